What follows belongs to an exercise in optimizing a design on an open flow for small area and a short achievable clock period; a production flow would make more cautious choices.
Where RTL was checked, it was by simulation tests only, not by an equivalence proof against the original.
Order is by start time. A run may have started before the one above it ended, and the first run may already hold edits.
Some runs may be left out. An edit can pass the tests and still lose a function that they never use.
Function not checked in runs 3 and 4: the RTL went through the layout flow alone.
Power figures rest on the tool's default switching activity, not on a simulated workload.

==> flow/design.v <==
package exe_pkg;
  localparam int xlen = 64;
  typedef logic [4:0] reg_idx_t;
  typedef enum logic [6:0] {
    opc_load      = 7'b0000011,
    opc_op_imm    = 7'b0010011,
    opc_auipc     = 7'b0010111,
    opc_op_imm_32 = 7'b0011011,
    opc_store     = 7'b0100011,
    opc_op        = 7'b0110011,
    opc_op_32     = 7'b0111011,
    opc_branch    = 7'b1100011,
    opc_jalr      = 7'b1100111,
    opc_jal       = 7'b1101111
  } opcode_e;
  typedef enum logic [3:0] {
    cls_op, cls_op_imm, cls_op_32, cls_op_imm_32, cls_auipc,
    cls_branch, cls_jal, cls_jalr, cls_load, cls_store, cls_illegal
  } insn_class_e;
  typedef enum logic [3:0] {
    alu_add, alu_sub, alu_sll, alu_slt, alu_sltu,
    alu_xor, alu_srl, alu_sra, alu_or, alu_and
  } alu_op_e;
  typedef enum logic [2:0] {
    beq, bne, blt, bge, bltu, bgeu
  } br_cond_e;
  typedef enum logic [3:0] {
    lb  = 4'h0, lh  = 4'h1, lw  = 4'h2, ld = 4'h3,
    lbu = 4'h4, lhu = 4'h5, lwu = 4'h6,
    sb  = 4'h8, sh  = 4'h9, sw  = 4'ha, sd = 4'hb
  } mem_op_e;
  typedef struct packed {
    logic [xlen-1:0] pc;
    logic [31:0]     insn;
    logic [xlen-1:0] imm;
    logic [xlen-1:0] src1;
    logic [xlen-1:0] src2;
    reg_idx_t        rd;
  } exe_in_t;
  typedef struct packed {
    reg_idx_t        rd;
    logic [xlen-1:0] data;
    logic            long;
  } wb_t;
  typedef struct packed {
    logic [xlen-1:0] addr;
    logic [xlen-1:0] data;
    mem_op_e         op;
    reg_idx_t        rd;
  } mem_req_t;
endpackage
`timescale 1ns/1ns
module exe_decode (
  input  logic [31:0]          insn,
  output exe_pkg::insn_class_e insn_class,
  output exe_pkg::alu_op_e     alu_op,
  output exe_pkg::br_cond_e    br_cond,
  output exe_pkg::mem_op_e     mem_op
);
  localparam logic [6:0] f7_base = 7'b0000000;
  localparam logic [6:0] f7_alt  = 7'b0100000;
  exe_pkg::opcode_e opcode;
  logic [2:0]       funct3;
  logic [6:0]       funct7;
  logic [5:0]       funct6;
  assign opcode = exe_pkg::opcode_e'(insn[6:0]);
  assign funct3 = insn[14:12];
  assign funct7 = insn[31:25];
  assign funct6 = insn[31:26];
  always_comb begin
    insn_class = exe_pkg::cls_illegal;
    alu_op     = exe_pkg::alu_add;
    br_cond    = exe_pkg::beq;
    mem_op     = exe_pkg::lb;
    case (opcode)
      exe_pkg::opc_op: begin
        insn_class = exe_pkg::cls_op;
        case ({funct7, funct3})
          {f7_base, 3'd0}: alu_op = exe_pkg::alu_add;
          {f7_alt,  3'd0}: alu_op = exe_pkg::alu_sub;
          {f7_base, 3'd1}: alu_op = exe_pkg::alu_sll;
          {f7_base, 3'd2}: alu_op = exe_pkg::alu_slt;
          {f7_base, 3'd3}: alu_op = exe_pkg::alu_sltu;
          {f7_base, 3'd4}: alu_op = exe_pkg::alu_xor;
          {f7_base, 3'd5}: alu_op = exe_pkg::alu_srl;
          {f7_alt,  3'd5}: alu_op = exe_pkg::alu_sra;
          {f7_base, 3'd6}: alu_op = exe_pkg::alu_or;
          {f7_base, 3'd7}: alu_op = exe_pkg::alu_and;
          default:         insn_class = exe_pkg::cls_illegal;
        endcase
      end
      exe_pkg::opc_op_imm: begin
        insn_class = exe_pkg::cls_op_imm;
        case (funct3)
          3'd0: alu_op = exe_pkg::alu_add;
          3'd2: alu_op = exe_pkg::alu_slt;
          3'd3: alu_op = exe_pkg::alu_sltu;
          3'd4: alu_op = exe_pkg::alu_xor;
          3'd6: alu_op = exe_pkg::alu_or;
          3'd7: alu_op = exe_pkg::alu_and;
          3'd1: begin
            alu_op = exe_pkg::alu_sll;
            if (funct6 != f7_base[6:1]) insn_class = exe_pkg::cls_illegal;
          end
          default: begin
            if (funct6 == f7_base[6:1]) alu_op = exe_pkg::alu_srl;
            else if (funct6 == f7_alt[6:1]) alu_op = exe_pkg::alu_sra;
            else insn_class = exe_pkg::cls_illegal;
          end
        endcase
      end
      exe_pkg::opc_op_32: begin
        insn_class = exe_pkg::cls_op_32;
        case ({funct7, funct3})
          {f7_base, 3'd0}: alu_op = exe_pkg::alu_add;
          {f7_alt,  3'd0}: alu_op = exe_pkg::alu_sub;
          {f7_base, 3'd1}: alu_op = exe_pkg::alu_sll;
          {f7_base, 3'd5}: alu_op = exe_pkg::alu_srl;
          {f7_alt,  3'd5}: alu_op = exe_pkg::alu_sra;
          default:         insn_class = exe_pkg::cls_illegal;
        endcase
      end
      exe_pkg::opc_op_imm_32: begin
        insn_class = exe_pkg::cls_op_imm_32;
        if (funct3 == 3'd0) alu_op = exe_pkg::alu_add;
        else if ({funct7, funct3} == {f7_base, 3'd1}) alu_op = exe_pkg::alu_sll;
        else if ({funct7, funct3} == {f7_base, 3'd5}) alu_op = exe_pkg::alu_srl;
        else if ({funct7, funct3} == {f7_alt, 3'd5}) alu_op = exe_pkg::alu_sra;
        else insn_class = exe_pkg::cls_illegal;
      end
      exe_pkg::opc_auipc: insn_class = exe_pkg::cls_auipc;
      exe_pkg::opc_branch: begin
        insn_class = exe_pkg::cls_branch;
        case (funct3)
          3'd0:    br_cond = exe_pkg::beq;
          3'd1:    br_cond = exe_pkg::bne;
          3'd4:    br_cond = exe_pkg::blt;
          3'd5:    br_cond = exe_pkg::bge;
          3'd6:    br_cond = exe_pkg::bltu;
          3'd7:    br_cond = exe_pkg::bgeu;
          default: insn_class = exe_pkg::cls_illegal;
        endcase
      end
      exe_pkg::opc_jal: insn_class = exe_pkg::cls_jal;
      exe_pkg::opc_jalr: begin
        if (funct3 == 3'd0) insn_class = exe_pkg::cls_jalr;
      end
      exe_pkg::opc_load: begin
        insn_class = exe_pkg::cls_load;
        case (funct3)
          3'd0:    mem_op = exe_pkg::lb;
          3'd1:    mem_op = exe_pkg::lh;
          3'd2:    mem_op = exe_pkg::lw;
          3'd3:    mem_op = exe_pkg::ld;
          3'd4:    mem_op = exe_pkg::lbu;
          3'd5:    mem_op = exe_pkg::lhu;
          3'd6:    mem_op = exe_pkg::lwu;
          default: insn_class = exe_pkg::cls_illegal;
        endcase
      end
      exe_pkg::opc_store: begin
        insn_class = exe_pkg::cls_store;
        case (funct3)
          3'd0:    mem_op = exe_pkg::sb;
          3'd1:    mem_op = exe_pkg::sh;
          3'd2:    mem_op = exe_pkg::sw;
          3'd3:    mem_op = exe_pkg::sd;
          default: insn_class = exe_pkg::cls_illegal;
        endcase
      end
      default: insn_class = exe_pkg::cls_illegal;
    endcase
  end
endmodule
`timescale 1ns/1ns
module exe_alu (
  input  exe_pkg::exe_in_t             insn_in,
  input  exe_pkg::insn_class_e         insn_class,
  input  exe_pkg::alu_op_e             alu_op,
  output logic [exe_pkg::xlen-1:0]     result,
  output logic                         is_long,
  output logic [exe_pkg::xlen-1:0]     mem_addr
);
  logic [exe_pkg::xlen-1:0] opa;
  logic [exe_pkg::xlen-1:0] opb;
  logic [5:0]               shamt;
  logic                     is_word;
  logic [exe_pkg::xlen-1:0] res64;
  logic [31:0]              a32;
  logic [31:0]              b32;
  logic [31:0]              res32;
  assign opa = insn_in.src1;
  assign opb = (insn_class == exe_pkg::cls_op || insn_class == exe_pkg::cls_op_32) ?
               insn_in.src2 : insn_in.imm;
  assign is_word = (insn_class == exe_pkg::cls_op_32) ||
                   (insn_class == exe_pkg::cls_op_imm_32);
  assign shamt = is_word ? {1'b0, opb[4:0]} : opb[5:0];
  always_comb begin
    case (alu_op)
      exe_pkg::alu_sub:  res64 = opa - opb;
      exe_pkg::alu_sll:  res64 = opa << shamt;
      exe_pkg::alu_slt:  res64 = {{(exe_pkg::xlen-1){1'b0}}, $signed(opa) < $signed(opb)};
      exe_pkg::alu_sltu: res64 = {{(exe_pkg::xlen-1){1'b0}}, opa < opb};
      exe_pkg::alu_xor:  res64 = opa ^ opb;
      exe_pkg::alu_srl:  res64 = opa >> shamt;
      exe_pkg::alu_sra:  res64 = $signed(opa) >>> shamt;
      exe_pkg::alu_or:   res64 = opa | opb;
      exe_pkg::alu_and:  res64 = opa & opb;
      default:           res64 = opa + opb;
    endcase
  end
  assign a32 = opa[31:0];
  assign b32 = opb[31:0];
  always_comb begin
    case (alu_op)
      exe_pkg::alu_sub: res32 = a32 - b32;
      exe_pkg::alu_sll: res32 = a32 << shamt[4:0];
      exe_pkg::alu_srl: res32 = a32 >> shamt[4:0];
      exe_pkg::alu_sra: res32 = $signed(a32) >>> shamt[4:0];
      default:          res32 = a32 + b32;
    endcase
  end
  always_comb begin
    is_long = 1'b1;
    case (insn_class)
      exe_pkg::cls_op_32, exe_pkg::cls_op_imm_32: begin
        result  = {{32{res32[31]}}, res32};
        is_long = 1'b0;
      end
      exe_pkg::cls_auipc: result = insn_in.pc + insn_in.imm;
      exe_pkg::cls_jal, exe_pkg::cls_jalr: result = insn_in.pc + 64'd4;
      default: result = res64;
    endcase
  end
  assign mem_addr = insn_in.src1 + insn_in.imm;
endmodule
`timescale 1ns/1ns
module exe_branch #(
  parameter logic [exe_pkg::xlen-1:0] reset_pc = '0
) (
  input  logic                         clk,
  input  logic                         arst_n,
  input  logic                         insn_valid,
  input  exe_pkg::exe_in_t             insn_in,
  input  exe_pkg::insn_class_e         insn_class,
  input  exe_pkg::br_cond_e            br_cond,
  output logic                         accept,
  output logic                         taken,
  output logic [exe_pkg::xlen-1:0]     target
);
  logic [exe_pkg::xlen-1:0] expect_pc;
  logic [exe_pkg::xlen-1:0] jalr_sum;
  logic                     cond_true;
  always_comb begin
    case (br_cond)
      exe_pkg::bne:  cond_true = insn_in.src1 != insn_in.src2;
      exe_pkg::blt:  cond_true = $signed(insn_in.src1) < $signed(insn_in.src2);
      exe_pkg::bge:  cond_true = $signed(insn_in.src1) >= $signed(insn_in.src2);
      exe_pkg::bltu: cond_true = insn_in.src1 < insn_in.src2;
      exe_pkg::bgeu: cond_true = insn_in.src1 >= insn_in.src2;
      default:       cond_true = insn_in.src1 == insn_in.src2;
    endcase
  end
  assign accept = insn_valid && (insn_in.pc == expect_pc);
  assign jalr_sum = insn_in.src1 + insn_in.imm;
  always_comb begin
    taken  = 1'b0;
    target = insn_in.pc + insn_in.imm;
    case (insn_class)
      exe_pkg::cls_branch: taken = accept && cond_true;
      exe_pkg::cls_jal:    taken = accept;
      exe_pkg::cls_jalr: begin
        taken  = accept;
        target = {jalr_sum[exe_pkg::xlen-1:1], 1'b0};
      end
      default: taken = 1'b0;
    endcase
  end
  always_ff @(posedge clk or negedge arst_n) begin
    if (!arst_n) begin
      expect_pc <= reset_pc;
    end else if (accept) begin
      expect_pc <= taken ? target : insn_in.pc + 64'd4;
    end
  end
endmodule
`timescale 1ns/1ns
module exe_stage #(
  parameter logic [exe_pkg::xlen-1:0] reset_pc = '0
) (
  input  logic                         clk,
  input  logic                         arst_n,
  input  logic                         insn_valid,
  input  exe_pkg::exe_in_t             insn_in,
  output logic                         wb_valid,
  output exe_pkg::wb_t                 wb,
  output logic                         redirect_valid,
  output logic [exe_pkg::xlen-1:0]     redirect_target,
  output logic                         mem_valid,
  output exe_pkg::mem_req_t            mem_req
);
  exe_pkg::insn_class_e     insn_class;
  exe_pkg::alu_op_e         alu_op;
  exe_pkg::br_cond_e        br_cond;
  exe_pkg::mem_op_e         mem_op;
  logic [exe_pkg::xlen-1:0] result;
  logic                     is_long;
  logic [exe_pkg::xlen-1:0] mem_addr;
  logic                     accept;
  logic                     taken;
  logic [exe_pkg::xlen-1:0] target;
  logic                     is_wb;
  logic                     is_load;
  logic                     is_store;
  logic                     wb_valid_d;
  logic                     mem_valid_d;
  exe_pkg::wb_t             wb_d;
  exe_pkg::mem_req_t        mem_req_d;
  exe_decode exe_decode_i (
    .insn       (insn_in.insn),
    .insn_class (insn_class),
    .alu_op     (alu_op),
    .br_cond    (br_cond),
    .mem_op     (mem_op)
  );
  exe_alu exe_alu_i (
    .insn_in    (insn_in),
    .insn_class (insn_class),
    .alu_op     (alu_op),
    .result     (result),
    .is_long    (is_long),
    .mem_addr   (mem_addr)
  );
  exe_branch #(
    .reset_pc (reset_pc)
  ) exe_branch_i (
    .clk        (clk),
    .arst_n     (arst_n),
    .insn_valid (insn_valid),
    .insn_in    (insn_in),
    .insn_class (insn_class),
    .br_cond    (br_cond),
    .accept     (accept),
    .taken      (taken),
    .target     (target)
  );
  assign is_wb = (insn_class == exe_pkg::cls_op) ||
                 (insn_class == exe_pkg::cls_op_imm) ||
                 (insn_class == exe_pkg::cls_op_32) ||
                 (insn_class == exe_pkg::cls_op_imm_32) ||
                 (insn_class == exe_pkg::cls_auipc) ||
                 (insn_class == exe_pkg::cls_jal) ||
                 (insn_class == exe_pkg::cls_jalr);
  assign is_load  = insn_class == exe_pkg::cls_load;
  assign is_store = insn_class == exe_pkg::cls_store;
  assign wb_valid_d  = accept && is_wb;
  assign mem_valid_d = accept && (is_load || is_store);
  assign wb_d.rd   = insn_in.rd;
  assign wb_d.data = result;
  assign wb_d.long = is_long;
  assign mem_req_d.addr = mem_addr;
  assign mem_req_d.data = is_store ? insn_in.src2 : '0;
  assign mem_req_d.op   = mem_op;
  assign mem_req_d.rd   = is_load ? insn_in.rd : '0;
  always_ff @(posedge clk or negedge arst_n) begin
    if (!arst_n) begin
      wb_valid       <= 1'b0;
      redirect_valid <= 1'b0;
      mem_valid      <= 1'b0;
    end else begin
      wb_valid       <= wb_valid_d;
      redirect_valid <= taken;
      mem_valid      <= mem_valid_d;
    end
  end
  always_ff @(posedge clk) begin
    if (wb_valid_d) wb <= wb_d;
    if (taken) redirect_target <= target;
    if (mem_valid_d) mem_req <= mem_req_d;
  end
endmodule
`timescale 1ns/1ns
module exe_top (
  input  logic        clk,
  input  logic        arst_n,
  input  logic        insn_valid,
  input  logic [63:0] insn_pc,
  input  logic [31:0] insn_word,
  input  logic [63:0] insn_imm,
  input  logic [63:0] insn_src1,
  input  logic [63:0] insn_src2,
  input  logic [4:0]  insn_rd,
  output logic        wb_valid,
  output logic [4:0]  wb_rd,
  output logic [63:0] wb_data,
  output logic        wb_long,
  output logic        redirect_valid,
  output logic [63:0] redirect_target,
  output logic        mem_valid,
  output logic [63:0] mem_addr,
  output logic [63:0] mem_data,
  output logic [3:0]  mem_op,
  output logic [4:0]  mem_rd
);
  exe_pkg::exe_in_t  insn_in;
  exe_pkg::wb_t      wb;
  exe_pkg::mem_req_t mem_req;
  assign insn_in.pc   = insn_pc;
  assign insn_in.insn = insn_word;
  assign insn_in.imm  = insn_imm;
  assign insn_in.src1 = insn_src1;
  assign insn_in.src2 = insn_src2;
  assign insn_in.rd   = insn_rd;
  exe_stage exe_stage_i (
    .clk             (clk),
    .arst_n          (arst_n),
    .insn_valid      (insn_valid),
    .insn_in         (insn_in),
    .wb_valid        (wb_valid),
    .wb              (wb),
    .redirect_valid  (redirect_valid),
    .redirect_target (redirect_target),
    .mem_valid       (mem_valid),
    .mem_req         (mem_req)
  );
  assign wb_rd    = wb.rd;
  assign wb_data  = wb.data;
  assign wb_long  = wb.long;
  assign mem_addr = mem_req.addr;
  assign mem_data = mem_req.data;
  assign mem_op   = mem_req.op;
  assign mem_rd   = mem_req.rd;
endmodule
==> flow/run.sh <==
#!/bin/bash
# synth_recipe.tcl (not shown) runs the flow's synth.tcl, then flattens the netlist and writes it again
# the make line also repeats each setting of config.mk as NAME=value (left out here)
make -C /OpenROAD-flow-scripts/flow DESIGN_CONFIG=/design/flow/config.mk WORK_HOME=/design/flow/orfs CLKGATE_MAP_FILE= SYNTH_SCRIPT=/design/flow/synth_recipe.tcl finish
==> flow/config.mk <==
export PLATFORM = sky130hd
export DESIGN_NAME = exe_top
export DESIGN_NICKNAME = exe_top
export VERILOG_FILES = /design/flow/design.v
export SDC_FILE = /design/flow/constraint.sdc
export NUM_CORES = 4
export LEC_CHECK = 0
export CAP_MARGIN = 20
export CORE_MARGIN = 2
export CORE_UTILIZATION = 35
export SETUP_SLACK_MARGIN = 0.2
export SLEW_MARGIN = 20
==> flow/constraint.sdc <==
create_clock -name core_clock -period 10.0 [get_ports {clk}]
set_input_delay 2.0000 -clock core_clock [delete_from_list [all_inputs] [get_ports {clk}]]
set_output_delay 2.0000 -clock core_clock [all_outputs]
set_load 0.01 [all_outputs]
==> impl_results.md, run 1 <==
* GRT Resource Usage Total at 0.415
* RSZ-0062 raised after global routing: false
* Ys Warns at 4
* Critical setup path kind: in2reg
* Final hold violation count at 0
* Largest net degree at the start of global routing at roughly 130
* Maximum clock rate at ~0.10 GHz
* CP max stage delay at just under 0.9 ns
* Power per cell area at between 100 and 150 mW/mm^2
* Yosys reg bits at around 340
* Synth Flop Type: edfxtp_1
* Post-synth top area share at 0.167
* CTS root buf: clkbuf_16
* Chip height at 377 um
* CTS Buffer Depth at 3
* Crit path required time at 10.32 ns
* Full die area at approximately 0.14 mm^2
* CTS buffer count at slightly above 40
* Final setup fails at 0
* Routed vias/inst at between 6 and 7
* Worst IR Drop VDD at about 0.000095 V
* Max_cap viols at 0
* R2r startpoint: exe_stage_i.exe_branch_i.expect_pc[62]
* CTS hold repair buffers at 0
* Post-Syn Instances at approximately 6600
* Actual slew at the worst max-slew pin at about 1.3 ns
* CTS tree: built
* Critical Path Source Type: input pin
* Via count at 59000
* Tcrit/Tclk final at 0.952
* Most common cell after layout, fill and taps aside: a21oi_1
* Clock transition at path regs at about 0.070 ns
* Compound-Gate Fraction of Synth Area at 0.304
* Skew final at 0.0333 ns
* WL per Instance at between 30 and 40 um
* CP Max Fanout at 7
* Initial Utilization at 0.351
* Adder-Cell Fraction of Synth Area at 0.102
* Unique masters post-synth at between 100 and 150
* Drt pass-1 iters at 7
* Top area cells in the synthesized netlist: edfxtp_1, ha_1, a21oi_1
* Clock sinks at around 340
* Simple-gate portion of the synthesized area at 0.205
* Initial antenna violation count at 26
* Crit path launch: insn_word[13]
* Post-synthesis mux area share at 0.0652
* Global placer's final weighted congestion at approximately 1.1
* Avg Inst Size Synth at between 7 and 8 um^2
* Core area at 0.139 mm^2
* Layout overhead on the synthesized area at 22.9%
* Synth async-reset ratio at 0.198
* Slew Viols, Final at 0
* Status: complete, no violations
* Hold Crit Class: reg2reg
* Filler cells at 14300
* Syn_nets at about 7300
* Cell Area, Synth at 0.0488 mm^2
* Die Span X at between 300 and 400 um
* Initial DRC Count at roughly 9000
* Crit path top cell by count: buf_4
* IO Count at 570
* Routed wire length at 310000 um
* EDFF count, synth at approximately 270
* RR Endpoint: exe_stage_i.mem_req[73]
* XOR/XNOR Fraction of Synth Area at 0.0619
* ANT nets after route at 0
* Register area share after synthesis at 0.201
* Layout cell share with drive strength beyond 1 at 0.0897
* Post-DP HPWL at ~250000 um
* Grt ovf at 0
* Crit end category: flop
* Setup TNS at 0 ns
* DRC viols at 0
* Reg2reg path depth at 8
* Most frequent cells in the layout: a21oi_1, nand2_1, nor2_1
* Vias in the first global route at around 54000
* Crit path DAT at around 9.8 ns
* Worst setup path endpoint: exe_stage_i.wb[39]
* First-pass GRT wire length at roughly 420000 um
* Cell taking the most area after synthesis: edfxtp_1
* Nets at 7942
* Static leakage at about 25 nW
* Num rows at ~140
* Largest family of logic cells by synthesized area: compound AO/OA/AOI/OAI gates
* H-tree levels at 2
* Worst skew pair latency at ~0.63 ns
* Final Critical Period at about 9.5 ns
* Slowest CP cell: a221oi_1
* Final core area utilization at 0.432
* R2R Setup Slk at between 4 and 5 ns
* Max_slew headroom at 0.110
* IO buf count at approximately 550
-- synthesized netlist by cell type, drive strengths merged (86+ instances only) --
master and number:
nor3 189, a211oi 154, ha 393, nand3 163, edfxtp 271, clkbuf 293, nand2 700, nor2 615
a21oi 738, o21ai 577, a21o 196, a31oi 86, inv 340, xnor2 239, mux2i 203, and2 95
buf 116, xor2 106
-- through the flow --
| step | total power, mW | worst slack [ns] | hold slack (ns) | area, um^2 | cells |
|---|---|---|---|---|---|
| finish | 6.52 | 0.476 | 0.486 | 60000 | 9168 |
| global route | 6.73 | 0.291 | 0.523 | 60000 | 9161 |
| CTS | 6.39 | 0.531 | 0.488 | 59900 | 9157 |
| detailed placement | 4.84 | -0.0854 | 0.474 | 58600 | 9081 |
| global placement | 4.83 | 0.0358 | 0.465 | 58600 | 9081 |
| floorplan | 3.45 | 1.09 | 0.450 | 48800 | 6640 |
-- critical path: cells and delay by family --
kind | cells | cell delay (ns)
muxes | 1 | 0.11
xor gates and xnor gates | 1 | 0.14
buffers and inverters | 7 | 1.59
adders and majority gates | 1 | 0.30
and+or+nand+nor | 7 | 2.34
AOI/OAI and AO/OA | 14 | 3.34
-- kinds of logic (layout without fill, tap and decap cells) --
family / count (synthesis) / in the layout
other: 0 / 10
buffers and inverters: 753 / 1395
AND/OR/NAND/NOR: 2169 / 2169
multiplexers: 276 / 276
adder cells (fa/ha/maj): 397 / 397
XOR/XNOR: 345 / 345
AO/OA/AOI/OAI: 2362 / 2362
flip-flops: 338 / 338
-- metal layers --
layer,routed length [um],vias up,track usage
met2,125000,3865,0.597
met5,344,-,0
met1,129000,28800,0.572
met4,16700,28,0.193
li1,-,25700,-
met3,38600,686,0.113
-- registers in the layout (all words and copies together), names as in the netlist --
name                                count
exe_stage_i.redirect_target            64
exe_stage_i.mem_req                   137
exe_stage_i.mem_valid                   1
exe_stage_i.wb                         70
exe_stage_i.redirect_valid              1
exe_stage_i.wb_valid                    1
exe_stage_i.exe_branch_i.expect_pc     64
-- where the power goes --
group | internal [mW] | switching, mW | total, mW | leakage [nW]
clock | 0.864 | 0.684 | 1.55 | 0.660
combinational | 1.15 | 2.26 | 3.42 | 20.6
sequential | 1.56 | 0 | 1.56 | 3.23
-- worst min-delay path by stage --
stage	start	endpoint	slack, ns	cells past startpoint
3_5_place_dp	exe_stage_i.exe_branch_i.expect_pc[13]	exe_stage_i.exe_branch_i.expect_pc[13]	0.47	2
2_1_floorplan	exe_stage_i.exe_branch_i.expect_pc[13]	exe_stage_i.exe_branch_i.expect_pc[13]	0.45	2
4_1_cts	exe_stage_i.exe_branch_i.expect_pc[13]	exe_stage_i.exe_branch_i.expect_pc[13]	0.49	2
3_3_place_gp	exe_stage_i.exe_branch_i.expect_pc[13]	exe_stage_i.exe_branch_i.expect_pc[13]	0.47	2
5_1_grt	exe_stage_i.exe_branch_i.expect_pc[51]	exe_stage_i.exe_branch_i.expect_pc[51]	0.52	2
6_report	exe_stage_i.exe_branch_i.expect_pc[13]	exe_stage_i.exe_branch_i.expect_pc[13]	0.49	2
-- final cells by class --
| class | instances | area (um^2) | area share |
|---|---|---|---|
| Tap cell | 1876 | 2350 | 0.0391 |
| Sequential cell | 338 | 9810 | 0.164 |
| Multi-Input combinational cell | 5549 | 36300 | 0.604 |
| Inverter | 344 | 1300 | 0.0217 |
| Antenna cell | 10 | 25.0 | 0.000417 |
| Clock buffer | 56 | 1140 | 0.0190 |
| Clock inverter | 20 | 209 | 0.00348 |
| Timing Repair Buffer | 975 | 8900 | 0.148 |
-- timing repair --
action / 4_1_cts / 5_1_grt
setup buffers: 0 / 0
setup endpoints to repair: 0 / 4
resized for setup: 0 / 2
==> run 2: changes to the inputs <==
==> flow/design.v (replaced) <==
package exe_pkg;
  localparam int xlen = 64;
endpackage
`timescale 1ns/1ns
module exe_add #(
  parameter int W    = 64,
  parameter int KIND = 0,
  parameter int LOGW = 6
) (
  input  logic [W-1:0] a,
  input  logic [W-1:0] b,
  input  logic         cin,
  output logic [W-1:0] sum,
  output logic         cout
);
  logic [W-1:0] p, g, gg, pp, t;
  always_comb begin
    p  = a ^ b;
    g  = a & b;
    gg = g;
    pp = p;
    gg[0] = g[0] | (p[0] & cin);
    if (KIND == 0) begin
      for (int l = 0; (1 << l) < W; l++)
        for (int i = (2 << l) - 1; i < W; i += (2 << l)) begin
          gg[i] = gg[i] | (pp[i] & gg[i - (1 << l)]);
          pp[i] = pp[i] & pp[i - (1 << l)];
        end
      for (int l = LOGW - 2; l >= 0; l--)
        for (int i = 3 * (1 << l) - 1; i < W; i += (2 << l)) begin
          gg[i] = gg[i] | (pp[i] & gg[i - (1 << l)]);
          pp[i] = pp[i] & pp[i - (1 << l)];
        end
    end else if (KIND == 1) begin
      for (int l = 0; (1 << l) < W; l++)
        for (int i = 0; i < W; i++)
          if ((i >> l) & 1) begin
            gg[i] = gg[i] | (pp[i] & gg[((i >> l) << l) - 1]);
            pp[i] = pp[i] & pp[((i >> l) << l) - 1];
          end
    end else begin
      for (int l = 0; (1 << l) < W; l++) begin
        t = gg;
        for (int i = W - 1; i >= (1 << l); i--) begin
          gg[i] = gg[i] | (pp[i] & t[i - (1 << l)]);
          pp[i] = pp[i] & pp[i - (1 << l)];
        end
      end
    end
    sum  = p ^ {gg[W-2:0], cin};
    cout = gg[W-1];
  end
endmodule
`timescale 1ns/1ns
module exe_top (
  input  logic        clk,
  input  logic        arst_n,
  input  logic        insn_valid,
  input  logic [63:0] insn_pc,
  input  logic [31:0] insn_word,
  input  logic [63:0] insn_imm,
  input  logic [63:0] insn_src1,
  input  logic [63:0] insn_src2,
  input  logic [4:0]  insn_rd,
  output logic        wb_valid,
  output logic [4:0]  wb_rd,
  output logic [63:0] wb_data,
  output logic        wb_long,
  output logic        redirect_valid,
  output logic [63:0] redirect_target,
  output logic        mem_valid,
  output logic [63:0] mem_addr,
  output logic [63:0] mem_data,
  output logic [3:0]  mem_op,
  output logic [4:0]  mem_rd
);
  localparam int AKIND = 0;
  logic [63:0] expect_pc;
  logic [63:0] res_q;
  logic [63:0] data_q;
  logic [4:0]  rd_q;
  logic [3:0]  op_q;
  logic [6:0] opc;
  logic [2:0] f3;
  logic [6:0] f7;
  assign opc = insn_word[6:0];
  assign f3  = insn_word[14:12];
  assign f7  = insn_word[31:25];
  logic q11, f7z, f7a, f6z, f6a;
  assign q11 = opc[1:0] == 2'b11;
  assign f7z = f7 == 7'b0000000;
  assign f7a = f7 == 7'b0100000;
  assign f6z = f7[6:1] == 6'b000000;
  assign f6a = f7[6:1] == 6'b010000;
  logic c_op, c_opimm, c_op32, c_opimm32, c_auipc, c_branch, c_jal, c_jalr, c_load, c_store;
  assign c_op      = q11 && opc[6:2] == 5'b01100;
  assign c_opimm   = q11 && opc[6:2] == 5'b00100;
  assign c_op32    = q11 && opc[6:2] == 5'b01110;
  assign c_opimm32 = q11 && opc[6:2] == 5'b00110;
  assign c_auipc   = q11 && opc[6:2] == 5'b00101;
  assign c_branch  = q11 && opc[6:2] == 5'b11000;
  assign c_jalr    = q11 && opc[6:2] == 5'b11001;
  assign c_jal     = q11 && opc[6:2] == 5'b11011;
  assign c_load    = q11 && opc[6:2] == 5'b00000;
  assign c_store   = q11 && opc[6:2] == 5'b01000;
  logic ok_op, ok_opimm, ok_op32, ok_opimm32;
  assign ok_op      = f7z || (f7a && (f3 == 3'd0 || f3 == 3'd5));
  assign ok_opimm   = (f3 == 3'd1) ? f6z : (f3 == 3'd5) ? (f6z || f6a) : 1'b1;
  assign ok_op32    = (f7z && (f3 == 3'd0 || f3 == 3'd1 || f3 == 3'd5)) ||
                      (f7a && (f3 == 3'd0 || f3 == 3'd5));
  assign ok_opimm32 = (f3 == 3'd0) || (f3 == 3'd1 && f7z) || (f3 == 3'd5 && (f7z || f7a));
  logic is_wb, is_mem, is_br, is_jmp;
  assign is_wb  = (c_op && ok_op) || (c_opimm && ok_opimm) || (c_op32 && ok_op32) ||
                  (c_opimm32 && ok_opimm32) || c_auipc || c_jal || (c_jalr && f3 == 3'd0);
  assign is_mem = (c_load && f3 != 3'd7) || (c_store && !f3[2]);
  assign is_br  = c_branch && (f3[2] || !f3[1]);
  assign is_jmp = c_jal || (c_jalr && f3 == 3'd0);
  logic use_src2, word, sub, left, arith;
  assign use_src2 = (!opc[6] && opc[5] && opc[4]) || (opc[6] && !opc[2]);
  assign word     = opc[3] && !opc[6];
  assign sub      = (opc[6] && !opc[2]) ||
                    (opc[4] && (f3 == 3'd2 || f3 == 3'd3 || (f3 == 3'd0 && opc[5] && insn_word[30])));
  assign left     = !f3[2];
  assign arith    = insn_word[30];
  logic [63:0] a, b, bx, sum;
  logic        cout;
  assign a  = insn_src1;
  assign b  = use_src2 ? insn_src2 : insn_imm;
  assign bx = b ^ {64{sub}};
  exe_add #(.W(64), .KIND(AKIND)) add_a (.a(a), .b(bx), .cin(sub), .sum(sum), .cout(cout));
  logic ltu, lts, eq, cond;
  assign ltu  = !cout;
  assign lts  = (a[63] ^ b[63]) ? a[63] : ltu;
  assign eq   = (a ^ b) == 64'd0;
  assign cond = f3[2] ? ((f3[1] ? ltu : lts) ^ f3[0]) : (eq ^ f3[0]);
  logic [63:0] a_prep, sh_in, sh_out;
  logic [5:0]  amt;
  logic        fill;
  assign a_prep = word ? {{32{arith && a[31]}}, a[31:0]} : a;
  always_comb for (int i = 0; i < 64; i++) sh_in[i] = left ? a_prep[63-i] : a_prep[i];
  assign fill = arith && !left && a_prep[63];
  assign amt  = {b[5] && !word, b[4:0]};
  assign sh_out = 64'($signed({fill, sh_in}) >>> amt);
  logic [63:0] link, tgt_pc;
  assign link   = expect_pc + 64'd4;
  exe_add #(.W(64), .KIND(AKIND)) add_b (.a(expect_pc), .b(insn_imm), .cin(1'b0), .sum(tgt_pc), .cout());
  logic [63:0] r;
  always_comb begin
    if (opc[2]) r = opc[6] ? link : tgt_pc;
    else if (!opc[4]) r = sum;
    else begin
      case (f3)
        3'd0: r = sum;
        3'd1: for (int i = 0; i < 64; i++) r[i] = sh_out[63-i];
        3'd2, 3'd3: r = {63'd0, f3[0] ? ltu : lts};
        3'd4: r = a ^ b;
        3'd5: r = sh_out;
        3'd6: r = a | b;
        default: r = a & b;
      endcase
    end
  end
  logic accept, take;
  assign accept = insn_valid && insn_pc == expect_pc;
  assign take   = is_jmp || (is_br && cond);
  always_ff @(posedge clk or negedge arst_n) begin
    if (!arst_n) begin
      expect_pc      <= 64'd0;
      wb_valid       <= 1'b0;
      redirect_valid <= 1'b0;
      mem_valid      <= 1'b0;
    end else begin
      wb_valid       <= accept && is_wb;
      redirect_valid <= accept && take;
      mem_valid      <= accept && is_mem;
      if (accept) expect_pc <= take ? (opc[2] && !opc[3] ? {sum[63:1], 1'b0} : tgt_pc) : link;
    end
  end
  always_ff @(posedge clk) begin
    res_q  <= word ? {{32{r[31]}}, r[31:0]} : r;
    data_q <= opc[5] ? insn_src2 : 64'd0;
    rd_q   <= (opc[5] && !opc[4] && !opc[6]) ? 5'd0 : insn_rd;
    op_q   <= {(!opc[6] && !opc[4] && !opc[2]) ? opc[5] : !word, f3};
  end
  assign wb_rd           = rd_q;
  assign wb_data         = res_q;
  assign wb_long         = op_q[3];
  assign redirect_target = expect_pc;
  assign mem_addr        = res_q;
  assign mem_data        = data_q;
  assign mem_op          = op_q;
  assign mem_rd          = rd_q;
endmodule
==> run 2 against run 1 <==
Effect of this change: still clean on timing, DRC and antenna; clock skew shrank 0.013 ns; synthesized area is 40% lower; critical path depth down 7; critical endpoint is now res_q[39]; largest cell class unchanged.
==> impl_results.md, run 2 <==
* Status: complete, no violations
* Clock sinks at roughly 200
* CTS hold repair buffers at 0
* Tcrit/Tclk final at 0.887
* Critical Path Source Type: input pin
* Full die area at ~0.087 mm^2
* Reg area at 0.00442 mm^2
* Adder-Cell Fraction of Synth Area at 0.151
* Top area cells in the synthesized netlist: ha_1, dfxtp_1, mux2i_1
* Synth async-reset ratio at 0.328
* Power per cell area at around 130 mW/mm^2
* XOR/XNOR Fraction of Synth Area at 0.0678
* Simple-gate portion of the synthesized area at 0.147
* Initial antenna violation count at 25
* ANT nets after route at 0
* Final hold violation count at 0
* CTS tree: built
* Routed vias/inst at about 6.5
* Post-DP HPWL at approximately 150000 um
* Filler cells at approximately 8600
* Layout overhead on the synthesized area at 24.3%
* Compound-Gate Fraction of Synth Area at 0.261
* WL per Instance at approximately 35 um
* Clock transition at path regs at 0.06 ns
* Via count at between 30000 and 40000
* RSZ-0062 raised after global routing: false
* IO Count at 570
* Unique masters post-synth at 92
* Routed wire length at between 150000 and 200000 um
* CTS Buffer Depth at 3
* Commonest cells in the netlist: a21oi_1, nor2_1, nand2_1, ha_1, o21ai_0
* Initial DRC Count at between 5000 and 6000
* Largest net degree at the start of global routing at 83
* Max_cap viols at 0
* Worst IR Drop VDD at about 0.00014 V
* Crit path required time at 10.47 ns
* Actual slew at the worst max-slew pin at around 1.3 ns
* Register area share after synthesis at 0.150
* Static leakage at between 15 and 20 nW
* Cell Area, Synth at between 0.02 and 0.03 mm^2
* Vias in the first global route at between 30000 and 40000
* CTS root buf: clkbuf_16
* Fin Hold WS at 0.668 ns
* Tot Pwr at 4.80 mW
* Avg Inst Size Synth at ~7.9 um^2
* Skew final at 0.0199 ns
* Footprint of the multi-input gates at around 0.023 mm^2
* CP Max Fanout at 40
* Num rows at 106
* H-tree levels at 1
* Core area at around 0.084 mm^2
* First-pass GRT wire length at around 250000 um
* Dpl ws at approximately 0.94 ns
* Drt pass-1 iters at 6
* Final Critical Period at ~8.9 ns
* Max_slew headroom at 0.144
* IO buf count at roughly 550
* Initial Utilization at 0.353
* Setup TNS at 0 ns
* Most common cell after layout, fill and taps aside: clkdlybuf4s50_1
* Final worst slack at roughly 1.1 ns
* Post-synth top area share at 0.107
* Final setup fails at 0
* Cell taking the most area after synthesis: ha_1
* Final core area utilization at 0.438
* Most common cell in the netlist: a21oi_1
* EDFF count, synth at 0
* Hold Crit Class: reg2reg
* Yosys reg bits at about 200
* Most frequent cells in the layout: clkdlybuf4s50_1, a21oi_1, nand2_1
* Largest regs: data_q x64, expect_pc x64, res_q x64
* DRC viols at 0
* CTS buffer count at 27
* Maximum clock rate at roughly 0.11 GHz
* Syn_nets at 4318
* Crit path DAT at slightly above 9 ns
* Synth Flop Type: dfxtp_1
* Global placer's final weighted congestion at 1.12
* Chip height at between 200 and 300 um
* Die Span X at 294 um
* Worst skew pair latency at between 0.6 and 0.7 ns
* Critical setup path kind: in2reg
* Grt ovf at 0
* GRT Resource Usage Total at 0.408
* Slew Viols, Final at 0
* Layout cell share with drive strength beyond 1 at 0.0805
* Ys Warns at 2
* Largest family of logic cells by synthesized area: compound AO/OA/AOI/OAI gates
* Post-synthesis mux area share at 0.140
* Cts repair resizes at 0
* Postcts setup bufs at 0
* Nets at approximately 4700
* Post-Syn Instances at 3706
* Crit end category: flop
==> run 2: layer usage <==
metal | up-vias | track usage | wire, um
met5 | - | 0 | 184
met4 | 20 | 0.244 | 13700
met3 | 571 | 0.135 | 23700
li1 | 14200 | - | -
met2 | 2535 | 0.598 | 75700
met1 | 16300 | 0.518 | 69200
==> run 2: worst paths after layout <==
| path | startpoint | endpoint | slack (ns) | cells past startpoint |
|---|---|---|---|---|
| worst max-delay path | insn_word[12] | res_q[39] | 1.13 | 24 |
| worst min-delay path | expect_pc[25] | expect_pc[25] | 0.67 | 2 |
| worst min register to register | expect_pc[25] | expect_pc[25] | 0.67 | 2 |
| worst max register to register | expect_pc[2] | res_q[63] | 4.24 | 20 |
| max in group asynchronous | arst_n | redirect_valid | 7.66 | 2 |
| min in group asynchronous | arst_n | expect_pc[42] | 1.29 | 1 |
==> run 2: power breakdown <==
part / leakage [nW] / internal [mW] / switching (mW)
logic: 13.0 / 1.03 / 1.81
clock network: 0.452 / 0.596 / 0.438
registers: 2.01 / 0.887 / 0.0378
total: 15.5 / 2.51 / 2.29
==> run 2: worst max-delay path, cell delays in order <==
cell	delay, ns
clkdlybuf4s50_1	0.55
nor2b_1	0.32
a21oi_1	0.34
o21ai_4	0.66
buf_4	0.34
buf_4	0.60
xnor2_1	0.17
ha_1	0.36
a21oi_1	0.17
o21ai_0	0.14
a211oi_1	0.24
a21oi_1	0.18
nor2_1	0.25
o21bai_1	0.15
a21o_1	0.19
a21o_1	0.18
fa_1	0.39
xnor2_1	0.28
buf_4	0.22
o21ai_0	0.08
a2111oi_0	0.81
o31ai_1	0.29
a211oi_1	0.25
o21ai_1	0.12
==> run 2: area by class of cell <==
cell class              instances  area share
diodes                         12    0.000820
well taps                    1080      0.0369
inverters                     204      0.0210
clock buffers                  39      0.0225
flip-flops and latches        204       0.121
repair buffers                671       0.176
clock inverters                10     0.00246
multi-input cells            2958       0.620
==> run 2: per-stage QoR <==
stage | instance area, um^2 | cells
3_5_place_dp | 35700 | 5116
6_report | 36600 | 5178
3_3_place_gp | 35700 | 5116
4_1_cts | 36600 | 5165
2_1_floorplan | 29500 | 3706
5_1_grt | 36600 | 5168
==> run 2: cell families (layout without fill, tap and decap cells) <==
family,Yosys count,after routing
buffers and inverters,544,924
other,0,12
muxes,309,309
xor gates and xnor gates,228,228
and+or+nand+nor,924,924
DFF,204,204
AOI/OAI and AO/OA,1181,1181
adders and majority gates,316,316
==> run 3: changes to the inputs <==
--- a/flow/design.v
+++ b/flow/design.v
@@ -13,5 +13,7 @@
   output logic [W-1:0] sum,
-  output logic         cout
+  output logic         cout,
+  output logic [W-1:0] p,
+  output logic [W-1:0] g
 );
-  logic [W-1:0] p, g, gg, pp, t;
+  logic [W-1:0] gg, pp, t;
   always_comb begin
@@ -124,3 +126,3 @@
   assign arith    = insn_word[30];
-  logic [63:0] a, b, bx, sum;
+  logic [63:0] a, b, bx, sum, ap, ag;
   logic        cout;
@@ -129,3 +131,3 @@
   assign bx = b ^ {64{sub}};
-  exe_add #(.W(64), .KIND(AKIND)) add_a (.a(a), .b(bx), .cin(sub), .sum(sum), .cout(cout));
+  exe_add #(.W(64), .KIND(AKIND)) add_a (.a(a), .b(bx), .cin(sub), .sum(sum), .cout(cout), .p(ap), .g(ag));
   logic ltu, lts, eq, cond;
@@ -133,3 +135,3 @@
   assign lts  = (a[63] ^ b[63]) ? a[63] : ltu;
-  assign eq   = (a ^ b) == 64'd0;
+  assign eq   = &ap;
   assign cond = f3[2] ? ((f3[1] ? ltu : lts) ^ f3[0]) : (eq ^ f3[0]);
@@ -142,21 +144,48 @@
   assign amt  = {b[5] && !word, b[4:0]};
-  assign sh_out = 64'($signed({fill, sh_in}) >>> amt);
+  always_comb begin
+    logic [63:0] t;
+    t = sh_in;
+    for (int k = 0; k < 6; k++)
+      for (int i = 0; i < 64; i++)
+        if (amt[k]) t[i] = (i + (1 << k) < 64) ? t[i + (1 << k)] : fill;
+    sh_out = t;
+  end
   logic [63:0] link, tgt_pc;
-  assign link   = expect_pc + 64'd4;
-  exe_add #(.W(64), .KIND(AKIND)) add_b (.a(expect_pc), .b(insn_imm), .cin(1'b0), .sum(tgt_pc), .cout());
+  logic [15:0] grp_all, grp_cin;
+  always_comb begin
+    for (int j = 0; j < 16; j++) begin
+      grp_all[j] = 1'b1;
+      for (int k = 0; k < 4; k++)
+        if (4*j + k >= 2) grp_all[j] = grp_all[j] & expect_pc[4*j + k];
+    end
+    grp_cin[0] = 1'b1;
+    for (int j = 1; j < 16; j++) grp_cin[j] = grp_cin[j-1] & grp_all[j-1];
+    link[1:0] = expect_pc[1:0];
+    for (int j = 0; j < 16; j++) begin
+      logic c;
+      c = grp_cin[j];
+      for (int k = 0; k < 4; k++)
+        if (4*j + k >= 2) begin
+          link[4*j + k] = expect_pc[4*j + k] ^ c;
+          c = c & expect_pc[4*j + k];
+        end
+    end
+  end
+  exe_add #(.W(64), .KIND(AKIND)) add_b (.a(expect_pc), .b(insn_imm), .cin(1'b0), .sum(tgt_pc), .cout(), .p(), .g());
+  logic s_tgt, s_link, s_sum, s_sll, s_slt, s_srl, s_px, s_ga;
+  assign s_tgt  = opc[2] && !opc[6];
+  assign s_link = opc[2] && opc[6];
+  assign s_sum  = !opc[2] && (!opc[4] || f3 == 3'd0);
+  assign s_sll  = !opc[2] && opc[4] && f3 == 3'd1;
+  assign s_slt  = !opc[2] && opc[4] && f3[2:1] == 2'b01;
+  assign s_srl  = !opc[2] && opc[4] && f3 == 3'd5;
+  assign s_px   = !opc[2] && opc[4] && (f3 == 3'd4 || f3 == 3'd6);
+  assign s_ga   = !opc[2] && opc[4] && f3[2:1] == 2'b11;
   logic [63:0] r;
   always_comb begin
-    if (opc[2]) r = opc[6] ? link : tgt_pc;
-    else if (!opc[4]) r = sum;
-    else begin
-      case (f3)
-        3'd0: r = sum;
-        3'd1: for (int i = 0; i < 64; i++) r[i] = sh_out[63-i];
-        3'd2, 3'd3: r = {63'd0, f3[0] ? ltu : lts};
-        3'd4: r = a ^ b;
-        3'd5: r = sh_out;
-        3'd6: r = a | b;
-        default: r = a & b;
-      endcase
-    end
+    for (int i = 0; i < 64; i++)
+      r[i] = (s_tgt && tgt_pc[i]) || (s_link && link[i]) || (s_sum && sum[i]) ||
+             (s_sll && sh_out[63-i]) || (s_srl && sh_out[i]) ||
+             (s_px && ap[i]) || (s_ga && ag[i]);
+    r[0] = r[0] || (s_slt && (f3[0] ? ltu : lts));
   end
@@ -165,2 +194,13 @@
   assign take   = is_jmp || (is_br && cond);
+  logic n_hold, n_link, n_jalr, n_tgt;
+  logic [63:0] nxt_pc;
+  assign n_hold = !accept;
+  assign n_link = accept && !take;
+  assign n_jalr = accept && take && opc[2] && !opc[3];
+  assign n_tgt  = accept && take && !(opc[2] && !opc[3]);
+  always_comb begin
+    for (int i = 0; i < 64; i++)
+      nxt_pc[i] = (n_hold && expect_pc[i]) || (n_link && link[i]) ||
+                  (n_jalr && sum[i] && i != 0) || (n_tgt && tgt_pc[i]);
+  end
   always_ff @(posedge clk or negedge arst_n) begin
@@ -175,3 +215,3 @@
       mem_valid      <= accept && is_mem;
-      if (accept) expect_pc <= take ? (opc[2] && !opc[3] ? {sum[63:1], 1'b0} : tgt_pc) : link;
+      expect_pc      <= nxt_pc;
     end
==> flow/flow/run.sh (new file) <==
#!/bin/bash
# standard layout; port buffers use the smallest buffer, repair_timing sizes them
set -euo pipefail
bash standard.sh 'BUFFER_PORTS_ARGS=-buffer_cell sky130_fd_sc_hd__buf_1' finish > standard.log 2>&1
==> flow/standard.sh (new file) <==
#!/bin/bash
# synth_recipe.tcl (not shown) runs the flow's synth.tcl, then flattens the netlist and writes it again
# the make line also repeats each setting of config.mk as NAME=value (left out here)
make -C /OpenROAD-flow-scripts/flow DESIGN_CONFIG=/design/flow/config.mk WORK_HOME=/design/flow/orfs CLKGATE_MAP_FILE= SYNTH_SCRIPT=/design/flow/synth_recipe.tcl "${@:-finish}"
--- a/flow/config.mk
+++ b/flow/config.mk
@@ -10,3 +10,3 @@
 export CORE_UTILIZATION = 35
-export SETUP_SLACK_MARGIN = 0.2
+export SETUP_SLACK_MARGIN = 4.5
 export SLEW_MARGIN = 20
removed: flow/run.sh
==> run 3 against run 2 <==
Effect of this change: clock power increased by 7%; synthesized area decreased by 13%; first-iteration DRC count decreased by 30%; critical path depth decreased by 1; via count decreased by 11%; critical endpoint is now res_q[34]; clock skew increased by 0.00064 ns; largest cell class unchanged; die area decreased by 13%; critical path type unchanged; clock-buffer cell count decreased by 4; highest routed layer unchanged; sequential power about the same; worst hold slack got worse by 0.025 ns.
==> impl_results.md, run 3 <==
* Setup TNS at 0 ns
* Ys Warns at 2
* Cell taking the most area after synthesis: dfxtp_1
* CTS hold repair buffers at 0
* Global placer's final weighted congestion at 1.09
* Tot Pwr at roughly 4.6 mW
* Crit path required time at around 11 ns
* Cell Area, Synth at roughly 0.026 mm^2
* Largest net degree at the start of global routing at 81
* Final Critical Period at roughly 6.7 ns
* Routed vias/inst at ~6.3
* Crit path DAT at just over 7 ns
* GRT Resource Usage Total at 0.384
* Synth async-reset ratio at 0.328
* Worst IR Drop VDD at 0.000125 V
* Final worst slack at 3.29 ns
* Final setup fails at 0
* Avg Inst Size Synth at roughly 8.0 um^2
* Chip height at 274 um
* Worst skew pair latency at between 0.6 and 0.7 ns
* Maximum clock rate at roughly 0.15 GHz
* ANT nets after route at 0
* Most common cell after layout, fill and taps aside: buf_1
* Final hold violation count at 0
* CTS Buffer Depth at 3
* Via count at 30000
* Clock sinks at ~200
* Synth Flop Type: dfxtp_1
* Compound-Gate Fraction of Synth Area at 0.235
* Initial Utilization at 0.352
* Critical Path Source Type: input pin
* Crit-path leading delay family: compound AO/OA/AOI/OAI gates
* CTS tree: built
* Top area cells in the synthesized netlist: dfxtp_1, ha_1, dfrtp_1
* WL per Instance at around 32 um
* CTS root buf: clkbuf_16
* Register area share after synthesis at 0.173
* Initial antenna violation count at 18
* Commonest cells in the netlist: nand2_1, nor2_1, o21ai_0, a21oi_1, ha_1
* Initial DRC Count at between 3000 and 4000
* Post-synth top area share at 0.107
* CP max stage delay at 0.77 ns
* Filler cells at approximately 7200
* Layout overhead on the synthesized area at 31.7%
* IO buf count at between 500 and 600
* Post-Syn Instances at 3182
* Buf/Inv on CP at 5
* Finished Layout Cells at about 4700
* Skew final at a little over 0.02 ns
* Die Span X at 274 um
* Cell Area, Placed at between 0.02 and 0.03 mm^2
* Unique masters post-synth at 92
* First-pass GRT wire length at between 200000 and 250000 um
* Static leakage at 13.6 nW
* Drt pass-1 iters at 12
* Slowest CP cell: a222oi_1
* Crit path top cell by count: buf_4
* Slew Viols, Final at 0
* Power per cell area at 136 mW/mm^2
* Nets at roughly 4300
* IO Count at 570
* Grt ovf at 0
* Core area at just over 0.07 mm^2
* Dpl ws at ~1.3 ns
* Layout cell share with drive strength beyond 1 at 0.215
* Simple-gate portion of the synthesized area at 0.179
* Full die area at roughly 0.075 mm^2
* Routed wire length at approximately 150000 um
* Syn_nets at roughly 3700
* Crit end category: flop
* RSZ-0062 raised after global routing: true
* Tcrit/Tclk final at 0.671
* XOR/XNOR Fraction of Synth Area at 0.0648
* Vias in the first global route at around 28000
* EDFF count, synth at 0
* Critical setup path kind: in2reg
* Max_slew headroom at 0.175
* Placed Cells incl. Taps at 4493
* Actual slew at the worst max-slew pin at roughly 1.2 ns
* Most frequent cells in the layout: buf_1, nand2_1, nor2_1
* Max_cap viols at 0
* Clock transition at path regs at roughly 0.060 ns
* Status: complete, no violations
* Post-synthesis mux area share at 0.140
* Yosys reg bits at 204
* Post-route cell area at approximately 0.034 mm^2
* R2R Setup Slk at 3.67 ns
* Largest regs: data_q x64, expect_pc x64, res_q x64
* Most common cell in the netlist: nand2_1
* Num rows at 99
* CP Max Fanout at 7
* Adder-Cell Fraction of Synth Area at 0.134
* H-tree levels at 1
* CTS buffer count at 27
* Critical-path cell list: buf_4 > nand3b_4 > buf_6 > nand2_8 > mux2i_1 > xnor2_1 > ha_1 > buf_4 > nand4_1 > nor4_4 > o31ai_4 > nand3_2 > nand2_2 > nand2_4 > buf_4 > buf_4 > a21o_1 > a21o_1 > fa_1 > a222oi_1 > o2111a_2 > o221a_4 > nor2_4
* Hold Crit Class: reg2reg
* Largest family of logic cells by synthesized area: compound AO/OA/AOI/OAI gates
* Post-DP HPWL at 112000 um
* DRC viols at 0
==> run 3: changes by cell type after synthesis, sizes merged, moves of 22 or more <==
cell | before | now
a222oi | 0 | 28
a221oi | 23 | 49
a2bb2oi | 25 | 0
a21oi | 320 | 223
a22oi | 42 | 20
o22a | 33 | 2
o221ai | 32 | 9
ha | 252 | 171
inv | 204 | 107
clkbuf | 185 | 142
a21o | 101 | 75
mux2i | 198 | 160
nand2 | 275 | 364
xnor2 | 163 | 126
==> run 3: timing repair <==
action                     4_1_cts  5_1_grt
pin swaps                      164       90
cloned                          22        1
setup buffers                  134       37
setup endpoints to repair      129      125
resized for setup              435      120
==> run 3: logic make-up (layout without fill, tap and decap cells) <==
family,count (synthesis),in the layout
AO/OA/AOI/OAI,910,910
flip-flops,204,204
other,0,10
AND/OR/NAND/NOR,978,984
multiplexers,271,271
XOR/XNOR,189,189
adder cells (fa/ha/maj),235,235
buffers and inverters,395,987
==> run 3: final cells by class <==
class	count	area, um^2	area share
multi-input cells	2589	21500	0.639
repair buffers	830	5090	0.151
flip-flops and latches	204	4420	0.131
well taps	959	1200	0.0357
clock buffers	35	800	0.0238
inverters	107	423	0.0126
clock inverters	15	188	0.00558
diodes	10	25.0	0.000744
==> run 3: power breakdown <==
part	internal [mW]	leakage (nW)	switching [mW]
Clock	0.648	0.485	0.451
Sequential	0.889	2.07	0.0365
Combinational	0.986	11.0	1.55
==> run 3: worst paths after layout <==
kind                               start  depth (start not counted)             to
min reg2reg                expect_pc[62]                          2  expect_pc[62]
min in group asynchronous         arst_n                          2  expect_pc[44]
min                        expect_pc[62]                          2  expect_pc[62]
max                         insn_word[4]                         23      res_q[34]
max reg2reg                 expect_pc[2]                         23      res_q[62]
max in group asynchronous         arst_n                          3   expect_pc[8]
==> run 3: per-stage QoR <==
step,hold WS (ns),util
final,0.642,0.463
after global routing,0.637,0.463
after CTS,0.615,0.450
after detailed placement,0.586,0.389
after global placement,0.592,0.389
after floorplan,0.558,-
==> run 3: layer usage <==
metal / GRT usage / part of all wire / routed length (um)
met4: 0.273 / 0.087 / 13100
met5: 0 / 0.00065 / 98
met2: 0.578 / 0.42 / 63700
met3: 0.117 / 0.13 / 19200
met1: 0.466 / 0.36 / 54400
==> run 3: worst register-to-register path: cells and delay by family, from the launching register on <==
kind | cells | cell delay (ns)
simple gates | 9 | 3.05
compound gates | 6 | 1.14
fa+ha+maj | 4 | 0.93
flops | 1 | 0.62
buf+inv | 4 | 0.47
==> run 4: changes to the inputs <==
--- a/flow/design.v
+++ b/flow/design.v
@@ -120,6 +120,5 @@
   logic use_src2, word, sub, left, arith;
-  assign use_src2 = (!opc[6] && opc[5] && opc[4]) || (opc[6] && !opc[2]);
+  assign use_src2 = opc[5] && opc[4];
   assign word     = opc[3] && !opc[6];
-  assign sub      = (opc[6] && !opc[2]) ||
-                    (opc[4] && (f3 == 3'd2 || f3 == 3'd3 || (f3 == 3'd0 && opc[5] && insn_word[30])));
+  assign sub      = opc[4] && !f3[2] && (f3[1] || (opc[5] && insn_word[30]));
   assign left     = !f3[2];
@@ -132,7 +131,11 @@
   exe_add #(.W(64), .KIND(AKIND)) add_a (.a(a), .b(bx), .cin(sub), .sum(sum), .cout(cout), .p(ap), .g(ag));
-  logic ltu, lts, eq, cond;
+  logic ltu, lts;
   assign ltu  = !cout;
   assign lts  = (a[63] ^ b[63]) ? a[63] : ltu;
-  assign eq   = &ap;
-  assign cond = f3[2] ? ((f3[1] ? ltu : lts) ^ f3[0]) : (eq ^ f3[0]);
+  logic bgeu_c, bltu, blts, beq, cond;
+  exe_add #(.W(64), .KIND(AKIND)) cmp_b (.a(insn_src1), .b(~insn_src2), .cin(1'b1), .sum(), .cout(bgeu_c), .p(), .g());
+  assign bltu = !bgeu_c;
+  assign blts = (insn_src1[63] ^ insn_src2[63]) ? insn_src1[63] : bltu;
+  assign beq  = insn_src1 == insn_src2;
+  assign cond = f3[2] ? ((f3[1] ? bltu : blts) ^ f3[0]) : (beq ^ f3[0]);
   logic [63:0] a_prep, sh_in, sh_out;
==> flow/flow/run.sh (replaced) <==
#!/bin/bash
# Standard layout (standard.sh) with two changes:
#  - ADDER_MAP_FILE empty: Yosys does not pre-map full/half adders, so ABC
#    sees and times the whole datapath (registers are untouched)
#  - port buffers use the smallest buffer; repair_design/repair_timing size them
set -euo pipefail
bash standard.sh ADDER_MAP_FILE= 'BUFFER_PORTS_ARGS=-buffer_cell sky130_fd_sc_hd__buf_1' finish > standard.log 2>&1
--- a/flow/config.mk
+++ b/flow/config.mk
@@ -7,2 +7,3 @@
 export LEC_CHECK = 0
+export ABC_AREA = 1
 export CAP_MARGIN = 20
@@ -10,3 +11,3 @@
 export CORE_UTILIZATION = 35
-export SETUP_SLACK_MARGIN = 4.5
+export SETUP_SLACK_MARGIN = 5
 export SLEW_MARGIN = 20
==> run 4 against run 3 <==
Effect of this change: combinational power down 31%; synthesized cell count up 57%; sequential cell count unchanged; non-clock buffer count down 139; fmax up 34%; sequential share of layout area up 0.41 points; core utilization down 3.5 points; largest cell class unchanged.
==> impl_results.md, run 4 <==
* Switching share of total power at 0.456
* WL per Instance at about 25 um
* Full die area at between 0.07 and 0.08 mm^2
* First-pass GRT wire length at 217000 um
* Critical Path Source Type: input pin
* ANT nets after route at 0
* Final worst slack at 4.98 ns
* DRC viols at 0
* Most common cell in the netlist: nand2_1
* NetSw at between 1.5 and 2 mW
* Register area share after synthesis at 0.164
* Static leakage at between 15 and 20 nW
* Yosys reg bits at around 200
* Setup TNS at 0 ns
* Final setup fails at 0
* Actual slew at the worst max-slew pin at 0.816 ns
* Tcrit/Tclk final at 0.502
* Hold Startpoint: expect_pc[37]
* Flop pwr share at 0.239
* Crit path DAT at 5.53 ns
* Global placer's final weighted congestion at 1.06
* Comb pwr share at 0.456
* Nets at between 5000 and 6000
* Core area at 0.0761 mm^2
* Filler cells at ~8500
* Synth Flop Type: dfxtp_1
* Commonest cells in the netlist: nand2_1, inv_1, nor2_1, o21ai_0, nand3_1
* Final hold violation count at 0
* CP Max Fanout at 26
* Reg area at ~0.0044 mm^2
* Crit path required time at between 10 and 15 ns
* Post-synth top area share at 0.232
* Clock sinks at 204
* Worst IR Drop VDD at between 0.0001 and 0.00015 V
* Layout overhead on the synthesized area at 21.0%
* Worst skew pair latency at 0.64 ns
* Initial antenna violation count at 24
* Avg Inst Size Synth at between 5 and 6 um^2
* Status: complete, no violations
* CTS root buf: clkbuf_16
* Die Span X at approximately 280 um
* Skew final at between 0.02 and 0.03 ns
* Unique masters post-synth at 73
* Power per cell area at between 100 and 150 mW/mm^2
* Largest net degree at the start of global routing at 79
* Routed wire length at around 160000 um
* Footprint of the multi-input gates at 0.0195 mm^2
* Initial Utilization at 0.354
* Chip height at between 200 and 300 um
* R2r startpoint: expect_pc[2]
* Max_cap viols at 0
* Ys Warns at 2
* EDFF count, synth at 0
* Num rows at between 100 and 150
* Final Critical Period at around 5 ns
* Largest regs: data_q x64, expect_pc x64, res_q x64
* Critical setup path kind: in2reg
* CTS tree: built
* CTS hold repair buffers at 0
* Maximum clock rate at about 0.20 GHz
* Via count at between 30000 and 40000
* Max_slew headroom at 0.451
* Post-DP HPWL at 121000 um
* H-tree levels at 1
* Drt pass-1 iters at 8
* Top area cells in the synthesized netlist: nand2_1, dfxtp_1, inv_1
* IO Count at between 500 and 600
* Post-Syn Instances at 4980
* IO buf count at 554
* Synth async-reset ratio at 0.328
* Most frequent cells in the layout: nand2_1, inv_1, buf_1
* Final core area utilization at 0.429
* CTS buffer count at 30
* Layout cell share with drive strength beyond 1 at 0.104
* Crit end category: flop
* Fin Hold WS at ~0.62 ns
* GRT Resource Usage Total at 0.377
* RSZ-0062 raised after global routing: false
* Syn_nets at 5276
* Cell taking the most area after synthesis: nand2_1
* Power share of the clock group at 0.305
* Internal at a little over 2 mW
* CTS Buffer Depth at 3
* Vias in the first global route at about 32000
* Grt ovf at 0
* Cell Area, Synth at about 0.027 mm^2
* Slew Viols, Final at 0
* Hold Crit Class: reg2reg
* Initial DRC Count at around 5300
* Routed vias/inst at about 5.6
* Crit path launch: insn_word[4]
* Clock transition at path regs at 0.06 ns
* Most common cell after layout, fill and taps aside: nand2_1
* Dpl ws at approximately 2.8 ns
## run 4: cell count changes in the layout (fill, tap and decap cells not counted), sizes merged, moves of 133 or more
cell and delta:
buf -157, ha -171, inv +520, mux2i -133
nand2 +1339, nand3 +286, nor2 +293, o21ai +161
## run 4: path summary, 6_finish.rpt
| path | slack [ns] | to | cells after the start |
|---|---|---|---|
| max in group asynchronous | 7.42 | expect_pc[29] | 2 |
| min reg2reg | 0.62 | expect_pc[37] | 2 |
| min in group asynchronous | 1.42 | expect_pc[27] | 1 |
| max | 4.98 | res_q[46] | 16 |
| max reg2reg | 5.37 | res_q[63] | 23 |
| min | 0.62 | expect_pc[37] | 2 |
## run 4: stage by stage
step,std cells,total power [mW],cell area [um^2]
6_report,6504,3.82,32600
5_1_grt,6502,3.98,32600
4_1_cts,6431,3.66,31300
3_5_place_dp,6335,2.42,29200
3_3_place_gp,6335,2.42,29200
2_1_floorplan,4980,1.95,27000
## run 4: layer usage
metal  wire (um)  share of wire  global-route usage
met1       60600           0.38               0.479
met2       65500           0.41               0.555
met3       20300           0.13              0.0922
met4       14100          0.088               0.268
met5         102        0.00063                   0
## run 4: power groups by stage
stage	combinational, mW	sequential, mW	clock [mW]
6_report	1.74	0.912	1.16
5_1_grt	1.86	0.917	1.20
4_1_cts	1.57	0.912	1.18
3_5_place_dp	1.50	0.928	0
3_3_place_gp	1.50	0.927	0
2_1_floorplan	0.995	0.955	0
## run 4: kinds of logic after synthesis
kind of cell	count (synthesis)	synth area share
XOR/XNOR	160	0.0528
multiplexers	27	0.0100
AO/OA/AOI/OAI	795	0.174
buffers and inverters	915	0.148
flip-flops	204	0.164
AND/OR/NAND/NOR	2879	0.451
## run 4: critical path: stages
cell and delay, ns:
clkbuf_2 0.10, buf_12 0.14, buf_12 0.14, buf_4 0.18, inv_1 0.09, nor2_1 0.05, inv_1 0.21, nor3_2 0.06
buf_4 0.26, inv_2 0.56, buf_4 0.48, o22ai_1 0.30, nor3_2 0.52, nand4_1 0.19, nand2_1 0.10, nand2_1 0.05
## run 4: repair_timing
item                       in CTS  in global routing
cloned                         15                 16
resized for setup             133                220
setup endpoints to repair     129                119
pin swaps                      15                 45
setup buffers                  25                 40
## run 4: final cells by class
cell class | instances | share of cell area
clock buffer | 40 | 0.0280
multi-input combinational | 3870 | 0.598
sequential | 204 | 0.135
tap | 1030 | 0.0395
antenna | 16 | 0.00123
timing repair inverter | 3 | 0.000767
inverter | 634 | 0.0752
timing repair buffer | 691 | 0.118
clock inverter | 16 | 0.00433
==> run 5: changes to the inputs <==
--- a/flow/design.v
+++ b/flow/design.v
@@ -78,3 +78,3 @@
 );
-  localparam int AKIND = 0;
+  localparam int AKIND = 1;
   logic [63:0] expect_pc;
@@ -120,5 +120,6 @@
   logic use_src2, word, sub, left, arith;
-  assign use_src2 = opc[5] && opc[4];
+  assign use_src2 = (!opc[6] && opc[5] && opc[4]) || (opc[6] && !opc[2]);
   assign word     = opc[3] && !opc[6];
-  assign sub      = opc[4] && !f3[2] && (f3[1] || (opc[5] && insn_word[30]));
+  assign sub      = (opc[6] && !opc[2]) ||
+                    (opc[4] && (f3 == 3'd2 || f3 == 3'd3 || (f3 == 3'd0 && opc[5] && insn_word[30])));
   assign left     = !f3[2];
@@ -131,11 +132,7 @@
   exe_add #(.W(64), .KIND(AKIND)) add_a (.a(a), .b(bx), .cin(sub), .sum(sum), .cout(cout), .p(ap), .g(ag));
-  logic ltu, lts;
+  logic ltu, lts, eq, cond;
   assign ltu  = !cout;
   assign lts  = (a[63] ^ b[63]) ? a[63] : ltu;
-  logic bgeu_c, bltu, blts, beq, cond;
-  exe_add #(.W(64), .KIND(AKIND)) cmp_b (.a(insn_src1), .b(~insn_src2), .cin(1'b1), .sum(), .cout(bgeu_c), .p(), .g());
-  assign bltu = !bgeu_c;
-  assign blts = (insn_src1[63] ^ insn_src2[63]) ? insn_src1[63] : bltu;
-  assign beq  = insn_src1 == insn_src2;
-  assign cond = f3[2] ? ((f3[1] ? bltu : blts) ^ f3[0]) : (beq ^ f3[0]);
+  assign eq   = &ap;
+  assign cond = f3[2] ? ((f3[1] ? ltu : lts) ^ f3[0]) : (eq ^ f3[0]);
   logic [63:0] a_prep, sh_in, sh_out;
==> run 5 against run 4 <==
Effect of this change: sequential power about the same; critical path depth grew 13; non-clock buffer count up 149; critical path type unchanged; cell area increased by 14%.
==> impl_results.md, run 5 <==
* Status: complete, no violations
* CTS buffer count at 28
* Top area cells in the synthesized netlist: nand2_1, inv_1, dfxtp_1
* Hold Crit Class: reg2reg
* Compound-Gate Fraction of Synth Area at 0.142
* Layout overhead on the synthesized area at 30.9%
* Power per cell area at about 110 mW/mm^2
* Clock sinks at just over 200
* Slew Viols, Final at 0
* Core area at ~0.080 mm^2
* Final setup fails at 0
* Register area share after synthesis at 0.156
* Drt pass-1 iters at 7
* IO Count at between 500 and 600
* Vias in the first global route at about 35000
* Crit path top cell by count: nand2_2
* Worst IR Drop VDD at 0.000136 V
* Slowest CP cell: a21oi_4
* IO buf count at about 550
* ANT nets after route at 0
* Setup TNS at 0 ns
* Syn_nets at around 5600
* Grt ovf at 0
* Filler cells at roughly 8500
* CTS hold repair buffers at 0
* Skew final at 0.0191 ns
* Chip height at ~290 um
* Static leakage at ~19 nW
* EDFF count, synth at 0
* H-tree levels at 1
* Most frequent cells in the layout: nand2_1, inv_1, buf_1
* Adder-Cell Fraction of Synth Area at 0
* Synth Flop Type: dfxtp_1
* Crit end category: flop
* CTS Buffer Depth at 3
* Final Critical Period at between 5 and 6 ns
* Synth async-reset ratio at 0.328
* Routed wire length at roughly 180000 um
* Initial Utilization at 0.352
* Yosys reg bits at approximately 200
* Placed Cells incl. Taps at 6628
* Maximum clock rate at approximately 0.19 GHz
* Clock transition at path regs at roughly 0.060 ns
* RSZ-0062 raised after global routing: true
* Post-DP HPWL at 127000 um
* Nets at just over 6000
* Max_cap viols at 0
* Simple-gate portion of the synthesized area at 0.475
* Initial antenna violation count at 20
* Cell taking the most area after synthesis: nand2_1
* CP max stage delay at ~0.28 ns
* Most common cell after layout, fill and taps aside: nand2_1
* Die Span X at 288 um
* Worst skew pair latency at 0.60 ns
* GRT Resource Usage Total at 0.395
* Commonest cells in the netlist: nand2_1, inv_1, nor2_1, nand3_1, o21ai_0
* Actual slew at the worst max-slew pin at 1.26 ns
* Largest family of logic cells by synthesized area: simple AND/OR/NAND/NOR gates
* Post-synthesis mux area share at 0.0138
* Via count at slightly above 40000
* Num rows at roughly 100
* First-pass GRT wire length at about 240000 um
* Max_slew headroom at 0.157
* CTS tree: built
* Finished Layout Cells at roughly 7000
* Critical Path Source Type: input pin
* Avg Inst Size Synth at around 5.3 um^2
* XOR/XNOR Fraction of Synth Area at 0.0430
* Largest regs: data_q x64, expect_pc x64, res_q x64
* Fin Hold WS at about 0.6 ns
* Post-synth top area share at 0.233
* Initial DRC Count at between 5000 and 6000
* Post-Syn Instances at 5300
* Ys Warns at 2
* Routed vias/inst at 5.82
* CTS root buf: clkbuf_16
* Cell Area, Synth at 0.0283 mm^2
* Crit path DAT at between 5 and 6 ns
* Tcrit/Tclk final at 0.525
* Crit path required time at 10.47 ns
* Global placer's final weighted congestion at roughly 1.1
* Final hold violation count at 0
* Critical setup path kind: in2reg
* Largest net degree at the start of global routing at 87
* DRC viols at 0
* Layout cell share with drive strength beyond 1 at 0.155
* Most common cell in the netlist: nand2_1
* Full die area at roughly 0.083 mm^2
* WL per Instance at 25.9 um
* CP Max Fanout at 6
* R2R Setup Slk at slightly above 5 ns
* Unique masters post-synth at 64
==> run 5: cell types whose count changed in the layout (fill, tap and decap cells not counted), sizes merged, moves of 18 or more <==
| cell | before | now |
|---|---|---|
| and2 | 4 | 27 |
| buf | 667 | 796 |
| clkbuf | 57 | 76 |
| inv | 633 | 785 |
| nand2 | 1709 | 1785 |
| nand3 | 343 | 381 |
| nand3b | 9 | 29 |
| nand4 | 76 | 255 |
| nor2 | 551 | 435 |
| o21ai | 420 | 375 |
| o221ai | 30 | 12 |
| xor2 | 126 | 106 |
==> run 5: area by class of cell <==
class,count,area (um^2),share of cell area
diodes,17,42.5,0.00115
clock buffers,41,886,0.0239
clock inverters,10,77.6,0.00209
inverters,790,2990,0.0808
multi-input cells,3981,21400,0.578
flip-flops and latches,204,4420,0.119
well taps,1060,1330,0.0358
repair buffers,840,5880,0.159
==> run 5: per-stage QoR <==
step / instance area [um^2] / power, mW / util / setup slack, ns
floorplan: 28300 / 2.03 / - / 5.16
global placement: 30400 / 2.61 / 0.378 / 1.95
detailed placement: 30400 / 2.62 / 0.378 / 1.92
CTS: 34100 / 3.91 / 0.425 / 4.97
global route: 37000 / 4.39 / 0.461 / 4.69
finish: 37000 / 4.24 / 0.461 / 4.75
==> run 5: layer usage <==
metal  GRT usage  vias up  wire, um
li1            -    18100         -
met1       0.480    18500     63000
met2       0.587     2963     73100
met3      0.0865      787     23700
met4       0.348        6     20000
met5           0        -        41
==> run 5: worst paths after layout <==
path	startpoint	to	cells past startpoint
worst min-delay path	expect_pc[0]	expect_pc[0]	2
worst max register to register	expect_pc[3]	res_q[62]	23
worst max-delay path	insn_word[6]	expect_pc[38]	29
max in group asynchronous	arst_n	expect_pc[60]	2
min in group asynchronous	arst_n	expect_pc[15]	1
worst min register to register	expect_pc[0]	expect_pc[0]	2
==> run 5: what timing repair did <==
item | 4_1_cts | 5_1_grt
cloned | 28 | 38
endpoints found under the setup margin | 129 | 126
gates resized for setup | 384 | 406
setup buffers | 97 | 84
pin swaps | 79 | 139
==> run 5: report_power, final <==
group | total, mW | switching, mW | internal (mW)
sequential | 0.914 | 0.0308 | 0.883
clock | 1.07 | 0.455 | 0.618
combinational | 2.25 | 1.53 | 0.721
==> run 5: cells by family (layout without fill, tap and decap cells) <==
logic type | after synthesis | count (layout)
simple gates | 3087 | 3101
buf+inv | 1130 | 1681
compound gates | 702 | 703
flops | 204 | 204
xor+xnor | 138 | 138
mux | 39 | 39
other cells | 0 | 17
==> run 5: critical path: cells and delay by family <==
family | cells | cell delay [ns]
simple gates | 17 | 1.85
buf+inv | 9 | 1.15
compound gates | 2 | 0.44
xor+xnor | 1 | 0.19
==> run 6: changes to the inputs <==
--- a/flow/design.v
+++ b/flow/design.v
@@ -78,3 +78,3 @@
 );
-  localparam int AKIND = 1;
+  localparam int AKIND = 0;
   logic [63:0] expect_pc;
@@ -119,7 +119,7 @@
   assign is_jmp = c_jal || (c_jalr && f3 == 3'd0);
-  logic use_src2, word, sub, left, arith;
-  assign use_src2 = (!opc[6] && opc[5] && opc[4]) || (opc[6] && !opc[2]);
+  logic use_src2, use_pc, word, sub, left, arith;
+  assign use_src2 = opc[5] && opc[4];
+  assign use_pc   = (opc[6] ^ opc[2]) || (opc[6] && opc[3]);
   assign word     = opc[3] && !opc[6];
-  assign sub      = (opc[6] && !opc[2]) ||
-                    (opc[4] && (f3 == 3'd2 || f3 == 3'd3 || (f3 == 3'd0 && opc[5] && insn_word[30])));
+  assign sub      = opc[5] && opc[4] && insn_word[30];
   assign left     = !f3[2];
@@ -127,11 +127,14 @@
   logic [63:0] a, b, bx, sum, ap, ag;
-  logic        cout;
-  assign a  = insn_src1;
+  logic        cout_unused;
+  assign a  = use_pc ? expect_pc : insn_src1;
   assign b  = use_src2 ? insn_src2 : insn_imm;
   assign bx = b ^ {64{sub}};
-  exe_add #(.W(64), .KIND(AKIND)) add_a (.a(a), .b(bx), .cin(sub), .sum(sum), .cout(cout), .p(ap), .g(ag));
-  logic ltu, lts, eq, cond;
-  assign ltu  = !cout;
-  assign lts  = (a[63] ^ b[63]) ? a[63] : ltu;
-  assign eq   = &ap;
+  exe_add #(.W(64), .KIND(AKIND)) add_a (.a(a), .b(bx), .cin(sub), .sum(sum), .cout(cout_unused), .p(ap), .g(ag));
+  logic [63:0] cb;
+  logic geu_c, ltu, lts, eq, cond;
+  assign cb   = opc[5] ? insn_src2 : insn_imm;
+  exe_add #(.W(64), .KIND(AKIND)) cmp_b (.a(insn_src1), .b(~cb), .cin(1'b1), .sum(), .cout(geu_c), .p(), .g());
+  assign ltu  = !geu_c;
+  assign lts  = (insn_src1[63] ^ cb[63]) ? insn_src1[63] : ltu;
+  assign eq   = insn_src1 == cb;
   assign cond = f3[2] ? ((f3[1] ? ltu : lts) ^ f3[0]) : (eq ^ f3[0]);
@@ -140,3 +143,3 @@
   logic        fill;
-  assign a_prep = word ? {{32{arith && a[31]}}, a[31:0]} : a;
+  assign a_prep = word ? {{32{arith && insn_src1[31]}}, insn_src1[31:0]} : insn_src1;
   always_comb for (int i = 0; i < 64; i++) sh_in[i] = left ? a_prep[63-i] : a_prep[i];
@@ -152,3 +155,3 @@
   end
-  logic [63:0] link, tgt_pc;
+  logic [63:0] link;
   logic [15:0] grp_all, grp_cin;
@@ -173,7 +176,5 @@
   end
-  exe_add #(.W(64), .KIND(AKIND)) add_b (.a(expect_pc), .b(insn_imm), .cin(1'b0), .sum(tgt_pc), .cout(), .p(), .g());
-  logic s_tgt, s_link, s_sum, s_sll, s_slt, s_srl, s_px, s_ga;
-  assign s_tgt  = opc[2] && !opc[6];
+  logic s_link, s_sum, s_sll, s_slt, s_srl, s_px, s_ga;
   assign s_link = opc[2] && opc[6];
-  assign s_sum  = !opc[2] && (!opc[4] || f3 == 3'd0);
+  assign s_sum  = (opc[2] && !opc[6]) || (!opc[2] && (!opc[4] || f3 == 3'd0));
   assign s_sll  = !opc[2] && opc[4] && f3 == 3'd1;
@@ -186,3 +187,3 @@
     for (int i = 0; i < 64; i++)
-      r[i] = (s_tgt && tgt_pc[i]) || (s_link && link[i]) || (s_sum && sum[i]) ||
+      r[i] = (s_link && link[i]) || (s_sum && sum[i]) ||
              (s_sll && sh_out[63-i]) || (s_srl && sh_out[i]) ||
@@ -194,12 +195,12 @@
   assign take   = is_jmp || (is_br && cond);
-  logic n_hold, n_link, n_jalr, n_tgt;
+  logic n_hold, n_link, n_tgt, jalr_sel;
   logic [63:0] nxt_pc;
-  assign n_hold = !accept;
-  assign n_link = accept && !take;
-  assign n_jalr = accept && take && opc[2] && !opc[3];
-  assign n_tgt  = accept && take && !(opc[2] && !opc[3]);
+  assign n_hold   = !accept;
+  assign n_link   = accept && !take;
+  assign n_tgt    = accept && take;
+  assign jalr_sel = opc[2] && !opc[3];
   always_comb begin
     for (int i = 0; i < 64; i++)
-      nxt_pc[i] = (n_hold && expect_pc[i]) || (n_link && link[i]) ||
-                  (n_jalr && sum[i] && i != 0) || (n_tgt && tgt_pc[i]);
+      nxt_pc[i] = (n_hold && expect_pc[i]) || (n_link && link[i]) || (n_tgt && sum[i]);
+    nxt_pc[0] = (n_hold && expect_pc[0]) || (n_link && link[0]) || (n_tgt && sum[0] && !jalr_sel);
   end
==> run 6 against run 5 <==
Effect of this change: still clean; cell area is 19% lower; worst hold slack worse by 0.074 ns; synthesized area is 13% lower; first-iteration DRC count is 32% lower; via count is 19% lower; critical path depth is 19 lower; fmax is 3.0% higher; synthesized cell count is 15% lower; global-route usage is 0.94 points lower.
==> impl_results.md, run 6 <==
* Met3 Usage GRT at 0.0631
* Clock transition at path regs at approximately 0.06 ns
* Routed wire length at 151000 um
* Tcrit/Tclk final at 0.510
* Slowest CP cell: xnor2_1
* EDFF count, synth at 0
* Most common cell after layout, fill and taps aside: nand2_1
* Power share of the clock group at 0.284
* Chip height at approximately 270 um
* DRC viols at 0
* Post-Syn Instances at 4482
* Core area at about 0.07 mm^2
* Setup TNS at 0 ns
* Cell Area, Synth at between 0.02 and 0.025 mm^2
* IO buf count at between 500 and 600
* Most frequent cells in the layout: nand2_1, buf_1, inv_1
* Global placer's final weighted congestion at 1.06
* Routed vias/inst at around 5.6
* Yosys reg bits at between 200 and 250
* CP Max Fanout at 36
* CTS Buffer Depth at 3
* Most common cell in the netlist: nand2_1
* Crit path DAT at 5.60 ns
* CTS root buf: clkbuf_16
* Largest regs: data_q x64, expect_pc x64, res_q x64
* Crit-path leading delay family: simple AND/OR/NAND/NOR gates
* Internal at 2.02 mW
* Drt pass-1 iters at 8
* Final Critical Period at about 5 ns
* Register area share after synthesis at 0.180
* Unique masters post-synth at 68
* M1 GR Usage at 0.491
* Worst skew pair latency at ~0.58 ns
* Flop pwr share at 0.256
* Critical setup path kind: in2reg
* Syn_nets at about 4800
* Max_slew headroom at 0.219
* H-tree levels at 1
* Die Span X at around 270 um
* Commonest cells in the netlist: nand2_1, inv_1, o21ai_0, nor2_1, nand3_1
* Synth Flop Type: dfxtp_1
* Post-synth top area share at 0.248
* Largest net degree at the start of global routing at 73
* RSZ-0062 raised after global routing: true
* Switching share of total power at 0.449
* Crit end category: flop
* Final hold violation count at 0
* Tot Pwr at about 3.7 mW
* Initial DRC Count at slightly below 4000
* Crit path required time at around 11 ns
* IO Count at 570
* GRT Resource Usage Total at 0.386
* Slew Viols, Final at 0
* Ys Warns at 2
* Maximum clock rate at between 0.15 and 0.2 GHz
* Initial Utilization at 0.353
* Power per cell area at approximately 120 mW/mm^2
* CTS tree: built
* Worst IR Drop VDD at 0.000128 V
* Initial antenna violation count at 8
* M2 GR Usage at 0.601
* Layout overhead on the synthesized area at 22.3%
* Skew final at ~0.013 ns
* ANT nets after route at 0
* Vias in the first global route at 29700
* Max_cap viols at 0
* Hold Crit Class: reg2reg
* Buf/Inv on CP at 3
* Nets at roughly 5200
* Post-DP HPWL at about 120000 um
* First-pass GRT wire length at 205000 um
* CTS buffer count at 25
* Status: complete, no violations
* Clock sinks at 204
* Final setup fails at 0
* Synth async-reset ratio at 0.328
* CTS hold repair buffers at 0
* Critical-path cell list: buf_1 > xnor2_1 > nand4_1 > nor4b_2 > nand3_4 > buf_4 > a21oi_2 > buf_4 > nand3_1 > nand3_1
* CP max stage delay at ~0.78 ns
* Comb pwr share at 0.460
* Grt ovf at 0
* Full die area at ~0.072 mm^2
* Via count at 32900
* Cell taking the most area after synthesis: nand2_1
* Critical Path Source Type: input pin
* NetSw at about 1.6 mW
* Num rows at 97
* Avg Inst Size Synth at 5.49 um^2
* Layout cell share with drive strength beyond 1 at 0.0978
* Actual slew at the worst max-slew pin at between 1 and 1.5 ns
* GRT busiest layer: met2
* WL per Instance at between 20 and 30 um
* Static leakage at ~15 nW
* Top area cells in the synthesized netlist: nand2_1, dfxtp_1, inv_1
-- run 6: cell types whose count changed after synthesis, moves of 29 or more --
cell	before	now
xnor2_1	32	76
nand2_1	1756	1624
nor2_1	422	314
clkbuf_1	180	92
o21ai_1	24	57
inv_1	761	539
or2_2	63	34
a21oi_1	129	164
nand3_1	379	260
o21ai_0	348	377
nand4_1	254	51
-- run 6: repair_timing --
item,4_1_cts,5_1_grt
hold endpoints to repair,0,0
setup buffers,24,31
pin swaps,18,53
resized for setup,180,231
endpoints found under the setup margin,129,124
gates cloned,17,22
-- run 6: logic make-up (layout without fill, tap and decap cells) --
logic type / after synthesis / in the layout / synth area share
other: 0 / 6 / 0
muxes: 49 / 49 / 0.0199
DFF: 204 / 204 / 0.180
buffers and inverters: 838 / 1278 / 0.150
xor gates and xnor gates: 154 / 154 / 0.0551
AOI/OAI and AO/OA: 778 / 781 / 0.178
and+or+nand+nor: 2459 / 2475 / 0.418
-- run 6: per-layer routing --
layer  vias to the layer above  wire (um)
met4                         2      12500
li1                      15200          -
met2                      1944      64300
met3                       430      14800
met5                         -          5
met1                     15300      59500
-- run 6: path summary, 6_finish.rpt --
| path | to | start | slack (ns) | depth (start not counted) |
|---|---|---|---|---|
| worst min register to register | expect_pc[33] | expect_pc[33] | 0.53 | 2 |
| max in group asynchronous | wb_valid | arst_n | 7.50 | 2 |
| worst min-delay path | expect_pc[33] | expect_pc[33] | 0.53 | 2 |
| worst max-delay path | expect_pc[22] | insn_pc[36] | 4.90 | 10 |
| worst max register to register | res_q[53] | expect_pc[2] | 5.55 | 25 |
| min in group asynchronous | expect_pc[10] | arst_n | 1.34 | 1 |
-- run 6: metrics by stage --
stage	cells	area (um^2)	setup WS, ns	hold WS [ns]	util
detailed placement	5741	26700	2.80	0.510	0.382
finish	5887	30100	4.90	0.533	0.432
global route	5884	30100	4.94	0.540	0.432
CTS	5828	28700	4.98	0.524	0.411
floorplan	4482	24600	5.31	0.550	-
global placement	5741	26700	2.78	0.522	0.382
-- run 6: final cells by class --
type                    count  area, um^2
inverters                 565        2210
clock buffers              34         719
clock inverters            12         196
fillers                  7979       39700
multi-input cells        3459       17700
repair inverters            3        27.5
diodes                      6        15.0
well taps                 940        1180
flip-flops and latches    204        4420
repair buffers            664        3650
-- run 6: worst register-to-register path, cell delays in order, from the launching register on --
cell      delay (ns)
dfrtp_1         0.57
nand2_1         0.15
inv_2           0.08
nand2_1         0.10
nor2_1          0.15
nand2_1         0.11
nor2_1          0.17
nand2_1         0.19
nor3_2          0.20
nand2_1         0.12
nor2_1          0.17
nand2_1         0.15
nor2_2          0.32
nand3_1         0.28
nor2_2          0.23
nand2_2         0.12
nor2_4          0.17
nand2_1         0.10
nor2_1          0.14
inv_1           0.07
nand2_1         0.14
o211ai_1        0.11
nor2_1          0.26
nand2_1         0.10
nand2_1         0.07
nand2_1         0.05
-- run 6: power groups by stage --
stage | clock, mW | combinational (mW) | sequential (mW)
floorplan | 0 | 0.937 | 0.975
global placement | 0 | 1.45 | 0.953
detailed placement | 0 | 1.45 | 0.953
CTS | 1.05 | 1.52 | 0.938
global route | 1.09 | 1.79 | 0.943
finish | 1.04 | 1.69 | 0.938
==> run 7: changes to the inputs <==
--- a/flow/design.v
+++ b/flow/design.v
@@ -15,3 +15,4 @@
   output logic [W-1:0] p,
-  output logic [W-1:0] g
+  output logic [W-1:0] g,
+  output logic         pall
 );
@@ -53,2 +54,3 @@
     cout = gg[W-1];
+    pall = &p;
   end
@@ -131,3 +133,3 @@
   assign bx = b ^ {64{sub}};
-  exe_add #(.W(64), .KIND(AKIND)) add_a (.a(a), .b(bx), .cin(sub), .sum(sum), .cout(cout_unused), .p(ap), .g(ag));
+  exe_add #(.W(64), .KIND(AKIND)) add_a (.a(a), .b(bx), .cin(sub), .sum(sum), .cout(cout_unused), .p(ap), .g(ag), .pall());
   logic [63:0] cb;
@@ -135,6 +137,5 @@
   assign cb   = opc[5] ? insn_src2 : insn_imm;
-  exe_add #(.W(64), .KIND(AKIND)) cmp_b (.a(insn_src1), .b(~cb), .cin(1'b1), .sum(), .cout(geu_c), .p(), .g());
+  exe_add #(.W(64), .KIND(AKIND)) cmp_b (.a(insn_src1), .b(~cb), .cin(1'b1), .sum(), .cout(geu_c), .p(), .g(), .pall(eq));
   assign ltu  = !geu_c;
   assign lts  = (insn_src1[63] ^ cb[63]) ? insn_src1[63] : ltu;
-  assign eq   = insn_src1 == cb;
   assign cond = f3[2] ? ((f3[1] ? ltu : lts) ^ f3[0]) : (eq ^ f3[0]);
@@ -156,19 +157,19 @@
   logic [63:0] link;
-  logic [15:0] grp_all, grp_cin;
-  always_comb begin
-    for (int j = 0; j < 16; j++) begin
+  logic [3:0] grp_all, grp_cin;
+  always_comb begin
+    for (int j = 0; j < 4; j++) begin
       grp_all[j] = 1'b1;
-      for (int k = 0; k < 4; k++)
-        if (4*j + k >= 2) grp_all[j] = grp_all[j] & expect_pc[4*j + k];
+      for (int k = 0; k < 16; k++)
+        if (16*j + k >= 2) grp_all[j] = grp_all[j] & expect_pc[16*j + k];
     end
     grp_cin[0] = 1'b1;
-    for (int j = 1; j < 16; j++) grp_cin[j] = grp_cin[j-1] & grp_all[j-1];
+    for (int j = 1; j < 4; j++) grp_cin[j] = grp_cin[j-1] & grp_all[j-1];
     link[1:0] = expect_pc[1:0];
-    for (int j = 0; j < 16; j++) begin
+    for (int j = 0; j < 4; j++) begin
       logic c;
       c = grp_cin[j];
-      for (int k = 0; k < 4; k++)
-        if (4*j + k >= 2) begin
-          link[4*j + k] = expect_pc[4*j + k] ^ c;
-          c = c & expect_pc[4*j + k];
+      for (int k = 0; k < 16; k++)
+        if (16*j + k >= 2) begin
+          link[16*j + k] = expect_pc[16*j + k] ^ c;
+          c = c & expect_pc[16*j + k];
         end
==> run 7 against run 6 <==
Effect of this change: non-clock buffer count up 47; global-route usage up 1.6 points; register-to-register slack worse by 0.21 ns; sequential share of layout area down 0.098 points; worst hold slack better by 0.048 ns; highest routed layer unchanged.
==> impl_results.md, run 7 <==
* Status: complete, no violations
* CTS buffer count at 28
* Maximum clock rate at just under 0.2 GHz
* Slowest CP cell: a31oi_1
* Most common cell after layout, fill and taps aside: nand2_1
* Flop pwr share at 0.237
* Ys Warns at 2
* Slew Viols, Final at 0
* Initial DRC Count at ~4600
* CP Max Fanout at 25
* Yosys reg bits at about 200
* Num rows at between 90 and 100
* R2R Setup Slk at approximately 5.3 ns
* Final setup fails at 0
* Internal at between 2 and 2.5 mW
* Die Span X at between 200 and 300 um
* Max_cap viols at 0
* Finished Layout Cells at roughly 5600
* H-tree levels at 1
* Clock sinks at ~200
* Via count at between 30000 and 40000
* First-pass GRT wire length at 205000 um
* Synth async-reset ratio at 0.328
* Synth Flop Type: dfxtp_1
* Critical Path Source Type: input pin
* Skew final at 0.0501 ns
* Setup TNS at 0 ns
* XOR/XNOR Fraction of Synth Area at 0.0498
* R2r startpoint: expect_pc[3]
* Post-synthesis mux area share at 0.0197
* EDFF count, synth at 0
* CTS Buffer Depth at 3
* Grt ovf at 0
* Power share of the clock group at 0.289
* Worst IR Drop VDD at about 0.00015 V
* Hold Startpoint: expect_pc[0]
* Dpl ws at between 2 and 3 ns
* Static leakage at roughly 14 nW
* Compound-Gate Fraction of Synth Area at 0.214
* Max_slew headroom at 0.280
* Post-synth top area share at 0.222
* WL per Instance at around 27 um
* Actual slew at the worst max-slew pin at roughly 1.1 ns
* Tot Pwr at 3.90 mW
* Power per cell area at 129 mW/mm^2
* IO buf count at ~550
* CTS hold repair buffers at 0
* Hold worst-path end: expect_pc[0]
* Post-DP HPWL at approximately 110000 um
* Layout overhead on the synthesized area at 26.8%
* Commonest cells in the netlist: nand2_1, inv_1, o21ai_0, nor2_1, nand3_1
* Register area share after synthesis at 0.185
* Routed wire length at around 150000 um
* Drt pass-1 iters at 6
* NetSw at 1.79 mW
* IO Count at 570
* Hold Crit Class: reg2reg
* Worst skew pair latency at between 0.6 and 0.7 ns
* CTS root buf: clkbuf_16
* RSZ-0062 raised after global routing: true
* Clock transition at path regs at around 0.070 ns
* Largest regs: data_q x64, expect_pc x64, res_q x64
* Cell Area, Synth at 0.0239 mm^2
* Initial antenna violation count at 13
* Final worst slack at 4.92 ns
* CTS tree: built
* Largest family of logic cells by synthesized area: simple AND/OR/NAND/NOR gates
* Critical setup path kind: in2reg
* Tcrit/Tclk final at 0.508
* Final hold violation count at 0
* Post-Syn Instances at roughly 4200
* Most frequent cells in the layout: nand2_1, buf_1, inv_1
* DRC viols at 0
* Crit path DAT at around 5.5 ns
* RR Endpoint: res_q[45]
* Reg2reg path depth at 21
* Crit path required time at 10.43 ns
* Most common cell in the netlist: nand2_1
* Core area at 0.0674 mm^2
* Switching share of total power at 0.459
* Placed Cells incl. Taps at approximately 5400
* Hold depth at 2
* Avg Inst Size Synth at 5.65 um^2
* Chip height at 265 um
* GRT Resource Usage Total at 0.401
* Global placer's final weighted congestion at approximately 1.1
* Routed vias/inst at roughly 5.9
* Critical-path cell list: clkbuf_16 > nand2_8 > buf_12 > inv_12 > nand2_4 > o21ai_4 > buf_12 > buf_4 > inv_8 > nand2_1 > o21ai_1 > o21ai_0 > o21ai_0 > mux2i_1 > o21ai_0 > nand2_1 > a31oi_1 > o2111ai_1
* ANT nets after route at 0
* Layout cell share with drive strength beyond 1 at 0.128
* Unique masters post-synth at between 60 and 70
* Full die area at ~0.070 mm^2
* Adder-Cell Fraction of Synth Area at 0
* Initial Utilization at 0.355
* Vias in the first global route at approximately 30000
* Top area cells in the synthesized netlist: nand2_1, dfxtp_1, o21ai_0
* Simple-gate portion of the synthesized area at 0.389
* CP max stage delay at 0.52 ns
* Final Critical Period at between 5 and 6 ns
* Syn_nets at approximately 4500
* Cell taking the most area after synthesis: nand2_1
* Crit end category: flop
* Nets at around 5000
* Largest net degree at the start of global routing at slightly below 80
* Comb pwr share at 0.474
* Crit path top cell by count: o21ai_0
[run 7: timing repair]
| item | 4_1_cts | 5_1_grt |
|---|---|---|
| resized for setup | 222 | 290 |
| setup buffers | 24 | 63 |
| endpoints found under the setup margin | 129 | 127 |
| cloned | 25 | 24 |
| pin swaps | 14 | 74 |
[run 7: how the worst max path moves through the flow]
stage                 start            end  slack (ns)  cells after the start
2_1_floorplan  insn_word[5]      res_q[46]        5.34                     26
3_3_place_gp   insn_word[5]      res_q[24]        2.61                     18
3_5_place_dp   insn_word[5]      res_q[24]        2.60                     18
4_1_cts        insn_word[5]  expect_pc[55]        4.98                     23
5_1_grt        insn_word[5]      res_q[63]        4.85                     23
6_report       insn_word[5]      res_q[13]        4.92                     18
[run 7: per-stage QoR]
| step | util | hold WS, ns | area (um^2) |
|---|---|---|---|
| after global placement | 0.385 | 0.554 | 25900 |
| after floorplan | - | 0.555 | 23900 |
| final | 0.450 | 0.581 | 30300 |
| after global routing | 0.450 | 0.601 | 30300 |
| after detailed placement | 0.385 | 0.551 | 25900 |
| after CTS | 0.421 | 0.566 | 28300 |
[run 7: power groups by stage]
stage,clock [mW],combinational [mW],sequential [mW]
3_3_place_gp,0,1.51,0.942
5_1_grt,1.15,1.95,0.934
4_1_cts,1.12,1.62,0.927
3_5_place_dp,0,1.51,0.942
2_1_floorplan,0,0.967,0.975
6_report,1.13,1.85,0.926
[run 7: layer usage]
metal,global-route usage,share of wire,vias up
met2,0.614,0.42,2354
met1,0.485,0.36,15400
met3,0.104,0.13,629
li1,-,-,14900
met4,0.298,0.093,8
met5,0,0.00030,-
[run 7: cells by family after synthesis]
kind of cell | count (synthesis)
and+or+nand+nor | 2205
buffers and inverters | 769
muxes | 47
DFF | 204
xor gates and xnor gates | 136
AOI/OAI and AO/OA | 869
[run 7: critical path: cells and delay by family]
family | cells | cell delay, ns
compound gates | 7 | 1.89
buf+inv | 6 | 0.88
simple gates | 4 | 0.53
mux | 1 | 0.17
[run 7: cell type report]
class | instances | area, um^2
fillers | 7391 | 37100
repair buffers | 711 | 4240
flip-flops and latches | 204 | 4420
diodes | 11 | 27.5
well taps | 873 | 1090
multi-input cells | 3274 | 17500
repair inverters | 3 | 33.8
clock inverters | 11 | 105
inverters | 503 | 2000
clock buffers | 40 | 901
==> run 8: changes to the inputs <==
==> flow/flow/run.sh (replaced) <==
#!/bin/bash
# Standard layout (standard.sh) with these changes:
#  - ADDER_MAP_FILE empty: Yosys does not pre-map full/half adders, so ABC
#    sees and times the whole datapath (registers are untouched)
#  - repair_timing aims for 6 ns of setup slack, on the worst path only
#    (TNS_END_PERCENT 0 in config.mk)
#  - port buffers use the smallest buffer; repair_design/repair_timing size them
set -euo pipefail
bash standard.sh ADDER_MAP_FILE= SETUP_SLACK_MARGIN=6 'BUFFER_PORTS_ARGS=-buffer_cell sky130_fd_sc_hd__buf_1' finish > standard.log 2>&1
--- a/flow/config.mk
+++ b/flow/config.mk
@@ -13 +13,2 @@
 export SLEW_MARGIN = 20
+export TNS_END_PERCENT = 0
==> run 8 against run 7 <==
Effect of this change: still clean on timing, DRC and antenna; register-to-register slack better by 0.06 ns; worst hold slack better by 0.016 ns; via count is 0.48% higher; clock skew is 0.020 ns lower; combinational power is 5% higher; critical path depth is 1 lower; worst setup slack better by 0.14 ns; largest cell class unchanged; highest routed layer unchanged.
==> impl_results.md, run 8 <==
* Final Critical Period at 4.94 ns
* Global placer's final weighted congestion at about 1.0
* Final setup fails at 0
* IO buf count at 554
* Crit path launch: insn_src1[31]
* Clock transition at path regs at about 0.06 ns
* Chip height at 265 um
* Switching share of total power at 0.468
* Critical setup path kind: in2reg
* Tcrit/Tclk final at 0.494
* Post-route cell area at about 0.03 mm^2
* Flop pwr share at 0.233
* Syn_nets at between 4000 and 5000
* Static leakage at roughly 15 nW
* Largest regs: data_q x64, expect_pc x64, res_q x64
* RSZ-0062 raised after global routing: true
* Full die area at 0.0704 mm^2
* Final hold violation count at 0
* Vias in the first global route at about 31000
* ANT nets after route at 0
* Crit path required time at 10.47 ns
* Power share of the clock group at 0.278
* Most frequent cells in the layout: nand2_1, buf_1, inv_1
* Synth async-reset ratio at 0.328
* CTS Buffer Depth at 3
* Met3 Usage GRT at 0.120
* Reg2reg path depth at 21
* Skew final at about 0.030 ns
* Routed vias/inst at 5.91
* Nets at between 5000 and 6000
* Critical Path Source Type: input pin
* Comb pwr share at 0.488
* Unique masters post-synth at 63
* Crit path DAT at 5.42 ns
* Slew Viols, Final at 0
* Layout cell share with drive strength beyond 1 at 0.160
* Avg Inst Size Synth at ~5.7 um^2
* Power per cell area at ~130 mW/mm^2
* DRC viols at 0
* Max_slew headroom at 0.234
* Commonest cells in the netlist: nand2_1, inv_1, o21ai_0, nor2_1, nand3_1
* CTS tree: built
* Post-DP HPWL at around 120000 um
* Most common cell after layout, fill and taps aside: nand2_1
* Internal at around 2.1 mW
* Grt ovf at 0
* M1 GR Usage at 0.514
* Cell taking the most area after synthesis: nand2_1
* Cell Area, Synth at 0.0239 mm^2
* Maximum clock rate at 0.202 GHz
* Most common cell in the netlist: nand2_1
* Initial DRC Count at 4346
* EDFF count, synth at 0
* WL per Instance at between 20 and 30 um
* RR Endpoint: res_q[45]
* Ys Warns at 2
* Largest net degree at the start of global routing at 68
* CTS root buf: clkbuf_16
* Worst IR Drop VDD at 0.000151 V
* Actual slew at the worst max-slew pin at approximately 1.1 ns
* Worst skew pair latency at between 0.6 and 0.7 ns
* Setup TNS at 0 ns
* Reg area at between 0.004 and 0.005 mm^2
* Via count at 33500
* Layout overhead on the synthesized area at 29.3%
* R2R Setup Slk at 5.40 ns
* Core area at ~0.067 mm^2
* Initial antenna violation count at 11
* Post-Syn Instances at ~4200
* CTS hold repair buffers at 0
* Synth Flop Type: dfxtp_1
* Register area share after synthesis at 0.185
* CP Max Fanout at 8
* IO Count at 570
* Crit end category: flop
* NetSw at ~1.9 mW
* Die Span X at about 270 um
* Post-synth top area share at 0.222
* R2r startpoint: expect_pc[3]
* Filler cells at 7453
* Footprint of the multi-input gates at between 0.015 and 0.02 mm^2
* Initial Utilization at 0.355
* GRT Resource Usage Total at 0.426
* Routed wire length at approximately 160000 um
* Drt pass-1 iters at 8
* Max_cap viols at 0
* Yosys reg bits at 204
* Hold depth at 2
* Hold Crit Class: reg2reg
* First-pass GRT wire length at about 220000 um
* Num rows at 95
* H-tree levels at 1
* Worst setup path endpoint: res_q[11]
* Status: complete, no violations
* Top area cells in the synthesized netlist: nand2_1, dfxtp_1, o21ai_0
* Clock sinks at 204
* M2 GR Usage at 0.643
* Cell Area, Placed at approximately 0.026 mm^2
* GRT busiest layer: met2
* CTS buffer count at 27
==> run 8: power by group through the flow <==
stage / logic [mW] / clock network [mW] / registers, mW
global route: 2.04 / 1.13 / 0.934
CTS: 1.80 / 1.11 / 0.929
global placement: 1.53 / 0 / 0.944
detailed placement: 1.53 / 0 / 0.945
finish: 1.94 / 1.11 / 0.927
floorplan: 0.976 / 0 / 0.975
==> run 8: layer usage <==
metal,up-vias,routed length [um],share of wire
li1,15000,-,-
met1,15600,56800,0.36
met2,2279,65300,0.42
met3,608,19700,0.13
met4,4,14500,0.093
met5,-,16,0.00010
==> run 8: worst min path at each step <==
stage / to / startpoint
2_1_floorplan: expect_pc[0] / expect_pc[0]
3_3_place_gp: expect_pc[0] / expect_pc[0]
3_5_place_dp: expect_pc[0] / expect_pc[0]
4_1_cts: expect_pc[0] / expect_pc[0]
5_1_grt: expect_pc[56] / expect_pc[56]
6_report: expect_pc[56] / expect_pc[56]
==> run 8: what timing repair did <==
item / CTS / global route
pin swaps: 111 / 73
gates resized for setup: 505 / 152
cloned: 45 / 3
setup buffers: 111 / 23
setup endpoints to repair: 131 / 131
hold endpoints to repair: 0 / 0
==> run 8: kinds of logic after synthesis <==
| group | share of synthesized area |
|---|---|
| AOI/OAI and AO/OA | 0.214 |
| xor gates and xnor gates | 0.0498 |
| buffers and inverters | 0.143 |
| DFF | 0.185 |
| muxes | 0.0197 |
| and+or+nand+nor | 0.389 |
==> run 8: cell type report <==
type	count	share of cell area
Clock inverter	23	0.00866
Tap cell	873	0.0353
Sequential cell	204	0.143
Timing Repair inverter	8	0.00194
Antenna cell	3	0.000243
Inverter	503	0.0645
Multi-Input combinational cell	3271	0.580
Clock buffer	27	0.0218
Timing Repair Buffer	750	0.145
==> run 8: through the flow <==
stage	cells	setup slack [ns]	power, mW	hold slack (ns)	utilization
after floorplan	4230	5.46	1.95	0.553	-
after global placement	5426	2.54	2.47	0.560	0.386
after detailed placement	5426	2.46	2.47	0.569	0.386
after CTS	5632	5.42	3.84	0.584	0.448
after global routing	5659	5.10	4.11	0.611	0.459
final	5662	5.06	3.97	0.597	0.459
==> run 8: worst max-delay path, stage by stage <==
cell and delay [ns]:
buf_1 0.10, buf_6 0.18, inv_2 0.10, o21ai_4 0.19, buf_4 0.17, clkbuf_16 0.17
o21ai_0 0.11, o21ai_1 0.29, mux2i_2 0.19, or2_2 0.30, o21ai_1 0.11, nand2_1 0.08
nand2_1 0.16, nor2_1 0.06, o311ai_1 0.47, o21ai_2 0.26, o2111ai_1 0.46
==> run 9: changes to the inputs <==
--- a/flow/config.mk
+++ b/flow/config.mk
@@ -11,2 +11,3 @@
 export CORE_UTILIZATION = 35
+export PLACE_DENSITY = 0.75
 export SETUP_SLACK_MARGIN = 5
==> run 9 against run 8 <==
Effect of this change: sequential share of layout area is 0.81 points higher; cell area decreased by 5.4%; global-route usage fell by 2.7 points; critical path type unchanged; die area unchanged; synthesized area stayed put; first-iteration DRC count up 8.2%; synthesized cell count unchanged; non-clock buffer count is 77 lower; via count decreased by 0.15%; combinational power shrank 9.8%; still clean on timing, DRC and antenna; largest cell class unchanged; routed wire length shrank 4.9%; clock-buffer cell count grew 10.
==> impl_results.md, run 9 <==
* Clock sinks at roughly 200
* Status: complete, no violations
* Most frequent cells in the layout: nand2_1, buf_1, inv_1
* Slew Viols, Final at 0
* DRC viols at 0
* First-pass GRT wire length at 204000 um
* CTS buffer count at 27
* Drt pass-1 iters at 10
* Synth async-reset ratio at 0.328
* Post-route cell area at between 0.02 and 0.03 mm^2
* Post-DP HPWL at between 100000 and 150000 um
* Final core area utilization at 0.434
* Tcrit/Tclk final at 0.510
* Fin Hold WS at between 0.5 and 0.6 ns
* Final Critical Period at about 5.1 ns
* CTS tree: built
* CTS root buf: clkbuf_16
* Syn_nets at 4526
* Nets at between 4000 and 5000
* Static leakage at between 10 and 15 nW
* Num rows at 95
* Skew final at 0.0433 ns
* Largest net degree at the start of global routing at ~100
* Vias in the first global route at around 30000
* Finished Layout Cells at 5589
* Global placer's final weighted congestion at between 1 and 1.5
* Top area cells in the synthesized netlist: nand2_1, dfxtp_1, o21ai_0
* Actual slew at the worst max-slew pin at 1.06 ns
* Ys Warns at 2
* Post-Syn Instances at between 4000 and 5000
* Synth Flop Type: dfxtp_1
* Avg Inst Size Synth at 5.65 um^2
* Cell taking the most area after synthesis: nand2_1
* Final setup fails at 0
* Most common cell in the netlist: nand2_1
* Grt ovf at 0
* Buf/Inv on CP at 4
* Initial DRC Count at around 4700
* Critical-path cell list: clkbuf_16 > inv_4 > o21ai_4 > buf_4 > o21ai_0 > inv_1 > nand2_1 > o21a_1 > nand2_1 > o21ai_1 > nand2_1 > nand2_1 > o21ai_0 > nand2_1 > o21ai_0 > o21ai_0 > o22ai_1 > nand2_1 > nand4_1 > o21ai_1 > nand2_1
* Critical setup path kind: in2reg
* Worst skew pair latency at between 0.6 and 0.7 ns
* Core area at 0.0674 mm^2
* Max_cap viols at 0
* Clock transition at path regs at around 0.06 ns
* Met3 Usage GRT at 0.112
* Final hold violation count at 0
* Most common cell after layout, fill and taps aside: nand2_1
* Final worst slack at 4.90 ns
* Crit end category: flop
* WL per Instance at between 20 and 30 um
* Commonest cells in the netlist: nand2_1, inv_1, o21ai_0, nor2_1, nand3_1
* CP max stage delay at 0.67 ns
* Crit path required time at about 11 ns
* Post-synth top area share at 0.222
* Hold Crit Class: reg2reg
* Full die area at approximately 0.070 mm^2
* Crit-path leading delay family: compound AO/OA/AOI/OAI gates
* Layout overhead on the synthesized area at 22.4%
* CTS Buffer Depth at 3
* Initial antenna violation count at 17
* Slowest CP cell: o22ai_1
* M1 GR Usage at 0.476
* Yosys reg bits at 204
* RSZ-0062 raised after global routing: true
* Register area share after synthesis at 0.185
* Unique masters post-synth at between 60 and 70
* Routed wire length at roughly 150000 um
* Max_slew headroom at 0.283
* CP Max Fanout at 26
* IO Count at between 500 and 600
* Crit path top cell by count: nand2_1
* Worst IR Drop VDD at ~0.00016 V
* GRT Resource Usage Total at 0.399
* Cell Area, Synth at ~0.024 mm^2
* Routed vias/inst at around 6.0
* Chip height at approximately 270 um
* Die Span X at approximately 270 um
* H-tree levels at 1
* Placed Cells incl. Taps at approximately 5400
* Setup TNS at 0 ns
* ANT nets after route at 0
* Layout cell share with drive strength beyond 1 at 0.108
* M2 GR Usage at 0.601
* Critical Path Source Type: input pin
* IO buf count at between 500 and 600
* Largest regs: data_q x64, expect_pc x64, res_q x64
* EDFF count, synth at 0
* Cell Area, Placed at 0.0260 mm^2
* Dpl ws at around 2.5 ns
* GRT busiest layer: met2
* Initial Utilization at 0.355
* Power per cell area at about 130 mW/mm^2
* CTS hold repair buffers at 0
* Tot Pwr at 3.74 mW
* Maximum clock rate at around 0.20 GHz
* Via count at about 33000
* Crit path DAT at between 5 and 6 ns
## run 9: changes by cell type in the layout (fill, tap and decap cells not counted), sizes merged
cell / change
buf: -70
inv: -10
clkbuf: +8
diode: +8
bufbuf: -5
clkinvlp: -3
bufinv: -2
clkinv: +2
nand2: -2
o21ai: +1
## run 9: tightest hold or removal path: stages, from the launching register on
cell and delay (ns):
dfrtp_1 0.40, nand2_1 0.07, o211ai_1 0.09
## run 9: repair_timing
action	4_1_cts	5_1_grt
setup buffers	40	30
gates cloned	25	7
gates resized for setup	195	125
endpoints found under the setup margin	129	129
pin swaps	26	36
## run 9: metal layers
metal  up-vias  part of all wire
met5         -           0.00038
met4        10              0.10
met3       669              0.13
met2      2606              0.41
met1     15300              0.35
li1      14800                 -
## run 9: layout make-up
class / count / area (um^2)
fill: 7344 / 38100
inverter: 503 / 1990
timing repair buffer: 673 / 3610
tap: 873 / 1090
sequential: 204 / 4420
multi-input combinational: 3270 / 17100
timing repair inverter: 6 / 58.8
antenna: 11 / 27.5
clock buffer: 37 / 817
clock inverter: 12 / 143
## run 9: logic make-up after synthesis
group | count (synthesis) | synth area share
flops | 204 | 0.185
buf+inv | 769 | 0.143
compound gates | 869 | 0.214
simple gates | 2205 | 0.389
xor+xnor | 136 | 0.0498
mux | 47 | 0.0197
## run 9: where the power goes
part           internal, mW  leakage, nW  total (mW)  switching [mW]
Combinational         0.520         11.6        1.75            1.23
Clock                 0.627        0.469        1.07           0.438
Sequential            0.891         1.83       0.931          0.0401
Total                  2.04         13.9        3.74            1.71
## run 9: final timing paths
check	startpoint	slack [ns]	end	depth (start not counted)
setup / recovery	insn_word[30]	4.90	res_q[45]	21
hold / removal	expect_pc[56]	0.60	expect_pc[56]	2
setup reg to reg	expect_pc[3]	5.24	res_q[45]	21
hold reg to reg	expect_pc[56]	0.60	expect_pc[56]	2
max in group asynchronous	arst_n	7.84	expect_pc[53]	2
min in group asynchronous	arst_n	1.54	expect_pc[27]	2
==> run 10: changes to the inputs <==
--- a/flow/flow/run.sh
+++ b/flow/flow/run.sh
@@ -6,4 +6,5 @@
 #    (TNS_END_PERCENT 0 in config.mk)
+#  - MATCH_CELL_FOOTPRINT 0: repair may resize a cell to a wider footprint
 #  - port buffers use the smallest buffer; repair_design/repair_timing size them
 set -euo pipefail
-bash standard.sh ADDER_MAP_FILE= SETUP_SLACK_MARGIN=6 'BUFFER_PORTS_ARGS=-buffer_cell sky130_fd_sc_hd__buf_1' finish > standard.log 2>&1
+bash standard.sh ADDER_MAP_FILE= SETUP_SLACK_MARGIN=6 MATCH_CELL_FOOTPRINT=0 'BUFFER_PORTS_ARGS=-buffer_cell sky130_fd_sc_hd__buf_1' finish > standard.log 2>&1
--- a/flow/config.mk
+++ b/flow/config.mk
@@ -11,3 +11,2 @@
 export CORE_UTILIZATION = 35
-export PLACE_DENSITY = 0.75
 export SETUP_SLACK_MARGIN = 5
==> run 10 against run 9 <==
Effect of this change: via count down 1.1%; highest routed layer unchanged; worst setup slack improved by 0.091 ns; clock-buffer cell count up 1; critical path depth grew 1; global-route usage rose by 1.4 points; sequential share of layout area down 0.28 points; cell area increased by 1.9%; still clean on timing, DRC and antenna; register-to-register slack better by 0.27 ns.
==> impl_results.md, run 10 <==
* Max_slew headroom at 0.315
* Reg2reg path depth at 21
* Buf/Inv on CP at 7
* H-tree levels at 1
* Yosys reg bits at 204
* Critical-path cell list: buf_16 > clkinvlp_4 > buf_6 > clkbuf_16 > a21oi_1 > xnor2_1 > nor3_2 > nand4_1 > nor2_4 > o2111ai_1 > nor2_2 > nor2_2 > a21oi_2 > nand2_2 > nand2_2 > nand3_4 > nand3_4 > buf_12 > clkinvlp_4 > buf_8 > nand3_2 > o211ai_1
* Drt pass-1 iters at 10
* Hold Crit Class: reg2reg
* Core area at a little under 0.07 mm^2
* Crit path DAT at ~5.5 ns
* Initial DRC Count at roughly 4500
* Unique masters post-synth at 63
* Post-DP HPWL at about 120000 um
* CTS buffer count at 28
* Chip height at 265 um
* Nets at around 5000
* Via count at 33000
* Register area share after synthesis at 0.185
* Crit end category: flop
* Initial antenna violation count at 10
* ANT nets after route at 0
* Die Span X at roughly 270 um
* Largest regs: data_q x64, expect_pc x64, res_q x64
* Hold Startpoint: expect_pc[0]
* Cell taking the most area after synthesis: nand2_1
* CTS root buf: clkbuf_16
* Grt ovf at 0
* Status: complete, no violations
* Commonest cells in the netlist: nand2_1, inv_1, o21ai_0, nor2_1, nand3_1
* Global placer's final weighted congestion at between 1 and 1.5
* WL per Instance at 27.5 um
* Syn_nets at approximately 4500
* Critical Path Source Type: input pin
* Cell Area, Synth at about 0.024 mm^2
* Num rows at 95
* Layout overhead on the synthesized area at 24.7%
* Slew Viols, Final at 0
* Actual slew at the worst max-slew pin at 1.02 ns
* Tcrit/Tclk final at 0.501
* Most frequent cells in the layout: nand2_1, buf_1, inv_1
* Layout cell share with drive strength beyond 1 at 0.125
* Final setup fails at 0
* Cell Area, Placed at 0.0260 mm^2
* Most common cell in the netlist: nand2_1
* CTS hold repair buffers at 0
* GRT Resource Usage Total at 0.413
* Post-Syn Instances at 4230
* IO buf count at 554
* CTS tree: built
* Initial Utilization at 0.355
* Hold depth at 2
* Worst skew pair latency at about 0.62 ns
* IO Count at between 500 and 600
* Clock sinks at 204
* Power per cell area at 129 mW/mm^2
* CTS Buffer Depth at 3
* Slowest CP cell: a21oi_1
* Routed vias/inst at between 5 and 6
* Crit path required time at about 10 ns
* Most common cell after layout, fill and taps aside: nand2_1
* Avg Inst Size Synth at about 5.7 um^2
* CP Max Fanout at 17
* Dpl ws at 2.60 ns
* DRC viols at 0
* Static leakage at about 14 nW
* CP max stage delay at roughly 0.26 ns
* EDFF count, synth at 0
* Final worst slack at between 4 and 5 ns
* Tot Pwr at 3.84 mW
* Post-synth top area share at 0.222
* R2r startpoint: expect_pc[3]
* Skew final at roughly 0.027 ns
* Full die area at between 0.07 and 0.08 mm^2
* Hold worst-path end: expect_pc[0]
* Max_cap viols at 0
* First-pass GRT wire length at approximately 210000 um
* RR Endpoint: res_q[45]
* Maximum clock rate at 0.200 GHz
* Setup TNS at 0 ns
* Ys Warns at 2
* Routed wire length at around 150000 um
* Largest net degree at the start of global routing at 76
* Final Critical Period at 5.01 ns
* Synth async-reset ratio at 0.328
* Worst IR Drop VDD at about 0.00013 V
* R2R Setup Slk at approximately 5.5 ns
* Post-route cell area at 0.0298 mm^2
* RSZ-0062 raised after global routing: true
* Filler cells at approximately 7500
* Crit-path leading delay family: simple AND/OR/NAND/NOR gates
* Clock transition at path regs at about 0.08 ns
* Synth Flop Type: dfxtp_1
* Critical setup path kind: in2reg
* Vias in the first global route at about 30000
* Final hold violation count at 0
* Top area cells in the synthesized netlist: nand2_1, dfxtp_1, o21ai_0
## run 10: cell counts after synthesis
No cell type changed its count.
## run 10: worst register-to-register path, stage by stage (launching register included)
cell	delay, ns
dfrtp_1	0.68
nand3_1	0.21
nor2_1	0.16
nand4_1	0.13
nor2_1	0.17
nand4_1	0.18
nor2_1	0.18
nand4_2	0.33
inv_1	0.35
nand4_1	0.25
nor2_1	0.26
inv_2	0.07
nor2_1	0.12
nand4_1	0.23
nor2_1	0.23
nand2_1	0.14
inv_2	0.09
nand2_1	0.08
nand3_1	0.11
nand4_1	0.11
o21ai_2	0.20
nand2_1	0.07
## run 10: how the worst max path moves through the flow
stage,from,to,slack (ns),depth (start not counted)
CTS,insn_word[5],expect_pc[31],5.23,25
global route,insn_word[2],res_q[55],4.92,29
floorplan,insn_word[2],res_q[45],5.46,27
detailed placement,insn_word[5],res_q[47],2.60,18
global placement,insn_word[5],res_q[55],2.59,18
finish,insn_word[5],expect_pc[31],4.99,22
## run 10: per-stage QoR
stage | std cells | utilization | hold WS, ns
finish | 5597 | 0.442 | 0.577
detailed placement | 5427 | 0.386 | 0.547
CTS | 5567 | 0.431 | 0.564
floorplan | 4230 | - | 0.553
global route | 5595 | 0.442 | 0.622
global placement | 5427 | 0.386 | 0.532
## run 10: timing repair
action,in CTS,in global routing
gates resized for setup,348,123
pin swaps,46,50
hold endpoints to repair,0,0
setup buffers,60,19
endpoints found under the setup margin,130,131
cloned,28,8
## run 10: cell type report
cell class | instances | area (um^2) | share of cell area
Multi-Input combinational cell | 3272 | 17500 | 0.586
Inverter | 503 | 2010 | 0.0675
Sequential cell | 204 | 4420 | 0.148
Antenna cell | 2 | 5.00 | 0.000168
Timing Repair inverter | 4 | 40.0 | 0.00134
Timing Repair Buffer | 687 | 3810 | 0.128
Clock inverter | 14 | 105 | 0.00352
Clock buffer | 38 | 853 | 0.0286
Tap cell | 873 | 1090 | 0.0366
## run 10: power by group
part	switching [mW]	total [mW]	internal [mW]
Combinational	1.28	1.83	0.544
Clock	0.476	1.08	0.604
Sequential	0.0364	0.928	0.891
Total	1.80	3.84	2.04
## run 10: cell families after synthesis
family                    synth area share
AOI/OAI and AO/OA                    0.214
xor gates and xnor gates            0.0498
buffers and inverters                0.143
DFF                                  0.185
muxes                               0.0197
and+or+nand+nor                      0.389
## run 10: layer usage
layer | global-route usage | share of wire | wire [um]
met2 | 0.628 | 0.42 | 64400
met1 | 0.504 | 0.37 | 57400
met4 | 0.299 | 0.088 | 13600
met5 | 0 | 0.0014 | 213
met3 | 0.109 | 0.12 | 18000
==> run 11: changes to the inputs <==
--- a/flow/design.v
+++ b/flow/design.v
@@ -132,3 +132,3 @@
   assign b  = use_src2 ? insn_src2 : insn_imm;
-  assign bx = b ^ {64{sub}};
+  assign bx = use_src2 ? (insn_src2 ^ {64{insn_word[30]}}) : insn_imm;
   exe_add #(.W(64), .KIND(AKIND)) add_a (.a(a), .b(bx), .cin(sub), .sum(sum), .cout(cout_unused), .p(ap), .g(ag), .pall());
==> flow/flow/run.sh (replaced) <==
#!/bin/bash
# Standard layout (standard.sh) with these changes:
#  - ADDER_MAP_FILE empty: Yosys does not pre-map full/half adders, so ABC
#    sees and times the whole datapath (registers are untouched)
#  - repair_timing aims for 6 ns of setup slack, on the worst path only
#    (TNS_END_PERCENT 0 in config.mk)
#  - port buffers use the smallest buffer; repair_design/repair_timing size them
set -euo pipefail
bash standard.sh ADDER_MAP_FILE= SETUP_SLACK_MARGIN=6 'BUFFER_PORTS_ARGS=-buffer_cell sky130_fd_sc_hd__buf_1' finish > standard.log 2>&1
--- a/flow/config.mk
+++ b/flow/config.mk
@@ -11,2 +11,3 @@
 export CORE_UTILIZATION = 35
+export PLACE_DENSITY = 0.75
 export SETUP_SLACK_MARGIN = 5
==> run 11 against run 10 <==
Effect of this change: via count is 2.6% lower; critical path type unchanged; global-route usage fell by 2.8 points; largest cell class unchanged; total power decreased by 3.0%; sequential share of layout area up 0.30 points; worst hold slack improved by 0.054 ns; synthesized cell count down 2.8%; cell area is 2.0% lower; fmax is 0.23% lower; highest routed layer unchanged; clock skew decreased by 0.0092 ns; sequential cell count unchanged.
==> impl_results.md, run 11 <==
* First-pass GRT wire length at a little under 200000 um
* Vias in the first global route at approximately 30000
* Initial antenna violation count at 14
* Initial Utilization at 0.353
* CP Max Fanout at 22
* Critical Path Source Type: input pin
* Layout cell share with drive strength beyond 1 at 0.126
* GRT Resource Usage Total at 0.386
* Maximum clock rate at 0.199 GHz
* Layout overhead on the synthesized area at 23.8%
* Syn_nets at 4409
* Most common cell after layout, fill and taps aside: nand2_1
* Final hold violation count at 0
* Finished Layout Cells at approximately 5500
* Crit path DAT at about 5.5 ns
* Slew Viols, Final at 0
* Grt ovf at 0
* Ys Warns at 2
* Cell taking the most area after synthesis: nand2_1
* Max_cap viols at 0
* Tcrit/Tclk final at 0.502
* Via count at roughly 32000
* Flop pwr share at 0.251
* Largest net degree at the start of global routing at 90
* Crit path required time at 10.43 ns
* Routed vias/inst at 5.88
* H-tree levels at 1
* Final worst slack at approximately 5 ns
* Initial DRC Count at 4334
* Cell Area, Placed at around 0.026 mm^2
* Most frequent cells in the layout: nand2_1, buf_1, inv_1
* Most common cell in the netlist: nand2_1
* Power per cell area at approximately 130 mW/mm^2
* Cell Area, Synth at ~0.024 mm^2
* CTS buffer count at 27
* Die Span X at 264 um
* Nets at 4867
* Skew final at ~0.018 ns
* Clock transition at path regs at about 0.07 ns
* Hold Crit Class: reg2reg
* NetSw at 1.72 mW
* ANT nets after route at 0
* Final setup fails at 0
* Global placer's final weighted congestion at about 1.1
* IO Count at 570
* Switching share of total power at 0.462
* Register area share after synthesis at 0.187
* DRC viols at 0
* Chip height at 264 um
* Critical setup path kind: in2reg
* Status: complete, no violations
* EDFF count, synth at 0
* Synth async-reset ratio at 0.328
* Post-DP HPWL at around 110000 um
* Worst skew pair latency at about 0.60 ns
* Placed Cells incl. Taps at between 5000 and 6000
* Post-route cell area at slightly below 0.03 mm^2
* Setup TNS at 0 ns
* Largest regs: data_q x64, expect_pc x64, res_q x64
* Dpl ws at around 2.3 ns
* Comb pwr share at 0.476
* Num rows at between 90 and 100
* IO buf count at 554
* Top area cells in the synthesized netlist: nand2_1, dfxtp_1, o21ai_0
* Crit end category: flop
* Final Critical Period at 5.02 ns
* Power share of the clock group at 0.274
* Final core area utilization at 0.437
* Internal at 2.00 mW
* Max_slew headroom at 0.446
* Avg Inst Size Synth at ~5.7 um^2
* Commonest cells in the netlist: nand2_1, inv_1, o21ai_0, nor2_1, nand3_1
* Yosys reg bits at approximately 200
* CTS tree: built
* CTS Buffer Depth at 3
* Tot Pwr at approximately 3.7 mW
* Drt pass-1 iters at 14
* Fin Hold WS at 0.631 ns
* RSZ-0062 raised after global routing: true
* Actual slew at the worst max-slew pin at 0.831 ns
* Full die area at 0.0695 mm^2
* Worst IR Drop VDD at 0.000129 V
* Post-synth top area share at 0.201
* Core area at about 0.067 mm^2
* Clock sinks at about 200
* CTS root buf: clkbuf_16
* WL per Instance at 25.8 um
* Post-Syn Instances at 4113
* Routed wire length at ~140000 um
* Unique masters post-synth at 66
* Static leakage at around 13 nW
* Synth Flop Type: dfxtp_1
[run 11: cell count changes in the layout (fill, tap and decap cells not counted), sizes merged, moves of 29 or more]
cell | before | now
a21oi | 137 | 174
o211ai | 51 | 82
nor2 | 294 | 323
nand2 | 1452 | 1289
inv | 495 | 458
nand3 | 196 | 234
[run 11: path summary, 6_finish.rpt]
check	from	cells past startpoint	slack (ns)	endpoint
setup / recovery	insn_word[3]	17	4.98	res_q[1]
hold / removal	expect_pc[42]	2	0.63	expect_pc[42]
max in group asynchronous	arst_n	2	7.84	mem_valid
setup reg to reg	expect_pc[4]	19	5.18	res_q[40]
hold reg to reg	expect_pc[42]	2	0.63	expect_pc[42]
min in group asynchronous	arst_n	2	1.54	redirect_valid
[run 11: power by group through the flow]
stage | clock network [mW] | registers [mW] | logic (mW)
3_5_place_dp | 0 | 0.948 | 1.50
3_3_place_gp | 0 | 0.946 | 1.50
4_1_cts | 1.03 | 0.932 | 1.66
2_1_floorplan | 0 | 0.978 | 0.974
5_1_grt | 1.05 | 0.938 | 1.87
6_report | 1.02 | 0.932 | 1.77
[run 11: logic make-up after synthesis]
kind of cell	Yosys count	synth area share
and+or+nand+nor	2091	0.375
AOI/OAI and AO/OA	897	0.224
buffers and inverters	728	0.139
DFF	204	0.187
xor gates and xnor gates	139	0.0522
muxes	54	0.0229
[run 11: timing repair]
action                                  CTS  global route
endpoints found under the setup margin  129           130
hold buffers                              0             0
setup buffers                            55            19
resized for setup                       356           111
gates cloned                             21             4
pin swaps                                53            40
[run 11: critical path, stage by stage]
cell and delay, ns:
buf_4 0.14, inv_4 0.06, nor2_4 0.13, buf_4 0.16, bufbuf_16 0.41, o21ai_1 0.11, or2_2 0.29, o21ai_0 0.19
mux2i_1 0.19, mux2i_1 0.35, o21ai_0 0.16, mux2i_1 0.23, nand2_1 0.10, nand3_1 0.28, o21ai_2 0.15, o221a_2 0.27
o21ai_0 0.22
[run 11: area by class of cell]
type / count / area, um^2
fill: 7212 / 37700
sequential: 204 / 4420
clock inverter: 17 / 148
timing repair buffer: 687 / 3770
inverter: 459 / 1800
clock buffer: 33 / 749
timing repair inverter: 4 / 32.5
tap: 873 / 1090
antenna: 4 / 10.0
multi-input combinational: 3188 / 17200
[run 11: layer usage]
layer | routed length (um) | GRT usage | up-vias
met5 | 110 | 0 | -
met4 | 15300 | 0.333 | 16
met3 | 16100 | 0.0983 | 706
met2 | 59600 | 0.592 | 2258
met1 | 50000 | 0.448 | 14700
li1 | - | - | 14500
==> run 12: changes to the inputs <==
--- a/flow/flow/run.sh
+++ b/flow/flow/run.sh
@@ -6,4 +6,5 @@
 #    (TNS_END_PERCENT 0 in config.mk)
+#  - MATCH_CELL_FOOTPRINT 0: repair may resize a cell to a wider footprint
 #  - port buffers use the smallest buffer; repair_design/repair_timing size them
 set -euo pipefail
-bash standard.sh ADDER_MAP_FILE= SETUP_SLACK_MARGIN=6 'BUFFER_PORTS_ARGS=-buffer_cell sky130_fd_sc_hd__buf_1' finish > standard.log 2>&1
+bash standard.sh ADDER_MAP_FILE= SETUP_SLACK_MARGIN=6 MATCH_CELL_FOOTPRINT=0 'BUFFER_PORTS_ARGS=-buffer_cell sky130_fd_sc_hd__buf_1' finish > standard.log 2>&1
==> run 12 against run 11 <==
Effect of this change: core utilization up 1.6 points; sequential cell count unchanged; worst setup slack better by 0.098 ns; final cell count up 0.84%; combinational power up 6%; critical path depth up 8; clock power about the same.
==> impl_results.md, run 12 <==
* Layout overhead on the synthesized area at 28.2%
* CTS tree: built
* Reg area at 0.00442 mm^2
* Crit path depth at 25
* Crit path launch: insn_word[5]
* GRT Resource Usage Total at 0.390
* Drt pass-1 iters at 10
* IO Count at 570
* Post-synth top area share at 0.201
* Ys Warns at 2
* Via count at 32600
* Initial DRC Count at around 4600
* Hold Crit Class: reg2reg
* Status: complete, no violations
* WL per Instance at 26.5 um
* Tcrit/Tclk final at 0.493
* Max_cap viols at 0
* EDFF count, synth at 0
* Commonest cells in the netlist: nand2_1, inv_1, o21ai_0, nor2_1, nand3_1
* Avg Inst Size Synth at 5.74 um^2
* DRC viols at 0
* CTS root buf: clkbuf_16
* Critical Path Source Type: input pin
* Routed vias/inst at between 5 and 6
* Clock transition at path regs at roughly 0.070 ns
* Static leakage at 13.5 nW
* RSZ-0062 raised after global routing: true
* Die Span X at between 200 and 300 um
* H-tree levels at 1
* IO buf count at between 500 and 600
* Buf/Inv on CP at 6
* Crit-path leading delay family: simple AND/OR/NAND/NOR gates
* CP Max Fanout at 7
* Largest regs: data_q x64, expect_pc x64, res_q x64
* Reg2reg path depth at 20
* Actual slew at the worst max-slew pin at approximately 0.86 ns
* Routed wire length at approximately 150000 um
* Full die area at between 0.06 and 0.07 mm^2
* Cell taking the most area after synthesis: nand2_1
* Top area cells in the synthesized netlist: nand2_1, dfxtp_1, o21ai_0
* Cell Area, Synth at 0.0236 mm^2
* Final Critical Period at 4.93 ns
* Slew Viols, Final at 0
* Worst skew pair latency at 0.60 ns
* Synth Flop Type: dfxtp_1
* RR Endpoint: res_q[40]
* Vias in the first global route at between 20000 and 30000
* Global placer's final weighted congestion at approximately 1.1
* Synth async-reset ratio at 0.328
* Worst IR Drop VDD at approximately 0.00013 V
* CTS Buffer Depth at 3
* Crit end category: flop
* Crit path required time at approximately 10 ns
* Nets at 4912
* Final setup fails at 0
* Largest net degree at the start of global routing at 90
* Unique masters post-synth at 66
* CP max stage delay at about 0.38 ns
* Slowest CP cell: nor4_4
* First-pass GRT wire length at roughly 200000 um
* Most common cell in the netlist: nand2_1
* Crit path DAT at roughly 5.4 ns
* R2r startpoint: expect_pc[4]
* Maximum clock rate at just over 0.2 GHz
* Critical setup path kind: in2reg
* CTS buffer count at 27
* Layout cell share with drive strength beyond 1 at 0.154
* Worst setup path endpoint: expect_pc[44]
* Syn_nets at between 4000 and 5000
* Clock sinks at approximately 200
* Max_slew headroom at 0.424
* Post-DP HPWL at around 110000 um
* CTS hold repair buffers at 0
* Most common cell after layout, fill and taps aside: nand2_1
* Final hold violation count at 0
* Initial antenna violation count at 12
* ANT nets after route at 0
* Power per cell area at between 100 and 150 mW/mm^2
* Most frequent cells in the layout: nand2_1, buf_1, inv_1
* Core area at around 0.067 mm^2
* Post-Syn Instances at approximately 4000
* Initial Utilization at 0.353
* Skew final at roughly 0.014 ns
* Filler cells at approximately 7000
* Setup TNS at 0 ns
* R2R Setup Slk at 5.62 ns
* Yosys reg bits at between 200 and 250
* Footprint of the multi-input gates at ~0.018 mm^2
* Register area share after synthesis at 0.187
* Num rows at 95
* Tot Pwr at 3.82 mW
* Grt ovf at 0
* Chip height at approximately 260 um
==> run 12: worst register-to-register path, cell delays in order, from the launching register on <==
cell and delay, ns:
dfrtp_1 0.67, nand3_2 0.20, nor2_1 0.28, nand4_2 0.20, nor2_2 0.24, nand4_2 0.17, nor2_2 0.22, nand4_1 0.11
buf_4 0.21, nor2_1 0.24, nand4_2 0.17, nor2_1 0.23, nand3_2 0.14, nor2_1 0.17, inv_1 0.09, nor2_1 0.13
inv_1 0.09, nand3_1 0.12, o211ai_1 0.12, o31ai_2 0.37, nand2_1 0.09
==> run 12: logic make-up after synthesis <==
logic type,synth area share
AO/OA/AOI/OAI,0.224
multiplexers,0.0229
AND/OR/NAND/NOR,0.375
XOR/XNOR,0.0522
buffers and inverters,0.139
flip-flops,0.187
==> run 12: stage by stage <==
stage               area (um^2)  hold WS [ns]  cells  utilization  setup slack [ns]
floorplan                 23700         0.596   4113            -              5.36
global placement          25700         0.604   5316        0.384              2.29
detailed placement        25700         0.610   5316        0.384              2.26
CTS                       28900         0.626   5454        0.431              5.23
global route              30300         0.655   5512        0.452              5.03
finish                    30300         0.633   5515        0.452              5.07
==> run 12: repair_timing <==
item                                   CTS  global route
cloned                                  26            14
pin swaps                               52            89
endpoints found under the hold margin    0             0
setup buffers                           62            42
resized for setup                      406           252
setup endpoints to repair              129           129
==> run 12: report_power, final <==
part | internal [mW] | total, mW | switching, mW | leakage (nW)
combinational | 0.585 | 1.87 | 1.28 | 11.2
sequential | 0.892 | 0.932 | 0.0393 | 1.85
clock | 0.566 | 1.02 | 0.457 | 0.447
total | 2.04 | 3.82 | 1.78 | 13.5
==> run 12: area by class of cell <==
cell class                      instances  area share
Timing Repair inverter                  6     0.00223
Clock inverter                         17     0.00488
Multi-Input combinational cell       3190       0.584
Timing Repair Buffer                  728       0.141
Antenna cell                            5    0.000413
Inverter                              459      0.0601
Clock buffer                           33      0.0248
Sequential cell                       204       0.146
Tap cell                              873      0.0361
==> run 12: worst min path at each step <==
stage                     to     startpoint  cells past startpoint
2_1_floorplan  expect_pc[42]  expect_pc[42]                      2
3_3_place_gp   expect_pc[42]  expect_pc[42]                      2
3_5_place_dp   expect_pc[42]  expect_pc[42]                      2
4_1_cts        expect_pc[42]  expect_pc[42]                      2
5_1_grt        expect_pc[42]  expect_pc[42]                      2
6_report       expect_pc[42]  expect_pc[42]                      2
==> run 12: routing by layer <==
metal	GRT usage	wire, um	vias up	share of wire
li1	-	-	14600	-
met1	0.459	51400	15100	0.35
met2	0.599	62400	2327	0.43
met3	0.0961	17400	645	0.12
met4	0.330	14800	12	0.10
met5	0	80	-	0.00055
==> run 13: changes to the inputs <==
==> flow/flow/run.sh (replaced) <==
#!/bin/bash
# Standard layout (standard.sh) with these changes:
#  - ADDER_MAP_FILE empty: Yosys does not pre-map full/half adders, so ABC
#    sees and times the whole datapath (registers are untouched)
#  - repair_timing aims for 6 ns of setup slack, on the worst path only
#    (TNS_END_PERCENT 0 in config.mk)
#  - port buffers use the smallest buffer; repair_design/repair_timing size them
set -euo pipefail
bash standard.sh ADDER_MAP_FILE= SETUP_SLACK_MARGIN=6 'BUFFER_PORTS_ARGS=-buffer_cell sky130_fd_sc_hd__buf_1' finish > standard.log 2>&1
--- a/flow/config.mk
+++ b/flow/config.mk
@@ -11,3 +11,3 @@
 export CORE_UTILIZATION = 35
-export PLACE_DENSITY = 0.75
+export PLACE_DENSITY = 0.85
 export SETUP_SLACK_MARGIN = 5
==> run 13 against run 12 <==
Effect of this change: first-iteration DRC count decreased by 4.9%; core utilization increased by 0.19 points; worst setup slack got worse by 0.089 ns; clock skew increased by 0.011 ns; clock-buffer cell count increased by 4; synthesized cell count unchanged; critical path type unchanged; highest routed layer unchanged.
==> impl_results.md, run 13 <==
* Status: complete, no violations
* Routed wire length at about 150000 um
* Global placer's final weighted congestion at between 1 and 1.5
* Dpl ws at approximately 2.1 ns
* GRT Resource Usage Total at 0.402
* Clock transition at path regs at 0.06 ns
* Initial Utilization at 0.353
* Via count at roughly 33000
* Critical Path Source Type: input pin
* Layout cell share with drive strength beyond 1 at 0.152
* Static leakage at ~14 nW
* Post-DP HPWL at ~110000 um
* Power share of the clock group at 0.269
* Setup TNS at 0 ns
* Largest regs: data_q x64, expect_pc x64, res_q x64
* Tot Pwr at approximately 3.8 mW
* CTS Buffer Depth at 3
* Max_slew headroom at 0.409
* Slew Viols, Final at 0
* Most frequent cells in the layout: nand2_1, buf_1, inv_1
* Flop pwr share at 0.244
* Most common cell in the netlist: nand2_1
* Synth Flop Type: dfxtp_1
* Final worst slack at around 5 ns
* EDFF count, synth at 0
* Top area cells in the synthesized netlist: nand2_1, dfxtp_1, o21ai_0
* Finished Layout Cells at 5505
* Post-synth top area share at 0.201
* Commonest cells in the netlist: nand2_1, inv_1, o21ai_0, nor2_1, nand3_1
* ANT nets after route at 0
* Comb pwr share at 0.487
* Avg Inst Size Synth at between 5 and 6 um^2
* DRC viols at 0
* CP Max Fanout at 9
* Ys Warns at 2
* Most common cell after layout, fill and taps aside: nand2_1
* Filler cells at 6979
* RSZ-0062 raised after global routing: true
* Post-Syn Instances at 4113
* Full die area at around 0.070 mm^2
* Hold Crit Class: reg2reg
* Final Critical Period at 5.01 ns
* Die Span X at 264 um
* Cell taking the most area after synthesis: nand2_1
* Chip height at about 260 um
* H-tree levels at 1
* Final setup fails at 0
* Num rows at 95
* Internal at between 2 and 2.5 mW
* Yosys reg bits at just over 200
* Tcrit/Tclk final at 0.501
* Initial DRC Count at between 4000 and 5000
* IO Count at 570
* Maximum clock rate at ~0.2 GHz
* Nets at slightly below 5000
* Worst skew pair latency at approximately 0.60 ns
* Actual slew at the worst max-slew pin at 0.887 ns
* Crit path required time at around 10 ns
* CTS hold repair buffers at 0
* First-pass GRT wire length at 206000 um
* Cell Area, Synth at approximately 0.024 mm^2
* CTS buffer count at 26
* Largest net degree at the start of global routing at 90
* Critical setup path kind: in2reg
* Worst IR Drop VDD at between 0.0001 and 0.00015 V
* Syn_nets at ~4400
* Skew final at approximately 0.024 ns
* Final core area utilization at 0.454
* CTS root buf: clkbuf_16
* Clock sinks at ~200
* NetSw at 1.78 mW
* Crit end category: flop
* Core area at 0.0669 mm^2
* Synth async-reset ratio at 0.328
* Final hold violation count at 0
* IO buf count at 554
* R2R Setup Slk at 5.45 ns
* Layout overhead on the synthesized area at 28.7%
* WL per Instance at around 27 um
* Placed Cells incl. Taps at 5314
* Register area share after synthesis at 0.187
* CTS tree: built
* Drt pass-1 iters at 10
* Initial antenna violation count at 11
* Vias in the first global route at 30400
* Routed vias/inst at between 5 and 6
* Unique masters post-synth at 66
* Crit path DAT at approximately 5.5 ns
* Power per cell area at approximately 130 mW/mm^2
* Switching share of total power at 0.466
* Grt ovf at 0
* Max_cap viols at 0
run 13: cell counts after synthesis:
No cell type changed its count.
run 13: path summary, 6_finish.rpt:
path / start / to / cells after the start
min in group asynchronous: arst_n / expect_pc[26] / 2
worst min-delay path: expect_pc[25] / expect_pc[25] / 2
worst min register to register: expect_pc[25] / expect_pc[25] / 2
worst max register to register: expect_pc[4] / res_q[40] / 20
max in group asynchronous: arst_n / expect_pc[7] / 2
worst max-delay path: insn_word[5] / expect_pc[40] / 22
run 13: cell type report:
type	instances	area (um^2)	area share
timing repair buffer	715	4240	0.139
clock buffer	37	774	0.0255
timing repair inverter	5	58.8	0.00194
antenna	3	7.51	0.000247
inverter	459	1830	0.0601
tap	873	1090	0.0359
sequential	204	4420	0.145
multi-input combinational	3198	17900	0.588
clock inverter	11	111	0.00366
run 13: metal layers:
layer / share of wire / global-route usage / up-vias
met5: 0.00051 / 0 / -
met4: 0.11 / 0.338 / 12
met3: 0.12 / 0.104 / 767
met2: 0.42 / 0.621 / 2481
met1: 0.35 / 0.467 / 15000
li1: - / - / 14600
run 13: kinds of logic (layout without fill, tap and decap cells):
kind of cell    after synthesis  in the layout  share of synthesized area
other cells                   0              3                          0
compound gates              897            897                      0.224
mux                          54             54                     0.0229
buf+inv                     728           1227                      0.139
simple gates               2091           2108                      0.375
xor+xnor                    139            139                     0.0522
flops                       204            204                      0.187
run 13: power by group through the flow:
| stage | Combinational (mW) | Clock (mW) | Sequential (mW) |
|---|---|---|---|
| final | 1.86 | 1.03 | 0.934 |
| after global routing | 1.96 | 1.05 | 0.941 |
| after CTS | 1.69 | 1.02 | 0.933 |
| after detailed placement | 1.51 | 0 | 0.950 |
| after global placement | 1.51 | 0 | 0.948 |
| after floorplan | 0.974 | 0 | 0.978 |
run 13: repair_timing:
item	in CTS	in global routing
endpoints found under the setup margin	135	131
pin swaps	53	90
gates cloned	28	13
hold endpoints to repair	0	0
setup buffers	65	34
resized for setup	375	232
run 13: worst max-delay path, cell delays in order:
cell and delay (ns):
buf_16 0.16, clkinv_16 0.12, buf_16 0.18, buf_12 0.15
a21oi_1 0.25, nor2_1 0.09, nor2_1 0.15, nand3_1 0.13
nor2_2 0.20, nand4_1 0.30, nor3_2 0.35, a21oi_4 0.16
a21oi_2 0.15, nand2_1 0.06, nand2_1 0.06, nand3_2 0.12
nand2_8 0.17, nor2_4 0.05, buf_12 0.18, clkbuf_16 0.17
nand3_1 0.08, o221ai_2 0.09
run 13: metrics by stage:
stage                     hold WS, ns  cell area, um^2
after global routing            0.638            30400
final                           0.601            30400
after CTS                       0.597            29000
after floorplan                 0.596            23700
after global placement          0.586            25700
after detailed placement        0.582            25700
==> run 14: changes to the inputs <==
==> flow/run.sh (new file) <==
#!/bin/bash
# synth_recipe.tcl (not shown) runs the flow's synth.tcl, then flattens the netlist and writes it again
# the make line also repeats each setting of config.mk as NAME=value (left out here)
make -C /OpenROAD-flow-scripts/flow DESIGN_CONFIG=/design/flow/config.mk WORK_HOME=/design/flow/orfs CLKGATE_MAP_FILE= SYNTH_SCRIPT=/design/flow/synth_recipe.tcl finish
--- a/flow/config.mk
+++ b/flow/config.mk
@@ -11,3 +11,3 @@
 export CORE_UTILIZATION = 35
-export PLACE_DENSITY = 0.85
+export PLACE_DENSITY = 0.75
 export SETUP_SLACK_MARGIN = 5
removed: flow/flow/run.sh
removed: flow/standard.sh
==> run 14 against run 13 <==
Effect of this change: combinational power is 17% higher; total power is 7.8% higher; die area is 2.9% higher; critical endpoint is now res_q[29]; largest cell class unchanged; largest power group unchanged; highest routed layer unchanged.
==> impl_results.md, run 14 <==
* Layout overhead on the synthesized area at 32.2%
* Full die area at between 0.07 and 0.08 mm^2
* Drt pass-1 iters at 8
* Final hold violation count at 0
* Largest regs: data_q x64, expect_pc x64, res_q x64
* DRC viols at 0
* Crit end category: flop
* Yosys reg bits at between 200 and 250
* Placed Cells incl. Taps at 5104
* Fin Hold WS at around 0.6 ns
* Post-Syn Instances at 3878
* Nets at around 4700
* Tot Pwr at around 4 mW
* Clock sinks at 204
* Chip height at 268 um
* Syn_nets at 4394
* Worst IR Drop VDD at ~0.00012 V
* EDFF count, synth at 0
* Post-synth top area share at 0.178
* Most common cell in the netlist: nand3_1
* Power per cell area at around 130 mW/mm^2
* Slew Viols, Final at 0
* Critical Path Source Type: flop
* Top area cells in the synthesized netlist: nand3_1, nand2_1, dfxtp_1
* Die Span X at 268 um
* Max_cap viols at 0
* CTS tree: built
* Unique masters post-synth at between 50 and 60
* Final setup fails at 0
* Setup TNS at 0 ns
* GRT Resource Usage Total at 0.374
* Largest net degree at the start of global routing at 111
* RSZ-0062 raised after global routing: true
* Hold Crit Class: reg2reg
* Grt ovf at 0
* ANT nets after route at 0
* Tcrit/Tclk final at 0.652
* Core area at between 0.06 and 0.07 mm^2
* Num rows at 96
* Ys Warns at 2
* Most frequent cells in the layout: nand3_1, nand2_1, clkdlybuf4s50_1
* Crit path top cell by count: ha_4
* Finished Layout Cells at between 5000 and 6000
* Final Critical Period at around 6.5 ns
* CP max stage delay at approximately 0.90 ns
* Synth async-reset ratio at 0.328
* Max_slew headroom at 0.235
* CTS root buf: clkbuf_16
* Static leakage at 14.3 nW
* Post-DP HPWL at 109000 um
* First-pass GRT wire length at just under 200000 um
* Skew final at around 0.027 ns
* Most common cell after layout, fill and taps aside: nand3_1
* IO buf count at 554
* Actual slew at the worst max-slew pin at between 1 and 1.5 ns
* Via count at a little over 30000
* Crit path required time at 10.41 ns
* H-tree levels at 1
* Initial DRC Count at between 4000 and 5000
* Routed vias/inst at roughly 6.0
* Cell Area, Synth at 0.0243 mm^2
* Global placer's final weighted congestion at around 1.1
* Crit path DAT at around 7 ns
* Cell taking the most area after synthesis: nand3_1
* Avg Inst Size Synth at approximately 6.3 um^2
* Maximum clock rate at between 0.15 and 0.2 GHz
* Layout cell share with drive strength beyond 1 at 0.0722
* CP Max Fanout at 2
* Worst skew pair latency at 0.60 ns
* WL per Instance at roughly 27 um
* Initial Utilization at 0.354
* CTS Buffer Depth at 3
* Final core area utilization at 0.468
* Critical setup path kind: reg2reg
* Initial antenna violation count at 8
* CTS buffer count at 26
* Register area share after synthesis at 0.182
* IO Count at between 500 and 600
* Clock transition at path regs at ~0.060 ns
* Slowest CP cell: a221oi_1
* Synth Flop Type: dfxtp_1
* Commonest cells in the netlist: nand3_1, nand2_1, inv_1, a21oi_1, nor2_1
* Status: complete, no violations
* Vias in the first global route at between 20000 and 30000
* Routed wire length at 139000 um
-- run 14: cell count changes after synthesis, sizes merged, moves of 46 or more --
cell	before	now
nand3	234	865
nand2	1282	850
o21ai	456	93
ha	0	187
nor2	323	195
nand4	62	137
inv	453	384
or2	84	21
mux2i	54	0
o221ai	47	1
-- run 14: routing by layer --
layer,global-route usage,vias to the layer above,share of wire
met4,0.273,6,0.089
li1,-,13900,-
met3,0.0953,531,0.12
met1,0.450,14500,0.36
met2,0.577,2130,0.43
met5,0,-,0.00035
-- run 14: final timing paths --
check,from,endpoint,slack (ns),depth (start not counted)
worst max-delay path,expect_pc[2],res_q[29],3.48,31
worst min-delay path,expect_pc[20],expect_pc[20],0.60,2
worst max register to register,expect_pc[2],res_q[29],3.48,31
worst min register to register,expect_pc[20],expect_pc[20],0.60,2
max in group asynchronous,arst_n,expect_pc[3],7.61,2
min in group asynchronous,arst_n,expect_pc[8],1.24,1
-- run 14: layout make-up --
cell class / count / area [um^2]
fillers: 7239 / 36600
well taps: 931 / 1160
clock buffers: 39 / 805
flip-flops and latches: 204 / 4420
clock inverters: 8 / 62.6
repair buffers: 621 / 6110
multi-input cells: 2978 / 18100
inverters: 387 / 1470
diodes: 4 / 10.0
-- run 14: per-stage QoR --
step	setup WS [ns]	cell area [um^2]
final	3.48	32100
after global routing	3.40	32100
after CTS	3.67	32000
after detailed placement	1.98	30400
after global placement	2.03	30400
after floorplan	4.17	24800
-- run 14: logic make-up after synthesis --
kind of cell / count (synthesis) / synth area share
buffers and inverters: 699 / 0.125
xor gates and xnor gates: 113 / 0.0407
AOI/OAI and AO/OA: 504 / 0.131
and+or+nand+nor: 2134 / 0.397
DFF: 204 / 0.182
muxes: 4 / 0.00185
adders and majority gates: 220 / 0.123
-- run 14: timing repair --
action / 4_1_cts / 5_1_grt
hold buffers: 0 / 0
cloned: 3 / 1
setup buffers: 10 / 3
setup endpoints to repair: 129 / 129
hold endpoints to repair: 0 / 0
pin swaps: 21 / 6
resized for setup: 111 / 21
-- run 14: power breakdown --
| part | total, mW | leakage (nW) | internal (mW) | switching, mW |
|---|---|---|---|---|
| logic | 2.18 | 11.8 | 0.841 | 1.34 |
| clock network | 0.976 | 0.416 | 0.557 | 0.420 |
| registers | 0.966 | 2.08 | 0.908 | 0.0582 |
-- run 14: critical path: cells and delay by family (launching register included) --
family                   cells  cell delay (ns)
adder cells (fa/ha/maj)     27             4.62
AO/OA/AOI/OAI                2             0.99
flip-flops                   1             0.43
AND/OR/NAND/NOR              2             0.28
==> run 15: changes to the inputs <==
==> flow/flow/run.sh (new file) <==
#!/bin/bash
# Standard layout (standard.sh) with these changes:
#  - ADDER_MAP_FILE empty: Yosys does not pre-map full/half adders, so ABC
#    sees and times the whole datapath (registers are untouched)
#  - repair_timing aims for 6 ns of setup slack, on the worst path only
#    (TNS_END_PERCENT 0 in config.mk)
#  - port buffers use the smallest buffer; repair_design/repair_timing size them
set -euo pipefail
bash standard.sh ADDER_MAP_FILE= SETUP_SLACK_MARGIN=6 'BUFFER_PORTS_ARGS=-buffer_cell sky130_fd_sc_hd__buf_1' finish > standard.log 2>&1
==> flow/standard.sh (new file) <==
#!/bin/bash
# synth_recipe.tcl (not shown) runs the flow's synth.tcl, then flattens the netlist and writes it again
# the make line also repeats each setting of config.mk as NAME=value (left out here)
make -C /OpenROAD-flow-scripts/flow DESIGN_CONFIG=/design/flow/config.mk WORK_HOME=/design/flow/orfs CLKGATE_MAP_FILE= SYNTH_SCRIPT=/design/flow/synth_recipe.tcl "${@:-finish}"
--- a/flow/config.mk
+++ b/flow/config.mk
@@ -10,3 +10,3 @@
 export CORE_MARGIN = 2
-export CORE_UTILIZATION = 35
+export CORE_UTILIZATION = 45
 export PLACE_DENSITY = 0.75
removed: flow/run.sh
==> run 15 against run 14 <==
Effect of this change: critical path depth fell by 12; worst setup slack improved by 1.4 ns; synthesized cell count increased by 6.1%; synthesized area decreased by 2.9%; critical endpoint is now expect_pc[37]; register-to-register slack improved by 1.9 ns; sequential power decreased by 3.9%; highest routed layer unchanged; still clean; clock-buffer cell count is 4 lower.
==> impl_results.md, run 15 <==
* Status: complete, no violations
* Crit path DAT at 5.53 ns
* Setup TNS at 0 ns
* Worst skew pair latency at 0.61 ns
* Slew Viols, Final at 0
* Final setup fails at 0
* Vias in the first global route at just under 30000
* Layout cell share with drive strength beyond 1 at 0.127
* Final core area utilization at 0.565
* Most common cell in the netlist: nand2_1
* Hold depth at 2
* Synth Flop Type: dfxtp_1
* H-tree levels at 1
* Ys Warns at 2
* Nets at 4869
* R2r startpoint: expect_pc[5]
* Post-DP HPWL at approximately 100000 um
* Footprint of the multi-input gates at approximately 0.017 mm^2
* Grt ovf at 0
* Crit end category: flop
* Switching share of total power at 0.456
* CTS root buf: clkbuf_16
* Hold Crit Class: reg2reg
* Register area share after synthesis at 0.187
* Core area at 0.0516 mm^2
* Filler cells at 5264
* Final worst slack at between 4 and 5 ns
* Reg2reg path depth at 19
* WL per Instance at between 20 and 30 um
* Drt pass-1 iters at 13
* Flop pwr share at 0.246
* R2R Setup Slk at 5.38 ns
* Cell taking the most area after synthesis: nand2_1
* Top area cells in the synthesized netlist: nand2_1, dfxtp_1, o21ai_0
* CTS hold repair buffers at 0
* Critical Path Source Type: input pin
* Largest net degree at the start of global routing at 90
* Routed wire length at 139000 um
* GRT Resource Usage Total at 0.489
* Routed vias/inst at 6.23
* Power per cell area at roughly 130 mW/mm^2
* Reg area at 0.00442 mm^2
* First-pass GRT wire length at roughly 190000 um
* Critical setup path kind: in2reg
* CTS tree: built
* Crit path required time at between 10 and 15 ns
* Static leakage at 13.2 nW
* Power share of the clock group at 0.280
* Post-synth top area share at 0.201
* Cell Area, Synth at 0.0236 mm^2
* Max_cap viols at 0
* Dpl ws at 2.55 ns
* DRC viols at 0
* Commonest cells in the netlist: nand2_1, inv_1, o21ai_0, nor2_1, nand3_1
* Worst IR Drop VDD at ~0.00012 V
* IO Count at 570
* Tcrit/Tclk final at 0.510
* CTS buffer count at 26
* Die Span X at approximately 230 um
* CTS Buffer Depth at 3
* IO buf count at between 500 and 600
* Full die area at about 0.054 mm^2
* ANT nets after route at 0
* EDFF count, synth at 0
* Layout overhead on the synthesized area at 23.5%
* Synth async-reset ratio at 0.328
* Actual slew at the worst max-slew pin at 1.15 ns
* Hold Startpoint: expect_pc[27]
* Avg Inst Size Synth at 5.74 um^2
* RR Endpoint: res_q[40]
* CP Max Fanout at 10
* Syn_nets at around 4400
* Initial Utilization at 0.457
* Most frequent cells in the layout: nand2_1, buf_1, inv_1
* Post-Syn Instances at approximately 4100
* Initial DRC Count at roughly 5300
* Global placer's final weighted congestion at 1.09
* Largest regs: data_q x64, expect_pc x64, res_q x64
* Tot Pwr at 3.77 mW
* RSZ-0062 raised after global routing: true
* Yosys reg bits at between 200 and 250
* Internal at approximately 2.1 mW
* Num rows at 83
* Initial antenna violation count at 12
* Hold worst-path end: expect_pc[27]
* NetSw at roughly 1.7 mW
* Most common cell after layout, fill and taps aside: nand2_1
* Clock sinks at approximately 200
* Clock transition at path regs at 0.07 ns
* Final Critical Period at between 5 and 6 ns
* Comb pwr share at 0.474
* Final hold violation count at 0
* Skew final at 0.0425 ns
* Maximum clock rate at just under 0.2 GHz
* Unique masters post-synth at 66
* Max_slew headroom at 0.234
* Via count at approximately 33000
* Chip height at 233 um
## run 15: changes by cell type after synthesis, moves of 40 or more
cell and delta:
nand3_1 -634, ha_1 -187, o221ai_1 +46, or2_2 +42, mux2i_1 +54, o21ai_1 +56, nand4_1 -78, a221oi_1 -45
clkbuf_1 -40, nand2_1 +419, nor2_1 +119, o21ai_0 +306, inv_1 +49
## run 15: stage by stage
| stage | hold WS, ns | instances | instance area (um^2) |
|---|---|---|---|
| after floorplan | 0.596 | 4113 | 23700 |
| after global placement | 0.591 | 5117 | 25400 |
| after detailed placement | 0.595 | 5117 | 25400 |
| after CTS | 0.610 | 5248 | 28500 |
| after global routing | 0.635 | 5274 | 29100 |
| final | 0.628 | 5278 | 29100 |
## run 15: kinds of logic after synthesis
kind of cell / synth area share
AOI/OAI and AO/OA: 0.224
xor gates and xnor gates: 0.0522
buffers and inverters: 0.139
DFF: 0.187
muxes: 0.0229
and+or+nand+nor: 0.375
## run 15: final cells by class
type / count / share of cell area
antenna: 5 / 0.000429
clock inverter: 13 / 0.00575
sequential: 204 / 0.152
timing repair buffer: 688 / 0.133
tap: 680 / 0.0292
timing repair inverter: 6 / 0.00185
inverter: 459 / 0.0618
clock buffer: 35 / 0.0263
multi-input combinational: 3188 / 0.590
## run 15: timing repair
item,in CTS,in global routing
endpoints found under the setup margin,129,130
setup buffers,54,23
gates resized for setup,338,111
pin swaps,61,40
gates cloned,29,2
## run 15: how the worst max path moves through the flow
stage	endpoint	from	cells past startpoint	slack, ns
floorplan	res_q[63]	insn_word[5]	31	5.36
global placement	res_q[33]	insn_word[5]	19	2.61
detailed placement	res_q[33]	insn_word[5]	19	2.55
CTS	expect_pc[5]	insn_word[5]	26	5.24
global route	expect_pc[21]	insn_word[5]	26	4.97
finish	expect_pc[37]	insn_src1[6]	19	4.90
## run 15: worst max-delay path, stage by stage
cell and delay, ns:
buf_1 0.51, a21oi_1 0.12, nor3_2 0.25, nand4_1 0.29
nor3_1 0.23, nand4_1 0.42, nor3_2 0.36, a21oi_2 0.11
a21oi_2 0.17, nand2_1 0.08, nand2_1 0.08, nand3_2 0.09
nand2_4 0.13, nor2_4 0.06, buf_12 0.16, buf_12 0.12
buf_16 0.14, nand3_1 0.08, o221ai_1 0.11
## run 15: power by group through the flow
stage	logic [mW]	clock network (mW)	registers, mW
2_1_floorplan	0.974	0	0.978
4_1_cts	1.65	1.05	0.928
5_1_grt	1.88	1.08	0.936
3_5_place_dp	1.49	0	0.944
6_report	1.79	1.06	0.928
3_3_place_gp	1.49	0	0.942
## run 15: routing by layer
metal | vias to the layer above | track usage | routed length, um
li1 | 14500 | - | -
met1 | 14900 | 0.585 | 48700
met2 | 2663 | 0.716 | 55900
met3 | 764 | 0.161 | 20200
met4 | 14 | 0.385 | 14100
met5 | - | 0 | 92

-- static timing again, ports no longer ideal --
Ports are ideal in the flow. The routed layouts listed here were re-timed in OpenROAD. Step 1 assumes that a clkbuf_16 drives the clock port and a buf_2 every other input. Step 2 also shifts input and output timing later by t, the mid clock arrival at the registers, as if the neighbouring blocks saw the same clock. Slacks: ideal ports / drivers / drivers and shift; pairs: ideal ports / drivers.
run	t, ns	setup WS [ns]	worst setup path at the end
run 1	0.694	0.476 / 0.527 / -0.167	input to register
run 2	0.675	1.130 / 1.172 / 0.497	input to register
run 3	0.675	3.288 / 3.330 / 2.655	input to register
run 4	0.700	4.977 / 4.926 / 4.227	input to register
run 5	0.663	4.752 / 4.721 / 4.058	input to register
run 6	0.639	4.905 / 4.898 / 4.258	input to register
run 7	0.678	4.916 / 4.846 / 4.168	input to register
run 8	0.700	5.055 / 4.968 / 4.268	input to register
run 9	0.670	4.897 / 4.821 / 4.150	input to register
run 10	0.674	4.988 / 4.836 / 4.162	input to register
run 11	0.657	4.976 / 4.917 / 4.261	input to register
run 12	0.659	5.074 / 4.960 / 4.301	input to register
run 13	0.649	4.985 / 4.684 / 4.035	input to register
run 14	0.655	3.481 / 3.481 / 2.923	input to register
run 15	0.651	4.905 / 4.802 / 4.150	input to register
Met with ideal ports but missed after step 2: setup timing in run 1. For run 13, which loses most, drivers alone change the setup slack by -0.301 ns; drivers and shift together by -0.950 ns.
